Background: an optimization exercise with open tools, aiming at small area. Do not read the settings as production practice.
At most, simulation tests tie the RTL to the original design; equivalence was not proved.
Order is by start time. A run may have started before the one above it ended, and the first run may already hold edits.
The series may have gaps, and a smaller design here may also do less where the tests do not look.
Function not checked in runs 2 to 4, 13 and 14: the RTL went through the layout flow alone.
No activity file was given, so power comes from the tool's default toggle rates. The clock port is modelled as an ideal driver; clocking choices that lean on that would not hold on a real chip.

## design/flow/run.sh

```bash
#!/bin/bash
# synth_recipe.tcl (not shown) runs the flow's synth.tcl, then flattens the netlist and writes it again
# the make line also repeats each setting of config.mk as NAME=value (left out here)
make -C /OpenROAD-flow-scripts/flow DESIGN_CONFIG=/design/flow/config.mk WORK_HOME=/design/flow/orfs CLKGATE_MAP_FILE= SYNTH_SCRIPT=/design/flow/synth_recipe.tcl finish
```

## design/flow/config.mk

```make
export PLATFORM = sky130hd
export DESIGN_NAME = timestamp_core
export DESIGN_NICKNAME = timestamp_core
export VERILOG_FILES = /design/flow/design.v
export SDC_FILE = /design/flow/constraint.sdc
export NUM_CORES = 4
export LEC_CHECK = 0
export CAP_MARGIN = 20
export CORE_MARGIN = 2
export CORE_UTILIZATION = 40
export SLEW_MARGIN = 20
```

## design/flow/constraint.sdc

```tcl
create_clock -name core_clock -period 6.0 [get_ports {BUS_CLK}]
set_input_delay 1.2000 -clock core_clock [delete_from_list [all_inputs] [get_ports {BUS_CLK}]]
set_output_delay 1.2000 -clock core_clock [all_outputs]
set_load 0.01 [all_outputs]
```

## design/flow/design.v

```verilog
`default_nettype none
package ts_pkg;
    localparam int REG_VERSION = 0;
    localparam int REG_ENABLE = 2;
    localparam int REG_LOST = 3;
    localparam int REG_TIME0 = 8;
    localparam logic [7:0] VERSION = 8'd1;
    typedef enum logic [3:0] {
        TAG_LOW = 4'd1,
        TAG_MID = 4'd2,
        TAG_HIGH = 4'd3
    } ts_tag_e;
    typedef struct packed {
        logic [3:0] id;
        ts_tag_e tag;
        logic [23:0] payload;
    } ts_word_t;
    typedef struct packed {
        logic valid;
        logic [63:0] stamp;
    } ts_event_t;
    typedef enum logic [1:0] {
        IDLE,
        SEND_LOW,
        SEND_MID,
        SEND_HIGH
    } ts_pack_state_e;
endpackage
`default_nettype wire
`timescale 1ns/1ps
`default_nettype none
module ts_bus_regs #(
    parameter int ABUSWIDTH = 16
) (
    input  wire                 BUS_CLK,
    input  wire                 RST_SYNC,
    input  wire [ABUSWIDTH-1:0] bus_add,
    input  wire [7:0]           bus_data_in,
    input  wire                 bus_wr,
    input  wire                 bus_rd,
    input  wire                 evt_valid,
    input  wire                 evt_full,
    output logic [7:0]          bus_data_out,
    output logic                enable,
    output logic                core_rst,
    output logic [7:0]          time_we
);
    logic soft_rst;
    logic evt_drop;
    logic [7:0] lost_cnt;
    assign soft_rst = bus_wr && (bus_add == ABUSWIDTH'(ts_pkg::REG_VERSION));
    assign core_rst = RST_SYNC || soft_rst;
    always_comb begin
        for (int k = 0; k < 8; k++) begin
            time_we[k] = bus_wr && (bus_add == ABUSWIDTH'(ts_pkg::REG_TIME0 + k));
        end
    end
    assign evt_drop = evt_valid && evt_full;
    always_ff @(posedge BUS_CLK) begin
        if (core_rst) begin
            enable <= 1'b0;
        end else if (bus_wr && (bus_add == ABUSWIDTH'(ts_pkg::REG_ENABLE))) begin
            enable <= bus_data_in[0];
        end
    end
    always_ff @(posedge BUS_CLK) begin
        if (core_rst) begin
            lost_cnt <= '0;
        end else if (evt_drop && (lost_cnt != 8'hff)) begin
            lost_cnt <= lost_cnt + 8'd1;
        end
    end
    always_ff @(posedge BUS_CLK) begin
        if (RST_SYNC) begin
            bus_data_out <= '0;
        end else if (bus_rd) begin
            case (bus_add)
                ABUSWIDTH'(ts_pkg::REG_VERSION): bus_data_out <= ts_pkg::VERSION;
                ABUSWIDTH'(ts_pkg::REG_ENABLE): bus_data_out <= {7'b0, enable};
                ABUSWIDTH'(ts_pkg::REG_LOST): bus_data_out <= lost_cnt;
                default: bus_data_out <= '0;
            endcase
        end
    end
endmodule
`default_nettype wire
`timescale 1ns/1ps
`default_nettype none
module ts_capture (
    input  wire               BUS_CLK,
    input  wire               core_rst,
    input  wire               di,
    input  wire               enable,
    input  wire [7:0]         time_we,
    input  wire [7:0]         time_data,
    output ts_pkg::ts_event_t evt
);
    logic di_q;
    logic [63:0] counter;
    always_ff @(posedge BUS_CLK) begin
        if (core_rst) begin
            di_q <= 1'b0;
        end else begin
            di_q <= di;
        end
    end
    logic [63:0] counter_inc;
    logic [63:0] counter_next;
    assign counter_inc = counter + 64'd1;
    always_comb begin
        for (int k = 0; k < 8; k++) begin
            counter_next[8*k +: 8] = time_we[k] ? time_data : counter_inc[8*k +: 8];
        end
    end
    always_ff @(posedge BUS_CLK) begin
        if (core_rst) begin
            counter <= '0;
        end else begin
            counter <= counter_next;
        end
    end
    assign evt.valid = enable && di && !di_q;
    assign evt.stamp = counter;
endmodule
`default_nettype wire
`timescale 1ns/1ps
`default_nettype none
module ts_fifo #(
    parameter int WIDTH = 32,
    parameter int DEPTH = 16
) (
    input  wire              BUS_CLK,
    input  wire              core_rst,
    input  wire              wr,
    input  wire [WIDTH-1:0]  wdata,
    input  wire              rd,
    output logic [WIDTH-1:0] rdata,
    output logic             empty,
    output logic             full
);
    localparam int AW = (DEPTH > 1) ? $clog2(DEPTH) : 1;
    localparam int CW = $clog2(DEPTH + 1);
    logic [WIDTH-1:0] mem [DEPTH];
    logic [AW-1:0] wr_ptr;
    logic [AW-1:0] rd_ptr;
    logic [CW-1:0] count;
    logic do_wr;
    logic do_rd;
    function automatic logic [AW-1:0] next_ptr(input logic [AW-1:0] ptr);
        next_ptr = (ptr == AW'(DEPTH - 1)) ? '0 : ptr + 1'b1;
    endfunction
    assign empty = (count == '0);
    assign full = (count == CW'(DEPTH));
    assign do_wr = wr && !full;
    assign do_rd = rd && !empty;
    assign rdata = mem[rd_ptr];
    always_ff @(posedge BUS_CLK) begin
        if (do_wr) begin
            mem[wr_ptr] <= wdata;
        end
    end
    always_ff @(posedge BUS_CLK) begin
        if (core_rst) begin
            wr_ptr <= '0;
            rd_ptr <= '0;
            count <= '0;
        end else begin
            if (do_wr) begin
                wr_ptr <= next_ptr(wr_ptr);
            end
            if (do_rd) begin
                rd_ptr <= next_ptr(rd_ptr);
            end
            case ({do_wr, do_rd})
                2'b10: count <= count + 1'b1;
                2'b01: count <= count - 1'b1;
                default: count <= count;
            endcase
        end
    end
endmodule
`default_nettype wire
`timescale 1ns/1ps
`default_nettype none
module ts_word_packer #(
    parameter logic [3:0] IDENTIFIER = 4'b0001
) (
    input  wire              BUS_CLK,
    input  wire              core_rst,
    input  wire              evt_empty,
    input  wire [63:0]       evt_stamp,
    input  wire              out_full,
    output logic             evt_pop,
    output logic             out_wr,
    output ts_pkg::ts_word_t out_word
);
    ts_pkg::ts_pack_state_e state;
    ts_pkg::ts_pack_state_e state_next;
    logic [63:0] stamp_q;
    assign evt_pop = (state == ts_pkg::IDLE) && !evt_empty;
    assign out_wr = (state != ts_pkg::IDLE) && !out_full;
    always_comb begin
        state_next = state;
        case (state)
            ts_pkg::IDLE: begin
                if (!evt_empty) begin
                    state_next = ts_pkg::SEND_LOW;
                end
            end
            ts_pkg::SEND_LOW: begin
                if (!out_full) begin
                    state_next = ts_pkg::SEND_MID;
                end
            end
            ts_pkg::SEND_MID: begin
                if (!out_full) begin
                    state_next = ts_pkg::SEND_HIGH;
                end
            end
            ts_pkg::SEND_HIGH: begin
                if (!out_full) begin
                    state_next = ts_pkg::IDLE;
                end
            end
            default: state_next = ts_pkg::IDLE;
        endcase
    end
    always_ff @(posedge BUS_CLK) begin
        if (core_rst) begin
            state <= ts_pkg::IDLE;
        end else begin
            state <= state_next;
        end
    end
    always_ff @(posedge BUS_CLK) begin
        if (core_rst) begin
            stamp_q <= '0;
        end else if (evt_pop) begin
            stamp_q <= evt_stamp;
        end
    end
    always_comb begin
        out_word.id = IDENTIFIER;
        case (state)
            ts_pkg::SEND_MID: begin
                out_word.tag = ts_pkg::TAG_MID;
                out_word.payload = stamp_q[47:24];
            end
            ts_pkg::SEND_HIGH: begin
                out_word.tag = ts_pkg::TAG_HIGH;
                out_word.payload = {8'h00, stamp_q[63:48]};
            end
            default: begin
                out_word.tag = ts_pkg::TAG_LOW;
                out_word.payload = stamp_q[23:0];
            end
        endcase
    end
endmodule
`default_nettype wire
`timescale 1ns/1ps
`default_nettype none
module timestamp_core #(
    parameter int ABUSWIDTH = 16,
    parameter logic [3:0] IDENTIFIER = 4'b0001,
    parameter int EVT_DEPTH = 4,
    parameter int OUT_DEPTH = 16
) (
    input  wire                 BUS_CLK,
    input  wire                 RST_SYNC,
    input  wire [ABUSWIDTH-1:0] bus_add,
    input  wire [7:0]           bus_data_in,
    input  wire                 bus_wr,
    input  wire                 bus_rd,
    output logic [7:0]          bus_data_out,
    input  wire                 di,
    input  wire                 fifo_read,
    output logic                fifo_empty,
    output logic [31:0]         fifo_data
);
    logic core_rst;
    logic [7:0] time_we;
    logic enable;
    ts_pkg::ts_event_t evt;
    logic evt_full;
    logic evt_empty;
    logic evt_pop;
    logic [63:0] evt_head;
    logic out_full;
    logic out_wr;
    ts_pkg::ts_word_t out_word;
    ts_bus_regs #(
        .ABUSWIDTH(ABUSWIDTH)
    ) i_bus_regs (
        .BUS_CLK(BUS_CLK),
        .RST_SYNC(RST_SYNC),
        .bus_add(bus_add),
        .bus_data_in(bus_data_in),
        .bus_wr(bus_wr),
        .bus_rd(bus_rd),
        .evt_valid(evt.valid),
        .evt_full(evt_full),
        .bus_data_out(bus_data_out),
        .enable(enable),
        .core_rst(core_rst),
        .time_we(time_we)
    );
    ts_capture i_capture (
        .BUS_CLK(BUS_CLK),
        .core_rst(core_rst),
        .di(di),
        .enable(enable),
        .time_we(time_we),
        .time_data(bus_data_in),
        .evt(evt)
    );
    ts_fifo #(
        .WIDTH(64),
        .DEPTH(EVT_DEPTH)
    ) i_evt_fifo (
        .BUS_CLK(BUS_CLK),
        .core_rst(core_rst),
        .wr(evt.valid),
        .wdata(evt.stamp),
        .rd(evt_pop),
        .rdata(evt_head),
        .empty(evt_empty),
        .full(evt_full)
    );
    ts_word_packer #(
        .IDENTIFIER(IDENTIFIER)
    ) i_word_packer (
        .BUS_CLK(BUS_CLK),
        .core_rst(core_rst),
        .evt_empty(evt_empty),
        .evt_stamp(evt_head),
        .out_full(out_full),
        .evt_pop(evt_pop),
        .out_wr(out_wr),
        .out_word(out_word)
    );
    ts_fifo #(
        .WIDTH(32),
        .DEPTH(OUT_DEPTH)
    ) i_out_fifo (
        .BUS_CLK(BUS_CLK),
        .core_rst(core_rst),
        .wr(out_wr),
        .wdata(out_word),
        .rd(fifo_read),
        .rdata(fifo_data),
        .empty(fifo_empty),
        .full(out_full)
    );
endmodule
`default_nettype wire
```

==> results of run 1 <==
-- worst max-delay path, cell delays in order, from the launching register on --
cell and delay [ns]:
sky130_fd_sc_hd__dfxtp_4 0.76, sky130_fd_sc_hd__buf_4 0.50, sky130_fd_sc_hd__mux4_2 0.56, sky130_fd_sc_hd__mux4_2 0.51, sky130_fd_sc_hd__clkdlybuf4s50_1 0.50
-- registers in the layout (all words and copies together) (netlist names), named ones only --
signal                   flops
i_evt_fifo.wr_ptr            2
i_bus_regs.lost_cnt          8
i_capture.di_q               1
i_evt_fifo.mem             256
i_out_fifo.count             5
i_out_fifo.wr_ptr            4
i_evt_fifo.rd_ptr            2
i_word_packer.state          2
i_out_fifo.mem             416
i_evt_fifo.count             3
i_word_packer.stamp_q       64
i_bus_regs.bus_data_out      8
i_capture.counter           64
i_bus_regs.enable            1
i_out_fifo.rd_ptr            4
-- synthesized netlist by cell type (all sizes together), types with 2 or more instances --
| master | number |
|---|---|
| and2 | 9 |
| xnor2 | 34 |
| a21oi | 117 |
| buf | 46 |
| a211oi | 20 |
| edfxtp | 672 |
| nand2 | 224 |
| a21o | 3 |
| or3 | 3 |
| nand2b | 15 |
| conb | 2 |
| nand3 | 36 |
| nor2b | 12 |
| and4 | 6 |
| and3 | 11 |
| ha | 22 |
| nor2 | 99 |
| a31oi | 4 |
| or4 | 7 |
| mux4 | 194 |
| xor2 | 44 |
| o21ai | 52 |
| mux2i | 8 |
| a22oi | 18 |
| nor3 | 26 |
| dfxtp | 172 |
| inv | 21 |
| clkbuf | 66 |
| nor4 | 21 |
| nand4 | 32 |
-- placed cells by master (no fill, tap or decap), drive strengths merged, types with 52 or more instances in the layout --
cell type	n
edfxtp	672
clkdlybuf4s50	64
o21ai	52
clkbuf	118
dfxtp	172
nor2	99
mux4	194
nand2	224
a21oi	117
-- worst paths after layout --
| path | from | end | slack (ns) | depth (start not counted) |
|---|---|---|---|---|
| max | flop | fifo_data[1] | 1.29 | 4 |
| min | i_word_packer.stamp_q[25] | i_word_packer.stamp_q[25] | 0.45 | 2 |
| max reg2reg | i_word_packer.state[1] | i_out_fifo.count[4] | 2.71 | 13 |
| min reg2reg | i_word_packer.stamp_q[25] | i_word_packer.stamp_q[25] | 0.45 | 2 |
-- cell families after synthesis --
family | Yosys count | share of synthesized area
AO/OA/AOI/OAI | 223 | 0.0378
XOR/XNOR | 78 | 0.0205
adder cells (fa/ha/maj) | 23 | 0.00885
buffers and inverters | 133 | 0.0167
flip-flops | 844 | 0.708
multiplexers | 202 | 0.133
other | 2 | 0.000225
AND/OR/NAND/NOR | 505 | 0.0748
-- layout make-up --
| class | instances | area share |
|---|---|---|
| diodes | 1 | 0.0000653 |
| clock buffers | 118 | 0.0628 |
| clock inverters | 40 | 0.0124 |
| inverters | 21 | 0.00206 |
| multi-input cells | 1037 | 0.244 |
| flip-flops and latches | 844 | 0.617 |
| well taps | 1070 | 0.0350 |
| repair buffers | 108 | 0.0267 |
-- metrics by stage --
step                      instances  area [µm²]  hold WS, ns
after floorplan                2014       33400        0.436
after global placement         3080       35400        0.443
after detailed placement       3080       35400        0.447
after CTS                      3238       38300        0.455
after global routing           3238       38300        0.470
final                          3239       38300        0.453
-- routing by layer --
| metal | part of all wire | up-vias | GRT usage | wire length, µm |
|---|---|---|---|---|
| li1 | - | 7988 | - | - |
| met1 | 0.44 | 9139 | 0.236 | 32500 |
| met2 | 0.50 | 464 | 0.297 | 36900 |
| met3 | 0.049 | 108 | 0.0255 | 3670 |
| met4 | 0.020 | 0 | 0.0494 | 1500 |
| met5 | 0 | - | 0 | 0 |
-- power by group through the flow --
stage	sequential (mW)	combinational (mW)	clock, mW
5_1_grt	6.39	0.992	5.76
6_report	6.38	0.921	5.41
4_1_cts	6.38	0.942	5.53
2_1_floorplan	6.46	0.645	0
3_5_place_dp	6.51	0.939	0
3_3_place_gp	6.50	0.930	0
==> impl_results.md, run 1 <==
- Number of setup violations in the final report: 0
- Count of cell types in the netlist: 57
- Area of the multi-input gates: 9340 µm²
- Post-layout minimum cycle time: 4.71 ns
- Clk slew on worst S/H paths: 0.06 ns
- Number of slew-limit violations in the final report: 0
- Power per cell area: 332 nW/µm²
- Setup TNS Final: 0 ns
- Largest clock skew in the final design: 0.0382 ns
- WP data arrival: ~3.5 ns
- CTS tree: built
- Ys Warns: 5
- Number of inserted filler cells in the final layout: 6,987
- Largest net degree at the start of global routing: between 70 and 80
- Inserted Clock Buffers: between 80 and 90
- Cell internal power dissipation: around 10 mW
- Synth Flop Type: sky130_fd_sc_hd__edfxtp_1
- Clock root buffer: sky130_fd_sc_hd__clkbuf_16
- Path type of the worst setup path: flop to output pin
- Antenna Nets Post-Route: 0
- Remaining global-route overflow: 0
- Largest cells by area after synthesis: sky130_fd_sc_hd__edfxtp_1, sky130_fd_sc_hd__mux4_2, sky130_fd_sc_hd__dfxtp_1
- Final Wtd Congestion: 0.828
- Post-Place Worst Slack: 1.84 ns
- Drt pass-1 iters: 5
- Final core utilization: 0.465
- Slew at the pin closest to its max-slew limit: around 1.1 ns
- Data required time at the worst endpoint: 4.80 ns
- # nets final: 2,152
- Worst Path Max Fanout: 30
- Total wirelength of the detailed-routed design: between 70,000 and 80,000 µm
- Startpoint kind of the worst setup timing path: flop
- Share of Yosys cell area claimed by the top area cell type: 0.605
- Number of post-CTS setup repair buffers: 0
- Initial Utilization: 0.405
- Minimum setup slack in the final design: 1.29 ns
- Worst hold path type: flop to flop
- Peak ir drop on the vdd network: 0.227 mV
- Insertion delay of the later-clocked pin in the worst-skew pair: 0.64 ns
- Synth async-reset ratio: 0
- Overall track demand over capacity in global routing: 0.175
- Vias per std cell: between 5 and 6
- Post-CTS resize count: 0
- Switching component of the power: 2.68 mW
- Outcome: no timing/DRC/antenna violations
- Global-route wire length before repair: 113,000 µm
- Synthesized cell area: 33,400 µm²
- DP HPWL: 42,900 µm
- Die Outline Area: 85,800 µm²
- # IOs: 71
- Final hold violation count: 0
- Switching power share of the total: 0.211
- Synth-to-Final Area Change: 14.8%
- Via count of the first global-routing pass: 18,100
- Horizontal die dimension: 293 µm
- CTS max path bufs: 3
- Seq. cell area: 23,600 µm²
- #FFs+latches synth: 844
- Vertical die dimension: slightly below 300 µm
- Initial DRC Count: 1,331
- Post-synth EDFFs: 672
- Portion of total power attributed to the clock network: 0.426
- Average cell area after synthesis: 16.6 µm²
- Reported leakage power: 11.9 nW
- Element type at the critical path end: output pin
- Placeable core area: 82,400 µm²
- Max Cap Viol: 0
- Relative slew margins: 0.292
- Clock net sink count: 844
- Highest achievable clock rate: 212 MHz
- Setup repair after global routing missed its margin: no
- Deepest level of the CTS H-tree: 3
- Total power: about 13 mW
- Num rows: 105
- Vias after detailed routing: ~18,000
- Proportion of layout cells with a drive suffix above 1: 0.193
- Gate Count Post-Synth: 2,010
- Routed length per instance: approximately 23 µm
- Number of port buffers: 64
- Sequential share of power: 0.502
- Fraction of the yosys area taken by sequential cells: 0.708
- Antenna violations before repair: 0
- Fraction of the cycle the final worst path needs: 0.785
- Remaining routing DRC violations: 0
- Hold bufs inserted after CTS: 0
- Combinational group share of total power: 0.072
- Top cell type by total area after synthesis: sky130_fd_sc_hd__edfxtp_1
==> run 2, diff against run 1 <==
==> design/flow/design.v (replaced) <==
`timescale 1ns/1ps
`default_nettype none
module timestamp_core #(
    parameter int ABUSWIDTH = 16,
    parameter logic [3:0] IDENTIFIER = 4'b0001,
    parameter int EVT_DEPTH = 4,
    parameter int OUT_DEPTH = 16
) (
    input  wire                 BUS_CLK,
    input  wire                 RST_SYNC,
    input  wire [ABUSWIDTH-1:0] bus_add,
    input  wire [7:0]           bus_data_in,
    input  wire                 bus_wr,
    input  wire                 bus_rd,
    output logic [7:0]          bus_data_out,
    input  wire                 di,
    input  wire                 fifo_read,
    output logic                fifo_empty,
    output logic [31:0]         fifo_data
);
    localparam int NLM = 10;
    localparam int NH = 11;
    logic core_rst;
    logic enable;
    logic [7:0] lost_cnt;
    logic di_q;
    logic [63:0] tb;
    logic [2:0] ecnt;
    logic [1:0] pst;
    logic [4:0] ocnt;
    logic [1:0] hph;
    logic [3:0] rpos;
    logic [23:0] bank_l [NLM];
    logic [23:0] bank_m [NLM];
    logic [15:0] bank_h [NH];
    logic evt, store, pop, ofull, owr, ord, hpop;
    assign core_rst = RST_SYNC || (bus_wr && bus_add == 16'd0);
    always_ff @(posedge BUS_CLK) begin
        if (core_rst) enable <= 1'b0;
        else if (bus_wr && bus_add == 16'd2) enable <= bus_data_in[0];
    end
    always_ff @(posedge BUS_CLK) begin
        if (RST_SYNC) bus_data_out <= '0;
        else if (bus_rd) begin
            case (bus_add)
                16'd0: bus_data_out <= 8'h01;
                16'd2: bus_data_out <= {7'b0, enable};
                16'd3: bus_data_out <= lost_cnt;
                default: bus_data_out <= '0;
            endcase
        end
    end
    logic [63:0] tb_inc;
    assign tb_inc = tb + 64'd1;
    always_ff @(posedge BUS_CLK) begin
        if (core_rst) begin
            tb <= '0;
            di_q <= 1'b0;
        end else begin
            di_q <= di;
            for (int k = 0; k < 8; k++)
                tb[8*k +: 8] <= (bus_wr && bus_add == 16'(8 + k)) ? bus_data_in : tb_inc[8*k +: 8];
        end
    end
    assign evt = enable && di && !di_q;
    assign store = evt && (ecnt != 3'd4);
    assign pop = (pst == 2'd0) && (ecnt != 3'd0);
    assign ofull = ocnt[4];
    assign owr = (pst != 2'd0) && !ofull;
    assign ord = fifo_read && (ocnt != 5'd0);
    assign hpop = ord && (hph == 2'd3);
    always_ff @(posedge BUS_CLK) begin
        if (core_rst) lost_cnt <= '0;
        else if (evt && ecnt == 3'd4 && lost_cnt != 8'hff) lost_cnt <= lost_cnt + 8'd1;
    end
    always_ff @(posedge BUS_CLK) begin
        if (core_rst) begin
            ecnt <= '0;
            pst <= '0;
            ocnt <= '0;
            hph <= 2'd1;
            rpos <= 4'hf;
        end else begin
            ecnt <= ecnt + {2'b0, store} - {2'b0, pop};
            if (pop) pst <= 2'd1;
            else if (owr) pst <= (pst == 2'd3) ? 2'd0 : pst + 2'd1;
            ocnt <= ocnt + {4'b0, owr} - {4'b0, ord};
            rpos <= rpos + {3'b0, store} - {3'b0, hpop};
            if (ord) hph <= (hph == 2'd3) ? 2'd1 : hph + 2'd1;
        end
    end
    always_ff @(posedge BUS_CLK) begin
        if (store) begin
            bank_l[0] <= tb[23:0];
            bank_m[0] <= tb[47:24];
            bank_h[0] <= tb[63:48];
            for (int i = 1; i < NLM; i++) begin
                bank_l[i] <= bank_l[i-1];
                bank_m[i] <= bank_m[i-1];
            end
            for (int i = 1; i < NH; i++) bank_h[i] <= bank_h[i-1];
        end
    end
    assign fifo_empty = (ocnt == 5'd0);
    always_comb begin
        fifo_data = {IDENTIFIER, 2'b00, hph, 24'h0};
        for (int i = 0; i < NLM; i++) begin
            if (rpos == 4'(i) && hph == 2'd1) fifo_data[23:0] = fifo_data[23:0] | bank_l[i];
            if (rpos == 4'(i) && hph == 2'd2) fifo_data[23:0] = fifo_data[23:0] | bank_m[i];
        end
        for (int i = 0; i < NH; i++)
            if (rpos == 4'(i) && hph == 2'd3) fifo_data[15:0] = fifo_data[15:0] | bank_h[i];
    end
endmodule
`default_nettype wire
==> run 2 against run 1 <==
  * Sequential share of layout area grew 2.7 points
  * Synthesized cell count shrank 6.5%
  * Cell count shrank 7.8%
  * Combinational power grew 28%
  * Register-to-register slack gained 0.29 ns
  * Die area shrank 13%
  * Non-clock buffer count grew 10
  * Highest routed layer is now met5
==> impl_results.md, run 2 <==
- Register-to-register setup slack: 3.00 ns (+0.29 ns)
- Num rows: 98 (-6.7%)
- Drt pass-1 iters: 5 (unchanged)
- Vias per std cell: 6.08 (+11%)
- Synth async-reset ratio: 0 (unchanged)
- Fraction of the yosys area taken by sequential cells: 0.745 (+0.0372)
- Global-route wire length before repair: 121,000 µm (+6.8%)
- Total power: 11.7 mW (-8.0%)
- Number of port buffers: 64 (unchanged)
- Cell internal power dissipation: 8.88 mW (-12%)
- Total wirelength of the detailed-routed design: 83,500 µm (+12%)
- Ys Warns: 4 (-1)
- Synthesized cell area: 29,100 µm² (-13%)
- Number of inserted filler cells in the final layout: 6,073 (-13%)
- Antenna Nets Post-Route: 0 (unchanged)
- Horizontal die dimension: 274 µm (-6.6%)
- Count of cell types in the netlist: 62 (+8.8%)
- Clock root buffer: sky130_fd_sc_hd__clkbuf_16
- Final Wtd Congestion: 0.877 (+5.9%)
- #FFs+latches synth: 754 (-11%)
- Reg-to-reg endpoint: ocnt[4]
- Routed length per instance: 28.0 µm (+21%)
- Biggest regs: bank_l (240), bank_m (240), bank_h (176)
- Post-layout minimum cycle time: 5.75 ns (+1.05 ns)
- Sequential share of power: 0.490 (-0.012)
- Via count of the first global-routing pass: 17,600 (-2.7%)
- Worst-case reg-to-reg path depth: 14 (+1)
- Synth Flop Type: sky130_fd_sc_hd__edfxtp_1
- CTS tree: built
- Synth-to-Final Area Change: 15.7%
- Power per cell area: 348 nW/µm² (+4.7%)
- Antenna violations before repair: 4 (+4)
- Number of buffer and inverter instances along the worst setup path: 2 (unchanged)
- Largest cells by area after synthesis: sky130_fd_sc_hd__edfxtp_1, sky130_fd_sc_hd__dfxtp_1, sky130_fd_sc_hd__a22oi_1
- Top cell type by total area after synthesis: sky130_fd_sc_hd__edfxtp_1
- Initial Utilization: 0.405 (about the same)
- Number of slew-limit violations in the final report: 0 (unchanged)
- Placeable core area: 71,700 µm² (-13%)
- Inserted Clock Buffers: 76 (-13%)
- Worst Path Max Fanout: 14 (-53%)
- Highest achievable clock rate: 174 MHz (-18%)
- Critical path depth in cells: 9 (+5)
- Vertical die dimension: 274 µm (-6.6%)
- Proportion of layout cells with a drive suffix above 1: 0.0997 (-0.0936)
- Clk slew on worst S/H paths: 0.07 ns (about the same)
- Switching component of the power: 2.81 mW (+5.0%)
- Area of the multi-input gates: 7100 µm² (-24%)
- Largest clock skew in the final design: 0.0289 ns (-0.00925 ns)
- RR Startpoint: ocnt[2]
- Largest net degree at the start of global routing: 101 (+28%)
- Minimum setup slack in the final design: 0.245 ns (-1.05 ns)
- Startpoint kind of the worst setup timing path: flop
- Portion of total power attributed to the clock network: 0.409 (-0.017)
- Insertion delay of the later-clocked pin in the worst-skew pair: 0.65 ns (about the same)
- Setup repair after global routing missed its margin: no
- Worst-case hold slack: 0.429 ns (-0.0239 ns)
- WP data arrival: 4.55 ns (+1.04 ns)
- Number of setup violations in the final report: 0 (unchanged)
- Top cells by instance count after synthesis: sky130_fd_sc_hd__edfxtp_1, sky130_fd_sc_hd__a22oi_1, sky130_fd_sc_hd__nor2_1
- Post-placement cell count: 2,847 (-7.6%)
- Average cell area after synthesis: 15.5 µm² (-6.8%)
- Number of cells traversed by the worst hold path: 0 (-2)
- Combinational group share of total power: 0.101 (+0.029)
- Number of non-filler instances in the completed layout: 2,987 (-7.8%)
- Final core utilization: 0.469 (+0.00411)
- Worst hold path type: flop to flop
- Most frequent cells in the layout: sky130_fd_sc_hd__edfxtp_1, sky130_fd_sc_hd__a22oi_1, sky130_fd_sc_hd__dfxtp_1
- Critical path capture point: fifo_data[22]
- Outcome: no timing/DRC/antenna violations
- Number of post-CTS setup repair buffers: 0 (unchanged)
- Post-Place Worst Slack: 1.03 ns (-0.808 ns)
- Clock net sink count: 754 (-11%)
- Setup TNS Final: 0 ns (unchanged)
- Path type of the worst setup path: flop to output pin
- Gate Count Post-Synth: 1,879 (-6.5%)
- Peak ir drop on the vdd network: 0.228 mV (+0.43%)
- Cell area after layout: 33,600 µm² (-12%)
- Relative slew margins: 0.204 (-0.0873)
- Slew at the pin closest to its max-slew limit: 1.19 ns (+0.130 ns)
- Final hold violation count: 0 (unchanged)
- Seq. cell area: 21,700 µm² (-8.3%)
- Die Outline Area: 74,900 µm² (-13%)
- # nets final: 2,030 (-5.7%)
- CP delay by family, top: simple AND/OR/NAND/NOR gates
- Max Cap Viol: 0 (unchanged)
- Initial DRC Count: 2,524 (+90%)
- Deepest level of the CTS H-tree: 3 (unchanged)
- Share of Yosys cell area claimed by the top area cell type: 0.678 (+0.0729)
- Hold bufs inserted after CTS: 0 (unchanged)
- DP HPWL: 54,600 µm (+27%)
- # IOs: 71 (unchanged)
- Vias after detailed routing: 18,200 (+2.6%)
- Post-synth EDFFs: 656 (-2.4%)
- Most common cell after layout, fill and taps aside: sky130_fd_sc_hd__edfxtp_1
- Area of placed instances: 31,200 µm² (-12%)
- Remaining routing DRC violations: 0 (unchanged)
- Critical Path Max Stage Delay: 0.96 ns (+0.20 ns)
- Element type at the critical path end: output pin
- Reported leakage power: 11.0 nW (-7.1%)
- Switching power share of the total: 0.241 (+0.0298)
- CTS max path bufs: 3 (unchanged)
- Worst-path cell chain: ha_1 > nand2_1 > nor2_1 > buf_4 > a22o_1 > a221oi_1 > and3_1 > nand4_1 > clkdlybuf4s50_1
- Master of the slowest instance on the critical path: sky130_fd_sc_hd__nor2_1
- Top-count cell post-synth: sky130_fd_sc_hd__edfxtp_1
- Fraction of the cycle the final worst path needs: 0.959 (+0.174)
- Remaining global-route overflow: 0 (unchanged)
- Data required time at the worst endpoint: 4.80 ns (about the same)
- Post-CTS resize count: 0 (unchanged)
- Worst Setup SP: hph[1]
- Overall track demand over capacity in global routing: 0.222 (+0.0467)
-- run 2: power groups by stage --
stage | Sequential, mW | Clock, mW | Combinational, mW
4_1_cts | 5.73 | 4.83 | 1.19
5_1_grt | 5.73 | 5.02 | 1.27
6_report | 5.73 | 4.78 | 1.18
3_5_place_dp | 5.84 | 0 | 1.18
3_3_place_gp | 5.83 | 0 | 1.14
2_1_floorplan | 5.80 | 0 | 0.682
-- run 2: worst register-to-register path, stage by stage, from the launching register on --
cell,delay [ns]
sky130_fd_sc_hd__dfxtp_1,0.32
sky130_fd_sc_hd__inv_1,0.08
sky130_fd_sc_hd__ha_1,0.14
sky130_fd_sc_hd__nor4b_1,0.45
sky130_fd_sc_hd__nor2b_1,0.30
sky130_fd_sc_hd__ha_1,0.36
sky130_fd_sc_hd__inv_1,0.04
sky130_fd_sc_hd__ha_1,0.19
sky130_fd_sc_hd__inv_1,0.08
sky130_fd_sc_hd__fa_1,0.21
sky130_fd_sc_hd__inv_1,0.05
sky130_fd_sc_hd__a21oi_1,0.13
sky130_fd_sc_hd__nor2_1,0.07
sky130_fd_sc_hd__or3_1,0.35
sky130_fd_sc_hd__a21oi_1,0.15
-- run 2: logic make-up (layout without fill, tap and decap cells) --
logic type / count (synthesis) / count (layout) / synth area share
flip-flops: 754 / 754 / 0.745
AND/OR/NAND/NOR: 437 / 437 / 0.0806
AO/OA/AOI/OAI: 415 / 415 / 0.106
buffers and inverters: 126 / 279 / 0.0177
XOR/XNOR: 75 / 75 / 0.0226
multiplexers: 45 / 45 / 0.0160
adder cells (fa/ha/maj): 25 / 25 / 0.0115
other: 2 / 7 / 0.000258
-- run 2: worst min path at each step --
stage	start	to	slack (ns)
2_1_floorplan	tb[2]	bank_l[0][2]	0.41
3_3_place_gp	bank_h[8][15]	bank_h[9][15]	0.43
3_5_place_dp	bank_h[8][15]	bank_h[9][15]	0.43
4_1_cts	bank_h[1][10]	bank_h[2][10]	0.43
5_1_grt	bank_m[2][2]	bank_m[3][2]	0.45
6_report	bank_l[8][16]	bank_l[9][16]	0.43
-- run 2: per-layer routing --
metal  vias to the layer above  GRT usage  share of wire
li1                       7714          -              -
met1                      9157      0.310           0.41
met2                      1106      0.328           0.45
met3                       185     0.0658           0.11
met4                         2     0.0807          0.036
met5                         -          0        0.00013
-- run 2: area by class of cell --
cell class | instances | area share
Antenna cell | 1 | 0.0000744
Clock inverter | 43 | 0.0142
Tap cell | 950 | 0.0353
Inverter | 22 | 0.00257
Multi-Input combinational cell | 1003 | 0.211
Clock buffer | 96 | 0.0594
Sequential cell | 754 | 0.644
Timing Repair Buffer | 118 | 0.0337
==> run 3, diff against run 2 <==
--- a/design/flow/config.mk
+++ b/design/flow/config.mk
@@ -8,4 +8,8 @@
 export CAP_MARGIN = 20
 export CORE_MARGIN = 2
-export CORE_UTILIZATION = 40
+export CORE_UTILIZATION = 70
+export CTS_BUF_LIST = sky130_fd_sc_hd__clkbuf_8
+export CTS_CLUSTER_DIAMETER = 40
+export CTS_CLUSTER_SIZE = 16
+export PLACE_DENSITY = 0.8
 export SLEW_MARGIN = 20
==> run 3 against run 2 <==
  * Still clean on timing, DRC and antenna
  * Die area shrank 42%
  * Clock power shrank 24%
  * Sequential power is essentially flat
  * Core utilization grew 32 points
  * Critical path depth shrank 1
  * Hold slack gained 0.0037 ns
  * Critical path type unchanged
  * Critical endpoint is now fifo_data[21]
==> impl_results.md, run 3 <==
- Outcome: no timing/DRC/antenna violations
- Area of placed instances: 30,600 µm² (-1.9%)
- Count of cell types in the netlist: 62 (unchanged)
- Peak ir drop on the vdd network: 0.219 mV (-4.0%)
- Post-CTS resize count: 0 (unchanged)
- Fraction of the cycle the final worst path needs: 0.953 (-0.00581)
- Worst-case hold slack: 0.433 ns (+0.00368 ns)
- Most common cell after layout, fill and taps aside: sky130_fd_sc_hd__edfxtp_1
- Number of inserted filler cells in the final layout: 2,214 (-64%)
- # nets final: 2,031 (+0.049%)
- Placeable core area: 40,900 µm² (-43%)
- Antenna violations before repair: 0 (-4)
- Fraction of the yosys area taken by sequential cells: 0.745 (unchanged)
- Biggest regs: bank_l (240), bank_m (240), bank_h (176)
- Top-count cell post-synth: sky130_fd_sc_hd__edfxtp_1
- Hold bufs inserted after CTS: 0 (unchanged)
- Worst Path Max Fanout: 33 (+19)
- Clock net sink count: 754 (unchanged)
- Largest cells by area after synthesis: sky130_fd_sc_hd__edfxtp_1, sky130_fd_sc_hd__dfxtp_1, sky130_fd_sc_hd__a22oi_1
- Synthesized cell area: 29,100 µm² (unchanged)
- Setup repair after global routing missed its margin: no
- Vias after detailed routing: 18,600 (+2.7%)
- Reported leakage power: 10.7 nW (-3.1%)
- Num rows: 74 (-24%)
- Synth Flop Type: sky130_fd_sc_hd__edfxtp_1
- Startpoint kind of the worst setup timing path: flop
- Number of post-CTS setup repair buffers: 0 (unchanged)
- Max Cap Viol: 0 (unchanged)
- Post-placement cell count: 2,425 (-15%)
- Power per cell area: 325 nW/µm² (-6.5%)
- Synth-to-Final Area Change: 11.2%
- DP HPWL: 51,700 µm (-5.4%)
- Worst hold path type: flop to flop
- Deepest level of the CTS H-tree: 3 (unchanged)
- Vertical die dimension: 208 µm (-24%)
- CTS max path bufs: 3 (unchanged)
- Horizontal die dimension: 208 µm (-24%)
- Insertion delay of the later-clocked pin in the worst-skew pair: 0.70 ns (+0.05 ns)
- CTS tree: built
- Final core utilization: 0.790 (+0.321)
- Clk slew on worst S/H paths: 0.09 ns (+0.02 ns)
- Drt pass-1 iters: 9 (+4)
- Top cells by instance count after synthesis: sky130_fd_sc_hd__edfxtp_1, sky130_fd_sc_hd__a22oi_1, sky130_fd_sc_hd__nor2_1
- # IOs: 71 (unchanged)
- Setup TNS Final: 0 ns (unchanged)
- Antenna Nets Post-Route: 0 (unchanged)
- Post-layout minimum cycle time: 5.72 ns (-0.0349 ns)
- Initial Utilization: 0.710 (+0.305)
- Number of port buffers: 64 (unchanged)
- Highest achievable clock rate: 175 MHz (+0.61%)
- Cell area after layout: 32,300 µm² (-3.9%)
- Via count of the first global-routing pass: 18,100 (+2.6%)
- Initial DRC Count: 3,128 (+24%)
- Number of slew-limit violations in the final report: 0 (unchanged)
- Total power: 10.5 mW (-10%)
- Slew at the pin closest to its max-slew limit: 1.13 ns (-0.0623 ns)
- Relative slew margins: 0.246 (+0.0416)
- Final hold violation count: 0 (unchanged)
- Post-synth EDFFs: 656 (unchanged)
- Post-Place Worst Slack: 1.09 ns (+0.0603 ns)
- WP data arrival: 4.52 ns (-0.03 ns)
- Top cell type by total area after synthesis: sky130_fd_sc_hd__edfxtp_1
- Minimum setup slack in the final design: 0.280 ns (+0.0349 ns)
- Seq. cell area: 21,700 µm² (unchanged)
- Largest net degree at the start of global routing: 117 (+16%)
- Remaining global-route overflow: 0 (unchanged)
- Routed length per instance: 30.6 µm (+9.4%)
- Ys Warns: 4 (unchanged)
- Proportion of layout cells with a drive suffix above 1: 0.111 (+0.0111)
- Inserted Clock Buffers: 81 (+6.6%)
- Path type of the worst setup path: flop to output pin
- Global-route wire length before repair: 115,000 µm (-4.9%)
- Area of the multi-input gates: 7060 µm² (-0.55%)
- Final Wtd Congestion: 0.962 (+9.7%)
- Most frequent cells in the layout: sky130_fd_sc_hd__edfxtp_1, sky130_fd_sc_hd__a22oi_1, sky130_fd_sc_hd__dfxtp_1
- Average cell area after synthesis: 15.5 µm² (unchanged)
- Remaining routing DRC violations: 0 (unchanged)
- Element type at the critical path end: output pin
- Vias per std cell: 7.25 (+19%)
- Die Outline Area: 43,200 µm² (-42%)
- Data required time at the worst endpoint: 4.80 ns (about the same)
- Synth async-reset ratio: 0 (unchanged)
- Share of Yosys cell area claimed by the top area cell type: 0.678 (unchanged)
- #FFs+latches synth: 754 (unchanged)
- Largest clock skew in the final design: 0.0281 ns (-0.000827 ns)
- Clock root buffer: sky130_fd_sc_hd__clkbuf_8
- Number of setup violations in the final report: 0 (unchanged)
- Overall track demand over capacity in global routing: 0.364 (+0.142)
- Total wirelength of the detailed-routed design: 78,700 µm (-5.8%)
- Number of non-filler instances in the completed layout: 2,573 (-14%)
- Gate Count Post-Synth: 1,879 (unchanged)
run 3: worst paths after layout:
check,startpoint,endpoint,slack (ns),depth (start not counted)
worst max-delay path,rpos[1],fifo_data[21],0.28,8
worst min-delay path,bank_h[6][10],bank_h[7][10],0.43,0
worst max register to register,ecnt[1],bank_h[4][15],3.15,5
worst min register to register,bank_h[6][10],bank_h[7][10],0.43,0
run 3: area by class of cell:
type	instances	area share
Sequential cell	754	0.670
Multi-Input combinational cell	1003	0.218
Clock buffer	85	0.0362
Timing Repair Buffer	114	0.0342
Tap cell	532	0.0206
Clock inverter	62	0.0180
Inverter	22	0.00267
Antenna cell	1	0.0000774
run 3: power by group:
group | leakage [nW] | switching [mW] | total, mW | internal, mW
Sequential | 6.70 | 0.103 | 5.75 | 5.65
Clock | 0.898 | 2.00 | 3.63 | 1.63
Combinational | 3.08 | 0.631 | 1.12 | 0.491
Total | 10.7 | 2.73 | 10.5 | 7.77
run 3: cell families (layout without fill, tap and decap cells):
| kind of cell | count (synthesis) | after routing | synth area share |
|---|---|---|---|
| AOI/OAI and AO/OA | 415 | 415 | 0.106 |
| muxes | 45 | 45 | 0.0160 |
| other | 2 | 7 | 0.000258 |
| adders and majority gates | 25 | 25 | 0.0115 |
| and+or+nand+nor | 437 | 437 | 0.0806 |
| DFF | 754 | 754 | 0.745 |
| xor gates and xnor gates | 75 | 75 | 0.0226 |
| buffers and inverters | 126 | 283 | 0.0177 |
run 3: critical path, stage by stage (launching register included):
cell and delay, ns:
sky130_fd_sc_hd__dfxtp_2 0.92, sky130_fd_sc_hd__nor2_1 0.44, sky130_fd_sc_hd__and3_1 0.42, sky130_fd_sc_hd__buf_4 0.25
sky130_fd_sc_hd__a222oi_1 0.56, sky130_fd_sc_hd__o21ai_0 0.36, sky130_fd_sc_hd__nor2_1 0.18, sky130_fd_sc_hd__nand4_1 0.16
sky130_fd_sc_hd__clkdlybuf4s50_1 0.52
run 3: routing by layer:
layer | GRT usage | share of wire | wire, µm | vias to the layer above
li1 | - | - | - | 7704
met1 | 0.484 | 0.35 | 27200 | 9011
met2 | 0.546 | 0.45 | 35400 | 1586
met3 | 0.113 | 0.14 | 11200 | 346
met4 | 0.193 | 0.062 | 4900 | 0
met5 | 0 | 0 | 0 | -
==> run 4, diff against run 3 <==
--- a/design/flow/config.mk
+++ b/design/flow/config.mk
@@ -9,7 +9,7 @@
 export CORE_MARGIN = 2
 export CORE_UTILIZATION = 70
-export CTS_BUF_LIST = sky130_fd_sc_hd__clkbuf_8
-export CTS_CLUSTER_DIAMETER = 40
-export CTS_CLUSTER_SIZE = 16
+export CTS_BUF_LIST = sky130_fd_sc_hd__clkbuf_16
+export CTS_CLUSTER_DIAMETER = 60
+export CTS_CLUSTER_SIZE = 30
 export PLACE_DENSITY = 0.8
 export SLEW_MARGIN = 20
==> run 4 against run 3 <==
  * Sequential power is essentially flat
  * Core utilization shrank 0.89 points
  * Largest cell class unchanged
  * First-iteration DRC count shrank 2.7%
  * Clock-buffer cell count shrank 44
  * Still clean
==> impl_results.md, run 4 <==
- Outcome: no timing/DRC/antenna violations
- Relative slew margins: 0.274 (+0.0282)
- Synthesized cell area: 29,100 µm² (unchanged)
- Fraction of the cycle the final worst path needs: 0.941 (-0.0121)
- #FFs+latches synth: 754 (unchanged)
- Top cells by instance count after synthesis: sky130_fd_sc_hd__edfxtp_1, sky130_fd_sc_hd__a22oi_1, sky130_fd_sc_hd__nor2_1
- # IOs: 71 (unchanged)
- Synth async-reset ratio: 0 (unchanged)
- Reported leakage power: 10.5 nW (-2.0%)
- Most frequent cells in the layout: sky130_fd_sc_hd__edfxtp_1, sky130_fd_sc_hd__a22oi_1, sky130_fd_sc_hd__dfxtp_1
- Placeable core area: 40,900 µm² (unchanged)
- Met3 track demand over resource in global routing: 0.103 (-0.00953)
- Hold bufs inserted after CTS: 0 (unchanged)
- Number of cells traversed by the worst hold path: 0 (unchanged)
- Switching power share of the total: 0.249 (-0.0110)
- Peak ir drop on the vdd network: 0.256 mV (+17%)
- Initial Utilization: 0.710 (unchanged)
- Via count of the first global-routing pass: 17,700 (-2.0%)
- Count of cell types in the netlist: 62 (unchanged)
- Cell internal power dissipation: 7.57 mW (-2.6%)
- Global routing met2 resource utilization: 0.543 (-0.00298)
- Drt pass-1 iters: 6 (-3)
- RR Startpoint: ecnt[1]
- Slew at the pin closest to its max-slew limit: 1.09 ns (-0.0411 ns)
- Post-synth EDFFs: 656 (unchanged)
- Ys Warns: 4 (unchanged)
- Remaining routing DRC violations: 0 (unchanged)
- Number of buffer and inverter instances along the worst setup path: 2 (unchanged)
- Master of the slowest instance on the critical path: sky130_fd_sc_hd__dfxtp_2
- Worst-case reg-to-reg path depth: 5 (unchanged)
- Average cell area after synthesis: 15.5 µm² (unchanged)
- Worst hold path type: flop to flop
- Data required time at the worst endpoint: 4.80 ns (about the same)
- Largest net degree at the start of global routing: 117 (unchanged)
- Initial DRC Count: 3,042 (-2.7%)
- Worst-path cell chain: nor2_1 > and3_1 > buf_4 > a222oi_1 > o21ai_0 > nor2_1 > nand4_1 > clkdlybuf4s50_1
- Number of port buffers: 64 (unchanged)
- Top cell type by total area after synthesis: sky130_fd_sc_hd__edfxtp_1
- CTS tree: built
- Remaining global-route overflow: 0 (unchanged)
- Deepest level of the CTS H-tree: 2 (-1)
- # nets final: 1,989 (-2.1%)
- Final hold violation count: 0 (unchanged)
- Setup repair after global routing missed its margin: no
- Num rows: 74 (unchanged)
- Global routing usage on met1: 0.481 (-0.00241)
- Final Wtd Congestion: 0.962 (unchanged)
- DP HPWL: 51,700 µm (unchanged)
- Vertical die dimension: 208 µm (unchanged)
- Proportion of layout cells with a drive suffix above 1: 0.0805 (-0.0303)
- Vias per std cell: 7.30 (+0.70%)
- Register-to-register setup slack: 3.13 ns (-0.02 ns)
- Total power: 10.1 mW (-4.0%)
- Synth Flop Type: sky130_fd_sc_hd__edfxtp_1
- Number of antenna diodes: 0 (-1)
- Die Outline Area: 43,200 µm² (unchanged)
- Fraction of the yosys area taken by sequential cells: 0.745 (unchanged)
- CTS max path bufs: 3 (unchanged)
- WP data arrival: 4.45 ns (-0.07 ns)
- Synth-to-Final Area Change: 9.98%
- Portion of total power attributed to the clock network: 0.319 (-0.027)
- Number of setup violations in the final report: 0 (unchanged)
- Insertion delay of the later-clocked pin in the worst-skew pair: 0.61 ns (-0.09 ns)
- Most common cell after layout, fill and taps aside: sky130_fd_sc_hd__edfxtp_1
- Worst Setup SP: rpos[1]
- Worst Path Max Fanout: 33 (unchanged)
- Startpoint kind of the worst setup timing path: flop
- Clock net sink count: 754 (unchanged)
- Highest achievable clock rate: 177 MHz (+1.3%)
- Clock root buffer: sky130_fd_sc_hd__clkbuf_16
- Max Cap Viol: 0 (unchanged)
- Minimum setup slack in the final design: 0.353 ns (+0.0726 ns)
- Gate Count Post-Synth: 1,879 (unchanged)
- Horizontal die dimension: 208 µm (unchanged)
- Element type at the critical path end: output pin
- Largest clock skew in the final design: 0.0336 ns (+0.00549 ns)
- Post-layout minimum cycle time: 5.65 ns (-0.0726 ns)
- Critical Path Max Stage Delay: 0.93 ns (about the same)
- Number of slew-limit violations in the final report: 0 (unchanged)
- Largest cells by area after synthesis: sky130_fd_sc_hd__edfxtp_1, sky130_fd_sc_hd__dfxtp_1, sky130_fd_sc_hd__a22oi_1
- Share of Yosys cell area claimed by the top area cell type: 0.678 (unchanged)
- Clk slew on worst S/H paths: 0.10 ns (about the same)
- Routed length per instance: 31.0 µm (+1.5%)
- Power per cell area: 315 nW/µm² (-2.9%)
- Combinational group share of total power: 0.111 (+0.004)
- Number of post-CTS setup repair buffers: 0 (unchanged)
- Switching component of the power: 2.51 mW (-8.1%)
- Antenna Nets Post-Route: 0 (unchanged)
- Reg-to-reg endpoint: bank_h[9][15]
- Sequential share of power: 0.571 (+0.024)
- Biggest regs: bank_l (240), bank_m (240), bank_h (176)
- Post-CTS resize count: 0 (unchanged)
- Most common cell on crit path: sky130_fd_sc_hd__nor2_1
- CP delay by family, top: simple AND/OR/NAND/NOR gates
- End point of the most critical hold path: bank_h[4][2]
- GRT busiest layer: met2
- Total wirelength of the detailed-routed design: 77,400 µm (-1.6%)
- Path type of the worst setup path: flop to output pin
- Global-route wire length before repair: 113,000 µm (-1.4%)
- Post-Place Worst Slack: 1.09 ns (unchanged)
- Top-count cell post-synth: sky130_fd_sc_hd__edfxtp_1
- Inserted Clock Buffers: 39 (-52%)
- Overall track demand over capacity in global routing: 0.358 (-0.00569)
- Vias after detailed routing: 18,200 (-2.4%)
- HP Start: bank_h[3][2]
- Antenna violations before repair: 1 (+1)
## run 4: cell counts after synthesis
No cell type changed its count.
## run 4: cell families (layout without fill, tap and decap cells)
| family | Yosys count | in the layout | share of synthesized area |
|---|---|---|---|
| AO/OA/AOI/OAI | 415 | 415 | 0.106 |
| XOR/XNOR | 75 | 75 | 0.0226 |
| adder cells (fa/ha/maj) | 25 | 25 | 0.0115 |
| buffers and inverters | 126 | 206 | 0.0177 |
| flip-flops | 754 | 754 | 0.745 |
| multiplexers | 45 | 45 | 0.0160 |
| other | 2 | 6 | 0.000258 |
| AND/OR/NAND/NOR | 437 | 437 | 0.0806 |
## run 4: worst register-to-register path, stage by stage (launching register included)
cell and delay (ns):
sky130_fd_sc_hd__dfxtp_1 0.38, sky130_fd_sc_hd__or3b_2 0.54, sky130_fd_sc_hd__nand2b_4 0.13, sky130_fd_sc_hd__clkinvlp_4 0.50, sky130_fd_sc_hd__buf_4 0.49, sky130_fd_sc_hd__buf_6 0.42
## run 4: worst max-delay path by stage
stage	cells past startpoint	end
finish	8	fifo_data[21]
global route	8	fifo_data[21]
CTS	8	fifo_data[21]
detailed placement	8	fifo_data[21]
global placement	8	fifo_data[21]
floorplan	3	bank_h[0][0]
## run 4: final cells by class
cell class                      instances  area, µm²
Sequential cell                       754      21700
Fill cell                            2259       8950
Multi-Input combinational cell       1003       7060
Timing Repair Buffer                  114       1110
Clock buffer                           41       1030
Tap cell                              532        666
Clock inverter                         29        365
Inverter                               22       86.3
## run 4: power groups by stage
stage                     combinational, mW  clock [mW]  sequential (mW)
after floorplan                       0.682           0             5.80
after detailed placement               1.09           0             5.87
after global placement                 1.04           0             5.87
final                                  1.11        3.22             5.75
after global routing                   1.18        3.38             5.76
after CTS                              1.10        3.22             5.75
## run 4: per-layer routing
metal / part of all wire / vias to the layer above
met5: 0 / -
met4: 0.062 / 0
met3: 0.14 / 310
met2: 0.45 / 1550
met1: 0.35 / 8765
li1: - / 7583
## run 4: per-stage QoR
stage	hold slack [ns]	setup TNS, ns	std cells	util	area, µm²
detailed placement	0.431	0	2425	0.747	30600
floorplan	0.407	-3751.71	1883	-	29100
CTS	0.437	0	2495	0.781	32000
finish	0.442	0	2495	0.781	32000
global route	0.445	0	2495	0.781	32000
global placement	0.426	0	2425	0.747	30600
==> run 5, diff against run 4 <==
--- a/design/flow/design.v
+++ b/design/flow/design.v
@@ -1,2 +1,56 @@
+`timescale 1ns/1ps
+`default_nettype none
+module ts_tbit (
+    input  wire t,
+    input  wire c,
+    input  wire d,
+    input  wire ld,
+    input  wire kp,
+    output wire n,
+    output wire co
+);
+    assign co = t & c;
+    assign n = (ld & d) | (kp & (t ^ c));
+endmodule
+module ts_aoi3 (
+    input  wire a0, input wire b0,
+    input  wire a1, input wire b1,
+    input  wire a2, input wire b2,
+    output wire y
+);
+    assign y = ~((a0 & b0) | (a1 & b1) | (a2 & b2));
+endmodule
+module ts_aoi2 (
+    input  wire a0, input wire b0,
+    input  wire a1, input wire b1,
+    output wire y
+);
+    assign y = ~((a0 & b0) | (a1 & b1));
+endmodule
+module ts_col31 (
+    input  wire [30:0] s,
+    input  wire [30:0] d,
+    output wire        o
+);
+    wire [10:0] y;
+    for (genvar g = 0; g < 10; g++) begin : g_grp
+        ts_aoi3 u (.a0(s[3*g]), .b0(d[3*g]), .a1(s[3*g+1]), .b1(d[3*g+1]), .a2(s[3*g+2]), .b2(d[3*g+2]), .y(y[g]));
+    end
+    assign y[10] = ~(s[30] & d[30]);
+    assign o = ~&y;
+endmodule
+module ts_col20 (
+    input  wire [19:0] s,
+    input  wire [19:0] d,
+    output wire        o
+);
+    wire [6:0] y;
+    for (genvar g = 0; g < 6; g++) begin : g_grp
+        ts_aoi3 u (.a0(s[3*g]), .b0(d[3*g]), .a1(s[3*g+1]), .b1(d[3*g+1]), .a2(s[3*g+2]), .b2(d[3*g+2]), .y(y[g]));
+    end
+    ts_aoi2 u_last (.a0(s[18]), .b0(d[18]), .a1(s[19]), .b1(d[19]), .y(y[6]));
+    assign o = ~&y;
+endmodule
+`default_nettype wire
 `timescale 1ns/1ps
 `default_nettype none
@@ -51,15 +105,26 @@
         end
     end
-    logic [63:0] tb_inc;
-    assign tb_inc = tb + 64'd1;
+    logic [7:0] tld, tkp, tall;
+    logic [8:0] tcy;
+    logic [63:0] tb_next;
+    assign tcy[0] = 1'b1;
+    for (genvar k = 0; k < 8; k++) begin : g_tbyte
+        assign tld[k] = bus_wr && bus_add == 16'(8 + k) && !RST_SYNC;
+        assign tkp[k] = !(bus_wr && bus_add == 16'(8 + k)) && !core_rst;
+        assign tall[k] = &tb[8*k +: 8];
+        assign tcy[k+1] = tcy[k] & tall[k];
+        logic [8:0] lc;
+        assign lc[0] = tcy[k];
+        for (genvar j = 0; j < 8; j++) begin : g_tbit
+            ts_tbit u_bit (
+                .t(tb[8*k+j]), .c(lc[j]), .d(bus_data_in[j]), .ld(tld[k]), .kp(tkp[k]),
+                .n(tb_next[8*k+j]), .co(lc[j+1])
+            );
+        end
+    end
     always_ff @(posedge BUS_CLK) begin
-        if (core_rst) begin
-            tb <= '0;
-            di_q <= 1'b0;
-        end else begin
-            di_q <= di;
-            for (int k = 0; k < 8; k++)
-                tb[8*k +: 8] <= (bus_wr && bus_add == 16'(8 + k)) ? bus_data_in : tb_inc[8*k +: 8];
-        end
+        tb <= tb_next;
+        if (core_rst) di_q <= 1'b0;
+        else di_q <= di;
     end
     assign evt = enable && di && !di_q;
@@ -102,13 +167,31 @@
         end
     end
+    logic [30:0] rsel;
+    always_comb begin
+        for (int i = 0; i < NH; i++) begin
+            rsel[i] = rpos == 4'(i) && hph == 2'd3;
+            if (i < NLM) begin
+                rsel[NH + i] = rpos == 4'(i) && hph == 2'd1;
+                rsel[NH + NLM + i] = rpos == 4'(i) && hph == 2'd2;
+            end
+        end
+    end
     assign fifo_empty = (ocnt == 5'd0);
-    always_comb begin
-        fifo_data = {IDENTIFIER, 2'b00, hph, 24'h0};
-        for (int i = 0; i < NLM; i++) begin
-            if (rpos == 4'(i) && hph == 2'd1) fifo_data[23:0] = fifo_data[23:0] | bank_l[i];
-            if (rpos == 4'(i) && hph == 2'd2) fifo_data[23:0] = fifo_data[23:0] | bank_m[i];
+    assign fifo_data[31:24] = {IDENTIFIER, 2'b00, hph};
+    for (genvar j = 0; j < 24; j++) begin : g_col
+        logic [30:0] d;
+        for (genvar i = 0; i < NLM; i++) begin : g_lm
+            assign d[NH + i] = bank_l[i][j];
+            assign d[NH + NLM + i] = bank_m[i][j];
         end
-        for (int i = 0; i < NH; i++)
-            if (rpos == 4'(i) && hph == 2'd3) fifo_data[15:0] = fifo_data[15:0] | bank_h[i];
+        if (j < 16) begin : g_lo
+            for (genvar i = 0; i < NH; i++) begin : g_h
+                assign d[i] = bank_h[i][j];
+            end
+            ts_col31 u_col (.s(rsel), .d(d), .o(fifo_data[j]));
+        end else begin : g_hi
+            assign d[NH-1:0] = '0;
+            ts_col20 u_col (.s(rsel[30:NH]), .d(d[30:NH]), .o(fifo_data[j]));
+        end
     end
 endmodule
--- a/design/flow/config.mk
+++ b/design/flow/config.mk
@@ -14,2 +14,4 @@
 export PLACE_DENSITY = 0.8
 export SLEW_MARGIN = 20
+export SYNTH_HIERARCHICAL = 1
+export SYNTH_MINIMUM_KEEP_SIZE = 0
==> run 5 against run 4 <==
  * Still clean on timing, DRC and antenna
  * Fmax up 13%
  * Sequential power is 1% lower
  * Final area fell by 4.3%
  * Wire length shrank 16%
  * Register-to-register slack worse by 0.76 ns
  * Critical path depth stayed put
  * Global-route usage down 4.0 points
  * Critical endpoint is now fifo_data[2]
  * Highest routed layer unchanged
==> impl_results.md, run 5 <==
- Synth-to-Final Area Change: 11.0%
- Synth Flop Type: sky130_fd_sc_hd__edfxtp_1
- Clock net sink count: 754 (unchanged)
- Worst Path Max Fanout: 13 (-61%)
- Max Cap Viol: 0 (unchanged)
- Placeable core area: 38,700 µm² (-5.3%)
- Outcome: no timing/DRC/antenna violations
- Clk slew on worst S/H paths: 0.11 ns (about the same)
- WP data arrival: 3.82 ns (-0.63 ns)
- Vias after detailed routing: 15,900 (-13%)
- Remaining routing DRC violations: 0 (unchanged)
- Number of setup violations in the final report: 0 (unchanged)
- CP delay by family, top: simple AND/OR/NAND/NOR gates
- Element type at the critical path end: output pin
- Master of the slowest instance on the critical path: sky130_fd_sc_hd__nor2_2
- Total wirelength of the detailed-routed design: 64,900 µm (-16%)
- Largest clock skew in the final design: 0.0215 ns (-0.0121 ns)
- Synthesized cell area: 27,600 µm² (-5.1%)
- Antenna Nets Post-Route: 0 (unchanged)
- Highest metal used: met4
- Number of port buffers: 64 (unchanged)
- Post-CTS resize count: 0 (unchanged)
- Top-count cell post-synth: sky130_fd_sc_hd__edfxtp_1
- Drt pass-1 iters: 9 (+3)
- Post-layout minimum cycle time: 5.02 ns (-0.631 ns)
- Gate Count Post-Synth: 1,464 (-22%)
- Length of routed met3 wiring: 9170 µm (-15%)
- Die Outline Area: 41,000 µm² (-5.0%)
- Average cell area after synthesis: 18.8 µm² (+22%)
- Minimum setup slack in the final design: 0.983 ns (+0.631 ns)
- Number of slew-limit violations in the final report: 0 (unchanged)
- Hold bufs inserted after CTS: 0 (unchanged)
- Detailed-routing wirelength on met1: 23,700 µm (-12%)
- Worst-case hold slack: 0.445 ns (+0.00263 ns)
- # nets final: 1,700 (-15%)
- Number of post-CTS setup repair buffers: 0 (unchanged)
- Initial DRC Count: 3,087 (+1.5%)
- #FFs+latches synth: 754 (unchanged)
- Count of cell types in the netlist: 54 (-13%)
- Power per cell area: 314 nW/µm² (-0.34%)
- Biggest regs: bank_l (240), bank_m (240), bank_h (176)
- Insertion delay of the later-clocked pin in the worst-skew pair: 0.59 ns (-0.02 ns)
- Switching component of the power: 2.27 mW (-9.8%)
- DP HPWL: 38,600 µm (-25%)
- Largest net degree at the start of global routing: 142 (+21%)
- HP Start: bank_l[1][6]
- Register-to-register setup slack: 2.37 ns (-0.76 ns)
- Worst-path cell chain: ha_1 > nand2_1 > nor2_2 > buf_4 > a222oi_1 > nand4_1 > a2111o_1 > clkdlybuf4s50_1
- RR Startpoint: tb[7]
- Top cell type by total area after synthesis: sky130_fd_sc_hd__edfxtp_1
- Final Wtd Congestion: 0.847 (-12%)
- Ys Warns: 10 (+6)
- Via count of the first global-routing pass: 15,400 (-13%)
- Inserted Clock Buffers: 40 (+2.6%)
- Post-synth EDFFs: 656 (unchanged)
- Critical Path Max Stage Delay: 0.89 ns (-0.04 ns)
- Sequential share of power: 0.592 (+0.021)
- Final hold violation count: 0 (unchanged)
- Clock root buffer: sky130_fd_sc_hd__clkbuf_16
- Post-placement cell count: 2,056 (-15%)
- Peak ir drop on the vdd network: 0.323 mV (+26%)
- Data required time at the worst endpoint: 4.80 ns (about the same)
- Path type of the worst setup path: flop to output pin
- Largest cells by area after synthesis: sky130_fd_sc_hd__edfxtp_1, sky130_fd_sc_hd__a222oi_1, sky130_fd_sc_hd__dfxtp_1
- Combinational group share of total power: 0.077 (-0.034)
- Fraction of the cycle the final worst path needs: 0.836 (-0.105)
- Overall track demand over capacity in global routing: 0.317 (-0.0404)
- Top cells by instance count after synthesis: sky130_fd_sc_hd__edfxtp_1, sky130_fd_sc_hd__a222oi_1, sky130_fd_sc_hd__dfxtp_1
- Switching power share of the total: 0.236 (-0.0136)
- Most common cell after layout, fill and taps aside: sky130_fd_sc_hd__edfxtp_1
- CTS max path bufs: 3 (unchanged)
- Portion of total power attributed to the clock network: 0.332 (+0.013)
- Routed length per instance: 30.4 µm (-1.9%)
- Total met2 wirelength after detailed routing: 29,600 µm (-15%)
- Most frequent cells in the layout: sky130_fd_sc_hd__edfxtp_1, sky130_fd_sc_hd__a222oi_1, sky130_fd_sc_hd__dfxtp_1
- Relative slew margins: 0.167 (-0.107)
- Worst hold path type: flop to flop
- Total power: 9.62 mW (-4.6%)
- Global-route wire length before repair: 95,500 µm (-16%)
- Startpoint kind of the worst setup timing path: flop
- Reported leakage power: 9.56 nW (-8.7%)
- Number of non-filler instances in the completed layout: 2,131 (-15%)
- Num rows: 72 (-2.7%)
- Vias per std cell: 7.47 (+2.3%)
- Horizontal die dimension: 203 µm (-2.5%)
- Worst Setup SP: hph[1]
- Initial Utilization: 0.712 (+0.00167)
- Remaining global-route overflow: 0 (unchanged)
- Deepest level of the CTS H-tree: 2 (unchanged)
- # IOs: 71 (unchanged)
- Vertical die dimension: 203 µm (-2.5%)
- Proportion of layout cells with a drive suffix above 1: 0.0868 (+0.00636)
- Number of buffer and inverter instances along the worst setup path: 2 (unchanged)
- Number of inserted filler cells in the final layout: 2,042 (-9.6%)
- Post-Place Worst Slack: 1.73 ns (+0.632 ns)
- Share of Yosys cell area claimed by the top area cell type: 0.714 (+0.0366)
- Setup repair after global routing missed its margin: no
- Fraction of the yosys area taken by sequential cells: 0.785 (+0.0402)
- Antenna violations before repair: 0 (-1)
- Slew at the pin closest to its max-slew limit: 1.25 ns (+0.159 ns)
- CTS tree: built
- Cell internal power dissipation: 7.35 mW (-2.9%)
- Synth async-reset ratio: 0 (unchanged)
- Highest achievable clock rate: 199 MHz (+13%)
## run 5: changes by cell type in the layout (fill, tap and decap cells not counted), moves of 23 or more
cell,change
sky130_fd_sc_hd__xor2_1,-44
sky130_fd_sc_hd__xnor2_1,-23
sky130_fd_sc_hd__a222oi_1,+199
sky130_fd_sc_hd__o21ai_0,-41
sky130_fd_sc_hd__mux2i_1,-40
sky130_fd_sc_hd__a221oi_1,-62
sky130_fd_sc_hd__buf_4,-24
sky130_fd_sc_hd__nor2_1,-76
sky130_fd_sc_hd__ha_1,+63
sky130_fd_sc_hd__nand3_1,-43
sky130_fd_sc_hd__a22oi_1,-139
sky130_fd_sc_hd__a211oi_1,-35
sky130_fd_sc_hd__nand2_1,-55
## run 5: through the flow
step           TNS [ns]  instance area [µm²]  utilization
6_report              0                30600        0.790
5_1_grt               0                30600        0.790
4_1_cts               0                30500        0.789
3_5_place_dp          0                29100        0.752
3_3_place_gp          0                29100        0.752
2_1_floorplan  -3747.91                27600            -
## run 5: cell type report
class	instances	area, µm²	share of cell area
flip-flops and latches	754	21700	0.708
multi-input cells	673	5850	0.191
clock buffers	41	1030	0.0335
repair buffers	90	943	0.0308
well taps	518	648	0.0212
clock inverters	31	387	0.0126
inverters	23	90.1	0.00294
diodes	1	2.50	0.0000818
## run 5: logic make-up after synthesis
kind of cell	Yosys count	synth area share
other	2	0.000272
AOI/OAI and AO/OA	339	0.115
buffers and inverters	42	0.00735
and+or+nand+nor	229	0.0477
xor gates and xnor gates	8	0.00254
adders and majority gates	88	0.0407
muxes	2	0.000726
DFF	754	0.785
## run 5: power groups by stage
stage	clock network, mW	logic, mW	registers (mW)
6_report	3.19	0.737	5.69
5_1_grt	3.37	0.806	5.70
4_1_cts	3.22	0.733	5.69
3_5_place_dp	0	0.725	5.81
3_3_place_gp	0	0.698	5.80
2_1_floorplan	0	0.433	5.80
## run 5: final timing paths
kind,cells after the start,end
setup / recovery,8,fifo_data[2]
hold / removal,0,bank_l[2][6]
setup reg to reg,13,tb[63]
hold reg to reg,0,bank_l[2][6]
## run 5: modules after synthesis (local to each module, per instance)
| module | copies in the design | flip-flops and latches |
|---|---|---|
| timestamp_core | 1 | 754 |
| ts_aoi2 | 8 | 0 |
| ts_aoi3 | 208 | 0 |
| ts_col20 | 8 | 0 |
| ts_col31 | 16 | 0 |
| ts_tbit | 64 | 0 |
## run 5: per-layer routing
metal | global-route usage | vias to the layer above
li1 | - | 6705
met1 | 0.456 | 7866
met2 | 0.479 | 1196
met3 | 0.0735 | 147
met4 | 0.133 | 0
met5 | 0 | -
==> run 6, diff against run 5 <==
==> design/flow/flow/run.sh (new file) <==
#!/bin/bash
set -e
export CTS_ARGS="-sink_clustering_enable -repair_clock_nets -sink_clustering_size 30 -sink_clustering_max_diameter 60 -buf_list sky130_fd_sc_hd__clkbuf_16 -dont_use_dummy_load"
export BUFFER_PORTS_ARGS="-buffer_cell sky130_fd_sc_hd__buf_1"
bash standard.sh > standard.log 2>&1
==> design/flow/standard.sh (new file) <==
#!/bin/bash
# synth_recipe.tcl (not shown) runs the flow's synth.tcl, then flattens the netlist and writes it again
# the make line also repeats each setting of config.mk as NAME=value (left out here)
make -C /OpenROAD-flow-scripts/flow DESIGN_CONFIG=/design/flow/config.mk WORK_HOME=/design/flow/orfs CLKGATE_MAP_FILE= SYNTH_SCRIPT=/design/flow/synth_recipe.tcl "${@:-finish}"
--- a/design/flow/config.mk
+++ b/design/flow/config.mk
@@ -8,9 +8,10 @@
 export CAP_MARGIN = 20
 export CORE_MARGIN = 2
-export CORE_UTILIZATION = 70
+export CORE_UTILIZATION = 75
 export CTS_BUF_LIST = sky130_fd_sc_hd__clkbuf_16
 export CTS_CLUSTER_DIAMETER = 60
 export CTS_CLUSTER_SIZE = 30
-export PLACE_DENSITY = 0.8
+export GPL_TIMING_DRIVEN = 0
+export PLACE_DENSITY = 0.85
 export SLEW_MARGIN = 20
 export SYNTH_HIERARCHICAL = 1
removed: design/flow/run.sh
==> run 6 against run 5 <==
  * Sequential power barely moved
  * Register-to-register slack worse by 0.29 ns
  * Non-clock buffer count grew 36
  * Critical path depth did not move
  * Area after synthesis unchanged
  * Sequential share of layout area is 0.24 points higher
  * Hold slack worse by 0.028 ns
  * Cell count is 2.3% lower
  * Critical endpoint is now fifo_data[3]
==> impl_results.md, run 6 <==
- # nets final: 1,733 (+1.9%)
- Highest achievable clock rate: 214 MHz (+7.2%)
- Reported leakage power: 9.49 nW (-0.66%)
- Initial DRC Count: 3,336 (+8.1%)
- Path type of the worst setup path: flop to output pin
- Number of non-filler instances in the completed layout: 2,081 (-2.3%)
- Cell area after layout: 30,500 µm² (-0.34%)
- Inserted Clock Buffers: 37 (-7.5%)
- Number of slew-limit violations in the final report: 0 (unchanged)
- Post-layout minimum cycle time: 4.68 ns (-0.335 ns)
- Top-count cell post-synth: sky130_fd_sc_hd__edfxtp_1
- Synth async-reset ratio: 0 (unchanged)
- Setup repair after global routing missed its margin: no
- Horizontal die dimension: 196 µm (-3.3%)
- Total met2 wirelength after detailed routing: 31,500 µm (+6.5%)
- CTS tree: built
- Antenna Nets Post-Route: 0 (unchanged)
- Largest cells by area after synthesis: sky130_fd_sc_hd__edfxtp_1, sky130_fd_sc_hd__a222oi_1, sky130_fd_sc_hd__dfxtp_1
- Most frequent cells in the layout: sky130_fd_sc_hd__edfxtp_1, sky130_fd_sc_hd__a222oi_1, sky130_fd_sc_hd__dfxtp_1
- Post-CTS resize count: 0 (unchanged)
- Max Cap Viol: 0 (unchanged)
- Number of setup violations in the final report: 0 (unchanged)
- Clock net sink count: 754 (unchanged)
- Clock root buffer: sky130_fd_sc_hd__clkbuf_16
- DP HPWL: 44,000 µm (+14%)
- Overall track demand over capacity in global routing: 0.374 (+0.0561)
- Synthesized cell area: 27,600 µm² (unchanged)
- Detailed-routing wirelength on met1: 23,600 µm (-0.13%)
- Proportion of layout cells with a drive suffix above 1: 0.0887 (+0.00181)
- Largest net degree at the start of global routing: 40 (-72%)
- Element type at the critical path end: output pin
- Area of placed instances: 29,600 µm² (+1.5%)
- Relative slew margins: 0.188 (+0.0205)
- Hold bufs inserted after CTS: 0 (unchanged)
- Antenna violations before repair: 1 (+1)
- Deepest level of the CTS H-tree: 2 (unchanged)
- CTS max path bufs: 3 (unchanged)
- Via count of the first global-routing pass: 16,600 (+7.9%)
- Number of post-CTS setup repair buffers: 0 (unchanged)
- Global-route wire length before repair: 104,000 µm (+8.9%)
- Share of Yosys cell area claimed by the top area cell type: 0.714 (unchanged)
- Ys Warns: 10 (unchanged)
- Startpoint kind of the worst setup timing path: flop
- Final Wtd Congestion: 0.890 (+5.1%)
- Power per cell area: 296 nW/µm² (-5.8%)
- Num rows: 70 (-2.8%)
- Biggest regs: bank_l (240), bank_m (240), bank_h (176)
- Worst hold path type: flop to flop
- Placeable core area: 36,400 µm² (-5.9%)
- Remaining global-route overflow: 0 (unchanged)
- Synth-to-Final Area Change: 10.6%
- Die Outline Area: 38,300 µm² (-6.5%)
- Vias after detailed routing: 16,600 (+4.4%)
- Length of routed met3 wiring: 11,200 µm (+22%)
- #FFs+latches synth: 754 (unchanged)
- Number of antenna diodes: 0 (-1)
- Post-synth EDFFs: 656 (unchanged)
- Synth Flop Type: sky130_fd_sc_hd__edfxtp_1
- Total wirelength of the detailed-routed design: 70,700 µm (+9.0%)
- Routed length per instance: 34.0 µm (+12%)
- Highest metal used: met5
- Outcome: no timing/DRC/antenna violations
- Vertical die dimension: 196 µm (-3.3%)
- Drt pass-1 iters: 10 (+1)
- # IOs: 71 (unchanged)
- Top cell type by total area after synthesis: sky130_fd_sc_hd__edfxtp_1
- Average cell area after synthesis: 18.8 µm² (unchanged)
- Most common cell after layout, fill and taps aside: sky130_fd_sc_hd__edfxtp_1
- Post-placement cell count: 2,044 (-0.58%)
- Vias per std cell: 7.99 (+6.9%)
- Worst Path Max Fanout: 9 (-4)
- Insertion delay of the later-clocked pin in the worst-skew pair: 0.60 ns (about the same)
- Data required time at the worst endpoint: 4.80 ns (about the same)
- Final core utilization: 0.837 (+0.0470)
- Top cells by instance count after synthesis: sky130_fd_sc_hd__edfxtp_1, sky130_fd_sc_hd__a222oi_1, sky130_fd_sc_hd__dfxtp_1
- WP data arrival: 3.48 ns (-0.34 ns)
- Final hold violation count: 0 (unchanged)
- Number of port buffers: 62 (-3.1%)
- Initial Utilization: 0.757 (+0.0450)
- Largest clock skew in the final design: 0.0960 ns (+0.0746 ns)
- Remaining routing DRC violations: 0 (unchanged)
- Fraction of the cycle the final worst path needs: 0.780 (-0.0559)
- Peak ir drop on the vdd network: 0.252 mV (-22%)
- Slew at the pin closest to its max-slew limit: 1.22 ns (-0.0294 ns)
- Count of cell types in the netlist: 54 (unchanged)
- Clk slew on worst S/H paths: 0.11 ns (about the same)
- Fraction of the yosys area taken by sequential cells: 0.785 (unchanged)
- Worst-case hold slack: 0.417 ns (-0.0282 ns)
- Gate Count Post-Synth: 1,464 (unchanged)
- Total power: 9.03 mW (-6.1%)
-- run 6: cell counts after synthesis --
No cell type changed its count.
-- run 6: power breakdown --
part           switching, mW  internal (mW)  leakage (nW)
clock network           1.49           1.11         0.456
logic                  0.446          0.284          3.07
registers             0.0472           5.65          5.97
-- run 6: worst paths after layout --
path / start / to / slack, ns / depth (start not counted)
worst min register to register: tb[57] / bank_h[0][9] / 0.42 / 0
worst max-delay path: rpos[1] / fifo_data[3] / 1.32 / 8
worst max register to register: tb[4] / tb[63] / 2.08 / 13
worst min-delay path: tb[57] / bank_h[0][9] / 0.42 / 0
-- run 6: Yosys stat by module, one instance, submodules excluded --
module	area [µm²]	cells inside	times used	flip-flops and latches
ts_aoi2	12.5	1	8	0
ts_col20	15.0	2	8	0
ts_aoi3	10.0	1	208	0
ts_tbit	21.3	2	64	0
ts_col31	27.5	4	16	0
timestamp_core	23500	1040	1	754
-- run 6: worst max-delay path: stages, from the launching register on --
cell                       delay [ns]
sky130_fd_sc_hd__dfxtp_1         0.55
sky130_fd_sc_hd__inv_1           0.16
sky130_fd_sc_hd__nand2_1         0.45
sky130_fd_sc_hd__nor2_2          0.31
sky130_fd_sc_hd__buf_8           0.24
sky130_fd_sc_hd__a222oi_1        0.48
sky130_fd_sc_hd__nand4_1         0.19
sky130_fd_sc_hd__a2111o_1        0.42
sky130_fd_sc_hd__buf_1           0.15
-- run 6: layout make-up --
| cell class | instances | area [µm²] |
|---|---|---|
| flip-flops and latches | 754 | 21700 |
| fillers | 1619 | 5930 |
| multi-input cells | 673 | 5870 |
| repair buffers | 107 | 1250 |
| clock buffers | 37 | 926 |
| well taps | 468 | 586 |
| plain buffers | 19 | 116 |
| inverters | 23 | 90.1 |
-- run 6: metrics by stage --
stage                     worst slack (ns)  setup TNS (ns)
after floorplan                      -5.71        -3747.91
after global placement               -8.87        -5788.17
after detailed placement              2.00               0
after CTS                             1.38               0
after global routing                  1.26               0
final                                 1.32               0
-- run 6: routing by layer --
layer / track usage / vias up
met5: 0 / -
met4: 0.199 / 2
met2: 0.557 / 1544
li1: - / 6717
met3: 0.108 / 308
met1: 0.511 / 8049
-- run 6: cells by family (layout without fill, tap and decap cells) --
family	after synthesis	count (layout)	share of synthesized area
compound gates	339	339	0.115
other cells	2	7	0.000272
simple gates	229	229	0.0477
buf+inv	42	186	0.00735
fa+ha+maj	88	88	0.0407
xor+xnor	8	8	0.00254
mux	2	2	0.000726
flops	754	754	0.785
==> run 7, diff against run 6 <==
--- a/design/flow/config.mk
+++ b/design/flow/config.mk
@@ -8,10 +8,9 @@
 export CAP_MARGIN = 20
 export CORE_MARGIN = 2
-export CORE_UTILIZATION = 75
+export CORE_UTILIZATION = 70
 export CTS_BUF_LIST = sky130_fd_sc_hd__clkbuf_16
 export CTS_CLUSTER_DIAMETER = 60
 export CTS_CLUSTER_SIZE = 30
-export GPL_TIMING_DRIVEN = 0
-export PLACE_DENSITY = 0.85
+export PLACE_DENSITY = 0.8
 export SLEW_MARGIN = 20
 export SYNTH_HIERARCHICAL = 1
==> run 7 against run 6 <==
  * Still clean on timing, DRC and antenna
  * Final area down 2.6%
  * Via count down 4.8%
  * Synthesized cell count unchanged
  * Worst setup slack better by 0.18 ns
  * Hold slack better by 0.0054 ns
  * Clock power about the same
  * Wire length down 8.6%
  * Flip-flop and latch count unchanged
  * Combinational power down 8.8%
  * Core utilization down 7.0 points
  * Critical endpoint unchanged
  * Largest cell class unchanged
  * Largest power group unchanged
  * Highest routed layer is now met4
==> impl_results.md, run 7 <==
- Outcome: no timing/DRC/antenna violations
- Post-CTS resize count: 0 (unchanged)
- Die Outline Area: 41,000 µm² (+7.0%)
- Num rows: 72 (+2.9%)
- Antenna violations before repair: 0 (-1)
- Top-count cell post-synth: sky130_fd_sc_hd__edfxtp_1
- Fraction of the yosys area taken by sequential cells: 0.785 (unchanged)
- Clock net sink count: 754 (unchanged)
- Top cell type by total area after synthesis: sky130_fd_sc_hd__edfxtp_1
- Deepest level of the CTS H-tree: 2 (unchanged)
- Worst Path Max Fanout: 13 (+4)
- Most frequent cells in the layout: sky130_fd_sc_hd__edfxtp_1, sky130_fd_sc_hd__a222oi_1, sky130_fd_sc_hd__dfxtp_1
- WP data arrival: 3.30 ns (-0.18 ns)
- Remaining routing DRC violations: 0 (unchanged)
- Average cell area after synthesis: 18.8 µm² (unchanged)
- Highest achievable clock rate: 222 MHz (+4.0%)
- Fraction of the mapped netlist area in simple logic gates: 0.0477 (unchanged)
- Placeable core area: 38,700 µm² (+6.3%)
- Switching power share of the total: 0.215 (-0.00519)
- Sequential share of power: 0.635 (+0.004)
- Synth-to-Final Area Change: 7.73%
- Overall track demand over capacity in global routing: 0.321 (-0.0529)
- Worst-case hold slack: 0.422 ns (+0.00543 ns)
- CTS tree: built
- Peak ir drop on the vdd network: 0.252 mV (about the same)
- Horizontal die dimension: 203 µm (+3.4%)
- Synthesized cell area: 27,600 µm² (unchanged)
- Clock root buffer: sky130_fd_sc_hd__clkbuf_16
- Largest cells by area after synthesis: sky130_fd_sc_hd__edfxtp_1, sky130_fd_sc_hd__a222oi_1, sky130_fd_sc_hd__dfxtp_1
- Synth async-reset ratio: 0 (unchanged)
- Vias per std cell: 7.55 (-5.5%)
- Post-synth EDFFs: 656 (unchanged)
- Hold bufs inserted after CTS: 0 (unchanged)
- Largest clock skew in the final design: 0.0491 ns (-0.0470 ns)
- Number of setup violations in the final report: 0 (unchanged)
- Vertical die dimension: 203 µm (+3.4%)
- Setup repair after global routing missed its margin: no
- Most common cell after layout, fill and taps aside: sky130_fd_sc_hd__edfxtp_1
- Number of port buffers: 64 (+3.2%)
- Relative slew margins: 0.201 (+0.0129)
- Post-layout minimum cycle time: 4.50 ns (-0.178 ns)
- Number of antenna diodes: 0 (unchanged)
- Adder-cell area share of the yosys netlist: 0.0407 (unchanged)
- Drt pass-1 iters: 14 (+4)
- Count of cell types in the netlist: 54 (unchanged)
- Number of inserted filler cells in the final layout: 2,184 (+35%)
- Element type at the critical path end: output pin
- Worst hold path type: flop to flop
- Number of non-filler instances in the completed layout: 2,096 (+0.72%)
- Fraction of the cycle the final worst path needs: 0.751 (-0.0297)
- # IOs: 71 (unchanged)
- Path type of the worst setup path: flop to output pin
- Data required time at the worst endpoint: 4.80 ns (about the same)
- Clk slew on worst S/H paths: 0.10 ns (about the same)
- Final core utilization: 0.767 (-0.0700)
- Inserted Clock Buffers: 38 (+2.7%)
- DP HPWL: 39,300 µm (-11%)
- Biggest regs: bank_l (240), bank_m (240), bank_h (176)
- Synth Flop Type: sky130_fd_sc_hd__edfxtp_1
- Portion of total power attributed to the clock network: 0.291 (+0.003)
- Post-placement cell count: 2,058 (+0.68%)
- Register-to-register setup slack: 2.41 ns (+0.33 ns)
- Vias after detailed routing: 15,800 (-4.8%)
- Reported leakage power: 9.17 nW (-3.4%)
- Number of post-CTS setup repair buffers: 0 (unchanged)
- Number of slew-limit violations in the final report: 0 (unchanged)
- Insertion delay of the later-clocked pin in the worst-skew pair: 0.60 ns (about the same)
- Combinational group share of total power: 0.074 (-0.007)
- Top cells by instance count after synthesis: sky130_fd_sc_hd__edfxtp_1, sky130_fd_sc_hd__a222oi_1, sky130_fd_sc_hd__dfxtp_1
- Final Wtd Congestion: 0.870 (-2.3%)
- Ys Warns: 10 (unchanged)
- Routed length per instance: 30.8 µm (-9.2%)
- Share of Yosys cell area claimed by the top area cell type: 0.714 (unchanged)
- Largest family of logic cells by synthesized area: compound AO/OA/AOI/OAI gates
- Proportion of synthesized area in mux cells: 0.000726 (unchanged)
- Proportion of layout cells with a drive suffix above 1: 0.0703 (-0.0183)
- Largest net degree at the start of global routing: 103 (+160%)
- Startpoint kind of the worst setup timing path: flop
- Final hold violation count: 0 (unchanged)
- Xor and xnor area share after synthesis: 0.00254 (unchanged)
- Max Cap Viol: 0 (unchanged)
- Total power: 8.97 mW (-0.70%)
- Initial Utilization: 0.712 (-0.0450)
- #FFs+latches synth: 754 (unchanged)
- Global-route wire length before repair: 96,000 µm (-7.7%)
- Remaining global-route overflow: 0 (unchanged)
- # nets final: 1,698 (-2.0%)
- Synthesized-area fraction occupied by ao, oa, aoi and oai cells: 0.115 (unchanged)
- Antenna Nets Post-Route: 0 (unchanged)
- Via count of the first global-routing pass: 15,500 (-6.8%)
- Initial DRC Count: 3,405 (+2.1%)
- Cell internal power dissipation: 7.04 mW (about the same)
- Gate Count Post-Synth: 1,464 (unchanged)
- Total wirelength of the detailed-routed design: 64,600 µm (-8.6%)
- Switching component of the power: 1.93 mW (-3.0%)
- CTS max path bufs: 3 (unchanged)
- Power per cell area: 302 nW/µm² (+1.9%)
- Slew at the pin closest to its max-slew limit: 1.20 ns (-0.0222 ns)
-- run 7: cell counts after synthesis --
Identical to the previous run, type by type.
-- run 7: layer usage --
| metal | share of wire | GRT usage | up-vias |
|---|---|---|---|
| li1 | - | - | 6631 |
| met1 | 0.36 | 0.470 | 7794 |
| met2 | 0.45 | 0.471 | 1229 |
| met3 | 0.15 | 0.0831 | 161 |
| met4 | 0.041 | 0.127 | 0 |
| met5 | 0 | 0 | - |
-- run 7: per-module statistics from Yosys, one instance, submodules excluded --
module	cells inside	flip-flops and latches	copies in the design	cell area (µm²)
ts_col31	4	0	16	27.5
ts_aoi2	1	0	8	12.5
ts_aoi3	1	0	208	10.0
ts_col20	2	0	8	15.0
ts_tbit	2	0	64	21.3
timestamp_core	1040	754	1	23500
-- run 7: worst paths after layout --
kind	start	end	depth (start not counted)
max	rpos[2]	fifo_data[3]	8
max reg2reg	tb[7]	tb[63]	13
min	bank_m[7][11]	bank_m[8][11]	0
min reg2reg	bank_m[7][11]	bank_m[8][11]	0
-- run 7: layout make-up --
type / instances / area (µm²) / share of cell area
Inverter: 23 / 90.1 / 0.00303
Clock buffer: 38 / 951 / 0.0320
Timing Repair Buffer: 90 / 502 / 0.0169
Multi-Input combinational cell: 673 / 5860 / 0.197
Sequential cell: 754 / 21700 / 0.729
Tap cell: 518 / 648 / 0.0218
-- run 7: metrics by stage --
| step | instance area (µm²) | worst slack [ns] | TNS (ns) |
|---|---|---|---|
| 3_3_place_gp | 28700 | 1.93 | 0 |
| 6_report | 29700 | 1.50 | 0 |
| 5_1_grt | 29700 | 1.40 | 0 |
| 3_5_place_dp | 28700 | 1.88 | 0 |
| 2_1_floorplan | 27600 | -5.71 | -3747.91 |
| 4_1_cts | 29700 | 1.28 | 0 |
-- run 7: cell families (layout without fill, tap and decap cells) --
logic type	after synthesis	after routing
AND/OR/NAND/NOR	229	229
adder cells (fa/ha/maj)	88	88
XOR/XNOR	8	8
AO/OA/AOI/OAI	339	339
other	2	7
buffers and inverters	42	151
flip-flops	754	754
multiplexers	2	2
-- run 7: power by group through the flow --
stage	Combinational, mW	Sequential, mW	Clock, mW
after floorplan	0.433	5.80	0
after global placement	0.623	5.81	0
after detailed placement	0.660	5.81	0
after CTS	0.664	5.69	2.63
after global routing	0.737	5.70	2.78
final	0.666	5.69	2.61
-- run 7: worst max-delay path, cell delays in order (launching register included) --
cell and delay [ns]:
sky130_fd_sc_hd__dfxtp_1 0.34, sky130_fd_sc_hd__inv_1 0.08, sky130_fd_sc_hd__ha_1 0.31, sky130_fd_sc_hd__and3_1 0.49
sky130_fd_sc_hd__buf_4 0.38, sky130_fd_sc_hd__a222oi_1 0.36, sky130_fd_sc_hd__nand4_1 0.27, sky130_fd_sc_hd__a2111o_1 0.37
sky130_fd_sc_hd__buf_1 0.14
==> run 8, diff against run 7 <==
==> design/flow/flow/run.sh (replaced) <==
#!/bin/bash
set -e
export CTS_ARGS="-sink_clustering_enable -repair_clock_nets -sink_clustering_size 30 -sink_clustering_max_diameter 60 -buf_list sky130_fd_sc_hd__clkbuf_16 -dont_use_dummy_load -root_buf sky130_fd_sc_hd__clkbuf_8 -tree_buf sky130_fd_sc_hd__clkbuf_8"
export BUFFER_PORTS_ARGS="-buffer_cell sky130_fd_sc_hd__buf_1"
bash standard.sh > standard.log 2>&1
==> run 8 against run 7 <==
  * Highest routed layer unchanged
  * Wire length hardly changed
  * Die area unchanged
  * Sequential power hardly changed
  * Clock-buffer cell count unchanged
==> impl_results.md, run 8 <==
- Outcome: no timing/DRC/antenna violations
- Relative slew margins: 0.191 (-0.00974)
- Clock root buffer: sky130_fd_sc_hd__clkbuf_8
- Register-to-register setup slack: 2.43 ns (+0.02 ns)
- Critical path depth in cells: 8 (unchanged)
- Power per cell area: 299 nW/µm² (-0.83%)
- Remaining global-route overflow: 0 (unchanged)
- Average cell area after synthesis: 18.8 µm² (unchanged)
- Via count of the first global-routing pass: 15,500 (-0.077%)
- Setup TNS Final: 0 ns (unchanged)
- Vias per std cell: 7.57 (+0.36%)
- Length of routed met3 wiring: 9440 µm (-3.6%)
- Total met2 wirelength after detailed routing: 28,700 µm (-0.39%)
- Initial DRC Count: 3,361 (-1.3%)
- Number of non-filler instances in the completed layout: 2,097 (+0.048%)
- Path type of the worst setup path: flop to output pin
- Vias after detailed routing: 15,900 (+0.40%)
- Fraction of the yosys area taken by sequential cells: 0.785 (unchanged)
- Slew at the pin closest to its max-slew limit: 1.21 ns (+0.0146 ns)
- CP delay by family, top: simple AND/OR/NAND/NOR gates
- DP HPWL: 39,300 µm (unchanged)
- Antenna Nets Post-Route: 0 (unchanged)
- Global-route wire length before repair: 96,000 µm (about the same)
- Antenna violations before repair: 0 (unchanged)
- Clock net sink count: 754 (unchanged)
- Largest clock skew in the final design: 0.0554 ns (+0.00633 ns)
- Num rows: 72 (unchanged)
- Top cells by instance count after synthesis: sky130_fd_sc_hd__edfxtp_1, sky130_fd_sc_hd__a222oi_1, sky130_fd_sc_hd__dfxtp_1
- Master of the slowest instance on the critical path: sky130_fd_sc_hd__nor2_4
- Vertical die dimension: 203 µm (unchanged)
- Insertion delay of the later-clocked pin in the worst-skew pair: 0.70 ns (+0.10 ns)
- Startpoint kind of the worst setup timing path: flop
- Worst hold path type: flop to flop
- Highest achievable clock rate: 218 MHz (-1.9%)
- Element type at the critical path end: output pin
- Overall track demand over capacity in global routing: 0.320 (-0.000425)
- Share of Yosys cell area claimed by the top area cell type: 0.714 (unchanged)
- Number of cells traversed by the worst hold path: 0 (unchanged)
- Largest cells by area after synthesis: sky130_fd_sc_hd__edfxtp_1, sky130_fd_sc_hd__a222oi_1, sky130_fd_sc_hd__dfxtp_1
- Setup repair after global routing missed its margin: no
- Horizontal die dimension: 203 µm (unchanged)
- Synth async-reset ratio: 0 (unchanged)
- Top cell type by total area after synthesis: sky130_fd_sc_hd__edfxtp_1
- Synthesized cell area: 27,600 µm² (unchanged)
- Deepest level of the CTS H-tree: 2 (unchanged)
- Highest metal used: met4
- Top-count cell post-synth: sky130_fd_sc_hd__edfxtp_1
- # IOs: 71 (unchanged)
- Post-CTS resize count: 0 (unchanged)
- Worst Path Max Fanout: 24 (+11)
- Number of port buffers: 64 (unchanged)
- Worst-path cell chain: inv_1 > ha_1 > nand2_1 > nor2_4 > a222oi_1 > and4_1 > nand4_1 > buf_1
- Number of inserted filler cells in the final layout: 2,191 (+0.32%)
- Reported leakage power: 9.15 nW (-0.28%)
- Detailed-routing wirelength on met1: 23,700 µm (+1.4%)
- Total wirelength of the detailed-routed design: 64,600 µm (about the same)
- Clk slew on worst S/H paths: 0.10 ns (about the same)
- Final Wtd Congestion: 0.870 (unchanged)
- Most common cell after layout, fill and taps aside: sky130_fd_sc_hd__edfxtp_1
- Number of setup violations in the final report: 0 (unchanged)
- Count of cell types in the netlist: 54 (unchanged)
- Number of slew-limit violations in the final report: 0 (unchanged)
- Inserted Clock Buffers: 38 (unchanged)
- Number of buffer and inverter instances along the worst setup path: 2 (-1)
- Biggest regs: bank_l (240), bank_m (240), bank_h (176)
- Most frequent cells in the layout: sky130_fd_sc_hd__edfxtp_1, sky130_fd_sc_hd__a222oi_1, sky130_fd_sc_hd__dfxtp_1
- Worst-case reg-to-reg path depth: 13 (unchanged)
- Routed length per instance: 30.8 µm (about the same)
- Hold bufs inserted after CTS: 0 (unchanged)
- Initial Utilization: 0.712 (unchanged)
- Data required time at the worst endpoint: 4.80 ns (about the same)
- Ys Warns: 10 (unchanged)
- Gate Count Post-Synth: 1,464 (unchanged)
- Synth Flop Type: sky130_fd_sc_hd__edfxtp_1
- Placeable core area: 38,700 µm² (unchanged)
- Fraction of the cycle the final worst path needs: 0.765 (+0.0146)
- Drt pass-1 iters: 8 (-6)
- WP data arrival: 3.39 ns (+0.09 ns)
- Remaining routing DRC violations: 0 (unchanged)
- Max Cap Viol: 0 (unchanged)
- CTS max path bufs: 3 (unchanged)
- Critical Path Max Stage Delay: 0.90 ns (+0.41 ns)
- Number of post-CTS setup repair buffers: 0 (unchanged)
- Die Outline Area: 41,000 µm² (unchanged)
- Post-layout minimum cycle time: 4.59 ns (+0.0874 ns)
- Post-placement cell count: 2,058 (unchanged)
- Post-synth EDFFs: 656 (unchanged)
- CTS tree: built
- #FFs+latches synth: 754 (unchanged)
- Synth-to-Final Area Change: 7.54%
- Proportion of layout cells with a drive suffix above 1: 0.0703 (unchanged)
- Final hold violation count: 0 (unchanged)
- Peak ir drop on the vdd network: 0.251 mV (-0.25%)
- Largest net degree at the start of global routing: 103 (unchanged)
- # nets final: 1,698 (unchanged)
## run 8: cell counts after synthesis
No cell type changed its count.
## run 8: worst paths after layout
kind / startpoint / to
hold / removal: bank_m[7][10] / bank_m[8][10]
setup / recovery: hph[1] / fifo_data[23]
setup reg to reg: tb[7] / tb[63]
hold reg to reg: bank_m[7][10] / bank_m[8][10]
## run 8: power breakdown
| part | total, mW | switching (mW) | internal [mW] |
|---|---|---|---|
| Sequential | 5.69 | 0.0420 | 5.65 |
| Clock | 2.52 | 1.47 | 1.05 |
| Combinational | 0.666 | 0.412 | 0.254 |
| Total | 8.88 | 1.92 | 6.95 |
## run 8: cell type report
class	instances	area [µm²]	share of cell area
diodes	1	2.50	0.0000844
clock buffers	38	895	0.0302
inverters	23	90.1	0.00304
multi-input cells	673	5860	0.198
flip-flops and latches	754	21700	0.730
well taps	518	648	0.0219
repair buffers	90	502	0.0169
## run 8: per-layer routing
metal	vias to the layer above	track usage
li1	6634	-
met1	7865	0.470
met2	1194	0.470
met3	186	0.0823
met4	0	0.127
met5	-	0
## run 8: worst reg2reg max path, cell delays in order (launching register included)
cell,delay (ns)
sky130_fd_sc_hd__dfxtp_1,0.39
sky130_fd_sc_hd__nand4_1,0.18
sky130_fd_sc_hd__nor4_1,0.75
sky130_fd_sc_hd__and4_1,0.37
sky130_fd_sc_hd__and2_1,0.18
sky130_fd_sc_hd__ha_1,0.18
sky130_fd_sc_hd__ha_1,0.18
sky130_fd_sc_hd__ha_1,0.16
sky130_fd_sc_hd__ha_1,0.18
sky130_fd_sc_hd__ha_1,0.17
sky130_fd_sc_hd__ha_1,0.14
sky130_fd_sc_hd__ha_1,0.15
sky130_fd_sc_hd__ha_1,0.23
sky130_fd_sc_hd__a22o_1,0.21
## run 8: cell families (layout without fill, tap and decap cells)
group	after synthesis	count (layout)	share of synthesized area
simple gates	229	229	0.0477
flops	754	754	0.785
fa+ha+maj	88	88	0.0407
buf+inv	42	151	0.00735
mux	2	2	0.000726
other cells	2	8	0.000272
xor+xnor	8	8	0.00254
compound gates	339	339	0.115
## run 8: per-stage QoR
step	setup WS, ns	hold slack [ns]	utilization	area (µm²)	total power, mW
CTS	1.18	0.427	0.765	29600	8.89
global route	1.29	0.437	0.766	29700	9.12
finish	1.41	0.420	0.766	29700	8.88
floorplan	-5.71	0.412	-	27600	6.23
detailed placement	1.88	0.432	0.742	28700	6.47
global placement	1.93	0.426	0.742	28700	6.43
## run 8: Yosys stat by module (local to each module, per instance)
module	cells inside	flip-flops and latches
timestamp_core	1040	754
ts_col31	4	0
ts_tbit	2	0
ts_col20	2	0
ts_aoi2	1	0
ts_aoi3	1	0
==> run 9, diff against run 8 <==
==> design/flow/flow/run.sh (replaced) <==
#!/bin/bash
set -e
export CTS_ARGS="-sink_clustering_enable -repair_clock_nets -sink_clustering_size 30 -sink_clustering_max_diameter 60 -buf_list {sky130_fd_sc_hd__clkbuf_4 sky130_fd_sc_hd__clkbuf_8} -sink_clustering_buffer sky130_fd_sc_hd__clkbuf_16 -root_buf sky130_fd_sc_hd__clkbuf_8 -dont_use_dummy_load"
export BUFFER_PORTS_ARGS="-buffer_cell sky130_fd_sc_hd__buf_1"
bash standard.sh > standard.log 2>&1
==> run 9 against run 8 <==
  * Still clean on timing, DRC and antenna
  * Power is the same
  * Flip-flop and latch count is the same
  * Wire length is the same
  * Final area is the same
  * First-iteration DRC count is the same
  * Fmax is the same
  * Largest cell class unchanged
==> impl_results.md, run 9 <==
- Worst-case reg-to-reg path depth: 13 (unchanged)
- Worst Path Max Fanout: 24 (unchanged)
- Hold bufs inserted after CTS: 0 (unchanged)
- Routed length per instance: 30.8 µm (unchanged)
- Vias per std cell: 7.57 (unchanged)
- Drt pass-1 iters: 8 (unchanged)
- Inserted Clock Buffers: 38 (unchanged)
- Ys Warns: 10 (unchanged)
- Fraction of the yosys area taken by sequential cells: 0.785 (unchanged)
- Vertical die dimension: 203 µm (unchanged)
- Fraction of the cycle the final worst path needs: 0.765 (unchanged)
- Path type of the worst setup path: flop to output pin
- CTS max path bufs: 3 (unchanged)
- Deepest level of the CTS H-tree: 2 (unchanged)
- Cell area after layout: 29,700 µm² (unchanged)
- Register-to-register setup slack: 2.43 ns (about the same)
- Max Cap Viol: 0 (unchanged)
- Detailed-routing wirelength on met1: 23,700 µm (unchanged)
- Length of routed met3 wiring: 9440 µm (unchanged)
- Top cell type by total area after synthesis: sky130_fd_sc_hd__edfxtp_1
- Largest net degree at the start of global routing: 103 (unchanged)
- Worst-case hold slack: 0.420 ns (unchanged)
- Worst Setup SP: hph[1]
- Relative slew margins: 0.191 (unchanged)
- Post-layout minimum cycle time: 4.59 ns (unchanged)
- Share of Yosys cell area claimed by the top area cell type: 0.714 (unchanged)
- Overall track demand over capacity in global routing: 0.320 (unchanged)
- Outcome: no timing/DRC/antenna violations
- Number of slew-limit violations in the final report: 0 (unchanged)
- Post-CTS resize count: 0 (unchanged)
- Slew at the pin closest to its max-slew limit: 1.21 ns (unchanged)
- Synthesized cell area: 27,600 µm² (unchanged)
- Gate Count Post-Synth: 1,464 (unchanged)
- Number of cells traversed by the worst hold path: 0 (unchanged)
- Placeable core area: 38,700 µm² (unchanged)
- WP data arrival: 3.39 ns (about the same)
- Count of cell types in the netlist: 54 (unchanged)
- Num rows: 72 (unchanged)
- Setup repair after global routing missed its margin: no
- Initial DRC Count: 3,361 (unchanged)
- Via count of the first global-routing pass: 15,500 (unchanged)
- Synth-to-Final Area Change: 7.54% (unchanged)
- Most common cell after layout, fill and taps aside: sky130_fd_sc_hd__edfxtp_1
- Antenna Nets Post-Route: 0 (unchanged)
- Synth Flop Type: sky130_fd_sc_hd__edfxtp_1
- Top-count cell post-synth: sky130_fd_sc_hd__edfxtp_1
- Clock net sink count: 754 (unchanged)
- Initial Utilization: 0.712 (unchanged)
- Largest cells by area after synthesis: sky130_fd_sc_hd__edfxtp_1, sky130_fd_sc_hd__a222oi_1, sky130_fd_sc_hd__dfxtp_1
- Highest achievable clock rate: 218 MHz (unchanged)
- #FFs+latches synth: 754 (unchanged)
- Power per cell area: 299 nW/µm² (unchanged)
- Vias after detailed routing: 15,900 (unchanged)
- Number of post-CTS setup repair buffers: 0 (unchanged)
- Total power: 8.88 mW (unchanged)
- Element type at the critical path end: output pin
- Insertion delay of the later-clocked pin in the worst-skew pair: 0.70 ns (about the same)
- Final Wtd Congestion: 0.870 (unchanged)
- Largest clock skew in the final design: 0.0554 ns (unchanged)
- Highest metal used: met4
- Worst hold path type: flop to flop
- Clk slew on worst S/H paths: 0.10 ns (about the same)
- Die Outline Area: 41,000 µm² (unchanged)
- RR Startpoint: tb[7]
- Clock root buffer: sky130_fd_sc_hd__clkbuf_8
- Total wirelength of the detailed-routed design: 64,600 µm (unchanged)
- # IOs: 71 (unchanged)
- Most frequent cells in the layout: sky130_fd_sc_hd__edfxtp_1, sky130_fd_sc_hd__a222oi_1, sky130_fd_sc_hd__dfxtp_1
- Critical path capture point: fifo_data[23]
- Remaining routing DRC violations: 0 (unchanged)
- Final hold violation count: 0 (unchanged)
- Area of placed instances: 28,700 µm² (unchanged)
- Proportion of layout cells with a drive suffix above 1: 0.0703 (unchanged)
- Total met2 wirelength after detailed routing: 28,700 µm (unchanged)
- Synth async-reset ratio: 0 (unchanged)
- CTS tree: built
- Number of inserted filler cells in the final layout: 2,191 (unchanged)
- Average cell area after synthesis: 18.8 µm² (unchanged)
- Number of port buffers: 64 (unchanged)
- Number of setup violations in the final report: 0 (unchanged)
- Number of non-filler instances in the completed layout: 2,097 (unchanged)
- Antenna violations before repair: 0 (unchanged)
- DP HPWL: 39,300 µm (unchanged)
- Remaining global-route overflow: 0 (unchanged)
- Post-synth EDFFs: 656 (unchanged)
- Reg-to-reg endpoint: tb[63]
- Reported leakage power: 9.15 nW (unchanged)
- Startpoint kind of the worst setup timing path: flop
- Peak ir drop on the vdd network: 0.251 mV (unchanged)
- Global-route wire length before repair: 96,000 µm (unchanged)
- Top cells by instance count after synthesis: sky130_fd_sc_hd__edfxtp_1, sky130_fd_sc_hd__a222oi_1, sky130_fd_sc_hd__dfxtp_1
- Data required time at the worst endpoint: 4.80 ns (about the same)
- Biggest regs: bank_l (240), bank_m (240), bank_h (176)
- Horizontal die dimension: 203 µm (unchanged)
- Post-placement cell count: 2,058 (unchanged)
- # nets final: 1,698 (unchanged)
==> run 9: cell counts after synthesis <==
No cell type changed its count.
==> run 9: cell families after synthesis <==
group | after synthesis | share of synthesized area
adder cells (fa/ha/maj) | 88 | 0.0407
AO/OA/AOI/OAI | 339 | 0.115
other | 2 | 0.000272
multiplexers | 2 | 0.000726
buffers and inverters | 42 | 0.00735
AND/OR/NAND/NOR | 229 | 0.0477
XOR/XNOR | 8 | 0.00254
flip-flops | 754 | 0.785
==> run 9: layer usage <==
metal | track usage | vias to the layer above
li1 | - | 6634
met1 | 0.470 | 7865
met2 | 0.470 | 1194
met3 | 0.0823 | 186
met4 | 0.127 | 0
met5 | 0 | -
==> run 9: worst min path at each step <==
| stage | end | startpoint | slack [ns] |
|---|---|---|---|
| after floorplan | bank_h[0][10] | tb[58] | 0.41 |
| after global placement | bank_m[7][13] | bank_m[6][13] | 0.43 |
| after detailed placement | bank_h[0][15] | tb[63] | 0.43 |
| after CTS | bank_h[0][9] | tb[57] | 0.43 |
| after global routing | bank_l[7][20] | bank_l[6][20] | 0.44 |
| final | bank_m[8][10] | bank_m[7][10] | 0.42 |
==> run 9: final cells by class <==
type	count	area, µm²	area share
inverter	23	90.1	0.00304
sequential	754	21700	0.730
antenna	1	2.50	0.0000844
tap	518	648	0.0219
multi-input combinational	673	5860	0.198
timing repair buffer	90	502	0.0169
clock buffer	38	895	0.0302
==> run 9: critical path: stages (launching register included) <==
cell and delay [ns]:
sky130_fd_sc_hd__dfxtp_1 0.35, sky130_fd_sc_hd__inv_1 0.08, sky130_fd_sc_hd__ha_1 0.28, sky130_fd_sc_hd__nand2_1 0.28, sky130_fd_sc_hd__nor2_4 0.90, sky130_fd_sc_hd__a222oi_1 0.29
sky130_fd_sc_hd__and4_1 0.29, sky130_fd_sc_hd__nand4_1 0.10, sky130_fd_sc_hd__buf_1 0.17
==> run 9: modules after synthesis, one instance, submodules excluded <==
module          flip-flops and latches  cell area [µm²]  times used  cells
ts_col31                             0             27.5          16      4
ts_col20                             0             15.0           8      2
ts_aoi3                              0             10.0         208      1
ts_aoi2                              0             12.5           8      1
timestamp_core                     754            23500           1   1040
ts_tbit                              0             21.3          64      2
==> run 9: metrics by stage <==
stage	setup slack, ns	TNS, ns	utilization
floorplan	-5.71	-3747.91	-
global placement	1.93	0	0.742
detailed placement	1.88	0	0.742
CTS	1.18	0	0.765
global route	1.29	0	0.766
finish	1.41	0	0.766
==> run 9: power by group <==
| group | switching (mW) | leakage, nW | total [mW] | internal (mW) |
|---|---|---|---|---|
| Combinational | 0.412 | 2.73 | 0.666 | 0.254 |
| Clock | 1.47 | 0.443 | 2.52 | 1.05 |
| Sequential | 0.0420 | 5.97 | 5.69 | 5.65 |
| Total | 1.92 | 9.15 | 8.88 | 6.95 |
==> run 10, diff against run 9 <==
--- a/design/flow/design.v
+++ b/design/flow/design.v
@@ -13,4 +13,14 @@
     assign n = (ld & d) | (kp & (t ^ c));
 endmodule
+module ts_tbit_top (
+    input  wire t,
+    input  wire c,
+    input  wire d,
+    input  wire ld,
+    input  wire kp,
+    output wire n
+);
+    assign n = (ld & d) | (kp & (t ^ c));
+endmodule
 module ts_aoi3 (
     input  wire a0, input wire b0,
@@ -21,11 +31,4 @@
     assign y = ~((a0 & b0) | (a1 & b1) | (a2 & b2));
 endmodule
-module ts_aoi2 (
-    input  wire a0, input wire b0,
-    input  wire a1, input wire b1,
-    output wire y
-);
-    assign y = ~((a0 & b0) | (a1 & b1));
-endmodule
 module ts_col31 (
     input  wire [30:0] s,
@@ -45,9 +48,10 @@
     output wire        o
 );
-    wire [6:0] y;
+    wire [7:0] y;
     for (genvar g = 0; g < 6; g++) begin : g_grp
         ts_aoi3 u (.a0(s[3*g]), .b0(d[3*g]), .a1(s[3*g+1]), .b1(d[3*g+1]), .a2(s[3*g+2]), .b2(d[3*g+2]), .y(y[g]));
     end
-    ts_aoi2 u_last (.a0(s[18]), .b0(d[18]), .a1(s[19]), .b1(d[19]), .y(y[6]));
+    assign y[6] = ~(s[18] & d[18]);
+    assign y[7] = ~(s[19] & d[19]);
     assign o = ~&y;
 endmodule
@@ -114,7 +118,7 @@
         assign tall[k] = &tb[8*k +: 8];
         assign tcy[k+1] = tcy[k] & tall[k];
-        logic [8:0] lc;
+        logic [7:0] lc;
         assign lc[0] = tcy[k];
-        for (genvar j = 0; j < 8; j++) begin : g_tbit
+        for (genvar j = 0; j < 7; j++) begin : g_tbit
             ts_tbit u_bit (
                 .t(tb[8*k+j]), .c(lc[j]), .d(bus_data_in[j]), .ld(tld[k]), .kp(tkp[k]),
@@ -122,4 +126,8 @@
             );
         end
+        ts_tbit_top u_bit7 (
+            .t(tb[8*k+7]), .c(lc[7]), .d(bus_data_in[7]), .ld(tld[k]), .kp(tkp[k]),
+            .n(tb_next[8*k+7])
+        );
     end
     always_ff @(posedge BUS_CLK) begin
==> design/flow/flow/run.sh (replaced) <==
#!/bin/bash
set -e
export CTS_ARGS="-sink_clustering_enable -repair_clock_nets -sink_clustering_size 32 -sink_clustering_max_diameter 75 -buf_list {sky130_fd_sc_hd__clkbuf_4 sky130_fd_sc_hd__clkbuf_8} -sink_clustering_buffer sky130_fd_sc_hd__clkbuf_16 -root_buf sky130_fd_sc_hd__clkbuf_8 -dont_use_dummy_load"
export BUFFER_PORTS_ARGS="-buffer_cell sky130_fd_sc_hd__buf_1"
bash standard.sh > standard.log 2>&1
==> design/flow/config.mk (replaced) <==
export PLATFORM = sky130hd
export DESIGN_NAME = timestamp_core
export DESIGN_NICKNAME = timestamp_core
export VERILOG_FILES = /design/flow/design.v
export SDC_FILE = /design/flow/constraint.sdc
export NUM_CORES = 4
export LEC_CHECK = 0
export CAP_MARGIN = 5
export CORE_MARGIN = 2
export CORE_UTILIZATION = 70
export PLACE_DENSITY = 0.8
export SLEW_MARGIN = 5
export SYNTH_HIERARCHICAL = 1
export SYNTH_MINIMUM_KEEP_SIZE = 0
==> run 10 against run 9 <==
  * Critical endpoint is now fifo_data[6]
  * Highest routed layer unchanged
  * Largest power group unchanged
  * Clock skew down 0.0080 ns
  * Die area down 0.11%
  * Fmax down 4.5%
  * Worst setup slack worse by 0.22 ns
  * Sequential power about the same
  * First-iteration DRC count down 1.4%
  * Synthesized cell count unchanged
  * Hold slack about the same
==> impl_results.md, run 10 <==
- Post-CTS resize count: 0 (unchanged)
- Portion of total power attributed to the clock network: 0.266 (-0.018)
- Setup TNS Final: 0 ns (unchanged)
- Cell internal power dissipation: 6.77 mW (-2.6%)
- Global-route wire length before repair: 92,800 µm (-3.3%)
- Combinational group share of total power: 0.076 (about the same)
- Fraction of the cycle the final worst path needs: 0.801 (+0.0361)
- Worst-case hold slack: 0.420 ns (+0.000400 ns)
- Slew at the pin closest to its max-slew limit: 1.41 ns (+0.195 ns)
- Most common cell on crit path: sky130_fd_sc_hd__nand2_1
- Max Cap Viol: 0 (unchanged)
- Worst-path cell chain: ha_1 > nand2_1 > nor2_2 > a222oi_1 > nand2_1 > a2111o_1 > buf_1
- Synth async-reset ratio: 0 (unchanged)
- Top cells by instance count after synthesis: sky130_fd_sc_hd__edfxtp_1, sky130_fd_sc_hd__a222oi_1, sky130_fd_sc_hd__dfxtp_1
- Area of the multi-input gates: 5820 µm² (-0.79%)
- Gate Count Post-Synth: 1,464 (unchanged)
- # nets final: 1,671 (-1.6%)
- Largest net degree at the start of global routing: 203 (+97%)
- Die Outline Area: 41,000 µm² (-0.11%)
- Share of Yosys cell area claimed by the top area cell type: 0.715 (+0.000778)
- Antenna violations before repair: 0 (unchanged)
- Proportion of layout cells with a drive suffix above 1: 0.0558 (-0.0145)
- Average cell area after synthesis: 18.8 µm² (-0.11%)
- Ys Warns: 10 (unchanged)
- # IOs: 71 (unchanged)
- Horizontal die dimension: 202 µm (about the same)
- Placeable core area: 38,700 µm² (unchanged)
- Clk slew on worst S/H paths: 0.11 ns (about the same)
- Element type at the critical path end: output pin
- Power per cell area: 295 nW/µm² (-1.5%)
- Hold bufs inserted after CTS: 0 (unchanged)
- Top-count cell post-synth: sky130_fd_sc_hd__edfxtp_1
- Num rows: 72 (unchanged)
- Switching component of the power: 1.88 mW (-2.1%)
- Number of buffer and inverter instances along the worst setup path: 1 (-1)
- Worst Path Max Fanout: 16 (-33%)
- Setup repair after global routing missed its margin: no
- DP HPWL: 37,900 µm (-3.6%)
- Peak ir drop on the vdd network: 0.251 mV (-0.17%)
- Path type of the worst setup path: flop to output pin
- Critical Path Max Stage Delay: 1.10 ns (+0.20 ns)
- Clock net sink count: 754 (unchanged)
- Post-layout minimum cycle time: 4.81 ns (+0.217 ns)
- Antenna Nets Post-Route: 0 (unchanged)
- Vertical die dimension: 202 µm (about the same)
- Switching power share of the total: 0.217 (+0.000907)
- Final Wtd Congestion: 0.875 (+0.66%)
- WP data arrival: 3.61 ns (+0.22 ns)
- Most common cell after layout, fill and taps aside: sky130_fd_sc_hd__edfxtp_1
- Sequential share of power: 0.658 (+0.017)
- Total met2 wirelength after detailed routing: 29,200 µm (+1.8%)
- Vias per std cell: 7.50 (-0.94%)
- Via count of the first global-routing pass: 14,900 (-3.9%)
- Detailed-routing wirelength on met1: 23,500 µm (-0.98%)
- Startpoint kind of the worst setup timing path: flop
- #FFs+latches synth: 754 (unchanged)
- Total wirelength of the detailed-routed design: 62,600 µm (-3.1%)
- Synth-to-Final Area Change: 6.57%
- Drt pass-1 iters: 13 (+5)
- Master of the slowest instance on the critical path: sky130_fd_sc_hd__nor2_2
- Data required time at the worst endpoint: 4.80 ns (about the same)
- Worst hold path type: flop to flop
- Initial Utilization: 0.711 (-0.000775)
- Number of antenna diodes: 0 (-1)
- Relative slew margins: 0.0618 (-0.129)
- Number of post-CTS setup repair buffers: 0 (unchanged)
- Vias after detailed routing: 15,600 (-1.9%)
- Post-synth EDFFs: 656 (unchanged)
- CTS tree: built
- Number of setup violations in the final report: 0 (unchanged)
- Inserted Clock Buffers: 31 (-18%)
- Biggest regs: bank_l (240), bank_m (240), bank_h (176)
- Overall track demand over capacity in global routing: 0.306 (-0.0146)
- Most frequent cells in the layout: sky130_fd_sc_hd__edfxtp_1, sky130_fd_sc_hd__a222oi_1, sky130_fd_sc_hd__dfxtp_1
- Reported leakage power: 8.99 nW (-1.7%)
- Synthesized cell area: 27,600 µm² (-0.11%)
- Largest cells by area after synthesis: sky130_fd_sc_hd__edfxtp_1, sky130_fd_sc_hd__a222oi_1, sky130_fd_sc_hd__dfxtp_1
- Highest metal used: met4
- Highest achievable clock rate: 208 MHz (-4.5%)
- Count of cell types in the netlist: 54 (unchanged)
- Top cell type by total area after synthesis: sky130_fd_sc_hd__edfxtp_1
- Insertion delay of the later-clocked pin in the worst-skew pair: 0.76 ns (+0.06 ns)
- Seq. cell area: 21,700 µm² (unchanged)
- Length of routed met3 wiring: 7800 µm (-17%)
- Outcome: no timing/DRC/antenna violations
- Remaining global-route overflow: 0 (unchanged)
- Clock root buffer: sky130_fd_sc_hd__clkbuf_8
- CP delay by family, top: simple AND/OR/NAND/NOR gates
- Remaining routing DRC violations: 0 (unchanged)
- Deepest level of the CTS H-tree: 1 (-1)
- Final hold violation count: 0 (unchanged)
- Largest clock skew in the final design: 0.0474 ns (-0.00799 ns)
- Number of slew-limit violations in the final report: 0 (unchanged)
- CTS max path bufs: 3 (unchanged)
- Number of port buffers: 64 (unchanged)
- Routed length per instance: 30.1 µm (-2.1%)
- Synth Flop Type: sky130_fd_sc_hd__edfxtp_1
- Fraction of the yosys area taken by sequential cells: 0.786 (+0.000856)
- Number of inserted filler cells in the final layout: 2,202 (+0.50%)
- Initial DRC Count: 3,314 (-1.4%)
==> run 10: cell types whose count changed in the layout (fill, tap and decap cells not counted), moves of 2 or more <==
cell,before,now
sky130_fd_sc_hd__and3_1,8,12
sky130_fd_sc_hd__and3_2,8,4
sky130_fd_sc_hd__buf_4,20,9
sky130_fd_sc_hd__clkbuf_16,33,28
sky130_fd_sc_hd__clkbuf_8,5,3
sky130_fd_sc_hd__ha_1,85,77
sky130_fd_sc_hd__xor2_1,3,11
==> run 10: worst reg2reg max path: stages (launching register included) <==
cell and delay [ns]:
sky130_fd_sc_hd__dfxtp_1 0.43, sky130_fd_sc_hd__nand4_1 0.17, sky130_fd_sc_hd__nor4_1 0.92, sky130_fd_sc_hd__and4_1 0.38, sky130_fd_sc_hd__and2_1 0.16, sky130_fd_sc_hd__ha_1 0.17, sky130_fd_sc_hd__ha_1 0.15, sky130_fd_sc_hd__ha_1 0.14
sky130_fd_sc_hd__ha_1 0.15, sky130_fd_sc_hd__ha_1 0.15, sky130_fd_sc_hd__ha_1 0.14, sky130_fd_sc_hd__ha_1 0.23, sky130_fd_sc_hd__a22o_1 0.21
==> run 10: routing by layer <==
layer / vias to the layer above / global-route usage
li1: 6596 / -
met1: 7723 / 0.451
met2: 1129 / 0.478
met3: 131 / 0.0519
met4: 0 / 0.0944
met5: - / 0
==> run 10: Yosys stat by module (local to each module, per instance) <==
module / flip-flops and latches / copies in the design / cells / area [µm²]
ts_col20: 0 / 8 / 3 / 27.5
ts_tbit_top: 0 / 8 / 2 / 17.5
ts_tbit: 0 / 56 / 2 / 21.3
ts_col31: 0 / 16 / 4 / 27.5
timestamp_core: 754 / 1 / 1040 / 23500
ts_aoi3: 0 / 208 / 1 / 10.0
==> run 10: cell families (layout without fill, tap and decap cells) <==
logic type / count (synthesis) / in the layout / synth area share
adders and majority gates: 80 / 80 / 0.0371
muxes: 2 / 2 / 0.000727
other: 2 / 7 / 0.000273
DFF: 754 / 754 / 0.786
buffers and inverters: 42 / 132 / 0.00736
AOI/OAI and AO/OA: 339 / 339 / 0.116
xor gates and xnor gates: 16 / 16 / 0.00509
and+or+nand+nor: 229 / 229 / 0.0477
==> run 10: worst paths after layout <==
path / from / end / slack [ns] / depth (start not counted)
setup / recovery: hph[1] / fifo_data[6] / 1.19 / 7
hold / removal: bank_l[1][21] / bank_l[2][21] / 0.42 / 0
setup reg to reg: tb[6] / tb[62] / 2.48 / 12
hold reg to reg: bank_l[1][21] / bank_l[2][21] / 0.42 / 0
==> run 10: power by group through the flow <==
stage,Sequential (mW),Clock (mW),Combinational [mW]
global route,5.70,2.48,0.723
CTS,5.69,2.32,0.652
global placement,5.81,0,0.622
floorplan,5.80,0,0.433
finish,5.69,2.31,0.658
detailed placement,5.81,0,0.649
==> run 10: layout make-up <==
type / count / area share
Tap cell: 518 / 0.0221
Inverter: 23 / 0.00307
Sequential cell: 754 / 0.738
Clock buffer: 31 / 0.0253
Multi-Input combinational cell: 673 / 0.198
Timing Repair Buffer: 78 / 0.0137
==> run 10: per-stage QoR <==
step / instances / setup WS [ns] / utilization / area, µm² / power (mW)
after floorplan: 1469 / -5.71 / - / 27600 / 6.23
after global placement: 2045 / 2.13 / 0.738 / 28600 / 6.43
after detailed placement: 2045 / 2.04 / 0.738 / 28600 / 6.46
after CTS: 2076 / 1.24 / 0.757 / 29300 / 8.66
after global routing: 2077 / 1.13 / 0.758 / 29400 / 8.90
final: 2077 / 1.19 / 0.758 / 29400 / 8.65
==> run 11, diff against run 10 <==
--- a/design/flow/config.mk
+++ b/design/flow/config.mk
@@ -6,9 +6,12 @@
 export NUM_CORES = 4
 export LEC_CHECK = 0
-export CAP_MARGIN = 5
+export CAP_MARGIN = 20
 export CORE_MARGIN = 2
 export CORE_UTILIZATION = 70
+export CTS_BUF_LIST = sky130_fd_sc_hd__clkbuf_16
+export CTS_CLUSTER_DIAMETER = 60
+export CTS_CLUSTER_SIZE = 30
 export PLACE_DENSITY = 0.8
-export SLEW_MARGIN = 5
+export SLEW_MARGIN = 20
 export SYNTH_HIERARCHICAL = 1
 export SYNTH_MINIMUM_KEEP_SIZE = 0
==> run 11 against run 10 <==
  * Critical path depth unchanged
  * Synthesized cell count unchanged
  * Non-clock buffer count unchanged
  * Via count about the same
  * Clock-buffer cell count down 1
  * Die area unchanged
  * Combinational power up 0.8%
  * Area after synthesis unchanged
  * Sequential power about the same
  * Critical path type unchanged
  * Power down 0.39%
==> impl_results.md, run 11 <==
- Via count of the first global-routing pass: 15,000 (+0.91%)
- Top cell type by total area after synthesis: sky130_fd_sc_hd__edfxtp_1
- Hold bufs inserted after CTS: 0 (unchanged)
- Combinational group share of total power: 0.077 (about the same)
- Portion of total power attributed to the clock network: 0.263 (-0.003)
- Top-count cell post-synth: sky130_fd_sc_hd__edfxtp_1
- Deepest level of the CTS H-tree: 1 (unchanged)
- Setup repair after global routing missed its margin: no
- Antenna Nets Post-Route: 0 (unchanged)
- # IOs: 71 (unchanged)
- Minimum setup slack in the final design: 1.31 ns (+0.121 ns)
- Biggest regs: bank_l (240), bank_m (240), bank_h (176)
- Fraction of the cycle the final worst path needs: 0.781 (-0.0202)
- Switching power share of the total: 0.218 (about the same)
- Share of Yosys cell area claimed by the top area cell type: 0.715 (unchanged)
- Number of port buffers: 64 (unchanged)
- Drt pass-1 iters: 9 (-4)
- Synthesized cell area: 27,600 µm² (unchanged)
- Path type of the worst setup path: flop to output pin
- CTS tree: built
- Element type at the critical path end: output pin
- Synth async-reset ratio: 0 (unchanged)
- Largest net degree at the start of global routing: 203 (unchanged)
- Most common cell after layout, fill and taps aside: sky130_fd_sc_hd__edfxtp_1
- Number of antenna diodes: 0 (unchanged)
- Highest achievable clock rate: 213 MHz (+2.6%)
- Worst hold path type: flop to flop
- Initial DRC Count: 3,338 (+0.72%)
- Peak ir drop on the vdd network: 0.286 mV (+14%)
- Gate Count Post-Synth: 1,464 (unchanged)
- Final hold violation count: 0 (unchanged)
- Ys Warns: 10 (unchanged)
- Worst Path Max Fanout: 16 (unchanged)
- Clock root buffer: sky130_fd_sc_hd__clkbuf_8
- Proportion of layout cells with a drive suffix above 1: 0.0565 (+0.000678)
- Clock net sink count: 754 (unchanged)
- Largest clock skew in the final design: 0.0386 ns (-0.00878 ns)
- DP HPWL: 38,000 µm (+0.10%)
- Remaining routing DRC violations: 0 (unchanged)
- Count of cell types in the netlist: 54 (unchanged)
- Total power: 8.62 mW (-0.39%)
- Remaining global-route overflow: 0 (unchanged)
- Clk slew on worst S/H paths: 0.11 ns (about the same)
- Total wirelength of the detailed-routed design: 62,500 µm (-0.16%)
- Post-synth EDFFs: 656 (unchanged)
- Synth-to-Final Area Change: 6.54% (about the same)
- Post-layout minimum cycle time: 4.69 ns (-0.121 ns)
- Data required time at the worst endpoint: 4.80 ns (about the same)
- Antenna violations before repair: 0 (unchanged)
- Power per cell area: 294 nW/µm² (-0.37%)
- Global-route wire length before repair: 93,100 µm (+0.28%)
- Slew at the pin closest to its max-slew limit: 1.16 ns (-0.247 ns)
- Largest cells by area after synthesis: sky130_fd_sc_hd__edfxtp_1, sky130_fd_sc_hd__a222oi_1, sky130_fd_sc_hd__dfxtp_1
- Number of setup violations in the final report: 0 (unchanged)
- Switching component of the power: 1.87 mW (-0.35%)
- Startpoint kind of the worst setup timing path: flop
- Most frequent cells in the layout: sky130_fd_sc_hd__edfxtp_1, sky130_fd_sc_hd__a222oi_1, sky130_fd_sc_hd__dfxtp_1
- Average cell area after synthesis: 18.8 µm² (unchanged)
- Synth Flop Type: sky130_fd_sc_hd__edfxtp_1
- #FFs+latches synth: 754 (unchanged)
- Initial Utilization: 0.711 (unchanged)
- Cell internal power dissipation: 6.74 mW (-0.40%)
- # nets final: 1,670 (-0.060%)
- Routed length per instance: 30.1 µm (-0.11%)
- Die Outline Area: 41,000 µm² (unchanged)
- Top cells by instance count after synthesis: sky130_fd_sc_hd__edfxtp_1, sky130_fd_sc_hd__a222oi_1, sky130_fd_sc_hd__dfxtp_1
- Critical Path Max Stage Delay: 0.68 ns (-0.42 ns)
- Vias per std cell: 7.50 (about the same)
- Outcome: no timing/DRC/antenna violations
- Area of placed instances: 28,600 µm² (about the same)
- Horizontal die dimension: 202 µm (unchanged)
- Sequential share of power: 0.660 (+0.002)
- Vias after detailed routing: 15,600 (-0.077%)
- Relative slew margins: 0.221 (+0.160)
- Worst-path cell chain: inv_1 > ha_1 > and3_1 > a222oi_1 > nand4_1 > a2111o_1 > buf_1
- Post-CTS resize count: 0 (unchanged)
- Final Wtd Congestion: 0.875 (unchanged)
- Post-Place Worst Slack: 2.12 ns (+0.0743 ns)
- CTS max path bufs: 3 (unchanged)
- Number of post-CTS setup repair buffers: 0 (unchanged)
- Worst-case hold slack: 0.438 ns (+0.0181 ns)
- Master of the slowest instance on the critical path: sky130_fd_sc_hd__a222oi_1
- Reported leakage power: 8.98 nW (-0.16%)
- Setup TNS Final: 0 ns (unchanged)
- Vertical die dimension: 202 µm (unchanged)
- Insertion delay of the later-clocked pin in the worst-skew pair: 0.75 ns (about the same)
- Num rows: 72 (unchanged)
- Inserted Clock Buffers: 30 (-3.2%)
- Max Cap Viol: 0 (unchanged)
- Cell area after layout: 29,400 µm² (about the same)
- Overall track demand over capacity in global routing: 0.306 (about the same)
- Number of slew-limit violations in the final report: 0 (unchanged)
- WP data arrival: 3.49 ns (-0.12 ns)
- Number of inserted filler cells in the final layout: 2,226 (+1.1%)
- Fraction of the yosys area taken by sequential cells: 0.786 (unchanged)
- Placeable core area: 38,700 µm² (unchanged)
[run 11: cell counts after synthesis]
No cell type changed its count.
[run 11: area by class of cell]
type | instances | area [µm²] | area share
timing repair buffer | 78 | 393 | 0.0134
multi-input combinational | 673 | 5850 | 0.199
inverter | 23 | 90.1 | 0.00307
sequential | 754 | 21700 | 0.738
tap | 518 | 648 | 0.0221
clock buffer | 30 | 717 | 0.0244
[run 11: power by group through the flow]
stage	Combinational (mW)	Sequential, mW	Clock (mW)
3_5_place_dp	0.652	5.81	0
4_1_cts	0.658	5.69	2.27
3_3_place_gp	0.622	5.81	0
5_1_grt	0.727	5.70	2.44
2_1_floorplan	0.433	5.80	0
6_report	0.663	5.69	2.27
[run 11: worst paths after layout]
kind,from,to,slack [ns],cells after the start
max,rpos[2],fifo_data[11],1.31,7
min,bank_l[5][10],bank_l[6][10],0.44,0
max reg2reg,tb[6],tb[62],2.36,12
min reg2reg,bank_l[5][10],bank_l[6][10],0.44,0
[run 11: worst max-delay path: cells and delay by family, from the launching register on]
kind                     cells  cell delay, ns
flip-flops                   1            0.34
adder cells (fa/ha/maj)      1            0.31
AND/OR/NAND/NOR              2            0.86
AO/OA/AOI/OAI                2            1.04
buffers and inverters        2            0.22
[run 11: metrics by stage]
step | util | cells
2_1_floorplan | - | 1469
3_3_place_gp | 0.738 | 2045
3_5_place_dp | 0.739 | 2045
4_1_cts | 0.757 | 2075
5_1_grt | 0.758 | 2076
6_report | 0.758 | 2076
[run 11: routing by layer]
layer	up-vias	GRT usage	share of wire
li1	6594	-	-
met1	7706	0.449	0.37
met2	1117	0.480	0.47
met3	150	0.0506	0.12
met4	0	0.0970	0.033
met5	-	0	0
[run 11: cell families (layout without fill, tap and decap cells)]
kind of cell,Yosys count,count (layout),share of synthesized area
buffers and inverters,42,131,0.00736
and+or+nand+nor,229,229,0.0477
AOI/OAI and AO/OA,339,339,0.116
muxes,2,2,0.000727
xor gates and xnor gates,16,16,0.00509
other,2,7,0.000273
adders and majority gates,80,80,0.0371
DFF,754,754,0.786
[run 11: per-module statistics from Yosys, one instance, submodules excluded]
module          copies in the design  cells inside  flops+latches
timestamp_core                     1          1040            754
ts_aoi3                          208             1              0
ts_col20                           8             3              0
ts_col31                          16             4              0
ts_tbit                           56             2              0
ts_tbit_top                        8             2              0
==> run 12, diff against run 11 <==
--- a/design/flow/config.mk
+++ b/design/flow/config.mk
@@ -8,9 +8,6 @@
 export CAP_MARGIN = 20
 export CORE_MARGIN = 2
-export CORE_UTILIZATION = 70
-export CTS_BUF_LIST = sky130_fd_sc_hd__clkbuf_16
-export CTS_CLUSTER_DIAMETER = 60
-export CTS_CLUSTER_SIZE = 30
-export PLACE_DENSITY = 0.8
+export CORE_UTILIZATION = 60
+export PLACE_DENSITY = 0.7
 export SLEW_MARGIN = 20
 export SYNTH_HIERARCHICAL = 1
==> run 12 against run 11 <==
  * Critical path depth up 1
  * Worst setup slack worse by 0.024 ns
  * Fmax down 0.51%
  * Sequential share of layout area down 0.41 points
  * Hold slack worse by 0.030 ns
  * Combinational power down 2%
  * Area after synthesis unchanged
  * Critical endpoint is now fifo_data[23]
  * Largest cell class unchanged
  * Highest routed layer unchanged
==> impl_results.md, run 12 <==
- Outcome: no timing/DRC/antenna violations
- # nets final: 1,682 (+0.72%)
- Number of cells traversed by the worst hold path: 0 (unchanged)
- Synth async-reset ratio: 0 (unchanged)
- Ys Warns: 10 (unchanged)
- Inserted Clock Buffers: 31 (+3.3%)
- Initial DRC Count: 3,177 (-4.8%)
- Total wirelength of the detailed-routed design: 63,300 µm (+1.3%)
- Top-count cell post-synth: sky130_fd_sc_hd__edfxtp_1
- Drt pass-1 iters: 10 (+1)
- Deepest level of the CTS H-tree: 1 (unchanged)
- # IOs: 71 (unchanged)
- Fraction of the cycle the final worst path needs: 0.785 (+0.00399)
- Horizontal die dimension: 218 µm (+7.9%)
- Master of the slowest instance on the critical path: sky130_fd_sc_hd__nor2_2
- Switching component of the power: 1.89 mW (+1.1%)
- Count of cell types in the netlist: 54 (unchanged)
- Most common cell after layout, fill and taps aside: sky130_fd_sc_hd__edfxtp_1
- Peak ir drop on the vdd network: 0.208 mV (-27%)
- Largest clock skew in the final design: 0.0393 ns (+0.000690 ns)
- DP HPWL: 39,000 µm (+2.6%)
- RR Startpoint: tb[1]
- Sequential share of power: 0.657 (-0.003)
- End point of the most critical hold path: bank_l[2][19]
- Number of inserted filler cells in the final layout: 3,092 (+39%)
- Number of setup violations in the final report: 0 (unchanged)
- Biggest regs: bank_l (240), bank_m (240), bank_h (176)
- Share of Yosys cell area claimed by the top area cell type: 0.715 (unchanged)
- Switching power share of the total: 0.219 (+0.00110)
- Register-to-register setup slack: 2.34 ns (-0.02 ns)
- Cell internal power dissipation: 6.77 mW (+0.42%)
- Antenna Nets Post-Route: 0 (unchanged)
- Final hold violation count: 0 (unchanged)
- Number of non-filler instances in the completed layout: 2,171 (+4.6%)
- Relative slew margins: 0.226 (+0.00446)
- Num rows: 78 (+8.3%)
- Power per cell area: 294 nW/µm² (about the same)
- Critical Path Max Stage Delay: 0.85 ns (+0.17 ns)
- Worst-case reg-to-reg path depth: 12 (unchanged)
- Remaining global-route overflow: 0 (unchanged)
- Overall track demand over capacity in global routing: 0.266 (-0.0395)
- Gate Count Post-Synth: 1,464 (unchanged)
- Number of post-CTS setup repair buffers: 0 (unchanged)
- HP Start: bank_l[1][19]
- Antenna violations before repair: 1 (+1)
- Clk slew on worst S/H paths: 0.12 ns (about the same)
- Placeable core area: 45,400 µm² (+17%)
- Vias after detailed routing: 15,500 (-0.42%)
- Fraction of the yosys area taken by sequential cells: 0.786 (unchanged)
- Average cell area after synthesis: 18.8 µm² (unchanged)
- Portion of total power attributed to the clock network: 0.268 (+0.005)
- Remaining routing DRC violations: 0 (unchanged)
- Startpoint kind of the worst setup timing path: flop
- WP data arrival: 3.51 ns (+0.02 ns)
- Worst Path Max Fanout: 14 (-2)
- Routed length per instance: 29.2 µm (-3.2%)
- Seq. cell area: 21,700 µm² (unchanged)
- Combinational group share of total power: 0.075 (-0.002)
- Post-layout minimum cycle time: 4.71 ns (+0.0240 ns)
- Global-route wire length before repair: 93,800 µm (+0.77%)
- Hold bufs inserted after CTS: 0 (unchanged)
- CP delay by family, top: simple AND/OR/NAND/NOR gates
- Vias per std cell: 7.14 (-4.8%)
- Synth Flop Type: sky130_fd_sc_hd__edfxtp_1
- Area of the multi-input gates: 5790 µm² (-0.88%)
- Clock root buffer: sky130_fd_sc_hd__clkbuf_8
- Data required time at the worst endpoint: 4.80 ns (about the same)
- CTS tree: built
- Setup repair after global routing missed its margin: no
- Number of port buffers: 64 (unchanged)
- Highest achievable clock rate: 212 MHz (-0.51%)
- #FFs+latches synth: 754 (unchanged)
- Reported leakage power: 9.05 nW (+0.78%)
- Post-synth EDFFs: 656 (unchanged)
- Number of buffer and inverter instances along the worst setup path: 2 (unchanged)
- Post-CTS resize count: 0 (unchanged)
- Slew at the pin closest to its max-slew limit: 1.16 ns (+0.000986 ns)
- Largest cells by area after synthesis: sky130_fd_sc_hd__edfxtp_1, sky130_fd_sc_hd__a222oi_1, sky130_fd_sc_hd__dfxtp_1
- Die Outline Area: 47,700 µm² (+16%)
- Worst-path cell chain: ha_1 > nand2_1 > nor2_2 > buf_4 > a222oi_1 > and4_1 > nand4_1 > buf_1
- Vertical die dimension: 218 µm (+7.9%)
- Path type of the worst setup path: flop to output pin
- Proportion of layout cells with a drive suffix above 1: 0.0631 (+0.00657)
- Max Cap Viol: 0 (unchanged)
- Top cells by instance count after synthesis: sky130_fd_sc_hd__edfxtp_1, sky130_fd_sc_hd__a222oi_1, sky130_fd_sc_hd__dfxtp_1
- Synth-to-Final Area Change: 7.13%
- Worst hold path type: flop to flop
- Reg-to-reg endpoint: tb[62]
- Element type at the critical path end: output pin
- Most frequent cells in the layout: sky130_fd_sc_hd__edfxtp_1, sky130_fd_sc_hd__a222oi_1, sky130_fd_sc_hd__dfxtp_1
- Clock net sink count: 754 (unchanged)
- Final Wtd Congestion: 0.849 (-3.0%)
- Post-placement cell count: 2,139 (+4.6%)
- Top cell type by total area after synthesis: sky130_fd_sc_hd__edfxtp_1
- Number of slew-limit violations in the final report: 0 (unchanged)
- Synthesized cell area: 27,600 µm² (unchanged)
- Final core utilization: 0.650 (-0.107)
- Largest net degree at the start of global routing: 124 (-39%)
- CTS max path bufs: 3 (unchanged)
- Insertion delay of the later-clocked pin in the worst-skew pair: 0.76 ns (about the same)
- Via count of the first global-routing pass: 14,900 (-0.69%)
- Initial Utilization: 0.607 (-0.104)
## run 12: through the flow
| stage | setup WS, ns | power, mW | hold WS (ns) | area, µm² | setup TNS, ns |
|---|---|---|---|---|---|
| 4_1_cts | 1.28 | 8.69 | 0.409 | 29500 | 0 |
| 3_5_place_dp | 2.09 | 6.46 | 0.431 | 28800 | 0 |
| 6_report | 1.29 | 8.67 | 0.408 | 29500 | 0 |
| 3_3_place_gp | 2.19 | 6.43 | 0.427 | 28800 | 0 |
| 5_1_grt | 1.09 | 8.94 | 0.417 | 29500 | 0 |
| 2_1_floorplan | -5.71 | 6.23 | 0.412 | 27600 | -3747.91 |
## run 12: worst register-to-register path, stage by stage, from the launching register on
cell	delay [ns]
sky130_fd_sc_hd__dfxtp_1	0.44
sky130_fd_sc_hd__nand4_1	0.17
sky130_fd_sc_hd__nor4_1	0.93
sky130_fd_sc_hd__and4_1	0.39
sky130_fd_sc_hd__and2_1	0.17
sky130_fd_sc_hd__ha_1	0.15
sky130_fd_sc_hd__ha_1	0.19
sky130_fd_sc_hd__ha_1	0.17
sky130_fd_sc_hd__ha_1	0.18
sky130_fd_sc_hd__ha_1	0.16
sky130_fd_sc_hd__ha_1	0.17
sky130_fd_sc_hd__ha_1	0.24
sky130_fd_sc_hd__a22o_1	0.21
## run 12: cell families after synthesis
kind of cell,count (synthesis),share of synthesized area
AOI/OAI and AO/OA,339,0.116
other,2,0.000273
muxes,2,0.000727
DFF,754,0.786
xor gates and xnor gates,16,0.00509
adders and majority gates,80,0.0371
and+or+nand+nor,229,0.0477
buffers and inverters,42,0.00736
## run 12: per-layer routing
metal / track usage / part of all wire / vias to the layer above
met3: 0.0401 / 0.12 / 115
met5: 0 / 0 / -
li1: - / - / 6624
met2: 0.399 / 0.45 / 945
met4: 0.0787 / 0.033 / 0
met1: 0.409 / 0.41 / 7817
## run 12: worst max path at each step
stage,start,end,slack (ns),cells past startpoint
floorplan,di,bank_h[0][0],-5.71,3
detailed placement,rpos[1],fifo_data[3],2.09,7
global route,hph[1],fifo_data[12],1.09,9
finish,hph[1],fifo_data[23],1.29,8
CTS,hph[1],fifo_data[19],1.28,8
global placement,rpos[1],fifo_data[6],2.19,7
## run 12: area by class of cell
cell class / count / area share
sequential: 754 / 0.734
clock buffer: 31 / 0.0251
inverter: 23 / 0.00305
multi-input combinational: 673 / 0.196
timing repair buffer: 89 / 0.0162
tap: 600 / 0.0254
antenna: 1 / 0.0000848
## run 12: per-module statistics from Yosys (local to each module, per instance)
module,copies in the design,flip-flops and latches,cells inside
timestamp_core,1,754,1040
ts_aoi3,208,0,1
ts_col20,8,0,3
ts_col31,16,0,4
ts_tbit,56,0,2
ts_tbit_top,8,0,2
## run 12: power by group through the flow
| stage | combinational [mW] | sequential, mW | clock (mW) |
|---|---|---|---|
| 2_1_floorplan | 0.433 | 5.80 | 0 |
| 3_3_place_gp | 0.627 | 5.81 | 0 |
| 6_report | 0.650 | 5.69 | 2.33 |
| 4_1_cts | 0.651 | 5.69 | 2.35 |
| 3_5_place_dp | 0.646 | 5.81 | 0 |
| 5_1_grt | 0.729 | 5.70 | 2.52 |
==> run 13, diff against run 12 <==
--- a/design/flow/design.v
+++ b/design/flow/design.v
@@ -12,4 +12,13 @@
     assign co = t & c;
     assign n = (ld & d) | (kp & (t ^ c));
+endmodule
+module ts_tbit_lsb (
+    input  wire t,
+    input  wire d,
+    input  wire ld,
+    input  wire kp,
+    output wire n
+);
+    assign n = (ld & d) | (kp & ~t);
 endmodule
 module ts_tbit_top (
@@ -121,8 +130,16 @@
         assign lc[0] = tcy[k];
         for (genvar j = 0; j < 7; j++) begin : g_tbit
-            ts_tbit u_bit (
-                .t(tb[8*k+j]), .c(lc[j]), .d(bus_data_in[j]), .ld(tld[k]), .kp(tkp[k]),
-                .n(tb_next[8*k+j]), .co(lc[j+1])
+            if (k != 0 || j != 0) begin : g_b
+                ts_tbit u_bit (
+                    .t(tb[8*k+j]), .c(lc[j]), .d(bus_data_in[j]), .ld(tld[k]), .kp(tkp[k]),
+                    .n(tb_next[8*k+j]), .co(lc[j+1])
+                );
+            end
+        end
+        if (k == 0) begin : g_tbit0
+            ts_tbit_lsb u_bit0 (
+                .t(tb[0]), .d(bus_data_in[0]), .ld(tld[0]), .kp(tkp[0]), .n(tb_next[0])
             );
+            assign lc[1] = tb[0];
         end
         ts_tbit_top u_bit7 (
--- a/design/flow/config.mk
+++ b/design/flow/config.mk
@@ -8,6 +8,6 @@
 export CAP_MARGIN = 20
 export CORE_MARGIN = 2
-export CORE_UTILIZATION = 60
-export PLACE_DENSITY = 0.7
+export CORE_UTILIZATION = 78
+export PLACE_DENSITY = 0.86
 export SLEW_MARGIN = 20
 export SYNTH_HIERARCHICAL = 1
==> run 13 against run 12 <==
  * First-iteration DRC count rose by 21%
  * Clock-buffer cell count shrank 2
  * Critical endpoint is now fifo_data[21]
  * Area after synthesis about the same
  * Worst setup slack got worse by 0.15 ns
  * Global-route usage up 11 points
  * Fmax decreased by 3.2%
  * Combinational power increased by 3%
  * Synthesized cell count barely moved
  * Critical path type unchanged
  * Flip-flop and latch count did not move
  * Die area down 23%
  * Register-to-register slack gained 0.10 ns
==> impl_results.md, run 13 <==
- Register-to-register setup slack: 2.44 ns (+0.10 ns)
- Worst hold path type: flop to flop
- Number of inserted filler cells in the final layout: 1,484 (-52%)
- Global-route wire length before repair: 99,600 µm (+6.2%)
- # nets final: 1,676 (-0.36%)
- Number of port buffers: 64 (unchanged)
- Post-layout minimum cycle time: 4.86 ns (+0.153 ns)
- Worst-case hold slack: 0.374 ns (-0.0342 ns)
- Fraction of the cycle the final worst path needs: 0.811 (+0.0256)
- Sequential share of power: 0.661 (+0.004)
- Clock root buffer: sky130_fd_sc_hd__clkbuf_8
- Number of setup violations in the final report: 0 (unchanged)
- Initial DRC Count: 3,849 (+21%)
- Total power: 8.61 mW (-0.66%)
- Num rows: 68 (-13%)
- Die Outline Area: 36,800 µm² (-23%)
- DP HPWL: 41,500 µm (+6.5%)
- CTS tree: built
- Combinational group share of total power: 0.078 (+0.003)
- Synth async-reset ratio: 0 (unchanged)
- Remaining global-route overflow: 0 (unchanged)
- Number of slew-limit violations in the final report: 0 (unchanged)
- Path type of the worst setup path: flop to output pin
- Portion of total power attributed to the clock network: 0.261 (-0.007)
- Antenna Nets Post-Route: 0 (unchanged)
- Clock net sink count: 754 (unchanged)
- Data required time at the worst endpoint: 4.80 ns (about the same)
- HP Start: bank_l[6][19]
- Final hold violation count: 0 (unchanged)
- Routed length per instance: 33.9 µm (+16%)
- Total wirelength of the detailed-routed design: 68,600 µm (+8.3%)
- #FFs+latches synth: 754 (unchanged)
- Setup repair after global routing missed its margin: no
- Synth Flop Type: sky130_fd_sc_hd__edfxtp_1
- Biggest regs: bank_l (240), bank_m (240), bank_h (176)
- Number of non-filler instances in the completed layout: 2,021 (-6.9%)
- Clk slew on worst S/H paths: 0.12 ns (about the same)
- Cell internal power dissipation: 6.72 mW (-0.82%)
- Top cell type by total area after synthesis: sky130_fd_sc_hd__edfxtp_1
- Synthesized cell area: 27,500 µm² (about the same)
- Relative slew margins: 0.154 (-0.0718)
- CTS max path bufs: 3 (unchanged)
- Average cell area after synthesis: 18.8 µm² (about the same)
- Drt pass-1 iters: 9 (-1)
- Worst-case reg-to-reg path depth: 13 (+1)
- Worst-path cell chain: inv_1 > ha_1 > nand2_1 > nor2_4 > a222oi_1 > and4_1 > nand4_1 > buf_1
- Highest achievable clock rate: 206 MHz (-3.2%)
- Number of post-CTS setup repair buffers: 0 (unchanged)
- Vias per std cell: 8.08 (+13%)
- Post-placement cell count: 1,990 (-7.0%)
- Outcome: no timing/DRC/antenna violations
- Vias after detailed routing: 16,300 (+5.3%)
- Worst Path Max Fanout: 24 (+10)
- Top cells by instance count after synthesis: sky130_fd_sc_hd__edfxtp_1, sky130_fd_sc_hd__a222oi_1, sky130_fd_sc_hd__dfxtp_1
- Master of the slowest instance on the critical path: sky130_fd_sc_hd__nor2_4
- Top-count cell post-synth: sky130_fd_sc_hd__edfxtp_1
- Element type at the critical path end: output pin
- Most frequent cells in the layout: sky130_fd_sc_hd__edfxtp_1, sky130_fd_sc_hd__a222oi_1, sky130_fd_sc_hd__dfxtp_1
- Fraction of the yosys area taken by sequential cells: 0.786 (about the same)
- Largest clock skew in the final design: 0.0815 ns (+0.0422 ns)
- Ys Warns: 10 (unchanged)
- Startpoint kind of the worst setup timing path: flop
- Share of Yosys cell area claimed by the top area cell type: 0.715 (about the same)
- Peak ir drop on the vdd network: 0.348 mV (+67%)
- Largest cells by area after synthesis: sky130_fd_sc_hd__edfxtp_1, sky130_fd_sc_hd__a222oi_1, sky130_fd_sc_hd__dfxtp_1
- WP data arrival: 3.66 ns (+0.15 ns)
- Area of placed instances: 28,600 µm² (-0.58%)
- Minimum setup slack in the final design: 1.14 ns (-0.153 ns)
- Remaining routing DRC violations: 0 (unchanged)
- RR Startpoint: tb[0]
- Post-CTS resize count: 0 (unchanged)
- Gate Count Post-Synth: 1,465 (+0.068%)
- Post-Place Worst Slack: 2.11 ns (+0.0251 ns)
- Cell area after layout: 29,300 µm² (-0.61%)
- Proportion of layout cells with a drive suffix above 1: 0.0613 (-0.00172)
- Insertion delay of the later-clocked pin in the worst-skew pair: 0.74 ns (-0.02 ns)
- Switching component of the power: 1.89 mW (about the same)
- Reg-to-reg endpoint: tb[39]
- Max Cap Viol: 0 (unchanged)
- Slew at the pin closest to its max-slew limit: 1.27 ns (+0.106 ns)
- Largest net degree at the start of global routing: 164 (+32%)
- Most common cell after layout, fill and taps aside: sky130_fd_sc_hd__edfxtp_1
- Initial Utilization: 0.796 (+0.188)
- Critical Path Max Stage Delay: 1.02 ns (+0.17 ns)
- # IOs: 71 (unchanged)
- Antenna violations before repair: 0 (-1)
- Deepest level of the CTS H-tree: 1 (unchanged)
- End point of the most critical hold path: bank_l[7][19]
- Hold bufs inserted after CTS: 0 (unchanged)
- Via count of the first global-routing pass: 15,700 (+5.6%)
- Post-synth EDFFs: 656 (unchanged)
- Final Wtd Congestion: 0.850 (+0.14%)
- Vertical die dimension: 192 µm (-12%)
- Placeable core area: 34,600 µm² (-24%)
- Horizontal die dimension: 192 µm (-12%)
- Inserted Clock Buffers: 29 (-6.5%)
- Reported leakage power: 9.00 nW (-0.48%)
- Count of cell types in the netlist: 55 (+1.9%)
- Power per cell area: 293 nW/µm² (about the same)
- Switching power share of the total: 0.220 (+0.00124)
- Synth-to-Final Area Change: 6.50%
- Number of cells traversed by the worst hold path: 0 (unchanged)
- Overall track demand over capacity in global routing: 0.377 (+0.111)
## run 13: metrics by stage
| step | utilization | TNS [ns] |
|---|---|---|
| floorplan | - | -3747.91 |
| global placement | 0.826 | 0 |
| detailed placement | 0.826 | 0 |
| CTS | 0.846 | 0 |
| global route | 0.847 | 0 |
| finish | 0.847 | 0 |
## run 13: kinds of logic after synthesis
logic type	share of synthesized area
flops	0.786
compound gates	0.116
simple gates	0.0479
fa+ha+maj	0.0367
buf+inv	0.00749
xor+xnor	0.00509
other cells	0.000273
mux	0.000727
## run 13: worst max-delay path, delay by kind of cell, from the launching register on
family          cells  cell delay (ns)
compound gates      1             0.33
fa+ha+maj           1             0.26
buf+inv             2             0.27
flops               1             0.37
simple gates        4             1.70
## run 13: how the worst max path moves through the flow
stage / start / endpoint / slack (ns) / cells after the start
after floorplan: di / bank_h[0][0] / -5.71 / 3
after global placement: hph[1] / fifo_data[17] / 2.19 / 8
after detailed placement: hph[1] / fifo_data[17] / 2.11 / 8
after CTS: rpos[1] / fifo_data[4] / 1.30 / 7
after global routing: hph[1] / fifo_data[19] / 1.17 / 8
final: hph[1] / fifo_data[21] / 1.14 / 8
## run 13: routing by layer
metal / wire, µm / vias to the layer above / share of wire / track usage
met2: 31900 / 1658 / 0.46 / 0.583
met4: 3160 / 0 / 0.046 / 0.147
met3: 11200 / 244 / 0.16 / 0.0839
li1: - / 6603 / - / -
met1: 22400 / 7825 / 0.33 / 0.537
met5: 0 / - / 0 / 0
## run 13: Yosys stat by module, one instance, submodules excluded
| module | copies in the design | area, µm² | flops+latches |
|---|---|---|---|
| ts_aoi3 | 208 | 10.0 | 0 |
| ts_col20 | 8 | 27.5 | 0 |
| timestamp_core | 1 | 23500 | 754 |
| ts_tbit_lsb | 1 | 16.3 | 0 |
| ts_col31 | 16 | 27.5 | 0 |
| ts_tbit | 55 | 21.3 | 0 |
| ts_tbit_top | 8 | 17.5 | 0 |
## run 13: final cells by class
type	count	area (µm²)	area share
Sequential cell	754	21700	0.738
Multi-Input combinational cell	672	5820	0.198
Clock buffer	29	692	0.0236
Tap cell	455	569	0.0194
Timing Repair Buffer	86	500	0.0171
Inverter	24	93.8	0.00320
Antenna cell	1	2.50	0.0000853
## run 13: power by group through the flow
stage / clock [mW] / sequential, mW / combinational [mW]
6_report: 2.25 / 5.69 / 0.669
5_1_grt: 2.37 / 5.70 / 0.736
3_3_place_gp: 0 / 5.81 / 0.621
3_5_place_dp: 0 / 5.81 / 0.656
4_1_cts: 2.22 / 5.69 / 0.661
2_1_floorplan: 0 / 5.80 / 0.435
==> run 14, diff against run 13 <==
--- a/design/flow/config.mk
+++ b/design/flow/config.mk
@@ -8,6 +8,9 @@
 export CAP_MARGIN = 20
 export CORE_MARGIN = 2
-export CORE_UTILIZATION = 78
-export PLACE_DENSITY = 0.86
+export CORE_UTILIZATION = 70
+export CTS_BUF_LIST = sky130_fd_sc_hd__clkbuf_16
+export CTS_CLUSTER_DIAMETER = 60
+export CTS_CLUSTER_SIZE = 30
+export PLACE_DENSITY = 0.8
 export SLEW_MARGIN = 20
 export SYNTH_HIERARCHICAL = 1
==> run 14 against run 13 <==
  * Still clean
  * Worst setup slack improved by 0.14 ns
  * Cell count rose by 3.2%
  * Power rose by 0.71%
  * Register-to-register slack got worse by 0.06 ns
  * First-iteration DRC count fell by 18%
  * Critical path depth fell by 1
  * Critical path type unchanged
==> impl_results.md, run 14 <==
- Outcome: no timing/DRC/antenna violations
- Routed length per instance: 30.0 µm (-12%)
- Synth-to-Final Area Change: 6.74%
- Largest net degree at the start of global routing: 194 (+18%)
- Die Outline Area: 41,000 µm² (+11%)
- Register-to-register setup slack: 2.38 ns (-0.06 ns)
- Path type of the worst setup path: flop to output pin
- Worst-path cell chain: ha_1 > nand2_1 > nor2_4 > a222oi_1 > and4_1 > nand4_1 > buf_1
- Startpoint kind of the worst setup timing path: flop
- Number of slew-limit violations in the final report: 0 (unchanged)
- Average cell area after synthesis: 18.8 µm² (unchanged)
- Remaining global-route overflow: 0 (unchanged)
- Number of inserted filler cells in the final layout: 2,215 (+49%)
- Biggest regs: bank_l (240), bank_m (240), bank_h (176)
- Largest clock skew in the final design: 0.0524 ns (-0.0291 ns)
- Reg-to-reg endpoint: tb[63]
- Antenna violations before repair: 0 (unchanged)
- Count of cell types in the netlist: 55 (unchanged)
- Total power: 8.67 mW (+0.71%)
- Initial DRC Count: 3,167 (-18%)
- Vias after detailed routing: 15,600 (-4.2%)
- Slew at the pin closest to its max-slew limit: 1.13 ns (-0.137 ns)
- Synthesized cell area: 27,500 µm² (unchanged)
- Setup TNS Final: 0 ns (unchanged)
- WP data arrival: 3.52 ns (-0.14 ns)
- Post-CTS resize count: 0 (unchanged)
- Most frequent cells in the layout: sky130_fd_sc_hd__edfxtp_1, sky130_fd_sc_hd__a222oi_1, sky130_fd_sc_hd__dfxtp_1
- Top cells by instance count after synthesis: sky130_fd_sc_hd__edfxtp_1, sky130_fd_sc_hd__a222oi_1, sky130_fd_sc_hd__dfxtp_1
- Number of setup violations in the final report: 0 (unchanged)
- Hold bufs inserted after CTS: 0 (unchanged)
- CTS tree: built
- Synth Flop Type: sky130_fd_sc_hd__edfxtp_1
- Worst hold path type: flop to flop
- End point of the most critical hold path: bank_l[3][20]
- Ys Warns: 10 (unchanged)
- Number of buffer and inverter instances along the worst setup path: 1 (-1)
- Overall track demand over capacity in global routing: 0.306 (-0.0715)
- Number of port buffers: 64 (unchanged)
- Fraction of the cycle the final worst path needs: 0.787 (-0.0235)
- Clock root buffer: sky130_fd_sc_hd__clkbuf_8
- Vertical die dimension: 202 µm (+5.4%)
- Top-count cell post-synth: sky130_fd_sc_hd__edfxtp_1
- Deepest level of the CTS H-tree: 1 (unchanged)
- # IOs: 71 (unchanged)
- Number of post-CTS setup repair buffers: 0 (unchanged)
- Insertion delay of the later-clocked pin in the worst-skew pair: 0.77 ns (+0.03 ns)
- Relative slew margins: 0.247 (+0.0926)
- Highest achievable clock rate: 212 MHz (+3.0%)
- Most common cell after layout, fill and taps aside: sky130_fd_sc_hd__edfxtp_1
- #FFs+latches synth: 754 (unchanged)
- DP HPWL: 39,500 µm (-4.8%)
- Setup repair after global routing missed its margin: no
- Max Cap Viol: 0 (unchanged)
- Top cell type by total area after synthesis: sky130_fd_sc_hd__edfxtp_1
- Antenna Nets Post-Route: 0 (unchanged)
- CTS max path bufs: 3 (unchanged)
- Drt pass-1 iters: 13 (+4)
- Reported leakage power: 9.02 nW (+0.17%)
- Placeable core area: 38,700 µm² (+12%)
- RR Startpoint: tb[0]
- Post-layout minimum cycle time: 4.72 ns (-0.141 ns)
- Critical Path Max Stage Delay: 0.85 ns (-0.17 ns)
- # nets final: 1,679 (+0.18%)
- Largest cells by area after synthesis: sky130_fd_sc_hd__edfxtp_1, sky130_fd_sc_hd__a222oi_1, sky130_fd_sc_hd__dfxtp_1
- Cell area after layout: 29,400 µm² (+0.22%)
- Remaining routing DRC violations: 0 (unchanged)
- Number of non-filler instances in the completed layout: 2,086 (+3.2%)
- Master of the slowest instance on the critical path: sky130_fd_sc_hd__nor2_4
- Minimum setup slack in the final design: 1.28 ns (+0.141 ns)
- Data required time at the worst endpoint: 4.80 ns (about the same)
- Post-placement cell count: 2,055 (+3.3%)
- Post-Place Worst Slack: 2.12 ns (+0.0102 ns)
- Final Wtd Congestion: 0.849 (-0.19%)
- Vias per std cell: 7.50 (-7.2%)
- Post-synth EDFFs: 656 (unchanged)
- HP Start: bank_l[2][20]
- Proportion of layout cells with a drive suffix above 1: 0.0631 (+0.00180)
- Worst-case reg-to-reg path depth: 13 (unchanged)
- CP delay by family, top: simple AND/OR/NAND/NOR gates
- Num rows: 72 (+5.9%)
- Gate Count Post-Synth: 1,465 (unchanged)
- Via count of the first global-routing pass: 15,100 (-4.0%)
- Global-route wire length before repair: 92,800 µm (-6.8%)
- Number of antenna diodes: 0 (-1)
- Power per cell area: 295 nW/µm² (+0.49%)
- Initial Utilization: 0.711 (-0.0844)
- Number of cells traversed by the worst hold path: 0 (unchanged)
- Clk slew on worst S/H paths: 0.11 ns (about the same)
- Inserted Clock Buffers: 31 (+6.9%)
- Share of Yosys cell area claimed by the top area cell type: 0.715 (unchanged)
- Peak ir drop on the vdd network: 0.226 mV (-35%)
- Horizontal die dimension: 202 µm (+5.4%)
- Element type at the critical path end: output pin
- Worst Path Max Fanout: 24 (unchanged)
- Final hold violation count: 0 (unchanged)
- Fraction of the yosys area taken by sequential cells: 0.786 (unchanged)
- Area of placed instances: 28,700 µm² (+0.17%)
- Total wirelength of the detailed-routed design: 62,700 µm (-8.7%)
- Clock net sink count: 754 (unchanged)
- Synth async-reset ratio: 0 (unchanged)
## run 14: changes by cell type in the layout (fill, tap and decap cells not counted), sizes merged
cell / before / now
clkbuf: 29 / 31
diode: 1 / 0
buf: 86 / 87
## run 14: report_power, final
part / switching (mW) / total [mW] / leakage [nW] / internal (mW)
combinational: 0.410 / 0.665 / 2.69 / 0.255
clock: 1.44 / 2.31 / 0.367 / 0.870
sequential: 0.0441 / 5.69 / 5.96 / 5.65
## run 14: routing by layer
layer | global-route usage | share of wire | up-vias
li1 | - | - | 6611
met1 | 0.440 | 0.37 | 7732
met2 | 0.464 | 0.46 | 1133
met3 | 0.0705 | 0.13 | 165
met4 | 0.120 | 0.043 | 0
met5 | 0 | 0 | -
## run 14: cell families after synthesis
family	count (synthesis)	synth area share
simple gates	230	0.0479
buf+inv	43	0.00749
fa+ha+maj	79	0.0367
compound gates	339	0.116
other cells	2	0.000273
mux	2	0.000727
xor+xnor	16	0.00509
flops	754	0.786
## run 14: stage by stage
| step | hold slack (ns) | utilization |
|---|---|---|
| final | 0.407 | 0.759 |
| after global placement | 0.426 | 0.740 |
| after detailed placement | 0.430 | 0.740 |
| after CTS | 0.408 | 0.759 |
| after floorplan | 0.412 | - |
| after global routing | 0.415 | 0.759 |
## run 14: final cells by class
type | instances | area [µm²] | area share
Sequential cell | 754 | 21700 | 0.737
Inverter | 24 | 93.8 | 0.00319
Multi-Input combinational cell | 672 | 5810 | 0.198
Timing Repair Buffer | 87 | 450 | 0.0153
Tap cell | 518 | 648 | 0.0220
Clock buffer | 31 | 742 | 0.0252
## run 14: worst max-delay path by stage
stage,from,endpoint,cells after the start
2_1_floorplan,di,bank_h[0][0],3
3_3_place_gp,rpos[1],fifo_data[19],7
3_5_place_dp,rpos[1],fifo_data[19],7
4_1_cts,hph[1],fifo_data[20],8
5_1_grt,rpos[1],fifo_data[19],7
6_report,hph[0],fifo_data[20],7
## run 14: worst reg2reg max path, cell delays in order (launching register included)
cell                      delay, ns
sky130_fd_sc_hd__dfxtp_1       0.43
sky130_fd_sc_hd__nand4_1       0.18
sky130_fd_sc_hd__nor4_1        0.97
sky130_fd_sc_hd__and4_1        0.40
sky130_fd_sc_hd__and2_1        0.18
sky130_fd_sc_hd__ha_1          0.17
sky130_fd_sc_hd__ha_1          0.15
sky130_fd_sc_hd__ha_1          0.15
sky130_fd_sc_hd__ha_1          0.15
sky130_fd_sc_hd__ha_1          0.15
sky130_fd_sc_hd__ha_1          0.15
sky130_fd_sc_hd__ha_1          0.17
sky130_fd_sc_hd__xor2_1        0.08
sky130_fd_sc_hd__a22o_1        0.21
## run 14: Yosys stat by module, one instance, submodules excluded
module          flip-flops and latches  copies in the design  cell area (µm²)
ts_col20                             0                     8             27.5
ts_tbit                              0                    55             21.3
timestamp_core                     754                     1            23500
ts_aoi3                              0                   208             10.0
ts_tbit_top                          0                     8             17.5
ts_col31                             0                    16             27.5
ts_tbit_lsb                          0                     1             16.3
==> run 15, diff against run 14 <==
--- a/design/flow/design.v
+++ b/design/flow/design.v
@@ -12,13 +12,4 @@
     assign co = t & c;
     assign n = (ld & d) | (kp & (t ^ c));
-endmodule
-module ts_tbit_lsb (
-    input  wire t,
-    input  wire d,
-    input  wire ld,
-    input  wire kp,
-    output wire n
-);
-    assign n = (ld & d) | (kp & ~t);
 endmodule
 module ts_tbit_top (
@@ -130,16 +121,8 @@
         assign lc[0] = tcy[k];
         for (genvar j = 0; j < 7; j++) begin : g_tbit
-            if (k != 0 || j != 0) begin : g_b
-                ts_tbit u_bit (
-                    .t(tb[8*k+j]), .c(lc[j]), .d(bus_data_in[j]), .ld(tld[k]), .kp(tkp[k]),
-                    .n(tb_next[8*k+j]), .co(lc[j+1])
-                );
-            end
-        end
-        if (k == 0) begin : g_tbit0
-            ts_tbit_lsb u_bit0 (
-                .t(tb[0]), .d(bus_data_in[0]), .ld(tld[0]), .kp(tkp[0]), .n(tb_next[0])
+            ts_tbit u_bit (
+                .t(tb[8*k+j]), .c(lc[j]), .d(bus_data_in[j]), .ld(tld[k]), .kp(tkp[k]),
+                .n(tb_next[8*k+j]), .co(lc[j+1])
             );
-            assign lc[1] = tb[0];
         end
         ts_tbit_top u_bit7 (
==> design/flow/flow/run.sh (replaced) <==
#!/bin/bash
set -e
export CTS_ARGS="-sink_clustering_enable -repair_clock_nets -sink_clustering_size 36 -sink_clustering_max_diameter 70 -buf_list {sky130_fd_sc_hd__clkbuf_4 sky130_fd_sc_hd__clkbuf_8} -sink_clustering_buffer sky130_fd_sc_hd__clkbuf_16 -root_buf sky130_fd_sc_hd__clkbuf_8 -dont_use_dummy_load"
export BUFFER_PORTS_ARGS="-buffer_cell sky130_fd_sc_hd__buf_1"
bash standard.sh > standard.log 2>&1
==> run 15 against run 14 <==
  * Still clean
  * Synthesized cell count is essentially flat
  * First-iteration DRC count grew 5.9%
  * Sequential power is essentially flat
  * Final area is essentially flat
  * Non-clock buffer count shrank 9
  * Wire length is essentially flat
  * Combinational power is essentially flat
  * Fmax grew 0.31%
  * Core utilization shrank 0.061 points
  * Die area is essentially flat
  * Clock power is essentially flat
  * Largest power group unchanged
==> impl_results.md, run 15 <==
- Global routing usage on met1: 0.449 (+0.00919)
- Ys Warns: 10 (unchanged)
- Met3 track demand over resource in global routing: 0.0530 (-0.0174)
- Vertical die dimension: 202 µm (about the same)
- Data required time at the worst endpoint: 4.80 ns (about the same)
- Synthesized cell area: 27,600 µm² (about the same)
- Post-Place Worst Slack: 2.12 ns (-0.00313 ns)
- Element type at the critical path end: output pin
- Vias after detailed routing: 15,600 (-0.35%)
- Routed length per instance: 30.1 µm (+0.35%)
- Peak ir drop on the vdd network: 0.249 mV (+10%)
- Synth async-reset ratio: 0 (unchanged)
- Cell area after layout: 29,400 µm² (about the same)
- Slew at the pin closest to its max-slew limit: 1.16 ns (+0.0298 ns)
- Number of post-CTS setup repair buffers: 0 (unchanged)
- Synth-to-Final Area Change: 6.63% (about the same)
- WP data arrival: 3.51 ns (about the same)
- Startpoint kind of the worst setup timing path: flop
- Register-to-register setup slack: 2.43 ns (+0.05 ns)
- Highest achievable clock rate: 212 MHz (+0.31%)
- Clock root buffer: sky130_fd_sc_hd__clkbuf_8
- Final Wtd Congestion: 0.875 (+3.1%)
- Max Cap Viol: 0 (unchanged)
- Post-synth EDFFs: 656 (unchanged)
- Post-CTS resize count: 0 (unchanged)
- Worst hold path type: flop to flop
- Antenna Nets Post-Route: 0 (unchanged)
- Critical path depth in cells: 7 (unchanged)
- # nets final: 1,671 (-0.48%)
- Top cell type by total area after synthesis: sky130_fd_sc_hd__edfxtp_1
- CP delay by family, top: compound AO/OA/AOI/OAI gates
- Initial Utilization: 0.711 (about the same)
- Clock net sink count: 754 (unchanged)
- Count of cell types in the netlist: 54 (-1.8%)
- #FFs+latches synth: 754 (unchanged)
- Worst-path cell chain: inv_1 > ha_1 > and3_1 > a222oi_1 > nand4_1 > a2111o_1 > buf_1
- Largest cells by area after synthesis: sky130_fd_sc_hd__edfxtp_1, sky130_fd_sc_hd__a222oi_1, sky130_fd_sc_hd__dfxtp_1
- Minimum setup slack in the final design: 1.29 ns (+0.0146 ns)
- Placeable core area: 38,700 µm² (unchanged)
- Final hold violation count: 0 (unchanged)
- Die Outline Area: 41,000 µm² (about the same)
- Insertion delay of the later-clocked pin in the worst-skew pair: 0.78 ns (about the same)
- Global routing met2 resource utilization: 0.482 (+0.0179)
- Overall track demand over capacity in global routing: 0.307 (+0.00131)
- Number of setup violations in the final report: 0 (unchanged)
- Top-count cell post-synth: sky130_fd_sc_hd__edfxtp_1
- CTS tree: built
- Proportion of layout cells with a drive suffix above 1: 0.0571 (-0.00605)
- Number of slew-limit violations in the final report: 0 (unchanged)
- Post-layout minimum cycle time: 4.71 ns (-0.0146 ns)
- Setup repair after global routing missed its margin: no
- DP HPWL: 38,000 µm (-3.9%)
- Initial DRC Count: 3,353 (+5.9%)
- Power per cell area: 295 nW/µm² (about the same)
- Setup TNS Final: 0 ns (unchanged)
- Final core utilization: 0.758 (about the same)
- Reg-to-reg endpoint: tb[62]
- Critical path capture point: fifo_data[11]
- # IOs: 71 (unchanged)
- Antenna violations before repair: 0 (unchanged)
- Via count of the first global-routing pass: 15,100 (-0.32%)
- CTS max path bufs: 3 (unchanged)
- Worst Setup SP: rpos[2]
- Number of antenna diodes: 0 (unchanged)
- Deepest level of the CTS H-tree: 1 (unchanged)
- Reported leakage power: 8.99 nW (-0.33%)
- HP Start: bank_h[6][14]
- Total wirelength of the detailed-routed design: 62,600 µm (about the same)
- Synth Flop Type: sky130_fd_sc_hd__edfxtp_1
- Most common cell after layout, fill and taps aside: sky130_fd_sc_hd__edfxtp_1
- Relative slew margins: 0.222 (-0.0250)
- Master of the slowest instance on the critical path: sky130_fd_sc_hd__a222oi_1
- RR Startpoint: tb[6]
- Biggest regs: bank_l (240), bank_m (240), bank_h (176)
- Largest clock skew in the final design: 0.0822 ns (+0.0298 ns)
- Global-route wire length before repair: 93,600 µm (+0.90%)
- Most frequent cells in the layout: sky130_fd_sc_hd__edfxtp_1, sky130_fd_sc_hd__a222oi_1, sky130_fd_sc_hd__dfxtp_1
- Largest net degree at the start of global routing: 203 (+4.6%)
- Fraction of the yosys area taken by sequential cells: 0.786 (about the same)
- Share of Yosys cell area claimed by the top area cell type: 0.715 (about the same)
- Clk slew on worst S/H paths: 0.11 ns (about the same)
- Inserted Clock Buffers: 31 (unchanged)
- Gate Count Post-Synth: 1,464 (-0.068%)
- Number of inserted filler cells in the final layout: 2,215 (unchanged)
- Number of buffer and inverter instances along the worst setup path: 2 (+1)
- Num rows: 72 (unchanged)
- Area of placed instances: 28,600 µm² (-0.10%)
- Remaining global-route overflow: 0 (unchanged)
- Remaining routing DRC violations: 0 (unchanged)
- Outcome: no timing/DRC/antenna violations
- Path type of the worst setup path: flop to output pin
- Hold bufs inserted after CTS: 0 (unchanged)
- Top cells by instance count after synthesis: sky130_fd_sc_hd__edfxtp_1, sky130_fd_sc_hd__a222oi_1, sky130_fd_sc_hd__dfxtp_1
- Drt pass-1 iters: 10 (-3)
- Critical Path Max Stage Delay: 0.69 ns (-0.16 ns)
- Average cell area after synthesis: 18.8 µm² (about the same)
- Worst Path Max Fanout: 16 (-33%)
- Vias per std cell: 7.50 (about the same)
- Number of port buffers: 64 (unchanged)
- GRT busiest layer: met2
- Horizontal die dimension: 202 µm (about the same)
- Worst-case reg-to-reg path depth: 12 (-1)
- Fraction of the cycle the final worst path needs: 0.785 (-0.00244)
-- run 15: per-layer routing --
| layer | routed length, µm | part of all wire |
|---|---|---|
| met1 | 23000 | 0.37 |
| met2 | 29500 | 0.47 |
| met3 | 7910 | 0.13 |
| met4 | 2200 | 0.035 |
| met5 | 0 | 0 |
-- run 15: per-stage QoR --
step	hold WS, ns	cells	power [mW]
floorplan	0.412	1469	6.23
global placement	0.427	2045	6.43
detailed placement	0.432	2045	6.46
CTS	0.410	2076	8.67
global route	0.428	2077	8.91
finish	0.418	2077	8.66
-- run 15: modules after synthesis (local to each module, per instance) --
module | times used | flops+latches
ts_aoi3 | 208 | 0
ts_tbit_top | 8 | 0
ts_tbit | 56 | 0
ts_col20 | 8 | 0
timestamp_core | 1 | 754
ts_col31 | 16 | 0
-- run 15: worst min-delay path by stage --
stage          cells past startpoint             to  slack (ns)
6_report                           0  bank_h[7][14]        0.42
4_1_cts                            0  bank_h[7][14]        0.41
5_1_grt                            0  bank_h[7][14]        0.43
2_1_floorplan                      0  bank_h[0][10]        0.41
3_3_place_gp                       0  bank_h[0][12]        0.43
3_5_place_dp                       0  bank_h[0][14]        0.43
-- run 15: area by class of cell --
type	count	area (µm²)	area share
well taps	518	648	0.0221
clock buffers	31	742	0.0253
multi-input cells	673	5850	0.199
inverters	23	90.1	0.00307
repair buffers	78	393	0.0134
flip-flops and latches	754	21700	0.737
-- run 15: logic make-up after synthesis --
logic type                 after synthesis  share of synthesized area
AOI/OAI and AO/OA                      339                      0.116
buffers and inverters                   42                    0.00736
DFF                                    754                      0.786
muxes                                    2                   0.000727
other                                    2                   0.000273
adders and majority gates               80                     0.0371
and+or+nand+nor                        229                     0.0477
xor gates and xnor gates                16                    0.00509
-- run 15: worst register-to-register path: stages, from the launching register on --
cell and delay (ns):
sky130_fd_sc_hd__dfxtp_1 0.42, sky130_fd_sc_hd__nand4_1 0.17, sky130_fd_sc_hd__nor4_1 0.94, sky130_fd_sc_hd__and4_1 0.38, sky130_fd_sc_hd__and2_1 0.16, sky130_fd_sc_hd__ha_1 0.17
sky130_fd_sc_hd__ha_1 0.15, sky130_fd_sc_hd__ha_1 0.15, sky130_fd_sc_hd__ha_1 0.15, sky130_fd_sc_hd__ha_1 0.15, sky130_fd_sc_hd__ha_1 0.15, sky130_fd_sc_hd__ha_1 0.23
sky130_fd_sc_hd__a22o_1 0.21
-- run 15: power breakdown --
part	internal (mW)	switching [mW]	total (mW)
combinational	0.253	0.409	0.662
clock	0.870	1.44	2.31
sequential	5.65	0.0413	5.69
==> run 16, diff against run 15 <==
==> design/flow/flow/run.sh (replaced) <==
#!/bin/bash
set -e
export CTS_ARGS="-sink_clustering_enable -repair_clock_nets -sink_clustering_size 34 -sink_clustering_max_diameter 90 -buf_list {sky130_fd_sc_hd__clkbuf_4 sky130_fd_sc_hd__clkbuf_8} -sink_clustering_buffer sky130_fd_sc_hd__clkbuf_16 -root_buf sky130_fd_sc_hd__clkbuf_8 -dont_use_dummy_load"
export BUFFER_PORTS_ARGS="-buffer_cell sky130_fd_sc_hd__buf_1"
bash standard.sh > standard.log 2>&1
==> run 16 against run 15 <==
  * Critical path depth stayed put
  * Via count shrank 0.89%
  * Largest power group unchanged
  * Power decreased by 2.2%
  * Wire length fell by 0.62%
  * Highest routed layer unchanged
  * Cell count down 0.19%
  * Worst setup slack improved by 0.049 ns
  * Flip-flop and latch count unchanged
  * Synthesized cell count did not move
  * Hold slack gained 0.013 ns
  * Critical endpoint is now fifo_data[2]
  * Clock power fell by 8%
==> impl_results.md, run 16 <==
- Global-route wire length before repair: 92,800 µm (-0.85%)
- Drt pass-1 iters: 10 (unchanged)
- Largest cells by area after synthesis: sky130_fd_sc_hd__edfxtp_1, sky130_fd_sc_hd__a222oi_1, sky130_fd_sc_hd__dfxtp_1
- Number of inserted filler cells in the final layout: 2,237 (+0.99%)
- Worst-case hold slack: 0.431 ns (+0.0132 ns)
- Clk slew on worst S/H paths: 0.12 ns (about the same)
- Top-count cell post-synth: sky130_fd_sc_hd__edfxtp_1
- Largest clock skew in the final design: 0.0392 ns (-0.0430 ns)
- Fraction of the mapped netlist area in simple logic gates: 0.0477 (unchanged)
- Switching component of the power: 1.84 mW (-2.6%)
- Most common cell after layout, fill and taps aside: sky130_fd_sc_hd__edfxtp_1
- Inserted Clock Buffers: 26 (-16%)
- Top cells by instance count after synthesis: sky130_fd_sc_hd__edfxtp_1, sky130_fd_sc_hd__a222oi_1, sky130_fd_sc_hd__dfxtp_1
- Worst-path cell chain: or2_2 > nor2_2 > buf_4 > a222oi_1 > nand4_1 > a2111o_1 > buf_1
- Relative slew margins: 0.212 (-0.00932)
- Share of Yosys cell area claimed by the top area cell type: 0.715 (unchanged)
- Overall track demand over capacity in global routing: 0.304 (-0.00264)
- Highest achievable clock rate: 215 MHz (+1.1%)
- RR Startpoint: tb[6]
- Area of the multi-input gates: 5840 µm² (about the same)
- Hold bufs inserted after CTS: 0 (unchanged)
- Proportion of layout cells with a drive suffix above 1: 0.0540 (-0.00307)
- Setup TNS Final: 0 ns (unchanged)
- WP data arrival: 3.46 ns (-0.05 ns)
- Remaining routing DRC violations: 0 (unchanged)
- Most frequent cells in the layout: sky130_fd_sc_hd__edfxtp_1, sky130_fd_sc_hd__a222oi_1, sky130_fd_sc_hd__dfxtp_1
- Biggest regs: bank_l (240), bank_m (240), bank_h (176)
- Vias per std cell: 7.45 (-0.70%)
- Number of port buffers: 64 (unchanged)
- Synth-to-Final Area Change: 6.21%
- Initial Utilization: 0.711 (unchanged)
- Seq. cell area: 21,700 µm² (unchanged)
- Critical Path Max Stage Delay: 0.84 ns (+0.15 ns)
- Xor and xnor area share after synthesis: 0.00509 (unchanged)
- #FFs+latches synth: 754 (unchanged)
- Antenna Nets Post-Route: 0 (unchanged)
- Setup repair after global routing missed its margin: no
- Post-layout minimum cycle time: 4.66 ns (-0.0490 ns)
- Path type of the worst setup path: flop to output pin
- Synthesized cell area: 27,600 µm² (unchanged)
- Worst Setup SP: rpos[1]
- # IOs: 71 (unchanged)
- Worst hold path type: flop to flop
- Via count of the first global-routing pass: 14,900 (-0.92%)
- Data required time at the worst endpoint: 4.80 ns (about the same)
- Max Cap Viol: 0 (unchanged)
- Startpoint kind of the worst setup timing path: flop
- Horizontal die dimension: 202 µm (unchanged)
- Routed length per instance: 30.0 µm (-0.42%)
- Synth async-reset ratio: 0 (unchanged)
- Placeable core area: 38,700 µm² (unchanged)
- Gate Count Post-Synth: 1,464 (unchanged)
- Average cell area after synthesis: 18.8 µm² (unchanged)
- DP HPWL: 38,000 µm (unchanged)
- Switching power share of the total: 0.217 (-0.00108)
- Number of setup violations in the final report: 0 (unchanged)
- Adder-cell area share of the yosys netlist: 0.0371 (unchanged)
- Insertion delay of the later-clocked pin in the worst-skew pair: 0.72 ns (-0.06 ns)
- Total power: 8.48 mW (-2.2%)
- Power per cell area: 290 nW/µm² (-1.8%)
- Sequential share of power: 0.671 (+0.014)
- Peak ir drop on the vdd network: 0.275 mV (+11%)
- Count of cell types in the netlist: 54 (unchanged)
- Reported leakage power: 8.93 nW (-0.61%)
- Worst Path Max Fanout: 13 (-3)
- Outcome: no timing/DRC/antenna violations
- Antenna violations before repair: 0 (unchanged)
- Slew at the pin closest to its max-slew limit: 1.17 ns (+0.0139 ns)
- Largest family of logic cells by synthesized area: compound AO/OA/AOI/OAI gates
- Synthesized-area fraction occupied by ao, oa, aoi and oai cells: 0.116 (unchanged)
- Number of antenna diodes: 0 (unchanged)
- Clock root buffer: sky130_fd_sc_hd__clkbuf_8
- Largest net degree at the start of global routing: 203 (unchanged)
- Final hold violation count: 0 (unchanged)
- Deepest level of the CTS H-tree: 1 (unchanged)
- Element type at the critical path end: output pin
- Vertical die dimension: 202 µm (unchanged)
- HP Start: bank_l[3][20]
- Top cell type by total area after synthesis: sky130_fd_sc_hd__edfxtp_1
- Combinational group share of total power: 0.078 (+0.002)
- Final Wtd Congestion: 0.875 (unchanged)
- Synth Flop Type: sky130_fd_sc_hd__edfxtp_1
- # nets final: 1,667 (-0.24%)
- Ys Warns: 10 (unchanged)
- Die Outline Area: 41,000 µm² (unchanged)
- Fraction of the cycle the final worst path needs: 0.776 (-0.00817)
- Post-CTS resize count: 0 (unchanged)
- Clock net sink count: 754 (unchanged)
- Master of the slowest instance on the critical path: sky130_fd_sc_hd__nor2_2
- CTS tree: built
- Fraction of the yosys area taken by sequential cells: 0.786 (unchanged)
- Post-synth EDFFs: 656 (unchanged)
- Cell internal power dissipation: 6.63 mW (-2.0%)
- Number of slew-limit violations in the final report: 0 (unchanged)
- Portion of total power attributed to the clock network: 0.251 (-0.016)
- Remaining global-route overflow: 0 (unchanged)
- Number of post-CTS setup repair buffers: 0 (unchanged)
- Initial DRC Count: 3,260 (-2.8%)
- Total wirelength of the detailed-routed design: 62,200 µm (-0.62%)
- Vias after detailed routing: 15,400 (-0.89%)
- CTS max path bufs: 3 (unchanged)
- Num rows: 72 (unchanged)
- Proportion of synthesized area in mux cells: 0.000727 (unchanged)
## run 16: changes by cell type in the layout (fill, tap and decap cells not counted)
| cell | previous run | this run |
|---|---|---|
| sky130_fd_sc_hd__and3_2 | 5 | 4 |
| sky130_fd_sc_hd__buf_6 | 0 | 1 |
| sky130_fd_sc_hd__and3_1 | 11 | 12 |
| sky130_fd_sc_hd__clkbuf_16 | 28 | 23 |
## run 16: cells by family (layout without fill, tap and decap cells)
group                      count (synthesis)  after routing
AOI/OAI and AO/OA                        339            339
adders and majority gates                 80             80
muxes                                      2              2
DFF                                      754            754
xor gates and xnor gates                  16             16
other                                      2              7
buffers and inverters                     42            128
and+or+nand+nor                          229            229
## run 16: per-stage QoR
stage	std cells	utilization	setup slack [ns]	cell area [µm²]
floorplan	1469	-	-5.71	27600
global placement	2045	0.738	2.13	28600
detailed placement	2045	0.739	2.12	28600
CTS	2071	0.755	1.34	29200
global route	2073	0.755	1.22	29300
finish	2073	0.755	1.34	29300
## run 16: routing by layer
metal,part of all wire,track usage
met5,0,0
met2,0.47,0.481
met4,0.030,0.0886
met3,0.13,0.0551
met1,0.37,0.445
## run 16: worst paths after layout
| check | end | depth (start not counted) | slack (ns) |
|---|---|---|---|
| setup / recovery | fifo_data[2] | 7 | 1.34 |
| hold / removal | bank_l[4][20] | 0 | 0.43 |
| setup reg to reg | tb[62] | 12 | 2.51 |
| hold reg to reg | bank_l[4][20] | 0 | 0.43 |
## run 16: power groups by stage
stage	clock, mW	combinational, mW	sequential [mW]
2_1_floorplan	0	0.433	5.80
3_3_place_gp	0	0.622	5.81
3_5_place_dp	0	0.652	5.81
4_1_cts	2.14	0.657	5.69
5_1_grt	2.29	0.728	5.70
6_report	2.13	0.660	5.69
## run 16: cell type report
cell class,count,share of cell area
sequential,754,0.740
inverter,23,0.00308
timing repair buffer,79,0.0138
clock buffer,26,0.0211
multi-input combinational,673,0.200
tap,518,0.0221
## run 16: critical path, delay by kind of cell, from the launching register on
kind | cells | cell delay, ns
buffers and inverters | 2 | 0.60
and+or+nand+nor | 3 | 1.46
DFF | 1 | 0.42
AOI/OAI and AO/OA | 2 | 0.26
## run 16: modules after synthesis, one instance, submodules excluded
module / flops+latches / cells inside / times used / area, µm²
timestamp_core: 754 / 1040 / 1 / 23500
ts_aoi3: 0 / 1 / 208 / 10.0
ts_col20: 0 / 3 / 8 / 27.5
ts_col31: 0 / 4 / 16 / 27.5
ts_tbit: 0 / 2 / 56 / 21.3
ts_tbit_top: 0 / 2 / 8 / 17.5
==> run 17, diff against run 16 <==
==> design/flow/flow/run.sh (replaced) <==
#!/bin/bash
# The standard layout (standard.sh, standard synthesis unchanged) with two changes:
#  - clock tree: clkbuf_16 leaf buffers on clusters of up to 32 registers within 75 um,
#    clkbuf_4/8 above them, and no dummy loads;
#  - each input and output port gets a buf_1 instead of a clkdlybuf4s50_1.
# make's output goes to standard.log here; ORFS keeps each step's log under orfs/logs.
set -e
export CTS_ARGS="-sink_clustering_enable -repair_clock_nets -sink_clustering_size 32 -sink_clustering_max_diameter 75 -buf_list {sky130_fd_sc_hd__clkbuf_4 sky130_fd_sc_hd__clkbuf_8} -sink_clustering_buffer sky130_fd_sc_hd__clkbuf_16 -root_buf sky130_fd_sc_hd__clkbuf_8 -dont_use_dummy_load"
export BUFFER_PORTS_ARGS="-buffer_cell sky130_fd_sc_hd__buf_1"
bash standard.sh > standard.log 2>&1
--- a/design/flow/config.mk
+++ b/design/flow/config.mk
@@ -9,7 +9,4 @@
 export CORE_MARGIN = 2
 export CORE_UTILIZATION = 70
-export CTS_BUF_LIST = sky130_fd_sc_hd__clkbuf_16
-export CTS_CLUSTER_DIAMETER = 60
-export CTS_CLUSTER_SIZE = 30
 export PLACE_DENSITY = 0.8
 export SLEW_MARGIN = 20
==> run 17 against run 16 <==
  * Clock skew shrank 0.00059 ns
  * Register-to-register slack worse by 0.15 ns
  * Flip-flop and latch count stayed put
  * Clock-buffer cell count increased by 4
  * Worst setup slack got worse by 0.027 ns
  * Cell count is 0.14% higher
  * Die area stayed put
  * Fmax decreased by 0.58%
  * Largest power group unchanged
==> impl_results.md, run 17 <==
- Via count of the first global-routing pass: 15,000 (+0.51%)
- Synthesized-area fraction occupied by ao, oa, aoi and oai cells: 0.116 (unchanged)
- Path type of the worst setup path: flop to output pin
- Biggest regs: bank_l (240), bank_m (240), bank_h (176)
- Largest clock skew in the final design: 0.0386 ns (-0.000595 ns)
- Final Wtd Congestion: 0.875 (unchanged)
- Vertical die dimension: 202 µm (unchanged)
- DP HPWL: 38,000 µm (unchanged)
- Largest net degree at the start of global routing: 203 (unchanged)
- Worst Path Max Fanout: 16 (+3)
- Deepest level of the CTS H-tree: 1 (unchanged)
- Vias per std cell: 7.50 (+0.62%)
- Initial Utilization: 0.711 (unchanged)
- Final hold violation count: 0 (unchanged)
- Proportion of synthesized area in mux cells: 0.000727 (unchanged)
- Largest cells by area after synthesis: sky130_fd_sc_hd__edfxtp_1, sky130_fd_sc_hd__a222oi_1, sky130_fd_sc_hd__dfxtp_1
- Synth Flop Type: sky130_fd_sc_hd__edfxtp_1
- Power per cell area: 294 nW/µm² (+1.4%)
- Clock root buffer: sky130_fd_sc_hd__clkbuf_8
- Drt pass-1 iters: 9 (-1)
- Peak ir drop on the vdd network: 0.286 mV (+3.8%)
- Final core utilization: 0.758 (+0.00233)
- CTS max path bufs: 3 (unchanged)
- Antenna violations before repair: 0 (unchanged)
- CTS tree: built
- Count of cell types in the netlist: 54 (unchanged)
- Routed length per instance: 30.1 µm (+0.32%)
- #FFs+latches synth: 754 (unchanged)
- Post-synth EDFFs: 656 (unchanged)
- Max Cap Viol: 0 (unchanged)
- Insertion delay of the later-clocked pin in the worst-skew pair: 0.75 ns (+0.03 ns)
- Number of inserted filler cells in the final layout: 2,226 (-0.49%)
- Setup repair after global routing missed its margin: no
- Number of post-CTS setup repair buffers: 0 (unchanged)
- RR Startpoint: tb[6]
- Fraction of the mapped netlist area in simple logic gates: 0.0477 (unchanged)
- Remaining routing DRC violations: 0 (unchanged)
- Antenna Nets Post-Route: 0 (unchanged)
- Xor and xnor area share after synthesis: 0.00509 (unchanged)
- Ys Warns: 10 (unchanged)
- Top cells by instance count after synthesis: sky130_fd_sc_hd__edfxtp_1, sky130_fd_sc_hd__a222oi_1, sky130_fd_sc_hd__dfxtp_1
- Share of Yosys cell area claimed by the top area cell type: 0.715 (unchanged)
- Remaining global-route overflow: 0 (unchanged)
- # nets final: 1,670 (+0.18%)
- Horizontal die dimension: 202 µm (unchanged)
- Synthesized cell area: 27,600 µm² (unchanged)
- Outcome: no timing/DRC/antenna violations
- Area of placed instances: 28,600 µm² (unchanged)
- Post-layout minimum cycle time: 4.69 ns (+0.0271 ns)
- Global-route wire length before repair: 93,100 µm (+0.30%)
- Data required time at the worst endpoint: 4.80 ns (about the same)
- Element type at the critical path end: output pin
- Top-count cell post-synth: sky130_fd_sc_hd__edfxtp_1
- Largest family of logic cells by synthesized area: compound AO/OA/AOI/OAI gates
- Vias after detailed routing: 15,600 (+0.77%)
- Most frequent cells in the layout: sky130_fd_sc_hd__edfxtp_1, sky130_fd_sc_hd__a222oi_1, sky130_fd_sc_hd__dfxtp_1
- Total met2 wirelength after detailed routing: 29,400 µm (-0.42%)
- Num rows: 72 (unchanged)
- Average cell area after synthesis: 18.8 µm² (unchanged)
- Startpoint kind of the worst setup timing path: flop
- WP data arrival: 3.49 ns (+0.03 ns)
- Reported leakage power: 8.98 nW (+0.48%)
- Number of antenna diodes: 0 (unchanged)
- Top cell type by total area after synthesis: sky130_fd_sc_hd__edfxtp_1
- Highest achievable clock rate: 213 MHz (-0.58%)
- Die Outline Area: 41,000 µm² (unchanged)
- Fraction of the yosys area taken by sequential cells: 0.786 (unchanged)
- Worst Setup SP: rpos[2]
- Number of port buffers: 64 (unchanged)
- Worst-case hold slack: 0.438 ns (+0.00670 ns)
- Most common cell after layout, fill and taps aside: sky130_fd_sc_hd__edfxtp_1
- Inserted Clock Buffers: 30 (+15%)
- Adder-cell area share of the yosys netlist: 0.0371 (unchanged)
- Hold bufs inserted after CTS: 0 (unchanged)
- Total wirelength of the detailed-routed design: 62,500 µm (+0.47%)
- Cell area after layout: 29,400 µm² (+0.31%)
- Number of setup violations in the final report: 0 (unchanged)
- Synth async-reset ratio: 0 (unchanged)
- Placeable core area: 38,700 µm² (unchanged)
- Clock net sink count: 754 (unchanged)
- Clk slew on worst S/H paths: 0.11 ns (about the same)
- Length of routed met3 wiring: 7700 µm (-2.1%)
- Initial DRC Count: 3,338 (+2.4%)
- Relative slew margins: 0.221 (+0.00906)
- Highest metal used: met4
- Worst hold path type: flop to flop
- Slew at the pin closest to its max-slew limit: 1.16 ns (-0.0135 ns)
- Post-CTS resize count: 0 (unchanged)
- HP Start: bank_l[5][10]
- Synth-to-Final Area Change: 6.54%
- Detailed-routing wirelength on met1: 23,400 µm (+1.6%)
- # IOs: 71 (unchanged)
- Gate Count Post-Synth: 1,464 (unchanged)
- Number of slew-limit violations in the final report: 0 (unchanged)
- Fraction of the cycle the final worst path needs: 0.781 (+0.00451)
- Proportion of layout cells with a drive suffix above 1: 0.0565 (+0.00246)
- Overall track demand over capacity in global routing: 0.306 (+0.00123)
==> run 17: cell counts after synthesis <==
Identical to the previous run, type by type.
==> run 17: area by class of cell <==
class / count / area, µm² / share of cell area
Clock buffer: 30 / 717 / 0.0244
Sequential cell: 754 / 21700 / 0.738
Multi-Input combinational cell: 673 / 5850 / 0.199
Inverter: 23 / 90.1 / 0.00307
Timing Repair Buffer: 78 / 393 / 0.0134
Tap cell: 518 / 648 / 0.0221
==> run 17: cells by family after synthesis <==
family | count (synthesis)
compound gates | 339
xor+xnor | 16
simple gates | 229
fa+ha+maj | 80
mux | 2
other cells | 2
buf+inv | 42
flops | 754
==> run 17: critical path: stages, from the launching register on <==
cell and delay, ns:
sky130_fd_sc_hd__dfxtp_1 0.34, sky130_fd_sc_hd__inv_1 0.08, sky130_fd_sc_hd__ha_1 0.31, sky130_fd_sc_hd__and3_1 0.59, sky130_fd_sc_hd__a222oi_1 0.68, sky130_fd_sc_hd__nand4_1 0.27, sky130_fd_sc_hd__a2111o_1 0.36, sky130_fd_sc_hd__buf_1 0.14
==> run 17: per-module statistics from Yosys (local to each module, per instance) <==
module,times used,cell area (µm²)
timestamp_core,1,23500
ts_col20,8,27.5
ts_aoi3,208,10.0
ts_tbit,56,21.3
ts_col31,16,27.5
ts_tbit_top,8,17.5
==> run 17: worst paths after layout <==
kind | endpoint | slack [ns] | cells after the start
max reg2reg | tb[62] | 2.36 | 12
min | bank_l[6][10] | 0.44 | 0
max | fifo_data[11] | 1.31 | 7
min reg2reg | bank_l[6][10] | 0.44 | 0
==> run 17: report_power, final <==
group          internal (mW)  switching [mW]  total, mW
sequential              5.65          0.0416       5.69
clock                  0.842            1.42       2.27
combinational          0.253           0.410      0.663
==> run 17: per-layer routing <==
metal	up-vias	GRT usage
li1	6594	-
met4	0	0.0970
met2	1117	0.480
met3	150	0.0506
met1	7706	0.449
met5	-	0
==> run 17: through the flow <==
stage | power [mW] | setup slack, ns | cells | TNS, ns
final | 8.62 | 1.31 | 2076 | 0
after global routing | 8.87 | 1.26 | 2076 | 0
after global placement | 6.43 | 2.13 | 2045 | 0
after CTS | 8.62 | 1.35 | 2075 | 0
after floorplan | 6.23 | -5.71 | 1469 | -3747.91
after detailed placement | 6.46 | 2.12 | 2045 | 0
==> run 18, diff against run 17 <==
==> design/flow/flow/run.sh (replaced) <==
#!/bin/bash
# The standard layout (standard.sh, standard synthesis unchanged) with two changes:
#  - clock tree: clkbuf_16 leaf buffers on clusters of up to 32 registers within 75 um,
#    clkbuf_4/8 above them, and no dummy loads;
#  - each input and output port gets a buf_1 instead of a clkdlybuf4s50_1.
# make's output goes to standard.log here; ORFS keeps each step's log under orfs/logs.
set -e
export CTS_ARGS="-sink_clustering_enable -repair_clock_nets -sink_clustering_size 18 -sink_clustering_max_diameter 50 -buf_list {sky130_fd_sc_hd__clkbuf_4 sky130_fd_sc_hd__clkbuf_8} -sink_clustering_buffer sky130_fd_sc_hd__clkbuf_8 -root_buf sky130_fd_sc_hd__clkbuf_8 -dont_use_dummy_load"
export BUFFER_PORTS_ARGS="-buffer_cell sky130_fd_sc_hd__buf_1"
bash standard.sh > standard.log 2>&1
==> run 18 against run 17 <==
  * Clock skew rose by 0.016 ns
  * Still clean
  * Wire length rose by 0.90%
  * Critical endpoint unchanged
  * First-iteration DRC count fell by 2.3%
  * Cell count rose by 1.2%
  * Highest routed layer unchanged
  * Area after synthesis did not move
  * Core utilization rose by 0.068 points
==> impl_results.md, run 18 <==
- Synth-to-Final Area Change: 6.63% (about the same)
- Cell area after layout: 29,400 µm² (about the same)
- Antenna Nets Post-Route: 0 (unchanged)
- Fraction of the yosys area taken by sequential cells: 0.786 (unchanged)
- Top cells by instance count after synthesis: sky130_fd_sc_hd__edfxtp_1, sky130_fd_sc_hd__a222oi_1, sky130_fd_sc_hd__dfxtp_1
- Remaining global-route overflow: 0 (unchanged)
- Switching component of the power: 1.94 mW (+3.3%)
- Fraction of the cycle the final worst path needs: 0.773 (-0.00809)
- Vias per std cell: 7.49 (-0.10%)
- Reg-to-reg endpoint: tb[62]
- #FFs+latches synth: 754 (unchanged)
- DP HPWL: 38,000 µm (unchanged)
- WP data arrival: 3.44 ns (-0.05 ns)
- Sequential share of power: 0.658 (-0.002)
- Slew at the pin closest to its max-slew limit: 1.15 ns (-0.0126 ns)
- Hold bufs inserted after CTS: 0 (unchanged)
- RR Startpoint: tb[2]
- Cell internal power dissipation: 6.71 mW (-0.54%)
- Startpoint kind of the worst setup timing path: flop
- Largest cells by area after synthesis: sky130_fd_sc_hd__edfxtp_1, sky130_fd_sc_hd__a222oi_1, sky130_fd_sc_hd__dfxtp_1
- Final Wtd Congestion: 0.875 (unchanged)
- Number of slew-limit violations in the final report: 0 (unchanged)
- Placeable core area: 38,700 µm² (unchanged)
- Gate Count Post-Synth: 1,464 (unchanged)
- Clock net sink count: 754 (unchanged)
- Number of antenna diodes: 0 (unchanged)
- Area of placed instances: 28,600 µm² (unchanged)
- Element type at the critical path end: output pin
- Synth Flop Type: sky130_fd_sc_hd__edfxtp_1
- Number of inserted filler cells in the final layout: 2,215 (-0.49%)
- Vertical die dimension: 202 µm (unchanged)
- Outcome: no timing/DRC/antenna violations
- Global routing usage on met1: 0.453 (+0.00366)
- Reported leakage power: 9.01 nW (+0.38%)
- Number of cells traversed by the worst hold path: 0 (unchanged)
- Insertion delay of the later-clocked pin in the worst-skew pair: 0.68 ns (-0.07 ns)
- CTS max path bufs: 3 (unchanged)
- Number of setup violations in the final report: 0 (unchanged)
- # IOs: 71 (unchanged)
- Largest clock skew in the final design: 0.0541 ns (+0.0155 ns)
- Initial DRC Count: 3,262 (-2.3%)
- # nets final: 1,694 (+1.4%)
- Remaining routing DRC violations: 0 (unchanged)
- Top cell type by total area after synthesis: sky130_fd_sc_hd__edfxtp_1
- Met3 track demand over resource in global routing: 0.0627 (+0.0121)
- Deepest level of the CTS H-tree: 2 (+1)
- Share of Yosys cell area claimed by the top area cell type: 0.715 (unchanged)
- Horizontal die dimension: 202 µm (unchanged)
- Synth async-reset ratio: 0 (unchanged)
- Worst hold path type: flop to flop
- Proportion of layout cells with a drive suffix above 1: 0.0708 (+0.0143)
- Final hold violation count: 0 (unchanged)
- Relative slew margins: 0.234 (+0.0125)
- Most common cell after layout, fill and taps aside: sky130_fd_sc_hd__edfxtp_1
- Highest achievable clock rate: 216 MHz (+1.0%)
- Power per cell area: 294 nW/µm² (+0.20%)
- Drt pass-1 iters: 10 (+1)
- Die Outline Area: 41,000 µm² (unchanged)
- Via count of the first global-routing pass: 15,200 (+1.2%)
- Portion of total power attributed to the clock network: 0.265 (+0.002)
- CTS tree: built
- Routed length per instance: 30.0 µm (-0.25%)
- Biggest regs: bank_l (240), bank_m (240), bank_h (176)
- Top-count cell post-synth: sky130_fd_sc_hd__edfxtp_1
- Register-to-register setup slack: 2.42 ns (+0.06 ns)
- Initial Utilization: 0.711 (unchanged)
- Data required time at the worst endpoint: 4.80 ns (about the same)
- Antenna violations before repair: 0 (unchanged)
- Global routing met2 resource utilization: 0.483 (+0.00245)
- Overall track demand over capacity in global routing: 0.311 (+0.00526)
- Peak ir drop on the vdd network: 0.224 mV (-22%)
- Path type of the worst setup path: flop to output pin
- Count of cell types in the netlist: 54 (unchanged)
- Setup repair after global routing missed its margin: no
- Max Cap Viol: 0 (unchanged)
- Switching power share of the total: 0.224 (+0.00645)
- Post-layout minimum cycle time: 4.64 ns (-0.0485 ns)
- Post-CTS resize count: 0 (unchanged)
- Number of port buffers: 64 (unchanged)
- Ys Warns: 10 (unchanged)
- Num rows: 72 (unchanged)
- Post-synth EDFFs: 656 (unchanged)
- Total wirelength of the detailed-routed design: 63,100 µm (+0.90%)
- Combinational group share of total power: 0.077 (about the same)
- Worst Path Max Fanout: 16 (unchanged)
- GRT busiest layer: met2
- HP Start: bank_m[4][22]
- End point of the most critical hold path: bank_m[5][22]
- Average cell area after synthesis: 18.8 µm² (unchanged)
- Synthesized cell area: 27,600 µm² (unchanged)
- Worst-case reg-to-reg path depth: 12 (unchanged)
- Largest net degree at the start of global routing: 203 (unchanged)
- Most frequent cells in the layout: sky130_fd_sc_hd__edfxtp_1, sky130_fd_sc_hd__a222oi_1, sky130_fd_sc_hd__dfxtp_1
- Global-route wire length before repair: 93,900 µm (+0.89%)
- Clk slew on worst S/H paths: 0.11 ns (about the same)
- Inserted Clock Buffers: 54 (+80%)
- Clock root buffer: sky130_fd_sc_hd__clkbuf_8
- Number of post-CTS setup repair buffers: 0 (unchanged)
- Vias after detailed routing: 15,700 (+1.1%)
- Final core utilization: 0.758 (about the same)
## run 18: how the worst max path moves through the flow
stage	startpoint	to	slack, ns
2_1_floorplan	di	bank_h[0][0]	-5.71
3_5_place_dp	rpos[1]	fifo_data[19]	2.12
3_3_place_gp	rpos[2]	fifo_data[11]	2.13
5_1_grt	rpos[2]	fifo_data[11]	1.25
6_report	rpos[2]	fifo_data[11]	1.36
4_1_cts	rpos[1]	fifo_data[19]	1.38
## run 18: power groups by stage
| stage | logic, mW | registers, mW | clock network [mW] |
|---|---|---|---|
| after global placement | 0.622 | 5.81 | 0 |
| after global routing | 0.730 | 5.70 | 2.48 |
| after CTS | 0.659 | 5.69 | 2.31 |
| after floorplan | 0.433 | 5.80 | 0 |
| after detailed placement | 0.652 | 5.81 | 0 |
| final | 0.665 | 5.69 | 2.29 |
## run 18: worst max-delay path, cell delays in order (launching register included)
cell	delay [ns]
sky130_fd_sc_hd__dfxtp_1	0.35
sky130_fd_sc_hd__inv_1	0.08
sky130_fd_sc_hd__ha_1	0.31
sky130_fd_sc_hd__and3_1	0.57
sky130_fd_sc_hd__a222oi_1	0.67
sky130_fd_sc_hd__nand4_1	0.27
sky130_fd_sc_hd__a2111o_1	0.36
sky130_fd_sc_hd__buf_1	0.14
## run 18: modules after synthesis (local to each module, per instance)
module,flops+latches,times used
timestamp_core,754,1
ts_col20,0,8
ts_col31,0,16
ts_tbit,0,56
ts_tbit_top,0,8
ts_aoi3,0,208
## run 18: final cells by class
type | instances | area, µm² | share of cell area
flip-flops and latches | 754 | 21700 | 0.737
repair buffers | 78 | 393 | 0.0134
well taps | 518 | 648 | 0.0221
inverters | 23 | 90.1 | 0.00307
multi-input cells | 673 | 5850 | 0.199
clock buffers | 54 | 743 | 0.0253
## run 18: layer usage
| metal | wire, µm | share of wire |
|---|---|---|
| met5 | 0 | 0 |
| met3 | 8050 | 0.13 |
| met2 | 29400 | 0.47 |
| met1 | 23400 | 0.37 |
| met4 | 2240 | 0.036 |
## run 18: kinds of logic (layout without fill, tap and decap cells)
kind of cell               count (synthesis)  in the layout  synth area share
AOI/OAI and AO/OA                        339            339             0.116
xor gates and xnor gates                  16             16           0.00509
adders and majority gates                 80             80            0.0371
buffers and inverters                     42            155           0.00736
DFF                                      754            754             0.786
muxes                                      2              2          0.000727
other                                      2              7          0.000273
and+or+nand+nor                          229            229            0.0477
## run 18: per-stage QoR
step           TNS [ns]  total power, mW  std cells  hold WS, ns  setup slack [ns]
2_1_floorplan  -3747.91             6.23       1469        0.412             -5.71
3_3_place_gp          0             6.43       2045        0.427              2.13
3_5_place_dp          0             6.46       2045        0.432              2.12
4_1_cts               0             8.66       2099        0.407              1.38
5_1_grt               0             8.91       2100        0.408              1.25
6_report              0             8.64       2100        0.406              1.36

[port drivers added, routing unchanged]
The results above use ideal ports. As a check the final layouts listed here were re-extracted and re-timed, cells and wires unchanged. Step 1 (the two cells are an assumption about what drives the block):
set clk [get_ports {BUS_CLK}]
set_driving_cell -lib_cell sky130_fd_sc_hd__clkbuf_16 $clk
set_driving_cell -lib_cell sky130_fd_sc_hd__buf_2 [delete_from_list [all_inputs] $clk]
Step 2 also shifts input and output timing later by t, the mid clock arrival at the registers, as if the neighbouring blocks saw the same clock. Three values: no drivers, after step 1, after step 2; two values: the first two.
run | t, ns | setup WS [ns] | worst setup path after step 2 | worst data-port slew with drivers (ns)
run 1 | 0.685 | 1.291 / 1.227 / 1.913 | register to output | 0.04
run 2 | 0.693 | 0.245 / 0.182 / 0.874 | register to output | 0.04
run 3 | 0.740 | 0.280 / 0.226 / 0.967 | register to output | 0.04
run 4 | 0.645 | 0.353 / 0.298 / 0.942 | register to output | 0.04
run 5 | 0.637 | 0.983 / 0.927 / 1.564 | register to output | 0.05
run 6 | 0.615 | 1.319 / 1.259 / 1.874 | register to output | 0.05
run 7 | 0.625 | 1.497 / 1.439 / 2.049 | input to register | 0.05
run 8 | 0.720 | 1.410 / 1.357 / 2.076 | register to output | 0.05
run 9 | 0.720 | 1.410 / 1.357 / 2.076 | register to output | 0.05
run 10 | 0.782 | 1.193 / 1.140 / 1.923 | register to output | 0.04
run 11 | 0.780 | 1.314 / 1.261 / 2.042 | register to output | 0.04
run 12 | 0.795 | 1.290 / 1.234 / 2.029 | register to output | 0.07
run 13 | 0.750 | 1.137 / 1.087 / 1.837 | register to output | 0.03
run 14 | 0.792 | 1.278 / 1.225 / 2.018 | register to output | 0.04
run 15 | 0.793 | 1.292 / 1.239 / 2.032 | register to output | 0.04
run 16 | 0.752 | 1.341 / 1.289 / 2.041 | register to output | 0.04
run 17 | 0.780 | 1.314 / 1.261 / 2.042 | register to output | 0.04
run 18 | 0.709 | 1.363 / 1.310 / 2.018 | register to output | 0.04
After both steps setup and hold are still met in every run listed.
